This design comes from an exercise in tuning for small area on the open sky130 flow, not from production work. Where RTL was checked, it was by simulation tests only, not by an equivalence proof against the original. Runs are listed by start time; runs that overlapped did not see each other's results, and the first one shown may already differ from the original design. Some runs may be left out. An edit can pass the tests and still lose a function that they never use. For runs 1 to 3 and 12, only the layout was checked, not whether the RTL still works. Power figures rest on the tool's default switching activity, not on a simulated workload. No driver is modelled on the clock port, so clocking that relies on it looks cheaper here than on a real chip.

### run.sh
#!/bin/bash
# synth_recipe.tcl (not shown) runs the flow's synth.tcl, then flattens the netlist and writes it again
# the make line also repeats each setting of config.mk as NAME=value (left out here)
make -C /OpenROAD-flow-scripts/flow DESIGN_CONFIG=/design/flow/config.mk WORK_HOME=/design/flow/orfs CLKGATE_MAP_FILE= SYNTH_SCRIPT=/design/flow/synth_recipe.tcl finish
### config.mk
export PLATFORM = sky130hd
export DESIGN_NAME = lcd_frame_refresh
export DESIGN_NICKNAME = lcd_frame_refresh
export VERILOG_FILES = /design/flow/design.v
export SDC_FILE = /design/flow/constraint.sdc
export NUM_CORES = 4
export LEC_CHECK = 0
export CAP_MARGIN = 20
export CORE_MARGIN = 2
export CORE_UTILIZATION = 40
export SLEW_MARGIN = 20
### constraint.sdc
create_clock -name core_clock -period 10.0 [get_ports {clk}]
set_input_delay 2.0000 -clock core_clock [delete_from_list [all_inputs] [get_ports {clk}]]
set_output_delay 2.0000 -clock core_clock [all_outputs]
set_load 0.01 [all_outputs]
### design.v
module lcd_frame_refresh #(
    parameter int unsigned ROWS        = 4,
    parameter int unsigned COLS        = 20,
    parameter int unsigned POWERUP_CYC = 40_000,
    parameter int unsigned SETUP_CYC   = 4,
    parameter int unsigned E_HIGH_CYC  = 25,
    parameter int unsigned CMD_CYC     = 200,
    parameter int unsigned LONG_CYC    = 4_000,
    localparam int unsigned NCHR       = ROWS * COLS,
    localparam int unsigned AW         = $clog2(NCHR + 1)
) (
    input  logic          clk,
    input  logic          rst,
    input  logic          wr_en,
    input  logic [AW-1:0] wr_addr,
    input  logic [7:0]    wr_data,
    output logic          lcd_rs,
    output logic          lcd_rw,
    output logic          lcd_e,
    output logic [7:0]    lcd_data,
    output logic          init_done,
    output logic          frame_done
);
    localparam int unsigned E_ON   = SETUP_CYC - 1;
    localparam int unsigned E_OFF  = SETUP_CYC + E_HIGH_CYC - 1;
    localparam int unsigned DONE_S = SETUP_CYC + E_HIGH_CYC + CMD_CYC - 1;
    localparam int unsigned DONE_L = SETUP_CYC + E_HIGH_CYC + LONG_CYC - 1;
    localparam int unsigned PU_K   = (POWERUP_CYC - 1) / NCHR;
    localparam int unsigned Q_RST  = (POWERUP_CYC - 1) % NCHR;
    localparam int unsigned TMAX   = (DONE_L > PU_K) ? DONE_L : PU_K;
    localparam int unsigned CNT_W  = $clog2(TMAX + 1);
    localparam int unsigned N_RST  = NCHR - 8;
    function automatic logic reached(input logic [CNT_W-1:0] c, input int unsigned k);
        reached = ((c & CNT_W'(k)) == CNT_W'(k));
    endfunction
    function automatic logic [7:0] init_byte(input logic [2:0] s);
        case (s)
            3'd0, 3'd1, 3'd2: init_byte = 8'h30;
            3'd3:             init_byte = 8'h38;
            3'd4:             init_byte = 8'h08;
            3'd5:             init_byte = 8'h01;
            3'd6:             init_byte = 8'h06;
            default:          init_byte = 8'h0C;
        endcase
    endfunction
    logic [CNT_W-1:0] cnt_q;
    logic [AW-1:0]    q_q;        
    logic [AW-1:0]    nidx_q;     
    logic             busy_q;
    logic             dirty_q;
    logic [7:0]       hold_q;     
    logic             rs_q, e_q, init_done_q, frame_done_q;
    logic [7:0]       data_q;
    logic             wr_ok;
    assign wr_ok = wr_en && (wr_addr < AW'(NCHR));
    logic [2:0] step;
    assign step = nidx_q[2:0];
    logic powerup, in_init, idle, xfer_addr, xfer_char;
    assign powerup   = !init_done_q && !busy_q;
    assign in_init   = !init_done_q &&  busy_q;
    assign idle      =  init_done_q && !busy_q;
    assign xfer_addr =  init_done_q &&  busy_q && !rs_q;
    assign xfer_char =  init_done_q &&  busy_q &&  rs_q;
    logic long_c, done_c, q_zero;
    assign long_c = in_init && (step <= 3'd2 || step == 3'd5);
    assign done_c = busy_q && (long_c ? reached(cnt_q, DONE_L) : reached(cnt_q, DONE_S));
    assign q_zero = (q_q == '0);
    logic row_end, last_chr;
    always_comb begin
        row_end = 1'b0;
        for (int r = 0; r < int'(ROWS); r++)
            if (nidx_q == AW'(r * COLS)) row_end = 1'b1;
    end
    assign last_chr = (nidx_q == '0);
    logic pu_launch, init_step, init_next, init_end, addr0_launch, char_done;
    logic addr_row_launch, char_launch, addr_launch, launch, nidx_inc;
    assign pu_launch       = powerup && q_zero && reached(cnt_q, PU_K);
    assign init_step       = in_init && done_c;
    assign init_next       = init_step && (step != 3'd7);
    assign init_end        = init_step && (step == 3'd7);
    assign addr0_launch    = idle && dirty_q;
    assign char_done       = xfer_char && done_c;
    assign addr_row_launch = char_done && row_end && !last_chr;
    assign char_launch     = (xfer_addr && done_c) || (char_done && !row_end);
    assign addr_launch     = addr0_launch || addr_row_launch;
    assign launch          = pu_launch || init_next || addr_launch || char_launch;
    assign nidx_inc        = init_step || char_launch;
    logic [7:0] l_byte;
    always_comb begin
        if (char_launch)      l_byte = hold_q;
        else if (addr_launch) l_byte = {1'b1, nidx_q[2], 1'b0, nidx_q[5], 1'b0, nidx_q[5], 2'b00};
        else if (pu_launch)   l_byte = init_byte(3'd0);
        else                  l_byte = init_byte(step + 3'd1);
    end
    always_ff @(posedge clk) begin
        if (rst) begin
            cnt_q   <= '0;
            q_q     <= AW'(Q_RST);
            nidx_q  <= AW'(N_RST);
            busy_q  <= 1'b0;
            dirty_q <= 1'b1;
        end else begin
            cnt_q   <= (launch || done_c) ? '0
                     : cnt_q + CNT_W'(busy_q || (powerup && q_zero));
            q_q     <= q_zero ? AW'(NCHR - 1) : q_q - AW'(1);
            if (nidx_inc) nidx_q <= (nidx_q == AW'(NCHR - 1)) ? '0 : nidx_q + AW'(1);
            busy_q  <= launch || (busy_q && !done_c);
            dirty_q <= wr_ok || (dirty_q && !addr0_launch);
        end
    end
    always_ff @(posedge clk or posedge rst) begin
        if (rst) begin
            rs_q         <= 1'b0;
            e_q          <= 1'b0;
            data_q       <= 8'h00;
            init_done_q  <= 1'b0;
            frame_done_q <= 1'b0;
        end else begin
            if (launch) begin
                rs_q   <= char_launch;
                data_q <= l_byte;
            end
            e_q          <= launch ? 1'b0
                          : e_q ? !reached(cnt_q, E_OFF)
                          : (busy_q && cnt_q == CNT_W'(E_ON));
            init_done_q  <= init_done_q || init_end;
            frame_done_q <= char_done && last_chr;
        end
    end
    logic [AW:0]   wdiff;
    logic [AW-1:0] wslot;
    assign wdiff = {1'b0, wr_addr} - {1'b0, q_q};
    assign wslot = wdiff[AW] ? AW'(wdiff[AW-1:0] + AW'(NCHR)) : wdiff[AW-1:0];
    logic [NCHR-1:0] hit;
    always_comb begin
        for (int p = 0; p < int'(NCHR); p++) hit[p] = wr_ok && (wslot == AW'(p));
    end
    logic [7:0]      slot_q [NCHR];
    logic [NCHR-1:0] vld_q;
    always_ff @(posedge clk) begin
        for (int p = 0; p < int'(NCHR); p++) begin
            if (p % 2 == 0) begin
                slot_q[p] <= ~(hit[p] ? ~wr_data : slot_q[(p + NCHR - 1) % NCHR]);
                vld_q[p]  <= !rst && !(!hit[p] && vld_q[(p + NCHR - 1) % NCHR]);
            end else begin
                slot_q[p] <= ~(hit[p] ? wr_data : slot_q[p - 1]);
                vld_q[p]  <= rst || !(hit[p] || vld_q[p - 1]);
            end
        end
    end
    logic [7:0] tap_byte;
    assign tap_byte = vld_q[NCHR-1] ? 8'h20 : ~slot_q[NCHR-1];
    logic snoop, capture;
    assign snoop   = wr_ok && (wr_addr == nidx_q);
    assign capture = (q_q == nidx_q);
    always_ff @(posedge clk) begin
        if (snoop)        hold_q <= wr_data;
        else if (capture) hold_q <= tap_byte;
    end
    assign lcd_rs     = rs_q;
    assign lcd_rw     = 1'b0;
    assign lcd_e      = e_q;
    assign lcd_data   = data_q;
    assign init_done  = init_done_q;
    assign frame_done = frame_done_q;
endmodule
==> results.sh, run 1 <==
export IMPL_area_growth_pct=14.6
export IMPL_layout_common_cells="748 x dfxtp_1, 643 x mux2i_1, 92 x a21oi_1"
export IMPL_ys_dominant_reg_cell="dfxtp_1"
export IMPL_cts_tree="done"
export IMPL_seq_area_frac_synth_pct=60.3
export IMPL_cts_setup_buffers=0
export IMPL_mostFrequentLayoutCell="dfxtp_1"
export IMPL_cts_root_buffer="clkbuf_16"
export IMPL_port_buffers=29
export IMPL_hp_start="vld_q[77]$_DFF_P_"
export IMPL_status="complete, no violations"
export IMPL_synth_cell_types=74
export IMPL_fmaxAchievable_mhz=173
export IMPL_drt_wirelength_per_cell_um=20.1
export IMPL_yosys_area_top_type="dfxtp_1"
export IMPL_grt_pass1_vias=15727
export IMPL_dp_hpwl_um=34400
export IMPL_die_area_um2=66300
export IMPL_grt_max_degree=79
export IMPL_coreArea_um2=63300
export IMPL_yosys_warnings=2
export IMPL_crit_reg2reg_capture="slot_q[51][5]$_DFF_P_"
export IMPL_p_clk_share_pct=41.8
export IMPL_reg2reg_slack_ps=5900
export IMPL_synth_comb_area_leader="multiplexers"
export IMPL_layout_nets=2140
export IMPL_worst_pin_slew_ps=1040
export IMPL_drtAntennaViolNets=0
export IMPL_synth_compound_area_share_pct=4.06
export IMPL_power_frac_seq_pct=51.7
export IMPL_setup_violations=0
export IMPL_grt_pass1_wl_um=94800
export IMPL_cts_buffer_depth=3
export IMPL_synth_mux_area_share_pct=25.1
export IMPL_gr_total_overflow=0
export IMPL_numCtsBuffers=77
export IMPL_drive_gt1_share_pct=12.3
export IMPL_leakagePower_nw=15.8
export IMPL_worst_r2r_cell_count=13
export IMPL_synth_top_cells_by_area="dfxtp_1 58%, mux2i_1 25%, a21oi_1 1.8%"
export IMPL_hold_path_endpoint="vld_q[78]$_DFF_P_"
export IMPL_cp_slowest_stage_delay_ps=550
export IMPL_fin_crit_sh_pct=57.7
export IMPL_cts_resized=0
export IMPL_gp_congestion=0.792
export IMPL_drtPass1Iterations=5
export IMPL_yosysTopAreaCellShare_pct=58.2
export IMPL_grt_usage_pct=18.4
export IMPL_fin_crit_ps=5770
export IMPL_peakVddDrop_uv=126
export IMPL_final_setup_tns_ps=0
export IMPL_synth_xor_area_share_pct=1.19
export IMPL_async_flop_share_pct=1.56
export IMPL_start_kind="input port"
export IMPL_fp_dieH_um=258
export IMPL_initial_core_util_pct=40.6
export IMPL_cpMaxStageDelayCell="clkdlybuf4s50_1"
export IMPL_synth_cell_area_um2=25700
export IMPL_p_per_area_nw_per_um2=236
export IMPL_finalHoldViolCount=0
export IMPL_synth_seq_cells=768
export IMPL_relSlewSlack_pct=30.1
export IMPL_viasPerCell=5.00
export IMPL_syn_avg_cell_area_um2=12.4
export IMPL_antenna_found_initial=1
export IMPL_intPower_mw=5.37
export IMPL_synth_fa_ha_area_share_pct=0.954
export IMPL_row_count=92
export IMPL_routed_wl_um=60500
export IMPL_combPwrFrac_pct=6.5
export IMPL_antenna_cells=0
export IMPL_synth_edf_count=8
export IMPL_clkLatencyLatePin_ps=610
export IMPL_min_path_type="reg -> reg"
export IMPL_first_iter_violations=771
export IMPL_p_switching_mw=1.58
export IMPL_dp_cells=2870
export IMPL_synthSimpleGateAreaFrac_pct=6.19
export IMPL_num_fill_cells=5770
export IMPL_postSynthCellCount=2070
export IMPL_critPathArrivalTime_ps=6220
export IMPL_post_route_util_pct=46.6
export IMPL_grt_setup_unrepaired="false"
export IMPL_fp_dieW_um=258
export IMPL_worstPathRequired_ps=10450
export IMPL_swShare_pct=22.7
export IMPL_clock_sinks=768
export IMPL_clk_pin_slew_worst_paths_ps=60
export IMPL_maxCapViolations=0
export IMPL_endpoint_kind="flop"
export IMPL_drcViolationCount=0
export IMPL_ctsHtreeMaxLevel=3
export IMPL_holdPathStages=1
export IMPL_crit_chain="clkdlybuf4s50_1 > inv_1 > ha_1 > fa_1 > nand2b_1 > a21oi_1 > xnor2_2 > inv_2 > ha_1 > nand2_1 > a311o_1 > a211oi_4 > buf_4 > nand2_1 > mux2i_1"
export IMPL_io_pins=31
export IMPL_synth_nets=2107
export IMPL_critPathKind="in -> reg"
export IMPL_num_vias=15041
export IMPL_r2r_start="q_q[0]$_SDFF_PP1_"
export IMPL_finClkSkew_ps=26.7
export IMPL_finalNonFillerCells=3006
export IMPL_cts_hold_buf=0
export IMPL_final_max_slew_viol_count=0
export IMPL_worstPathMaxFanout=24
[sequential cells by signal (all words and copies together) (netlist names)]
register	flops
vld_q	80
dirty_q	1
rs_q	1
hold_q	8
frame_done_q	1
slot_q	640
q_q	7
nidx_q	7
e_q	1
cnt_q	12
init_done_q	1
data_q	8
busy_q	1
[critical path, delay by kind of cell]
| kind | cells | cell delay, ps |
|---|---|---|
| compound gates | 3 | 900 |
| fa+ha+maj | 3 | 970 |
| xor+xnor | 1 | 210 |
| simple gates | 3 | 690 |
| mux | 1 | 210 |
| buf+inv | 4 | 1210 |
[metrics by stage]
step           worst slack [ps]  hold WS, ps  power [mW]  area (um2)
3_5_place_dp               3660          394        4.11       26900
5_1_grt                    4050          405        7.22       29500
3_3_place_gp               3640          388        4.10       26900
2_1_floorplan              4920          385        3.93       25700
4_1_cts                    4270          398        7.01       29500
6_report                   4230          389        6.95       29500
[logic make-up after synthesis]
family	Yosys count
multiplexers	645
XOR/XNOR	34
adder cells (fa/ha/maj)	19
buffers and inverters	139
flip-flops	768
AND/OR/NAND/NOR	297
other	1
AO/OA/AOI/OAI	167
[synthesized netlist by cell type, drive strengths merged, types with 3 or more instances]
| master | instances |
|---|---|
| a2111oi | 3 |
| nand4 | 9 |
| nand3 | 18 |
| and3 | 6 |
| ha | 18 |
| xor2 | 15 |
| a21o | 7 |
| a21oi | 92 |
| dfxtp | 748 |
| o32ai | 3 |
| nand2b | 4 |
| inv | 27 |
| mux2i | 643 |
| nand2 | 119 |
| edfxtp | 8 |
| clkbuf | 94 |
| dfrtp | 12 |
| or2 | 30 |
| xnor2 | 19 |
| buf | 17 |
| and2 | 18 |
| nor2 | 65 |
| o31ai | 3 |
| nor3 | 8 |
| nor4 | 7 |
| o21ai | 23 |
| a211oi | 8 |
[routing by layer]
| metal | share of wire, % | GRT usage, % |
|---|---|---|
| met1 | 50 | 26.1 |
| met5 | 0 | 0 |
| met3 | 3.7 | 2.80 |
| met2 | 44 | 29.0 |
| met4 | 2.1 | 5.57 |
[worst max-delay path by stage]
stage	to	start	depth (start not counted)	slack, ps
2_1_floorplan	vld_q[55]$_DFF_P_	wr_addr[0]	14	4920
3_3_place_gp	slot_q[55][0]$_DFF_P_	wr_addr[0]	15	3640
3_5_place_dp	slot_q[55][5]$_DFF_P_	wr_addr[0]	15	3660
4_1_cts	slot_q[51][5]$_DFF_P_	wr_addr[0]	15	4270
5_1_grt	slot_q[51][6]$_DFF_P_	wr_addr[0]	15	4050
6_report	slot_q[51][5]$_DFF_P_	wr_addr[0]	15	4230
[power by group through the flow]
| stage | registers, mW | logic [mW] | clock network, mW |
|---|---|---|---|
| 5_1_grt | 3.63 | 0.500 | 3.09 |
| 6_report | 3.59 | 0.454 | 2.90 |
| 3_5_place_dp | 3.65 | 0.451 | 0 |
| 2_1_floorplan | 3.61 | 0.318 | 0 |
| 4_1_cts | 3.60 | 0.458 | 2.96 |
| 3_3_place_gp | 3.66 | 0.439 | 0 |
[layout make-up]
class | instances | area (um2) | share of cell area, %
Clock inverter | 27 | 302 | 1.02
Tap cell | 846 | 1060 | 3.59
Sequential cell | 768 | 15500 | 52.6
Clock buffer | 109 | 2270 | 7.71
Timing Repair Buffer | 65 | 515 | 1.75
Inverter | 28 | 105 | 0.357
Multi-Input combinational cell | 1163 | 9710 | 32.9
==> inputs of run 2 (changes only) <==
--- a/design.v
+++ b/design.v
@@ -137,12 +137,21 @@
     end
-    logic [7:0]      slot_q [NCHR];
-    logic [NCHR-1:0] vld_q;
-    always_ff @(posedge clk) begin
-        for (int p = 0; p < int'(NCHR); p++) begin
-            if (p % 2 == 0) begin
-                slot_q[p] <= ~(hit[p] ? ~wr_data : slot_q[(p + NCHR - 1) % NCHR]);
-                vld_q[p]  <= !rst && !(!hit[p] && vld_q[(p + NCHR - 1) % NCHR]);
-            end else begin
-                slot_q[p] <= ~(hit[p] ? wr_data : slot_q[p - 1]);
-                vld_q[p]  <= rst || !(hit[p] || vld_q[p - 1]);
+    logic [7:0] x_even, x_odd;
+    assign x_even = ~(wr_data ^ 8'h20);
+    assign x_odd  = rst ? 8'h00 : (wr_data ^ 8'h20);
+    logic [7:0] slot_q [NCHR];
+    logic [7:0] slot_d [NCHR];
+    for (genvar p = 0; p < int'(NCHR); p++) begin : g_slot
+        if (p % 2 == 0) begin : g_even
+            for (genvar b = 0; b < 8; b++) begin : g_bit
+                lcd_frame_refresh_cell u_cell (
+                    .sel_n(!hit[p] || rst), .sel(hit[p] || rst), .x(x_even[b]),
+                    .prev(slot_q[(p + NCHR - 1) % NCHR][b]), .d(slot_d[p][b])
+                );
+            end
+        end else begin : g_odd
+            for (genvar b = 0; b < 8; b++) begin : g_bit
+                lcd_frame_refresh_cell u_cell (
+                    .sel_n(!hit[p] && !rst), .sel(hit[p] && !rst), .x(x_odd[b]),
+                    .prev(slot_q[p - 1][b]), .d(slot_d[p][b])
+                );
             end
@@ -150,4 +159,7 @@
     end
+    always_ff @(posedge clk) begin
+        for (int p = 0; p < int'(NCHR); p++) slot_q[p] <= slot_d[p];
+    end
     logic [7:0] tap_byte;
-    assign tap_byte = vld_q[NCHR-1] ? 8'h20 : ~slot_q[NCHR-1];
+    assign tap_byte = ~slot_q[NCHR-1] ^ 8'h20;
     logic snoop, capture;
@@ -166 +178,10 @@
 endmodule
+module lcd_frame_refresh_cell (
+    input  logic sel_n,
+    input  logic sel,
+    input  logic x,
+    input  logic prev,
+    output logic d
+);
+    assign d = ~((sel_n | x) & (sel | prev));
+endmodule
--- a/config.mk
+++ b/config.mk
@@ -11 +11,3 @@
 export SLEW_MARGIN = 20
+export SYNTH_HIERARCHICAL = 1
+export SYNTH_MINIMUM_KEEP_SIZE = 0
==> run 2 against run 1 <==
  * Die area shrank 14%
  * Largest cell class unchanged
  * Setup slack lost 1000 ps
  * Largest power group unchanged
  * Critical path type unchanged
  * Critical endpoint is now slot_q[29][7]$_DFF_P_
  * Area after synthesis shrank 14%
  * Fmax shrank 15%
  * Power shrank 18%
  * First-iteration DRC count grew 130%
  * Clock skew shrank 4.4 ps
  * Final cell count shrank 5.4%
  * Global-route usage grew 6.0 points
==> results.sh, run 2 <==
export IMPL_top_regs="slot_q: 640 flops, cnt_q: 12 flops"
export IMPL_setup_violations=0
export IMPL_ctsHtreeMaxLevel=3
export IMPL_cts_tree="done"
export IMPL_synth_seq_cells=688
export IMPL_cp_slowest_stage_delay_ps=800
export IMPL_layout_nets=2127
export IMPL_post_route_util_pct=47.1
export IMPL_power_frac_seq_pct=48.8
export IMPL_cts_resized=0
export IMPL_yosys_warnings=10
export IMPL_final_max_slew_viol_count=0
export IMPL_cts_buffer_depth=3
export IMPL_multiInputGateArea_um2=8000
export IMPL_die_area_um2=57000
export IMPL_cts_root_buffer="clkbuf_16"
export IMPL_critPathArrivalTime_ps=7310
export IMPL_dp_hpwl_um=42300
export IMPL_fin_crit_sh_pct=68.0
export IMPL_clkLatencyLatePin_ps=610
export IMPL_worst_pin_slew_ps=1230
export IMPL_intPower_mw=4.33
export IMPL_ys_top_cells_by_count="668 x dfxtp_1, 643 x o22ai_1, 67 x nand2_1"
export IMPL_synth_cell_types=80
export IMPL_cpMaxStageDelayCell="a21oi_2"
export IMPL_antenna_found_initial=1
export IMPL_clk_pin_slew_worst_paths_ps=60
export IMPL_critPathKind="in -> reg"
export IMPL_grt_setup_unrepaired="false"
export IMPL_drtPass1Iterations=6
export IMPL_gr_total_overflow=0
export IMPL_finClkSkew_ps=22.3
export IMPL_first_iter_violations=1797
export IMPL_finalHoldViolCount=0
export IMPL_ff_latch_area_um2=13900
export IMPL_syn_avg_cell_area_um2=11.1
export IMPL_drt_wirelength_per_cell_um=24.8
export IMPL_synth_cell_area_um2=22000
export IMPL_seq_area_frac_synth_pct=63.1
export IMPL_area_growth_pct=17.0
export IMPL_ys_dominant_reg_cell="dfxtp_1"
export IMPL_io_pins=31
export IMPL_swShare_pct=23.6
export IMPL_status="complete, no violations"
export IMPL_cts_setup_buffers=0
export IMPL_regMostFlops="slot_q"
export IMPL_num_vias=17650
export IMPL_p_clk_share_pct=45.2
export IMPL_worstPathMaxFanout=16
export IMPL_cts_hold_buf=0
export IMPL_combPwrFrac_pct=6.1
export IMPL_fp_dieW_um=239
export IMPL_p_per_area_nw_per_um2=220
export IMPL_relSlewSlack_pct=17.5
export IMPL_largest_reg_flops=640
export IMPL_synth_most_common_cell="dfxtp_1"
export IMPL_layout_common_cells="668 x dfxtp_1, 643 x o22ai_1, 70 x clkbuf_16"
export IMPL_coreArea_um2=54800
export IMPL_synth_edf_count=8
export IMPL_peakVddDrop_uv=136
export IMPL_yosys_area_top_type="dfxtp_1"
export IMPL_worstPathRequired_ps=10510
export IMPL_port_buffers=29
export IMPL_routed_wl_um=70400
export IMPL_cp_top_family="compound AO/OA/AOI/OAI gates"
export IMPL_clock_sinks=688
export IMPL_drtAntennaViolNets=0
export IMPL_start_kind="input port"
export IMPL_yosysTopAreaCellShare_pct=60.7
export IMPL_fin_crit_ps=6800
export IMPL_viasPerCell=6.21
export IMPL_drive_gt1_share_pct=10.8
export IMPL_hp_start="slot_q[36][4]$_DFF_P_"
export IMPL_gp_congestion=0.914
export IMPL_num_fill_cells=4958
export IMPL_synth_nets=2036
export IMPL_path_buf_inv=4
export IMPL_drcViolationCount=0
export IMPL_synth_top_cells_by_area="dfxtp_1 61%, o22ai_1 18%, dfrtp_1 1.4%"
export IMPL_maxCapViolations=0
export IMPL_worstSetupStartpoint="wr_addr[0]"
export IMPL_design_area_um2=25800
export IMPL_min_path_type="reg -> reg"
export IMPL_p_switching_mw=1.34
export IMPL_initial_core_util_pct=40.3
export IMPL_grt_pass1_vias=17278
export IMPL_fmaxAchievable_mhz=147
export IMPL_mostFrequentLayoutCell="dfxtp_1"
export IMPL_grt_usage_pct=24.3
export IMPL_numCtsBuffers=67
export IMPL_postSynthCellCount=1995
export IMPL_async_flop_share_pct=1.74
export IMPL_row_count=86
export IMPL_grt_max_degree=59
export IMPL_final_setup_tns_ps=0
export IMPL_endpoint_kind="flop"
export IMPL_r2r_start="q_q[1]$_SDFF_PP1_"
export IMPL_grt_pass1_wl_um=106000
export IMPL_crit_chain="clkdlybuf4s50_1 > inv_1 > ha_1 > fa_1 > nor2b_1 > o22a_1 > xnor2_4 > inv_1 > ha_1 > inv_2 > or4_1 > a21boi_1 > o311ai_2 > a21oi_2 > a21oi_1 > o22ai_1"
export IMPL_leakagePower_nw=8.98
export IMPL_fp_dieH_um=239
export IMPL_dpl_instance_area_um2=23500
run 2: per-module statistics from Yosys, one instance, submodules excluded:
module                  times used  cells inside  flops+latches  cell area [um2]
lcd_frame_refresh                1          1355            688            18000
lcd_frame_refresh_cell         640             1              0             6.26
run 2: worst paths after layout:
check,end,cells after the start,slack [ps]
setup / recovery,slot_q[29][7]$_DFF_P_,16,3200
hold / removal,slot_q[37][4]$_DFF_P_,1,410
setup reg to reg,slot_q[29][7]$_DFF_P_,13,4650
hold reg to reg,slot_q[37][4]$_DFF_P_,1,410
max in group asynchronous,data_q[4]$_DFFE_PP0P_,2,7540
min in group asynchronous,frame_done_q$_DFF_PP0_,2,1950
run 2: metal layers:
layer / global-route usage (%) / part of all wire [%] / wire length [um] / vias up
met2: 37.9 / 45 / 31500 / 786
met4: 9.73 / 3.6 / 2540 / 2
li1: - / - / - / 8049
met5: 0 / 0.017 / 12 / -
met1: 33.1 / 44 / 30900 / 8624
met3: 5.09 / 7.8 / 5470 / 189
run 2: stage by stage:
step	instances	setup slack, ps	hold WS [ps]	total power [mW]
floorplan	1995	4270	402	3.01
global placement	2721	2870	403	3.15
detailed placement	2721	2690	407	3.15
CTS	2841	3300	403	5.68
global route	2842	2940	422	5.83
finish	2843	3200	405	5.67
run 2: cells by family after synthesis:
kind of cell             synth area share (%)
AO/OA/AOI/OAI                            25.3
XOR/XNOR                                 1.55
adder cells (fa/ha/maj)                  1.34
buffers and inverters                    1.65
flip-flops                               63.1
multiplexers                            0.284
other                                  0.0170
AND/OR/NAND/NOR                          6.76
run 2: final cells by class:
| cell class | count | share of cell area [%] |
|---|---|---|
| diodes | 2 | 0.0194 |
| clock buffers | 93 | 7.55 |
| clock inverters | 27 | 1.18 |
| inverters | 37 | 0.538 |
| multi-input cells | 1220 | 31.0 |
| flip-flops and latches | 688 | 53.9 |
| well taps | 704 | 3.41 |
| repair buffers | 72 | 2.35 |
run 2: power groups by stage:
stage | Clock [mW] | Combinational [mW] | Sequential [mW]
6_report | 2.56 | 0.343 | 2.76
3_5_place_dp | 0 | 0.327 | 2.82
5_1_grt | 2.71 | 0.357 | 2.76
2_1_floorplan | 0 | 0.192 | 2.82
3_3_place_gp | 0 | 0.322 | 2.82
4_1_cts | 2.59 | 0.329 | 2.76
==> inputs of run 3 (changes only) <==
--- a/design.v
+++ b/design.v
@@ -133,8 +133,15 @@
     assign wslot = wdiff[AW] ? AW'(wdiff[AW-1:0] + AW'(NCHR)) : wdiff[AW-1:0];
-    logic [NCHR-1:0] hit;
+    logic [(NCHR+15)/16-1:0] sel_hi;
+    logic [15:0]             sel_lo;
+    logic [NCHR-1:0]         sel;
     always_comb begin
-        for (int p = 0; p < int'(NCHR); p++) hit[p] = wr_ok && (wslot == AW'(p));
+        for (int h = 0; h < int'((NCHR + 15) / 16); h++)
+            sel_hi[h] = (wr_ok && wslot[AW-1:4] == (AW-4)'(h)) || rst;
+        for (int l = 0; l < 16; l++)
+            sel_lo[l] = (wslot[3:0] == 4'(l)) || rst;
+        for (int p = 0; p < int'(NCHR); p++)
+            sel[p] = sel_hi[p / 16] && sel_lo[p % 16];
     end
     logic [7:0] x_even, x_odd;
-    assign x_even = ~(wr_data ^ 8'h20);
+    assign x_even = rst ? 8'hFF : ~(wr_data ^ 8'h20);
     assign x_odd  = rst ? 8'h00 : (wr_data ^ 8'h20);
@@ -146,3 +153,3 @@
                 lcd_frame_refresh_cell u_cell (
-                    .sel_n(!hit[p] || rst), .sel(hit[p] || rst), .x(x_even[b]),
+                    .sel_n(!sel[p]), .sel(sel[p]), .x(x_even[b]),
                     .prev(slot_q[(p + NCHR - 1) % NCHR][b]), .d(slot_d[p][b])
@@ -153,3 +160,3 @@
                 lcd_frame_refresh_cell u_cell (
-                    .sel_n(!hit[p] && !rst), .sel(hit[p] && !rst), .x(x_odd[b]),
+                    .sel_n(!sel[p]), .sel(sel[p]), .x(x_odd[b]),
                     .prev(slot_q[p - 1][b]), .d(slot_d[p][b])
--- a/config.mk
+++ b/config.mk
@@ -9,3 +9,6 @@
 export CORE_MARGIN = 2
-export CORE_UTILIZATION = 40
+export CORE_UTILIZATION = 65
+export CTS_BUF_LIST = sky130_fd_sc_hd__clkbuf_8
+export CTS_CLUSTER_SIZE = 20
+export PLACE_DENSITY = 0.75
 export SLEW_MARGIN = 20
==> run 3 against run 2 <==
  * Clock power decreased by 7.8%
  * Synthesized cell count fell by 3.9%
  * Sequential cell count stayed put
  * Sequential power is 12% higher
  * Clock skew grew 1.0 ps
  * Setup slack better by 950 ps
  * Critical path depth down 4
  * Combinational power grew 49%
  * Area after synthesis is 1.9% lower
  * Non-clock buffer count fell by 21
  * Sequential share of layout area is 2.5 points higher
  * Count of clock-buffer cells in the layout is 44 higher
  * Largest cell class unchanged
==> results.sh, run 3 <==
export IMPL_status="complete, no violations"
export IMPL_post_route_util_pct=75.6
export IMPL_coreArea_um2=32600
export IMPL_io_pins=31
export IMPL_clock_sinks=688
export IMPL_num_fill_cells=2171
export IMPL_endpoint_kind="flop"
export IMPL_row_count=66
export IMPL_mostFrequentLayoutCell="dfxtp_1"
export IMPL_yosysTopAreaCellShare_pct=61.9
export IMPL_drive_gt1_share_pct=11.2
export IMPL_yosys_warnings=10
export IMPL_fp_dieH_um=186
export IMPL_layout_nets=2054
export IMPL_finalHoldViolCount=0
export IMPL_regMostFlops="slot_q"
export IMPL_yosys_area_top_type="dfxtp_1"
export IMPL_fin_crit_sh_pct=58.6
export IMPL_cts_setup_buffers=0
export IMPL_synth_nets=1955
export IMPL_multiInputGateArea_um2=7330
export IMPL_grt_max_degree=85
export IMPL_cts_tree="done"
export IMPL_finClkSkew_ps=23.3
export IMPL_syn_avg_cell_area_um2=11.3
export IMPL_first_iter_violations=1601
export IMPL_leakagePower_nw=9.69
export IMPL_drtAntennaViolNets=0
export IMPL_synth_edf_count=8
export IMPL_die_area_um2=34700
export IMPL_gp_congestion=0.942
export IMPL_synth_top_cells_by_area="dfxtp_1 62%, o22ai_1 19%, a21o_1 1.9%"
export IMPL_ys_top_cells_by_count="668 x dfxtp_1, 640 x o22ai_1, 75 x a21oi_1"
export IMPL_worstPathMaxFanout=12
export IMPL_cts_buffer_depth=3
export IMPL_postSynthCellCount=1917
export IMPL_numCtsBuffers=101
export IMPL_async_flop_share_pct=1.74
export IMPL_dpl_instance_area_um2=22400
export IMPL_grt_usage_pct=32.9
export IMPL_cts_root_buffer="clkbuf_8"
export IMPL_cts_hold_buf=0
export IMPL_num_vias=16933
export IMPL_relSlewSlack_pct=18.8
export IMPL_top_regs="slot_q: 640 flops, cnt_q: 12 flops"
export IMPL_worstPathRequired_ps=10580
export IMPL_min_path_type="reg -> reg"
export IMPL_drt_wirelength_per_cell_um=23.2
export IMPL_routed_wl_um=59000
export IMPL_port_buffers=29
export IMPL_area_growth_pct=14.0
export IMPL_seq_area_frac_synth_pct=64.4
export IMPL_antenna_cells=0
export IMPL_worst_pin_slew_ps=1220
export IMPL_final_setup_tns_ps=0
export IMPL_busiest_layer="met2"
export IMPL_critPathArrivalTime_ps=6440
export IMPL_layout_common_cells="668 x dfxtp_1, 640 x o22ai_1, 137 x clkbuf_8"
export IMPL_dp_hpwl_um=32100
export IMPL_ff_latch_area_um2=13900
export IMPL_gr_usage_met2_pct=49.8
export IMPL_peakVddDrop_uv=175
export IMPL_critPathKind="in -> reg"
export IMPL_use_met1_pct=46.4
export IMPL_gr_total_overflow=0
export IMPL_grt_pass1_vias=16040
export IMPL_p_per_area_nw_per_um2=242
export IMPL_cts_resized=0
export IMPL_viasPerCell=6.67
export IMPL_synth_cell_types=68
export IMPL_synth_seq_cells=688
export IMPL_drcViolationCount=0
export IMPL_initial_core_util_pct=66.3
export IMPL_synth_most_common_cell="dfxtp_1"
export IMPL_fmaxAchievable_mhz=171
export IMPL_clkLatencyLatePin_ps=670
export IMPL_grt_pass1_wl_um=90100
export IMPL_final_max_slew_viol_count=0
export IMPL_fp_dieW_um=186
export IMPL_drtPass1Iterations=6
export IMPL_grt_setup_unrepaired="false"
export IMPL_met3_usage_pct=7.41
export IMPL_start_kind="input port"
export IMPL_clk_pin_slew_worst_paths_ps=70
export IMPL_antenna_found_initial=0
export IMPL_design_area_um2=24600
export IMPL_fin_crit_ps=5860
export IMPL_maxCapViolations=0
export IMPL_ctsHtreeMaxLevel=3
export IMPL_ys_dominant_reg_cell="dfxtp_1"
export IMPL_synth_cell_area_um2=21600
export IMPL_largest_reg_flops=640
export IMPL_setup_violations=0
-- run 3: cell types whose count changed after synthesis, moves of 18 or more --
cell	change
nand2_1	-23
nand3_1	-42
a21o_1	+30
a21oi_1	+18
o21ai_0	-20
nor3_1	-28
a31oi_1	+27
-- run 3: power by group --
part | total, mW | internal [mW] | switching (mW)
combinational | 0.510 | 0.174 | 0.336
clock | 2.36 | 1.30 | 1.06
sequential | 3.09 | 3.00 | 0.0856
-- run 3: cell families (layout without fill, tap and decap cells) --
logic type,after synthesis,count (layout),synth area share (%)
XOR/XNOR,34,34,1.38
multiplexers,14,14,0.654
buffers and inverters,94,273,1.87
adder cells (fa/ha/maj),20,20,1.19
flip-flops,688,688,64.4
other,1,1,0.0173
AO/OA/AOI/OAI,881,881,26.3
AND/OR/NAND/NOR,185,185,4.22
-- run 3: cell type report --
class | count | share of cell area (%)
Sequential cell | 688 | 56.4
Multi-Input combinational cell | 1135 | 29.8
Clock buffer | 137 | 7.65
Tap cell | 442 | 2.24
Timing Repair Buffer | 51 | 2.05
Clock inverter | 46 | 1.26
Inverter | 39 | 0.599
-- run 3: Yosys stat by module (local to each module, per instance) --
module / copies in the design / cell area (um2) / flip-flops and latches
lcd_frame_refresh: 1 / 17600 / 688
lcd_frame_refresh_cell: 640 / 6.26 / 0
-- run 3: path summary, 6_finish.rpt --
kind,slack (ps),cells after the start,end,from
hold / removal,400,1,slot_q[57][7]$_DFF_P_,slot_q[56][7]$_DFF_P_
min in group asynchronous,1650,3,data_q[7]$_DFFE_PP0P_,rst
hold reg to reg,400,1,slot_q[57][7]$_DFF_P_,slot_q[56][7]$_DFF_P_
max in group asynchronous,8120,3,e_q$_DFF_PP0_,rst
setup / recovery,4140,12,slot_q[58][2]$_DFF_P_,wr_addr[0]
setup reg to reg,5520,12,slot_q[38][7]$_DFF_P_,q_q[3]$_SDFF_PP1_
-- run 3: routing by layer --
| layer | wire length, um | share of wire, % | vias to the layer above |
|---|---|---|---|
| met2 | 26100 | 44 | 912 |
| met3 | 5710 | 9.7 | 106 |
| met5 | 0 | 0 | - |
| li1 | - | - | 7738 |
| met4 | 1470 | 2.5 | 0 |
| met1 | 25600 | 43 | 8177 |
-- run 3: worst max-delay path: stages --
cell and delay [ps]:
clkdlybuf4s50_1 470, inv_1 90, ha_1 180, inv_1 70
fa_1 460, xnor2_1 380, nand2_1 100, mux2i_1 850
a21oi_1 160, nor2_1 930, a21oi_1 440, o22ai_1 300
-- run 3: metrics by stage --
step,std cells,hold WS (ps),worst slack (ps),total power [mW]
finish,2538,405,4140,5.96
floorplan,1917,402,4890,3.46
global placement,2348,403,3560,3.60
global route,2538,409,3850,6.15
detailed placement,2351,407,3500,3.62
CTS,2534,406,4130,5.95
==> inputs of run 4 (changes only) <==
--- a/design.v
+++ b/design.v
@@ -23,2 +23,5 @@
 );
+    localparam int unsigned RL     = 16;                
+    localparam int unsigned NRING  = (NCHR + RL - 1) / RL;
+    localparam int unsigned HW     = AW - 4;            
     localparam int unsigned E_ON   = SETUP_CYC - 1;
@@ -27,4 +30,4 @@
     localparam int unsigned DONE_L = SETUP_CYC + E_HIGH_CYC + LONG_CYC - 1;
-    localparam int unsigned PU_K   = (POWERUP_CYC - 1) / NCHR;
-    localparam int unsigned Q_RST  = (POWERUP_CYC - 1) % NCHR;
+    localparam int unsigned PU_K   = (POWERUP_CYC - 1) / RL;
+    localparam int unsigned Q_RST  = (POWERUP_CYC - 1) % RL;
     localparam int unsigned TMAX   = (DONE_L > PU_K) ? DONE_L : PU_K;
@@ -46,3 +49,3 @@
     logic [CNT_W-1:0] cnt_q;
-    logic [AW-1:0]    q_q;        
+    logic [3:0]       q_q;        
     logic [AW-1:0]    nidx_q;     
@@ -66,3 +69,3 @@
     assign done_c = busy_q && (long_c ? reached(cnt_q, DONE_L) : reached(cnt_q, DONE_S));
-    assign q_zero = (q_q == '0);
+    assign q_zero = (q_q == 4'd0);
     logic row_end, last_chr;
@@ -97,3 +100,3 @@
             cnt_q   <= '0;
-            q_q     <= AW'(Q_RST);
+            q_q     <= 4'(Q_RST);
             nidx_q  <= AW'(N_RST);
@@ -104,3 +107,3 @@
                      : cnt_q + CNT_W'(busy_q || (powerup && q_zero));
-            q_q     <= q_zero ? AW'(NCHR - 1) : q_q - AW'(1);
+            q_q     <= q_q - 4'd1;
             if (nidx_inc) nidx_q <= (nidx_q == AW'(NCHR - 1)) ? '0 : nidx_q + AW'(1);
@@ -129,16 +132,11 @@
     end
-    logic [AW:0]   wdiff;
-    logic [AW-1:0] wslot;
-    assign wdiff = {1'b0, wr_addr} - {1'b0, q_q};
-    assign wslot = wdiff[AW] ? AW'(wdiff[AW-1:0] + AW'(NCHR)) : wdiff[AW-1:0];
-    logic [(NCHR+15)/16-1:0] sel_hi;
-    logic [15:0]             sel_lo;
-    logic [NCHR-1:0]         sel;
-    always_comb begin
-        for (int h = 0; h < int'((NCHR + 15) / 16); h++)
-            sel_hi[h] = (wr_ok && wslot[AW-1:4] == (AW-4)'(h)) || rst;
-        for (int l = 0; l < 16; l++)
-            sel_lo[l] = (wslot[3:0] == 4'(l)) || rst;
-        for (int p = 0; p < int'(NCHR); p++)
-            sel[p] = sel_hi[p / 16] && sel_lo[p % 16];
+    logic [3:0] wslot;
+    assign wslot = wr_addr[3:0] - q_q;
+    logic [NRING-1:0] sel_hi;
+    logic [RL-1:0]    sel_lo;
+    always_comb begin
+        for (int h = 0; h < int'(NRING); h++)
+            sel_hi[h] = (wr_ok && wr_addr[AW-1:4] == HW'(h)) || rst;
+        for (int l = 0; l < int'(RL); l++)
+            sel_lo[l] = (wslot == 4'(l)) || rst;
     end
@@ -147,17 +145,16 @@
     assign x_odd  = rst ? 8'h00 : (wr_data ^ 8'h20);
-    logic [7:0] slot_q [NCHR];
-    logic [7:0] slot_d [NCHR];
-    for (genvar p = 0; p < int'(NCHR); p++) begin : g_slot
-        if (p % 2 == 0) begin : g_even
+    logic [7:0] slot_q [NRING][RL];
+    logic [7:0] slot_d [NRING][RL];
+    for (genvar h = 0; h < int'(NRING); h++) begin : g_ring
+        for (genvar j = 0; j < int'(RL); j++) begin : g_slot
+            logic sel, sel_n;
+            lcd_frame_refresh_sel u_sel (
+                .hi(sel_hi[h]), .lo(sel_lo[j]), .hi_n(!sel_hi[h]), .lo_n(!sel_lo[j]),
+                .sel(sel), .sel_n(sel_n)
+            );
             for (genvar b = 0; b < 8; b++) begin : g_bit
                 lcd_frame_refresh_cell u_cell (
-                    .sel_n(!sel[p]), .sel(sel[p]), .x(x_even[b]),
-                    .prev(slot_q[(p + NCHR - 1) % NCHR][b]), .d(slot_d[p][b])
-                );
-            end
-        end else begin : g_odd
-            for (genvar b = 0; b < 8; b++) begin : g_bit
-                lcd_frame_refresh_cell u_cell (
-                    .sel_n(!sel[p]), .sel(sel[p]), .x(x_odd[b]),
-                    .prev(slot_q[p - 1][b]), .d(slot_d[p][b])
+                    .sel_n(sel_n), .sel(sel),
+                    .x((j % 2 == 0) ? x_even[b] : x_odd[b]),
+                    .prev(slot_q[h][(j + RL - 1) % RL][b]), .d(slot_d[h][j][b])
                 );
@@ -167,9 +164,14 @@
     always_ff @(posedge clk) begin
-        for (int p = 0; p < int'(NCHR); p++) slot_q[p] <= slot_d[p];
+        for (int h = 0; h < int'(NRING); h++)
+            for (int j = 0; j < int'(RL); j++) slot_q[h][j] <= slot_d[h][j];
     end
     logic [7:0] tap_byte;
-    assign tap_byte = ~slot_q[NCHR-1] ^ 8'h20;
+    always_comb begin
+        tap_byte = 8'h20;
+        for (int h = 0; h < int'(NRING); h++)
+            if (nidx_q[AW-1:4] == HW'(h)) tap_byte = ~slot_q[h][RL-1] ^ 8'h20;
+    end
     logic snoop, capture;
     assign snoop   = wr_ok && (wr_addr == nidx_q);
-    assign capture = (q_q == nidx_q);
+    assign capture = (q_q == nidx_q[3:0]);
     always_ff @(posedge clk) begin
@@ -184,2 +186,13 @@
     assign frame_done = frame_done_q;
+endmodule
+module lcd_frame_refresh_sel (
+    input  logic hi,
+    input  logic lo,
+    input  logic hi_n,
+    input  logic lo_n,
+    output logic sel,
+    output logic sel_n
+);
+    assign sel   = !(hi_n || lo_n);
+    assign sel_n = !(hi && lo);
 endmodule
--- a/config.mk
+++ b/config.mk
@@ -11,3 +11,4 @@
 export CTS_BUF_LIST = sky130_fd_sc_hd__clkbuf_8
-export CTS_CLUSTER_SIZE = 20
+export CTS_CLUSTER_DIAMETER = 60
+export CTS_CLUSTER_SIZE = 18
 export PLACE_DENSITY = 0.75
==> run 4 against run 3 <==
  * Power decreased by 10%
  * Clock power decreased by 47%
  * Fmax increased by 19%
  * Setup slack improved by 940 ps
  * Final cell count decreased by 8.7%
  * Non-clock buffer count increased by 1
  * Critical path depth decreased by 3
  * Sequential power increased by about 10%
  * Sequential cell count decreased by 3
  * Still clean
  * Routed wire length increased by 4.9%
  * Register-to-register slack improved by 1100 ps
  * Combinational power increased by 37%
==> results.sh, run 4 <==
export IMPL_die_area_um2=33400
export IMPL_synth_most_common_cell="dfxtp_1"
export IMPL_endpoint_kind="flop"
export IMPL_worstSetupStartpoint="wr_addr[0]"
export IMPL_layout_common_cells="665 x dfxtp_1, 643 x o22ai_1, 114 x nand2_1"
export IMPL_largest_reg_flops=640
export IMPL_io_pins=31
export IMPL_fin_crit_sh_pct=49.2
export IMPL_gr_total_overflow=0
export IMPL_seq_area_frac_synth_pct=66.7
export IMPL_synth_nets=1867
export IMPL_row_count=65
export IMPL_final_setup_tns_ps=0
export IMPL_initial_core_util_pct=66.0
export IMPL_drtPass1Iterations=12
export IMPL_post_route_util_pct=71.0
export IMPL_fp_dieW_um=183
export IMPL_coreArea_um2=31500
export IMPL_worstPathRequired_ps=10500
export IMPL_synth_cell_area_um2=20800
export IMPL_dp_hpwl_um=35700
export IMPL_ys_top_cells_by_count="665 x dfxtp_1, 643 x o22ai_1, 121 x nand2_1"
export IMPL_synth_cell_types=61
export IMPL_cts_buffer_depth=3
export IMPL_worst_pin_slew_ps=1310
export IMPL_first_iter_violations=1906
export IMPL_final_max_slew_viol_count=0
export IMPL_cpMaxStageDelayCell="a21oi_1"
export IMPL_drive_gt1_share_pct=6.01
export IMPL_setup_violations=0
export IMPL_fin_crit_ps=4920
export IMPL_yosysTopAreaCellShare_pct=64.1
export IMPL_start_kind="input port"
export IMPL_postSynthCellCount=1834
export IMPL_routed_wl_um=61900
export IMPL_num_fill_cells=2277
export IMPL_relSlewSlack_pct=12.7
export IMPL_gp_congestion=0.971
export IMPL_syn_avg_cell_area_um2=11.3
export IMPL_yosys_area_top_type="dfxtp_1"
export IMPL_grt_usage_pct=36.3
export IMPL_fmaxAchievable_mhz=203
export IMPL_cp_slowest_stage_delay_ps=1030
export IMPL_grt_setup_unrepaired="false"
export IMPL_drcViolationCount=0
export IMPL_cts_hold_buf=0
export IMPL_worstPathMaxFanout=11
export IMPL_cts_setup_buffers=0
export IMPL_leakagePower_nw=8.53
export IMPL_drtAntennaViolNets=0
export IMPL_regMostFlops="slot_q"
export IMPL_multiInputGateArea_um2=6680
export IMPL_place_ws_ps=4660
export IMPL_crit_chain="clkdlybuf4s50_1 > inv_1 > ha_1 > inv_1 > fa_1 > nor2_1 > a21oi_1 > nor2_1 > o22ai_1"
export IMPL_mostFrequentLayoutCell="dfxtp_1"
export IMPL_ys_dominant_reg_cell="dfxtp_1"
export IMPL_fp_dieH_um=183
export IMPL_synth_seq_cells=685
export IMPL_finClkSkew_ps=36.8
export IMPL_dp_cells=2261
export IMPL_grt_pass1_wl_um=91100
export IMPL_grt_pass1_vias=15084
export IMPL_min_path_type="reg -> reg"
export IMPL_port_buffers=29
export IMPL_cts_resized=0
export IMPL_synth_edf_count=8
export IMPL_critPathKind="in -> reg"
export IMPL_grt_max_degree=42
export IMPL_drt_wirelength_per_cell_um=26.7
export IMPL_viasPerCell=6.96
export IMPL_p_per_area_nw_per_um2=239
export IMPL_antenna_found_initial=1
export IMPL_top_regs="slot_q: 640 flops, cnt_q: 12 flops"
export IMPL_peakVddDrop_uv=189
export IMPL_power_mw=5.35
export IMPL_maxCapViolations=0
export IMPL_clk_pin_slew_worst_paths_ps=100
export IMPL_numCtsBuffers=45
export IMPL_r2r_start="q_q[0]$_SDFF_PP1_"
export IMPL_area_growth_pct=7.64
export IMPL_design_area_um2=22300
export IMPL_num_vias=16114
export IMPL_dpl_instance_area_um2=21600
export IMPL_async_flop_share_pct=1.75
export IMPL_ff_latch_area_um2=13900
export IMPL_clock_sinks=685
export IMPL_antenna_cells=0
export IMPL_synth_top_cells_by_area="dfxtp_1 64%, o22ai_1 19%, nand2_1 2.2%"
export IMPL_ctsHtreeMaxLevel=2
export IMPL_finalNonFillerCells=2316
export IMPL_clkLatencyLatePin_ps=620
export IMPL_layout_nets=1939
export IMPL_cts_tree="done"
export IMPL_finalHoldViolCount=0
export IMPL_hold_ws_ps=402
export IMPL_yosys_warnings=10
export IMPL_cts_root_buffer="clkbuf_8"
export IMPL_hp_start="slot_q[23][4]$_DFF_P_"
export IMPL_critPathArrivalTime_ps=5420
export IMPL_status="complete, no violations"
export IMPL_layout_setup_ws_ps=5080
## run 4: cell types whose count changed after synthesis, sizes merged, moves of 12 or more
cell / change
nand2: +78
a31oi: -26
xor2: -12
a21oi: -57
a31o: -22
nor2: +52
clkbuf: -25
a21o: -40
## run 4: modules after synthesis (local to each module, per instance)
module / flops+latches / cells
lcd_frame_refresh: 685 / 1034
lcd_frame_refresh_sel: 0 / 2
lcd_frame_refresh_cell: 0 / 1
## run 4: layout make-up
class                      count  share of cell area (%)
clock buffer                  45                    2.77
clock inverter                10                   0.358
inverter                      32                   0.560
multi-input combinational   1090                    29.9
sequential                   685                    62.0
tap                          402                    2.25
timing repair buffer          52                    2.16
## run 4: worst paths after layout
path / to / slack (ps) / cells after the start
setup / recovery: slot_q[13][1]$_DFF_P_ / 5080 / 9
max in group asynchronous: data_q[3]$_DFFE_PP0P_ / 7460 / 4
min in group asynchronous: rs_q$_DFFE_PP0P_ / 2240 / 4
setup reg to reg: slot_q[13][1]$_DFF_P_ / 6570 / 7
hold / removal: slot_q[24][4]$_DFF_P_ / 400 / 1
hold reg to reg: slot_q[24][4]$_DFF_P_ / 400 / 1
## run 4: power by group
part           internal, mW  leakage [nW]  switching (mW)
clock                 0.423         0.366           0.818
combinational         0.256          2.34           0.442
sequential             3.23          5.83           0.181
total                  3.90          8.53            1.44
## run 4: logic make-up after synthesis
kind of cell | count (synthesis) | share of synthesized area [%]
other | 1 | 0.0181
buffers and inverters | 59 | 1.24
DFF | 685 | 66.7
AOI/OAI and AO/OA | 738 | 22.6
muxes | 13 | 1.05
adders and majority gates | 15 | 0.940
xor gates and xnor gates | 31 | 1.31
and+or+nand+nor | 292 | 6.15
## run 4: metal layers
metal	track usage [%]	wire [um]	up-vias	share of wire, %
met3	10.5	7300	225	12
met5	0	11	-	0.018
met2	53.4	26200	1019	42
li1	-	-	7186	-
met4	18.6	3440	2	5.6
met1	49.1	24900	7682	40
## run 4: worst max-delay path: cells and delay by family
family	cells	cell delay, ps
adders and majority gates	2	880
buffers and inverters	3	650
AOI/OAI and AO/OA	2	1310
and+or+nand+nor	2	580
==> inputs of run 5 (changes only) <==
--- a/config.mk
+++ b/config.mk
@@ -10,5 +10,5 @@
 export CORE_UTILIZATION = 65
-export CTS_BUF_LIST = sky130_fd_sc_hd__clkbuf_8
-export CTS_CLUSTER_DIAMETER = 60
-export CTS_CLUSTER_SIZE = 18
+export CTS_BUF_LIST = sky130_fd_sc_hd__clkbuf_16
+export CTS_CLUSTER_DIAMETER = 80
+export CTS_CLUSTER_SIZE = 30
 export PLACE_DENSITY = 0.75
==> run 5 against run 4 <==
  * Sequential cell count is the same
  * Combinational power is essentially flat
  * Critical endpoint unchanged
  * Critical path depth is the same
  * Critical path type unchanged
  * Sequential power is essentially flat
==> results.sh, run 5 <==
export IMPL_status="complete, no violations"
export IMPL_clk_pin_slew_worst_paths_ps=110
export IMPL_p_switching_mw=1.42
export IMPL_numCtsBuffers=27
export IMPL_ys_top_cells_by_count="665 x dfxtp_1, 643 x o22ai_1, 121 x nand2_1"
export IMPL_cts_setup_buffers=0
export IMPL_ys_dominant_reg_cell="dfxtp_1"
export IMPL_ctsHtreeMaxLevel=1
export IMPL_fp_dieH_um=183
export IMPL_power_mw=5.40
export IMPL_top_regs="slot_q: 640 flops, cnt_q: 12 flops"
export IMPL_drive_gt1_share_pct=4.86
export IMPL_worstPathRequired_ps=10500
export IMPL_cts_hold_buf=0
export IMPL_yosys_area_top_type="dfxtp_1"
export IMPL_antenna_found_initial=1
export IMPL_first_iter_violations=1936
export IMPL_grt_usage_pct=36.1
export IMPL_gp_congestion=0.971
export IMPL_synth_xor_area_share_pct=1.31
export IMPL_cts_buffer_depth=3
export IMPL_r2r_start="q_q[0]$_SDFF_PP1_"
export IMPL_row_count=65
export IMPL_final_max_slew_viol_count=0
export IMPL_relSlewSlack_pct=12.6
export IMPL_finClkSkew_ps=23.6
export IMPL_drtAntennaViolNets=0
export IMPL_hp_start="slot_q[19][1]$_DFF_P_"
export IMPL_synth_seq_cells=685
export IMPL_final_setup_tns_ps=0
export IMPL_swShare_pct=26.3
export IMPL_multiInputGateArea_um2=6680
export IMPL_min_path_type="reg -> reg"
export IMPL_worstSetupStartpoint="wr_addr[0]"
export IMPL_synth_fa_ha_area_share_pct=0.940
export IMPL_cts_tree="done"
export IMPL_grt_pass1_wl_um=90700
export IMPL_num_vias=16029
export IMPL_design_area_um2=22400
export IMPL_synthSimpleGateAreaFrac_pct=6.15
export IMPL_synth_cell_area_um2=20800
export IMPL_combPwrFrac_pct=13.0
export IMPL_peakVddDrop_uv=206
export IMPL_synth_comb_area_leader="compound AO/OA/AOI/OAI gates"
export IMPL_critPathArrivalTime_ps=5440
export IMPL_fin_crit_sh_pct=49.4
export IMPL_critPathKind="in -> reg"
export IMPL_ff_latch_area_um2=13900
export IMPL_finalHoldViolCount=0
export IMPL_drt_wirelength_per_cell_um=27.0
export IMPL_synth_nets=1867
export IMPL_antenna_cells=0
export IMPL_start_kind="input port"
export IMPL_io_pins=31
export IMPL_clock_sinks=685
export IMPL_dpl_instance_area_um2=21600
export IMPL_drcViolationCount=0
export IMPL_layout_common_cells="665 x dfxtp_1, 643 x o22ai_1, 114 x nand2_1"
export IMPL_syn_avg_cell_area_um2=11.3
export IMPL_cts_resized=0
export IMPL_postSynthCellCount=1834
export IMPL_clkLatencyLatePin_ps=590
export IMPL_die_area_um2=33400
export IMPL_worst_pin_slew_ps=1310
export IMPL_p_per_area_nw_per_um2=241
export IMPL_viasPerCell=6.99
export IMPL_synth_cell_types=61
export IMPL_synth_most_common_cell="dfxtp_1"
export IMPL_endpoint_kind="flop"
export IMPL_seq_area_frac_synth_pct=66.7
export IMPL_yosys_warnings=10
export IMPL_synth_top_cells_by_area="dfxtp_1 64%, o22ai_1 19%, nand2_1 2.2%"
export IMPL_coreArea_um2=31500
export IMPL_yosysTopAreaCellShare_pct=64.1
export IMPL_grt_pass1_vias=14907
export IMPL_cts_root_buffer="clkbuf_16"
export IMPL_fin_crit_ps=4940
export IMPL_port_buffers=29
export IMPL_async_flop_share_pct=1.75
export IMPL_power_frac_seq_pct=63.1
export IMPL_gr_total_overflow=0
export IMPL_leakagePower_nw=8.53
export IMPL_layout_nets=1921
export IMPL_fmaxAchievable_mhz=202
export IMPL_routed_wl_um=61900
export IMPL_grt_max_degree=42
export IMPL_largest_reg_flops=640
export IMPL_worstPathMaxFanout=11
export IMPL_num_fill_cells=2276
export IMPL_intPower_mw=3.98
export IMPL_grt_setup_unrepaired="false"
export IMPL_regMostFlops="slot_q"
export IMPL_synth_edf_count=8
export IMPL_p_clk_share_pct=23.9
export IMPL_area_growth_pct=7.77
export IMPL_synth_compound_area_share_pct=22.6
export IMPL_dp_hpwl_um=35700
export IMPL_fp_dieW_um=183
export IMPL_initial_core_util_pct=66.0
export IMPL_synth_mux_area_share_pct=1.05
export IMPL_drtPass1Iterations=6
export IMPL_setup_violations=0
export IMPL_mostFrequentLayoutCell="dfxtp_1"
export IMPL_maxCapViolations=0
run 5: final timing paths:
kind	to	slack, ps	cells after the start
min in group asynchronous	init_done_q$_DFF_PP0_	2270	4
max in group asynchronous	data_q[0]$_DFFE_PP0P_	7440	4
min reg2reg	slot_q[20][1]$_DFF_P_	410	1
max	slot_q[13][1]$_DFF_P_	5060	9
max reg2reg	slot_q[13][1]$_DFF_P_	6540	7
min	slot_q[20][1]$_DFF_P_	410	1
run 5: per-layer routing:
layer	global-route usage, %	part of all wire, %
met5	0	0.019
met4	17.5	5.3
met3	9.76	13
met2	53.9	43
met1	49.0	39
run 5: critical path, cell delays in order:
cell,delay (ps)
clkdlybuf4s50_1,480
inv_1,110
ha_1,140
inv_1,60
fa_1,740
nor2_1,220
a21oi_1,1030
nor2_1,380
o22ai_1,290
run 5: power groups by stage:
stage | combinational [mW] | sequential (mW) | clock, mW
2_1_floorplan | 0.457 | 3.38 | 0
3_3_place_gp | 0.643 | 3.45 | 0
3_5_place_dp | 0.668 | 3.45 | 0
4_1_cts | 0.672 | 3.40 | 1.29
5_1_grt | 0.740 | 3.44 | 1.39
6_report | 0.699 | 3.41 | 1.29
run 5: Yosys stat by module (local to each module, per instance):
| module | cell area (um2) | copies in the design | cells inside |
|---|---|---|---|
| lcd_frame_refresh | 16200 | 1 | 1034 |
| lcd_frame_refresh_cell | 6.26 | 640 | 1 |
| lcd_frame_refresh_sel | 7.51 | 80 | 2 |
run 5: cells by family (layout without fill, tap and decap cells):
logic type,Yosys count,count (layout)
muxes,13,13
DFF,685,685
AOI/OAI and AO/OA,738,738
xor gates and xnor gates,31,31
other,1,1
and+or+nand+nor,292,292
buffers and inverters,59,117
adders and majority gates,15,15
run 5: layout make-up:
| class | count | area share (%) |
|---|---|---|
| multi-input cells | 1090 | 29.9 |
| inverters | 32 | 0.559 |
| well taps | 402 | 2.25 |
| clock inverters | 6 | 0.229 |
| repair buffers | 52 | 2.16 |
| flip-flops and latches | 685 | 61.9 |
| clock buffers | 27 | 3.02 |
run 5: stage by stage:
stage               std cells  hold slack, ps  utilization [%]  setup WS, ps
floorplan                1834             402                -          5350
global placement         2259             403             68.7          4680
detailed placement       2261             408             68.8          4660
CTS                      2294             413             71.1          5250
global route             2294             419             71.1          5040
finish                   2294             409             71.1          5060
==> inputs of run 6 (changes only) <==
--- a/config.mk
+++ b/config.mk
@@ -7,3 +7,3 @@
 export LEC_CHECK = 0
-export CAP_MARGIN = 20
+export CAP_MARGIN = 0
 export CORE_MARGIN = 2
@@ -14,3 +14,3 @@
 export PLACE_DENSITY = 0.75
-export SLEW_MARGIN = 20
+export SLEW_MARGIN = 0
 export SYNTH_HIERARCHICAL = 1
==> run 6 against run 5 <==
  * Synthesized cell count is the same
  * Sequential share of layout area grew 0.11 points
  * Critical endpoint is now slot_q[75][5]$_DFF_P_
  * Cell area shrank 0.18%
==> results.sh, run 6 <==
export IMPL_reg2reg_slack_ps=6520
export IMPL_final_max_slew_viol_count=0
export IMPL_regMostFlops="slot_q"
export IMPL_min_path_type="reg -> reg"
export IMPL_cts_hold_buf=0
export IMPL_synth_edf_count=8
export IMPL_grt_setup_unrepaired="false"
export IMPL_finalHoldViolCount=0
export IMPL_fin_crit_ps=5030
export IMPL_layout_nets=1919
export IMPL_dp_hpwl_um=35400
export IMPL_num_vias=16086
export IMPL_initial_core_util_pct=66.0
export IMPL_synth_cell_types=61
export IMPL_grt_max_degree=42
export IMPL_fmaxAchievable_mhz=199
export IMPL_drcViolationCount=0
export IMPL_clk_pin_slew_worst_paths_ps=110
export IMPL_drive_gt1_share_pct=4.81
export IMPL_worstPathRequired_ps=10500
export IMPL_drt_wirelength_per_cell_um=26.9
export IMPL_dpl_instance_area_um2=21600
export IMPL_p_per_area_nw_per_um2=242
export IMPL_start_kind="input port"
export IMPL_cts_buffer_depth=3
export IMPL_fp_dieH_um=183
export IMPL_relSlewSlack_pct=7.37
export IMPL_status="complete, no violations"
export IMPL_drtPass1Iterations=7
export IMPL_syn_avg_cell_area_um2=11.3
export IMPL_dp_cells=2259
export IMPL_r2r_start="q_q[0]$_SDFF_PP1_"
export IMPL_hold_path_endpoint="slot_q[20][1]$_DFF_P_"
export IMPL_routed_wl_um=61800
export IMPL_largest_reg_flops=640
export IMPL_fp_dieW_um=183
export IMPL_critPathKind="in -> reg"
export IMPL_cp_top_family="compound AO/OA/AOI/OAI gates"
export IMPL_viasPerCell=7.02
export IMPL_clkLatencyLatePin_ps=590
export IMPL_top_regs="slot_q: 640 flops, cnt_q: 12 flops"
export IMPL_die_area_um2=33400
export IMPL_cts_resized=0
export IMPL_io_pins=31
export IMPL_cts_tree="done"
export IMPL_synth_most_common_cell="dfxtp_1"
export IMPL_ys_dominant_reg_cell="dfxtp_1"
export IMPL_cpMaxStageDelayCell="a21oi_1"
export IMPL_synth_seq_cells=685
export IMPL_ctsHtreeMaxLevel=1
export IMPL_seq_area_frac_synth_pct=66.7
export IMPL_hp_start="slot_q[19][1]$_DFF_P_"
export IMPL_yosysTopAreaCellShare_pct=64.1
export IMPL_synth_top_cells_by_area="dfxtp_1 64%, o22ai_1 19%, nand2_1 2.2%"
export IMPL_first_iter_violations=2143
export IMPL_synth_cell_area_um2=20800
export IMPL_worst_pin_slew_ps=1390
export IMPL_grt_usage_pct=36.3
export IMPL_yosys_area_top_type="dfxtp_1"
export IMPL_synth_nets=1867
export IMPL_numCtsBuffers=27
export IMPL_postSynthCellCount=1834
export IMPL_crit_chain="clkdlybuf4s50_1 > inv_1 > ha_1 > inv_1 > fa_1 > nor2b_1 > a21oi_1 > nor2_1 > o22ai_1"
export IMPL_fin_crit_sh_pct=50.3
export IMPL_crit_reg2reg_capture="slot_q[75][5]$_DFF_P_"
export IMPL_final_setup_tns_ps=0
export IMPL_cts_setup_buffers=0
export IMPL_finClkSkew_ps=21.8
export IMPL_gp_congestion=0.971
export IMPL_cts_root_buffer="clkbuf_16"
export IMPL_cp_slowest_stage_delay_ps=1080
export IMPL_grt_pass1_wl_um=91300
export IMPL_finalNonFillerCells=2292
export IMPL_clock_sinks=685
export IMPL_layout_common_cells="665 x dfxtp_1, 643 x o22ai_1, 114 x nand2_1"
export IMPL_async_flop_share_pct=1.75
export IMPL_worst_r2r_cell_count=7
export IMPL_mostFrequentLayoutCell="dfxtp_1"
export IMPL_path_buf_inv=3
export IMPL_row_count=65
export IMPL_gr_total_overflow=0
export IMPL_crit_top_cell="inv_1"
export IMPL_maxCapViolations=0
export IMPL_drtAntennaViolNets=0
export IMPL_ys_top_cells_by_count="665 x dfxtp_1, 643 x o22ai_1, 121 x nand2_1"
export IMPL_coreArea_um2=31500
export IMPL_critPathArrivalTime_ps=5530
export IMPL_yosys_warnings=10
export IMPL_grt_pass1_vias=14969
export IMPL_antenna_cells=0
export IMPL_area_growth_pct=7.58
export IMPL_antenna_found_initial=1
export IMPL_setup_violations=0
export IMPL_num_fill_cells=2329
export IMPL_peakVddDrop_uv=193
export IMPL_leakagePower_nw=8.52
export IMPL_holdPathStages=1
export IMPL_design_area_um2=22300
export IMPL_endpoint_kind="flop"
export IMPL_worstPathMaxFanout=11
export IMPL_port_buffers=29
==> run 6: modules after synthesis, one instance, submodules excluded <==
module,copies in the design,flops+latches,cell area [um2],cells inside
lcd_frame_refresh_cell,640,0,6.26,1
lcd_frame_refresh_sel,80,0,7.51,2
lcd_frame_refresh,1,685,16200,1034
==> run 6: cells by family after synthesis <==
| kind of cell | after synthesis | synth area share [%] |
|---|---|---|
| compound gates | 738 | 22.6 |
| simple gates | 292 | 6.15 |
| other cells | 1 | 0.0181 |
| buf+inv | 59 | 1.24 |
| mux | 13 | 1.05 |
| xor+xnor | 31 | 1.31 |
| fa+ha+maj | 15 | 0.940 |
| flops | 685 | 66.7 |
==> run 6: final cells by class <==
cell class | instances | area [um2] | share of cell area, %
repair buffers | 50 | 448 | 2.01
inverters | 32 | 120 | 0.538
flip-flops and latches | 685 | 13900 | 62.0
well taps | 402 | 503 | 2.25
clock inverters | 6 | 51.3 | 0.230
clock buffers | 27 | 676 | 3.03
multi-input cells | 1090 | 6680 | 29.9
==> run 6: report_power, final <==
group / total [mW] / switching [mW] / internal, mW
Sequential: 3.41 / 0.179 / 3.23
Combinational: 0.699 / 0.444 / 0.255
Clock: 1.29 / 0.794 / 0.498
==> run 6: per-layer routing <==
layer | GRT usage (%) | up-vias | wire length [um]
met5 | 0 | - | 12
met4 | 17.0 | 2 | 3150
met3 | 8.92 | 204 | 7340
met2 | 54.8 | 1051 | 26700
met1 | 49.5 | 7669 | 24600
li1 | - | 7160 | -
==> run 6: stage by stage <==
| step | hold WS [ps] | power (mW) | setup slack (ps) | utilization [%] |
|---|---|---|---|---|
| finish | 409 | 5.40 | 4970 | 71.0 |
| global route | 420 | 5.57 | 4910 | 71.0 |
| CTS | 409 | 5.36 | 5220 | 71.0 |
| detailed placement | 408 | 4.12 | 4620 | 68.7 |
| global placement | 403 | 4.10 | 4680 | 68.7 |
| floorplan | 402 | 3.84 | 5350 | - |
==> run 6: worst max path at each step <==
stage          slack (ps)  cells after the start       start               endpoint
2_1_floorplan        5350                      3         rst   slot_q[0][7]$_DFF_P_
3_3_place_gp         4680                      9  wr_addr[0]  slot_q[11][7]$_DFF_P_
3_5_place_dp         4620                      9  wr_addr[0]  slot_q[75][5]$_DFF_P_
4_1_cts              5220                      9  wr_addr[0]  slot_q[75][5]$_DFF_P_
5_1_grt              4910                      9  wr_addr[0]  slot_q[75][5]$_DFF_P_
6_report             4970                      9  wr_addr[0]  slot_q[75][5]$_DFF_P_
==> inputs of run 7 (changes only) <==
==> flow/run.sh (new file) <==
#!/bin/bash
# Own layout flow: the standard ORFS flow (standard.sh, unchanged synthesis), with
# smaller port buffers and clock tree synthesis without dummy loads. The make output goes
# to standard.log; ORFS writes each step's full log under orfs/logs/.
set -euo pipefail
cd "$(dirname "$0")/.."
export BUFFER_PORTS_ARGS="-buffer_cell sky130_fd_sc_hd__buf_1"
export CTS_ARGS="-sink_clustering_enable -repair_clock_nets -sink_clustering_size 30 -sink_clustering_max_diameter 80 -buf_list sky130_fd_sc_hd__clkbuf_16 -dont_use_dummy_load"
bash standard.sh > standard.log 2>&1
==> standard.sh (new file) <==
#!/bin/bash
# synth_recipe.tcl (not shown) runs the flow's synth.tcl, then flattens the netlist and writes it again
# the make line also repeats each setting of config.mk as NAME=value (left out here)
make -C /OpenROAD-flow-scripts/flow DESIGN_CONFIG=/design/flow/config.mk WORK_HOME=/design/flow/orfs CLKGATE_MAP_FILE= SYNTH_SCRIPT=/design/flow/synth_recipe.tcl "${@:-finish}"
removed: run.sh
==> run 7 against run 6 <==
  * Synthesized cell count is the same
  * Die area is the same
  * Critical path depth is the same
  * Fmax grew 11%
  * Routed wire length is essentially flat
  * Final cell count shrank 0.13%
  * Sequential share of layout area grew 0.61 points
  * First-iteration DRC count grew 8.2%
==> results.sh, run 7 <==
export IMPL_status="complete, no violations"
export IMPL_async_flop_share_pct=1.75
export IMPL_wirelength_met1_um=25600
export IMPL_critPathArrivalTime_ps=5000
export IMPL_finalHoldViolCount=0
export IMPL_row_count=65
export IMPL_fp_dieW_um=183
export IMPL_numCtsBuffers=27
export IMPL_p_per_area_nw_per_um2=242
export IMPL_drive_gt1_share_pct=4.77
export IMPL_antenna_cells=0
export IMPL_fp_dieH_um=183
export IMPL_clk_pin_slew_worst_paths_ps=100
export IMPL_clkLatencyLatePin_ps=590
export IMPL_port_buffers=29
export IMPL_peakVddDrop_uv=156
export IMPL_layout_common_cells="665 x dfxtp_1, 643 x o22ai_1, 114 x nand2_1"
export IMPL_synth_seq_cells=685
export IMPL_drcViolationCount=0
export IMPL_synth_cell_types=61
export IMPL_drtPass1Iterations=8
export IMPL_fin_crit_sh_pct=45.2
export IMPL_min_path_type="reg -> reg"
export IMPL_ff_latch_area_um2=13900
export IMPL_drt_wirelength_per_cell_um=27.0
export IMPL_syn_avg_cell_area_um2=11.3
export IMPL_final_setup_tns_ps=0
export IMPL_routed_wl_um=61800
export IMPL_seq_area_frac_synth_pct=66.7
export IMPL_initial_core_util_pct=66.0
export IMPL_largest_reg_flops=640
export IMPL_endpoint_kind="flop"
export IMPL_cts_setup_buffers=0
export IMPL_ctsHtreeMaxLevel=1
export IMPL_synth_nets=1867
export IMPL_ys_top_cells_by_count="665 x dfxtp_1, 643 x o22ai_1, 121 x nand2_1"
export IMPL_maxCapViolations=0
export IMPL_synth_top_cells_by_area="dfxtp_1 64%, o22ai_1 19%, nand2_1 2.2%"
export IMPL_gp_congestion=1.02
export IMPL_leakagePower_nw=8.42
export IMPL_grt_max_degree=42
export IMPL_grt_usage_pct=36.2
export IMPL_dp_hpwl_um=35400
export IMPL_mostFrequentLayoutCell="dfxtp_1"
export IMPL_setup_violations=0
export IMPL_wl_met3_um=6630
export IMPL_grt_pass1_wl_um=91100
export IMPL_relSlewSlack_pct=11.6
export IMPL_fmaxAchievable_mhz=221
export IMPL_cts_buffer_depth=3
export IMPL_coreArea_um2=31500
export IMPL_clock_sinks=685
export IMPL_worstPathMaxFanout=11
export IMPL_postSynthCellCount=1834
export IMPL_fin_crit_ps=4520
export IMPL_layout_nets=1922
export IMPL_antenna_found_initial=1
export IMPL_synth_most_common_cell="dfxtp_1"
export IMPL_die_area_um2=33400
export IMPL_grt_setup_unrepaired="false"
export IMPL_area_growth_pct=6.53
export IMPL_viasPerCell=6.96
export IMPL_drtAntennaViolNets=0
export IMPL_num_vias=15935
export IMPL_critPathKind="in -> reg"
export IMPL_finClkSkew_ps=44.9
export IMPL_top_regs="slot_q: 640 flops, cnt_q: 12 flops"
export IMPL_worst_pin_slew_ps=1320
export IMPL_reg2reg_slack_ps=6660
export IMPL_cts_tree="done"
export IMPL_synth_cell_area_um2=20800
export IMPL_gr_total_overflow=0
export IMPL_wl_met2_um=26300
export IMPL_cts_hold_buf=0
export IMPL_cts_resized=0
export IMPL_synth_edf_count=8
export IMPL_first_iter_violations=2319
export IMPL_grt_pass1_vias=14801
export IMPL_num_fill_cells=2291
export IMPL_start_kind="input port"
export IMPL_hold_ws_ps=394
export IMPL_ys_dominant_reg_cell="dfxtp_1"
export IMPL_final_max_slew_viol_count=0
export IMPL_regMostFlops="slot_q"
export IMPL_yosysTopAreaCellShare_pct=64.1
export IMPL_post_route_util_pct=70.3
export IMPL_worstPathRequired_ps=10480
export IMPL_highest_layer="met4"
export IMPL_multiInputGateArea_um2=6680
export IMPL_yosys_area_top_type="dfxtp_1"
export IMPL_cts_root_buffer="clkbuf_16"
export IMPL_io_pins=31
export IMPL_yosys_warnings=10
-- run 7: cell counts after synthesis --
No cell type changed its count.
-- run 7: worst max-delay path, stage by stage --
cell	delay, ps
buf_1	170
inv_1	80
ha_1	200
inv_1	80
fa_1	560
nor2b_1	280
a21oi_1	960
nor2_1	410
o22ai_1	250
-- run 7: layer usage --
layer  vias to the layer above  track usage [%]
li1                       7129                -
met1                      7625             50.8
met2                       966             54.1
met3                       215             7.82
met4                         0             16.6
met5                         -                0
-- run 7: power by group --
part | internal (mW) | switching (mW)
logic | 0.251 | 0.446
clock network | 0.486 | 0.768
registers | 3.23 | 0.177
-- run 7: area by class of cell --
type / count / area share [%]
clock buffers: 27 / 3.05
well taps: 402 / 2.27
flip-flops and latches: 685 / 62.6
multi-input cells: 1090 / 30.2
inverters: 32 / 0.543
repair buffers: 53 / 1.31
-- run 7: stage by stage --
stage               setup slack [ps]  total power [mW]  cell area [um2]  cells
floorplan                       5350              3.84            20800   1834
global placement                5120              4.09            21400   2262
detailed placement              5050              4.11            21400   2262
CTS                             5600              5.32            22100   2289
global route                    5410              5.53            22100   2289
finish                          5480              5.35            22100   2289
-- run 7: logic make-up after synthesis --
group | share of synthesized area [%]
DFF | 66.7
and+or+nand+nor | 6.15
xor gates and xnor gates | 1.31
muxes | 1.05
other | 0.0181
buffers and inverters | 1.24
adders and majority gates | 0.940
AOI/OAI and AO/OA | 22.6
-- run 7: modules after synthesis (local to each module, per instance) --
module                  times used  area [um2]  flip-flops and latches  cells inside
lcd_frame_refresh                1       16200                     685          1034
lcd_frame_refresh_sel           80        7.51                       0             2
lcd_frame_refresh_cell         640        6.26                       0             1
-- run 7: path summary, 6_finish.rpt --
kind | startpoint | to | depth (start not counted)
worst max-delay path | wr_addr[0] | slot_q[75][0]$_DFF_P_ | 9
worst max register to register | q_q[0]$_SDFF_PP1_ | slot_q[13][1]$_DFF_P_ | 7
max in group asynchronous | rst | data_q[6]$_DFFE_PP0P_ | 4
min in group asynchronous | rst | e_q$_DFF_PP0_ | 3
worst min-delay path | slot_q[23][1]$_DFF_P_ | slot_q[24][1]$_DFF_P_ | 1
worst min register to register | slot_q[23][1]$_DFF_P_ | slot_q[24][1]$_DFF_P_ | 1
==> inputs of run 8 (changes only) <==
--- a/flow/run.sh
+++ b/flow/run.sh
@@ -7,3 +7,3 @@
 export BUFFER_PORTS_ARGS="-buffer_cell sky130_fd_sc_hd__buf_1"
-export CTS_ARGS="-sink_clustering_enable -repair_clock_nets -sink_clustering_size 30 -sink_clustering_max_diameter 80 -buf_list sky130_fd_sc_hd__clkbuf_16 -dont_use_dummy_load"
+export CTS_ARGS="-sink_clustering_enable -repair_clock_nets -sink_clustering_size 20 -sink_clustering_max_diameter 60 -buf_list sky130_fd_sc_hd__clkbuf_8 -dont_use_dummy_load"
 bash standard.sh > standard.log 2>&1
==> run 8 against run 7 <==
  * Still clean
  * Final cell count increased by 0.61%
  * Non-clock buffer count unchanged
  * Sequential power about the same
  * Worst hold slack got worse by 14 ps
  * First-iteration DRC count decreased by 7.7%
  * Clock power decreased by 8%
  * Register-to-register slack improved by 30 ps
  * Critical path type unchanged
==> results.sh, run 8 <==
export IMPL_gp_congestion=1.02
export IMPL_regMostFlops="slot_q"
export IMPL_ctsHtreeMaxLevel=2
export IMPL_largest_reg_flops=640
export IMPL_synth_top_cells_by_area="dfxtp_1 64%, o22ai_1 19%, nand2_1 2.2%"
export IMPL_first_iter_violations=2141
export IMPL_p_switching_mw=1.39
export IMPL_fin_crit_ps=4510
export IMPL_worst_pin_slew_ps=1300
export IMPL_worstPathRequired_ps=10510
export IMPL_crit_chain="buf_1 > inv_1 > ha_1 > inv_1 > fa_1 > nor2b_1 > a21oi_1 > nor2_1 > o22ai_1"
export IMPL_synth_cell_area_um2=20800
export IMPL_cts_resized=0
export IMPL_cts_root_buffer="clkbuf_8"
export IMPL_cts_setup_buffers=0
export IMPL_mostFrequentLayoutCell="dfxtp_1"
export IMPL_port_buffers=29
export IMPL_numCtsBuffers=41
export IMPL_synth_most_common_cell="dfxtp_1"
export IMPL_worstPathMaxFanout=11
export IMPL_finClkSkew_ps=51.0
export IMPL_critPathKind="in -> reg"
export IMPL_setup_violations=0
export IMPL_cts_tree="done"
export IMPL_async_flop_share_pct=1.75
export IMPL_antenna_found_initial=1
export IMPL_routed_wl_um=61600
export IMPL_maxCapViolations=0
export IMPL_num_fill_cells=2312
export IMPL_drt_wirelength_per_cell_um=26.7
export IMPL_layout_common_cells="665 x dfxtp_1, 643 x o22ai_1, 114 x nand2_1"
export IMPL_p_clk_share_pct=21.9
export IMPL_status="complete, no violations"
export IMPL_coreArea_um2=31500
export IMPL_cts_buffer_depth=3
export IMPL_num_vias=16026
export IMPL_yosysTopAreaCellShare_pct=64.1
export IMPL_multiInputGateArea_um2=6680
export IMPL_postSynthCellCount=1834
export IMPL_viasPerCell=6.96
export IMPL_critPathArrivalTime_ps=5020
export IMPL_relSlewSlack_pct=13.2
export IMPL_cpMaxStageDelayCell="a21oi_1"
export IMPL_initial_core_util_pct=66.0
export IMPL_clock_sinks=685
export IMPL_crit_top_cell="inv_1"
export IMPL_seq_area_frac_synth_pct=66.7
export IMPL_row_count=65
export IMPL_post_route_util_pct=69.9
export IMPL_grt_max_degree=42
export IMPL_intPower_mw=3.85
export IMPL_fp_dieH_um=183
export IMPL_power_frac_seq_pct=64.9
export IMPL_final_max_slew_viol_count=0
export IMPL_grt_pass1_wl_um=90600
export IMPL_drive_gt1_share_pct=5.47
export IMPL_leakagePower_nw=8.39
export IMPL_p_per_area_nw_per_um2=238
export IMPL_grt_setup_unrepaired="false"
export IMPL_swShare_pct=26.6
export IMPL_drcViolationCount=0
export IMPL_fin_crit_sh_pct=45.1
export IMPL_clkLatencyLatePin_ps=600
export IMPL_power_mw=5.24
export IMPL_fmaxAchievable_mhz=222
export IMPL_endpoint_kind="flop"
export IMPL_ys_top_cells_by_count="665 x dfxtp_1, 643 x o22ai_1, 121 x nand2_1"
export IMPL_ys_dominant_reg_cell="dfxtp_1"
export IMPL_grt_usage_pct=36.2
export IMPL_synth_seq_cells=685
export IMPL_dp_hpwl_um=35400
export IMPL_drtAntennaViolNets=0
export IMPL_ff_latch_area_um2=13900
export IMPL_finalHoldViolCount=0
export IMPL_cts_hold_buf=0
export IMPL_start_kind="input port"
export IMPL_yosys_warnings=10
export IMPL_drtPass1Iterations=7
export IMPL_grt_pass1_vias=14751
export IMPL_layout_nets=1936
export IMPL_io_pins=31
export IMPL_synth_nets=1867
export IMPL_die_area_um2=33400
export IMPL_peakVddDrop_uv=135
export IMPL_yosys_area_top_type="dfxtp_1"
export IMPL_min_path_type="reg -> reg"
export IMPL_combPwrFrac_pct=13.2
export IMPL_fp_dieW_um=183
export IMPL_syn_avg_cell_area_um2=11.3
export IMPL_gr_total_overflow=0
export IMPL_final_setup_tns_ps=0
export IMPL_top_regs="slot_q: 640 flops, cnt_q: 12 flops"
export IMPL_antenna_cells=0
export IMPL_area_growth_pct=6.00
export IMPL_cp_slowest_stage_delay_ps=990
export IMPL_synth_cell_types=61
export IMPL_synth_edf_count=8
export IMPL_clk_pin_slew_worst_paths_ps=110
-- run 8: kinds of logic after synthesis --
| kind of cell | count (synthesis) | share of synthesized area, % |
|---|---|---|
| AOI/OAI and AO/OA | 738 | 22.6 |
| xor gates and xnor gates | 31 | 1.31 |
| adders and majority gates | 15 | 0.940 |
| buffers and inverters | 59 | 1.24 |
| DFF | 685 | 66.7 |
| muxes | 13 | 1.05 |
| other | 1 | 0.0181 |
| and+or+nand+nor | 292 | 6.15 |
-- run 8: path summary, 6_finish.rpt --
path,start,endpoint,slack (ps),cells after the start
max reg2reg,q_q[1]$_SDFF_PP1_,slot_q[75][0]$_DFF_P_,6690,9
min reg2reg,slot_q[23][6]$_DFF_P_,slot_q[24][6]$_DFF_P_,380,1
max,wr_addr[0],slot_q[75][0]$_DFF_P_,5490,9
min,slot_q[23][6]$_DFF_P_,slot_q[24][6]$_DFF_P_,380,1
min in group asynchronous,rst,e_q$_DFF_PP0_,1670,3
max in group asynchronous,rst,frame_done_q$_DFF_PP0_,7720,4
-- run 8: layout make-up --
cell class	count	area share [%]
Clock buffer	41	2.56
Inverter	32	0.546
Multi-Input combinational cell	1090	30.3
Sequential cell	685	62.9
Tap cell	402	2.29
Timing Repair Buffer	53	1.31
-- run 8: modules after synthesis, one instance, submodules excluded --
module | cells inside | times used | flip-flops and latches
lcd_frame_refresh | 1034 | 1 | 685
lcd_frame_refresh_sel | 2 | 80 | 0
lcd_frame_refresh_cell | 1 | 640 | 0
-- run 8: metal layers --
metal  up-vias  wire, um  global-route usage, %
met4         2      3090                   17.6
li1       7167         -                      -
met2       991     26500                   53.7
met3       204      7220                   8.72
met5         -        67                   1.48
met1      7662     24700                   49.9
-- run 8: stage by stage --
stage / cells / worst slack, ps / hold WS (ps) / area, um2
final: 2303 / 5490 / 380 / 22000
after floorplan: 1834 / 5350 / 402 / 20800
after detailed placement: 2262 / 5050 / 407 / 21400
after global routing: 2303 / 5420 / 395 / 22000
after global placement: 2262 / 5120 / 403 / 21400
after CTS: 2303 / 5640 / 384 / 22000
-- run 8: power groups by stage --
stage                     Clock [mW]  Sequential, mW  Combinational, mW
after floorplan                    0            3.38              0.457
after global placement             0            3.45              0.639
after detailed placement           0            3.44              0.664
after CTS                       1.14            3.39              0.668
after global routing            1.25            3.43              0.735
final                           1.15            3.40              0.694
-- run 8: critical path: cells and delay by family --
family	cells	cell delay (ps)
adders and majority gates	2	760
AOI/OAI and AO/OA	2	1250
buffers and inverters	3	310
and+or+nand+nor	2	700
==> inputs of run 9 (changes only) <==
--- a/flow/run.sh
+++ b/flow/run.sh
@@ -7,3 +7,3 @@
 export BUFFER_PORTS_ARGS="-buffer_cell sky130_fd_sc_hd__buf_1"
-export CTS_ARGS="-sink_clustering_enable -repair_clock_nets -sink_clustering_size 20 -sink_clustering_max_diameter 60 -buf_list sky130_fd_sc_hd__clkbuf_8 -dont_use_dummy_load"
+export CTS_ARGS="-sink_clustering_enable -repair_clock_nets -sink_clustering_size 34 -sink_clustering_max_diameter 60 -buf_list sky130_fd_sc_hd__clkbuf_16 -dont_use_dummy_load"
 bash standard.sh > standard.log 2>&1
==> run 9 against run 8 <==
  * Non-clock buffer count stayed put
  * Still clean
  * Highest routed layer unchanged
  * Register-to-register slack worse by 20 ps
  * Clock skew is 8.0 ps higher
==> results.sh, run 9 <==
export IMPL_drive_gt1_share_pct=5.22
export IMPL_clock_sinks=685
export IMPL_worstPathRequired_ps=10440
export IMPL_cts_resized=0
export IMPL_numCtsBuffers=36
export IMPL_grt_max_degree=42
export IMPL_synth_cell_area_um2=20800
export IMPL_status="complete, no violations"
export IMPL_layout_nets=1931
export IMPL_routed_wl_um=62300
export IMPL_endpoint_kind="flop"
export IMPL_seq_area_frac_synth_pct=66.7
export IMPL_cp_slowest_stage_delay_ps=970
export IMPL_dp_hpwl_um=35400
export IMPL_num_vias=16088
export IMPL_clk_pin_slew_worst_paths_ps=110
export IMPL_design_area_um2=22300
export IMPL_finClkSkew_ps=58.9
export IMPL_die_area_um2=33400
export IMPL_setup_violations=0
export IMPL_reg2reg_slack_ps=6670
export IMPL_ys_dominant_reg_cell="dfxtp_1"
export IMPL_first_iter_violations=2355
export IMPL_cts_setup_buffers=0
export IMPL_path_buf_inv=3
export IMPL_peakVddDrop_uv=147
export IMPL_layout_common_cells="665 x dfxtp_1, 643 x o22ai_1, 114 x nand2_1"
export IMPL_highest_layer="met5"
export IMPL_async_flop_share_pct=1.75
export IMPL_antenna_found_initial=0
export IMPL_finalHoldViolCount=0
export IMPL_final_setup_tns_ps=0
export IMPL_synth_most_common_cell="dfxtp_1"
export IMPL_crit_chain="buf_1 > inv_1 > ha_1 > inv_1 > fa_1 > nor2b_1 > a21oi_1 > nor2_1 > o22ai_1"
export IMPL_grt_pass1_vias=14956
export IMPL_synth_top_cells_by_area="dfxtp_1 64%, o22ai_1 19%, nand2_1 2.2%"
export IMPL_top_regs="slot_q: 640 flops, cnt_q: 12 flops"
export IMPL_cp_top_family="compound AO/OA/AOI/OAI gates"
export IMPL_synth_cell_types=61
export IMPL_hp_start="slot_q[27][2]$_DFF_P_"
export IMPL_cts_hold_buf=0
export IMPL_maxCapViolations=0
export IMPL_drcViolationCount=0
export IMPL_worstPathMaxFanout=11
export IMPL_leakagePower_nw=8.54
export IMPL_p_per_area_nw_per_um2=248
export IMPL_relSlewSlack_pct=12.4
export IMPL_fin_crit_ps=4580
export IMPL_ys_top_cells_by_count="665 x dfxtp_1, 643 x o22ai_1, 121 x nand2_1"
export IMPL_crit_top_cell="inv_1"
export IMPL_drt_wirelength_per_cell_um=27.1
export IMPL_syn_avg_cell_area_um2=11.3
export IMPL_viasPerCell=7.00
export IMPL_fmaxAchievable_mhz=218
export IMPL_wirelength_met1_um=25000
export IMPL_cpMaxStageDelayCell="a21oi_1"
export IMPL_dpl_instance_area_um2=21400
export IMPL_mostFrequentLayoutCell="dfxtp_1"
export IMPL_fp_dieW_um=183
export IMPL_synth_edf_count=8
export IMPL_wl_met2_um=27000
export IMPL_yosysTopAreaCellShare_pct=64.1
export IMPL_largest_reg_flops=640
export IMPL_start_kind="input port"
export IMPL_cts_tree="done"
export IMPL_port_buffers=29
export IMPL_area_growth_pct=7.62
export IMPL_critPathArrivalTime_ps=5020
export IMPL_clkLatencyLatePin_ps=560
export IMPL_postSynthCellCount=1834
export IMPL_synth_nets=1867
export IMPL_drtAntennaViolNets=0
export IMPL_grt_pass1_wl_um=91300
export IMPL_num_fill_cells=2266
export IMPL_worstSetupStartpoint="wr_addr[0]"
export IMPL_row_count=65
export IMPL_r2r_start="q_q[0]$_SDFF_PP1_"
export IMPL_initial_core_util_pct=66.0
export IMPL_coreArea_um2=31500
export IMPL_io_pins=31
export IMPL_antenna_cells=0
export IMPL_cts_root_buffer="clkbuf_16"
export IMPL_cts_buffer_depth=3
export IMPL_critPathKind="in -> reg"
export IMPL_fin_crit_sh_pct=45.8
export IMPL_grt_setup_unrepaired="false"
export IMPL_regMostFlops="slot_q"
export IMPL_yosys_warnings=10
export IMPL_synth_seq_cells=685
export IMPL_wl_met3_um=7020
export IMPL_grt_usage_pct=36.5
export IMPL_fp_dieH_um=183
export IMPL_ctsHtreeMaxLevel=2
export IMPL_min_path_type="reg -> reg"
export IMPL_final_max_slew_viol_count=0
export IMPL_drtPass1Iterations=7
export IMPL_yosys_area_top_type="dfxtp_1"
export IMPL_gr_total_overflow=0
export IMPL_gp_congestion=1.02
export IMPL_worst_pin_slew_ps=1310
[run 9: power breakdown]
| group | internal (mW) | leakage (nW) | switching, mW |
|---|---|---|---|
| registers | 3.23 | 5.83 | 0.178 |
| logic | 0.251 | 2.26 | 0.448 |
| clock network | 0.645 | 0.444 | 0.800 |
[run 9: through the flow]
step	setup WS (ps)	power (mW)	cells	utilization, %	hold slack [ps]
after floorplan	5350	3.84	1834	-	402
after global placement	5120	4.09	2262	68.1	403
after detailed placement	5050	4.11	2262	68.1	407
after CTS	5600	5.51	2298	71.0	351
after global routing	5360	5.72	2298	71.0	349
final	5420	5.55	2298	71.0	353
[run 9: worst register-to-register path: stages (launching register included)]
cell,delay [ps]
dfxtp_1,450
ha_1,210
inv_1,60
fa_1,710
nor2b_1,460
a21oi_1,390
buf_4,310
nor2_1,410
o22ai_1,190
[run 9: cells by family after synthesis]
kind of cell	after synthesis	share of synthesized area, %
buffers and inverters	59	1.24
adder cells (fa/ha/maj)	15	0.940
other	1	0.0181
multiplexers	13	1.05
AND/OR/NAND/NOR	292	6.15
flip-flops	685	66.7
AO/OA/AOI/OAI	738	22.6
XOR/XNOR	31	1.31
[run 9: metal layers]
layer,track usage (%),up-vias
met4,18.1,2
met3,7.62,222
met2,54.6,996
met5,1.48,-
met1,50.4,7697
li1,-,7171
[run 9: area by class of cell]
type	instances	area [um2]	share of cell area (%)
clock buffers	36	901	4.03
inverters	32	120	0.538
multi-input cells	1090	6680	29.9
flip-flops and latches	685	13900	62.0
well taps	402	503	2.25
repair buffers	53	289	1.29
[run 9: worst paths after layout]
kind,end,cells past startpoint
max in group asynchronous,frame_done_q$_DFF_PP0_,4
setup / recovery,slot_q[75][0]$_DFF_P_,9
hold / removal,slot_q[28][2]$_DFF_P_,1
hold reg to reg,slot_q[28][2]$_DFF_P_,1
min in group asynchronous,init_done_q$_DFF_PP0_,3
setup reg to reg,slot_q[55][5]$_DFF_P_,8
[run 9: Yosys stat by module (local to each module, per instance)]
module | flip-flops and latches | cell area, um2 | times used
lcd_frame_refresh_cell | 0 | 6.26 | 640
lcd_frame_refresh_sel | 0 | 7.51 | 80
lcd_frame_refresh | 685 | 16200 | 1
==> inputs of run 10 (changes only) <==
--- a/flow/run.sh
+++ b/flow/run.sh
@@ -7,3 +7,4 @@
 export BUFFER_PORTS_ARGS="-buffer_cell sky130_fd_sc_hd__buf_1"
-export CTS_ARGS="-sink_clustering_enable -repair_clock_nets -sink_clustering_size 34 -sink_clustering_max_diameter 60 -buf_list sky130_fd_sc_hd__clkbuf_16 -dont_use_dummy_load"
+export CTS_ARGS="-sink_clustering_enable -repair_clock_nets -sink_clustering_size 18 -sink_clustering_max_diameter 60 -buf_list sky130_fd_sc_hd__clkbuf_8 -dont_use_dummy_load"
+export RECOVER_POWER=100
 bash standard.sh > standard.log 2>&1
==> run 10 against run 9 <==
  * The layout now fails its checks (max-capacitance violations, max-slew violations)
  * Fmax fell by 37%
  * Clock skew fell by 33 ps
  * Critical path depth fell by 2
  * Combinational power fell by 0.7%
  * Critical path type unchanged
==> results.sh, run 10 <==
export IMPL_row_count=65
export IMPL_design_area_um2=22000
export IMPL_min_path_type="reg -> reg"
export IMPL_grt_pass1_wl_um=91100
export IMPL_synth_top_cells_by_area="dfxtp_1 64%, o22ai_1 19%, nand2_1 2.2%"
export IMPL_drt_wirelength_per_cell_um=26.9
export IMPL_largest_reg_flops=640
export IMPL_ctsHtreeMaxLevel=2
export IMPL_crit_top_cell="clkbuf_1"
export IMPL_finClkSkew_ps=26.1
export IMPL_cts_root_buffer="clkbuf_8"
export IMPL_ys_top_cells_by_count="665 x dfxtp_1, 643 x o22ai_1, 121 x nand2_1"
export IMPL_clock_sinks=685
export IMPL_p_per_area_nw_per_um2=241
export IMPL_synth_seq_cells=685
export IMPL_gr_usage_met2_pct=54.2
export IMPL_yosysTopAreaCellShare_pct=64.1
export IMPL_first_iter_violations=2106
export IMPL_worstPathRequired_ps=10340
export IMPL_maxCapViolations=10
export IMPL_fin_crit_ps=7230
export IMPL_layout_setup_ws_ps=2770
export IMPL_gr_total_overflow=0
export IMPL_layout_nets=1940
export IMPL_regMostFlops="slot_q"
export IMPL_io_pins=31
export IMPL_dpl_instance_area_um2=21400
export IMPL_grt_usage_pct=36.4
export IMPL_setup_violations=0
export IMPL_viasPerCell=6.92
export IMPL_power_mw=5.29
export IMPL_relSlewSlack_pct=-115
export IMPL_drcViolationCount=0
export IMPL_hold_ws_ps=396
export IMPL_grt_max_degree=42
export IMPL_cts_resized=0
export IMPL_peakVddDrop_uv=142
export IMPL_port_buffers=29
export IMPL_coreArea_um2=31500
export IMPL_fp_dieW_um=183
export IMPL_crit_chain="buf_1 > clkbuf_1 > inv_1 > clkbuf_1 > nand2_2 > clkbuf_1 > o22ai_1"
export IMPL_top_regs="slot_q: 640 flops, cnt_q: 12 flops"
export IMPL_layout_common_cells="665 x dfxtp_1, 643 x o22ai_1, 115 x nand2_1"
export IMPL_critPathArrivalTime_ps=7560
export IMPL_synth_cell_area_um2=20800
export IMPL_worstPathMaxFanout=40
export IMPL_synth_cell_types=61
export IMPL_status="complete, but fails checks"
export IMPL_cpMaxStageDelayCell="clkbuf_1"
export IMPL_synth_nets=1867
export IMPL_initial_core_util_pct=66.0
export IMPL_fp_dieH_um=183
export IMPL_drtPass1Iterations=6
export IMPL_cts_hold_buf=0
export IMPL_gp_congestion=1.02
export IMPL_finalHoldViolCount=0
export IMPL_seq_area_frac_synth_pct=66.7
export IMPL_busiest_layer="met2"
export IMPL_ys_dominant_reg_cell="dfxtp_1"
export IMPL_cts_buffer_depth=3
export IMPL_worst_pin_slew_ps=3230
export IMPL_reg2reg_slack_ps=6570
export IMPL_numCtsBuffers=45
export IMPL_clkLatencyLatePin_ps=610
export IMPL_antenna_found_initial=1
export IMPL_die_area_um2=33400
export IMPL_final_setup_tns_ps=0
export IMPL_use_met1_pct=50.4
export IMPL_fmaxAchievable_mhz=138
export IMPL_yosys_area_top_type="dfxtp_1"
export IMPL_endpoint_kind="flop"
export IMPL_antenna_cells=0
export IMPL_dp_hpwl_um=35400
export IMPL_yosys_warnings=10
export IMPL_async_flop_share_pct=1.75
export IMPL_dp_cells=2262
export IMPL_grt_setup_unrepaired="false"
export IMPL_place_ws_ps=5050
export IMPL_finalNonFillerCells=2307
export IMPL_routed_wl_um=62000
export IMPL_cts_setup_buffers=0
export IMPL_mostFrequentLayoutCell="dfxtp_1"
export IMPL_drtAntennaViolNets=0
export IMPL_clk_pin_slew_worst_paths_ps=100
export IMPL_post_route_util_pct=69.9
export IMPL_postSynthCellCount=1834
export IMPL_synth_edf_count=8
export IMPL_met3_usage_pct=8.44
export IMPL_violations="max-capacitance violations, max-slew violations"
export IMPL_leakagePower_nw=8.38
export IMPL_grt_pass1_vias=14878
export IMPL_cp_slowest_stage_delay_ps=2300
export IMPL_synth_most_common_cell="dfxtp_1"
export IMPL_start_kind="input port"
export IMPL_cts_tree="done"
export IMPL_drive_gt1_share_pct=4.46
export IMPL_critPathKind="in -> reg"
export IMPL_syn_avg_cell_area_um2=11.3
export IMPL_fin_crit_sh_pct=72.3
export IMPL_num_vias=15974
export IMPL_final_max_slew_viol_count=345
export IMPL_area_growth_pct=5.95
==> run 10: cell counts after synthesis <==
Identical to the previous run, type by type.
==> run 10: where the power goes <==
group / switching (mW) / internal, mW
combinational: 0.445 / 0.250
sequential: 0.177 / 3.23
clock: 0.788 / 0.406
==> run 10: layer usage <==
layer | wire length, um | up-vias
li1 | - | 7169
met1 | 25200 | 7595
met2 | 26500 | 1005
met3 | 7210 | 205
met4 | 3040 | 0
met5 | 0 | -
==> run 10: Yosys stat by module, one instance, submodules excluded <==
module / cell area (um2) / cells inside / copies in the design / flops+latches
lcd_frame_refresh_sel: 7.51 / 2 / 80 / 0
lcd_frame_refresh_cell: 6.26 / 1 / 640 / 0
lcd_frame_refresh: 16200 / 1034 / 1 / 685
==> run 10: cell type report <==
cell class | count | area (um2)
Sequential cell | 685 | 13900
Multi-Input combinational cell | 1090 | 6660
Inverter | 32 | 120
Clock buffer | 45 | 619
Timing Repair Buffer | 53 | 248
Fill cell | 2315 | 9480
Tap cell | 402 | 503
==> run 10: worst paths after layout <==
check                                      startpoint  cells after the start                endpoint
worst max-delay path                              rst                      7   slot_q[16][2]$_DFF_P_
worst min-delay path            slot_q[58][4]$_DFF_P_                      1   slot_q[59][4]$_DFF_P_
worst max register to register      q_q[1]$_SDFF_PP1_                     10   slot_q[24][2]$_DFF_P_
worst min register to register  slot_q[58][4]$_DFF_P_                      1   slot_q[59][4]$_DFF_P_
max in group asynchronous                         rst                      4  frame_done_q$_DFF_PP0_
min in group asynchronous                         rst                      3   init_done_q$_DFF_PP0_
==> run 10: cell families (layout without fill, tap and decap cells) <==
family	Yosys count	after routing	synth area share [%]
adders and majority gates	15	15	0.940
muxes	13	13	1.05
and+or+nand+nor	292	292	6.15
buffers and inverters	59	130	1.24
DFF	685	685	66.7
AOI/OAI and AO/OA	738	738	22.6
xor gates and xnor gates	31	31	1.31
other	1	1	0.0181
==> run 10: worst max-delay path: cells and delay by family <==
| family | cells | cell delay [ps] |
|---|---|---|
| compound gates | 1 | 450 |
| simple gates | 1 | 230 |
| buf+inv | 5 | 4860 |
==> inputs of run 11 (changes only) <==
--- a/flow/run.sh
+++ b/flow/run.sh
@@ -8,3 +8,3 @@
 export CTS_ARGS="-sink_clustering_enable -repair_clock_nets -sink_clustering_size 18 -sink_clustering_max_diameter 60 -buf_list sky130_fd_sc_hd__clkbuf_8 -dont_use_dummy_load"
-export RECOVER_POWER=100
+
 bash standard.sh > standard.log 2>&1
==> run 11 against run 10 <==
  * First-iteration DRC count grew 2.0%
  * Cell area rose by 0.30%
  * The run now finishes clean
  * Non-clock buffer count unchanged
  * Critical path type unchanged
  * Largest cell class unchanged
  * Highest routed layer unchanged
  * Clock skew grew 4.7 ps
  * Synthesized cell count unchanged
==> results.sh, run 11 <==
export IMPL_hold_ws_ps=396
export IMPL_drt_wirelength_per_cell_um=26.8
export IMPL_cp_slowest_stage_delay_ps=940
export IMPL_start_kind="input port"
export IMPL_multiInputGateArea_um2=6680
export IMPL_dp_cells=2262
export IMPL_initial_core_util_pct=66.0
export IMPL_final_setup_tns_ps=0
export IMPL_first_iter_violations=2149
export IMPL_synth_seq_cells=685
export IMPL_routed_wl_um=61900
export IMPL_num_vias=16126
export IMPL_endpoint_kind="flop"
export IMPL_num_fill_cells=2307
export IMPL_finClkSkew_ps=30.8
export IMPL_crit_reg2reg_capture="slot_q[13][1]$_DFF_P_"
export IMPL_layout_nets=1940
export IMPL_row_count=65
export IMPL_grt_max_degree=42
export IMPL_status="complete, no violations"
export IMPL_layout_setup_ws_ps=5530
export IMPL_io_pins=31
export IMPL_worstPathMaxFanout=11
export IMPL_clock_sinks=685
export IMPL_viasPerCell=6.99
export IMPL_worst_pin_slew_ps=1280
export IMPL_maxCapViolations=0
export IMPL_power_mw=5.29
export IMPL_critPathKind="in -> reg"
export IMPL_r2r_start="q_q[0]$_SDFF_PP1_"
export IMPL_cpMaxStageDelayCell="a21oi_1"
export IMPL_synth_top_cells_by_area="dfxtp_1 64%, o22ai_1 19%, nand2_1 2.2%"
export IMPL_port_buffers=29
export IMPL_place_ws_ps=5050
export IMPL_grt_usage_pct=36.4
export IMPL_ys_top_cells_by_count="665 x dfxtp_1, 643 x o22ai_1, 121 x nand2_1"
export IMPL_dpl_instance_area_um2=21400
export IMPL_drcViolationCount=0
export IMPL_finalHoldViolCount=0
export IMPL_holdPathStages=1
export IMPL_final_max_slew_viol_count=0
export IMPL_regMostFlops="slot_q"
export IMPL_finalNonFillerCells=2308
export IMPL_fin_crit_ps=4470
export IMPL_min_path_type="reg -> reg"
export IMPL_post_route_util_pct=70.1
export IMPL_layout_common_cells="665 x dfxtp_1, 643 x o22ai_1, 114 x nand2_1"
export IMPL_drtPass1Iterations=9
export IMPL_numCtsBuffers=45
export IMPL_synth_edf_count=8
export IMPL_ys_dominant_reg_cell="dfxtp_1"
export IMPL_largest_reg_flops=640
export IMPL_top_regs="slot_q: 640 flops, cnt_q: 12 flops"
export IMPL_coreArea_um2=31500
export IMPL_cp_top_family="compound AO/OA/AOI/OAI gates"
export IMPL_reg2reg_slack_ps=6670
export IMPL_crit_chain="buf_1 > inv_1 > ha_1 > inv_1 > fa_1 > nor2_1 > a21oi_1 > nor2_1 > o22ai_1"
export IMPL_grt_pass1_vias=14878
export IMPL_fp_dieH_um=183
export IMPL_synth_nets=1867
export IMPL_peakVddDrop_uv=142
export IMPL_hp_start="slot_q[58][4]$_DFF_P_"
export IMPL_cts_tree="done"
export IMPL_syn_avg_cell_area_um2=11.3
export IMPL_async_flop_share_pct=1.75
export IMPL_p_per_area_nw_per_um2=240
export IMPL_yosysTopAreaCellShare_pct=64.1
export IMPL_dp_hpwl_um=35400
export IMPL_fmaxAchievable_mhz=224
export IMPL_cts_hold_buf=0
export IMPL_ctsHtreeMaxLevel=2
export IMPL_cts_buffer_depth=3
export IMPL_worstPathRequired_ps=10510
export IMPL_fin_crit_sh_pct=44.7
export IMPL_fp_dieW_um=183
export IMPL_leakagePower_nw=8.42
export IMPL_gr_total_overflow=0
export IMPL_area_growth_pct=6.27
export IMPL_yosys_warnings=10
export IMPL_relSlewSlack_pct=14.4
export IMPL_clkLatencyLatePin_ps=610
export IMPL_setup_violations=0
export IMPL_grt_pass1_wl_um=91100
export IMPL_synth_cell_types=61
export IMPL_drive_gt1_share_pct=5.67
export IMPL_antenna_found_initial=1
export IMPL_gp_congestion=1.02
export IMPL_worst_r2r_cell_count=7
export IMPL_drtAntennaViolNets=0
export IMPL_yosys_area_top_type="dfxtp_1"
export IMPL_die_area_um2=33400
export IMPL_hold_path_endpoint="slot_q[59][4]$_DFF_P_"
export IMPL_ff_latch_area_um2=13900
export IMPL_cts_root_buffer="clkbuf_8"
export IMPL_postSynthCellCount=1834
export IMPL_clk_pin_slew_worst_paths_ps=110
export IMPL_synth_most_common_cell="dfxtp_1"
export IMPL_mostFrequentLayoutCell="dfxtp_1"
export IMPL_path_buf_inv=3
export IMPL_critPathArrivalTime_ps=4980
export IMPL_cts_setup_buffers=0
export IMPL_design_area_um2=22100
export IMPL_synth_cell_area_um2=20800
export IMPL_cts_resized=0
export IMPL_grt_setup_unrepaired="false"
export IMPL_seq_area_frac_synth_pct=66.7
==> run 11: cell counts after synthesis <==
Identical to the previous run, type by type.
==> run 11: worst register-to-register path, stage by stage, from the launching register on <==
cell and delay, ps:
dfxtp_1 430, ha_1 200, inv_1 60, fa_1 710, nor2_1 220, a21oi_1 940
nor2_1 360, o22ai_1 310
==> run 11: logic make-up (layout without fill, tap and decap cells) <==
kind of cell	count (synthesis)	after routing	synth area share [%]
other	1	2	0.0181
flip-flops	685	685	66.7
buffers and inverters	59	130	1.24
XOR/XNOR	31	31	1.31
AO/OA/AOI/OAI	738	738	22.6
adder cells (fa/ha/maj)	15	15	0.940
AND/OR/NAND/NOR	292	292	6.15
multiplexers	13	13	1.05
==> run 11: power breakdown <==
| group | switching, mW | internal (mW) | leakage, nW |
|---|---|---|---|
| clock | 0.785 | 0.406 | 0.324 |
| sequential | 0.177 | 3.23 | 5.83 |
| combinational | 0.444 | 0.251 | 2.26 |
| total | 1.41 | 3.88 | 8.42 |
==> run 11: worst max-delay path by stage <==
stage,from,endpoint,depth (start not counted)
2_1_floorplan,rst,slot_q[0][7]$_DFF_P_,3
3_3_place_gp,wr_addr[1],slot_q[24][4]$_DFF_P_,10
3_5_place_dp,wr_addr[1],slot_q[24][4]$_DFF_P_,10
4_1_cts,wr_addr[1],slot_q[56][1]$_DFF_P_,10
5_1_grt,wr_addr[0],slot_q[71][0]$_DFF_P_,10
6_report,wr_addr[0],slot_q[13][1]$_DFF_P_,9
==> run 11: routing by layer <==
metal / part of all wire [%] / vias up / global-route usage [%]
met1: 40 / 7660 / 50.4
li1: - / 7178 / -
met5: 0 / - / 0
met2: 43 / 1063 / 54.2
met3: 12 / 225 / 8.44
met4: 5.1 / 0 / 17.7
==> run 11: final cells by class <==
class                           instances  area share (%)
Antenna cell                            1          0.0113
Timing Repair Buffer                   53            1.31
Sequential cell                       685            62.8
Inverter                               32           0.544
Tap cell                              402            2.28
Multi-Input combinational cell       1090            30.3
Clock buffer                           45            2.81
==> run 11: Yosys stat by module, one instance, submodules excluded <==
module / cell area [um2] / flip-flops and latches / copies in the design / cells
lcd_frame_refresh: 16200 / 685 / 1 / 1034
lcd_frame_refresh_cell: 6.26 / 0 / 640 / 1
lcd_frame_refresh_sel: 7.51 / 0 / 80 / 2
==> inputs of run 12 (changes only) <==
--- a/design.v
+++ b/design.v
@@ -77,21 +77,17 @@
     assign last_chr = (nidx_q == '0);
-    logic pu_launch, init_step, init_next, init_end, addr0_launch, char_done;
-    logic addr_row_launch, char_launch, addr_launch, launch, nidx_inc;
-    assign pu_launch       = powerup && q_zero && reached(cnt_q, PU_K);
-    assign init_step       = in_init && done_c;
-    assign init_next       = init_step && (step != 3'd7);
-    assign init_end        = init_step && (step == 3'd7);
-    assign addr0_launch    = idle && dirty_q;
-    assign char_done       = xfer_char && done_c;
-    assign addr_row_launch = char_done && row_end && !last_chr;
-    assign char_launch     = (xfer_addr && done_c) || (char_done && !row_end);
-    assign addr_launch     = addr0_launch || addr_row_launch;
-    assign launch          = pu_launch || init_next || addr_launch || char_launch;
-    assign nidx_inc        = init_step || char_launch;
+    logic pu_launch, init_end, frame_end, addr0_launch, launch, is_char, char_launch;
+    assign pu_launch    = powerup && q_zero && reached(cnt_q, PU_K);
+    assign init_end     = in_init && done_c && (step == 3'd7);
+    assign frame_end    = xfer_char && done_c && last_chr;
+    assign addr0_launch = idle && dirty_q;
+    assign launch       = pu_launch || addr0_launch || (done_c && !init_end && !frame_end);
+    assign is_char      = busy_q && !(rs_q && row_end);
+    assign char_launch  = launch && init_done_q && is_char;
+    logic nidx_inc;
+    assign nidx_inc = (in_init && done_c) || char_launch;
     logic [7:0] l_byte;
     always_comb begin
-        if (char_launch)      l_byte = hold_q;
-        else if (addr_launch) l_byte = {1'b1, nidx_q[2], 1'b0, nidx_q[5], 1'b0, nidx_q[5], 2'b00};
-        else if (pu_launch)   l_byte = init_byte(3'd0);
-        else                  l_byte = init_byte(step + 3'd1);
+        if (!init_done_q) l_byte = init_byte(step + 3'd1);
+        else if (is_char) l_byte = hold_q;
+        else              l_byte = {1'b1, nidx_q[2], 1'b0, nidx_q[5], 1'b0, nidx_q[5], 2'b00};
     end
@@ -125,7 +121,6 @@
             end
-            e_q          <= launch ? 1'b0
-                          : e_q ? !reached(cnt_q, E_OFF)
+            e_q          <= e_q ? !reached(cnt_q, E_OFF)
                           : (busy_q && cnt_q == CNT_W'(E_ON));
             init_done_q  <= init_done_q || init_end;
-            frame_done_q <= char_done && last_chr;
+            frame_done_q <= frame_end;
         end
--- a/config.mk
+++ b/config.mk
@@ -9,3 +9,3 @@
 export CORE_MARGIN = 2
-export CORE_UTILIZATION = 65
+export CORE_UTILIZATION = 80
 export CTS_BUF_LIST = sky130_fd_sc_hd__clkbuf_16
@@ -13,3 +13,3 @@
 export CTS_CLUSTER_SIZE = 30
-export PLACE_DENSITY = 0.75
+export PLACE_DENSITY = 0.88
 export SLEW_MARGIN = 0
==> run 12 against run 11 <==
  * Sequential power hardly changed
  * Cell area shrank 0.82%
  * Sequential cell count did not move
  * Synthesized cell count decreased by 1.6%
  * Critical endpoint is now slot_q[5][5]$_DFF_P_
==> results.sh, run 12 <==
export IMPL_postSynthCellCount=1804
export IMPL_ff_latch_area_um2=13900
export IMPL_finClkSkew_ps=41.9
export IMPL_crit_chain="clkbuf_2 > or2_2 > buf_4 > clkinv_1 > buf_4 > o22ai_1"
export IMPL_grt_pass1_wl_um=89300
export IMPL_drtPass1Iterations=7
export IMPL_antenna_found_initial=0
export IMPL_mostFrequentLayoutCell="dfxtp_1"
export IMPL_grt_max_degree=46
export IMPL_cp_slowest_stage_delay_ps=990
export IMPL_multiInputGateArea_um2=6630
export IMPL_ctsHtreeMaxLevel=2
export IMPL_cts_resized=0
export IMPL_gr_total_overflow=0
export IMPL_path_depth=6
export IMPL_cp_top_family="buffers and inverters"
export IMPL_layout_setup_ws_ps=5230
export IMPL_viasPerCell=7.41
export IMPL_grt_usage_pct=44.2
export IMPL_critPathKind="in -> reg"
export IMPL_numCtsBuffers=44
export IMPL_synth_seq_cells=685
export IMPL_place_ws_ps=4860
export IMPL_coreArea_um2=25300
export IMPL_first_iter_violations=2557
export IMPL_grt_pass1_vias=15457
export IMPL_yosys_area_top_type="dfxtp_1"
export IMPL_ys_dominant_reg_cell="dfxtp_1"
export IMPL_endpoint_kind="flop"
export IMPL_start_kind="input port"
export IMPL_reg2reg_slack_ps=6430
export IMPL_synth_edf_count=8
export IMPL_min_path_type="reg -> reg"
export IMPL_critPathArrivalTime_ps=5270
export IMPL_largest_reg_flops=640
export IMPL_num_fill_cells=1296
export IMPL_initial_core_util_pct=81.8
export IMPL_crit_reg2reg_capture="slot_q[20][0]$_DFF_P_"
export IMPL_dp_hpwl_um=34800
export IMPL_timing_critical_path_to="slot_q[5][5]$_DFF_P_"
export IMPL_drt_wirelength_per_cell_um=27.2
export IMPL_final_max_slew_viol_count=0
export IMPL_cts_setup_buffers=0
export IMPL_routed_wl_um=60100
export IMPL_synth_nets=1836
export IMPL_cts_buffer_depth=3
export IMPL_finalHoldViolCount=0
export IMPL_status="complete, no violations"
export IMPL_relSlewSlack_pct=3.47
export IMPL_grt_setup_unrepaired="false"
export IMPL_gp_congestion=1.10
export IMPL_maxCapViolations=0
export IMPL_row_count=58
export IMPL_clk_pin_slew_worst_paths_ps=100
export IMPL_power_mw=5.29
export IMPL_ys_top_cells_by_count="665 x dfxtp_1, 648 x o22ai_1, 110 x nand2_1, 110 x nor2_1, 29 x inv_1"
export IMPL_async_flop_share_pct=1.75
export IMPL_fmaxAchievable_mhz=210
export IMPL_drcViolationCount=0
export IMPL_peakVddDrop_uv=203
export IMPL_cts_tree="done"
export IMPL_die_area_um2=27200
export IMPL_clock_sinks=685
export IMPL_seq_area_frac_synth_pct=66.9
export IMPL_synth_most_common_cell="dfxtp_1"
export IMPL_yosys_warnings=10
export IMPL_worstSetupStartpoint="rst"
export IMPL_clkLatencyLatePin_ps=600
export IMPL_worst_r2r_cell_count=7
export IMPL_synth_cell_types=61
export IMPL_dpl_instance_area_um2=21300
export IMPL_worstPathRequired_ps=10500
export IMPL_layout_nets=1907
export IMPL_layout_common_cells="665 x dfxtp_1, 648 x o22ai_1, 110 x nor2_1"
export IMPL_yosysTopAreaCellShare_pct=64.3
export IMPL_worstPathMaxFanout=45
export IMPL_drive_gt1_share_pct=5.98
export IMPL_r2r_start="q_q[0]$_SDFF_PP1_"
export IMPL_fp_dieW_um=165
export IMPL_p_per_area_nw_per_um2=242
export IMPL_drtAntennaViolNets=0
export IMPL_final_setup_tns_ps=0
export IMPL_worst_pin_slew_ps=1450
export IMPL_synth_cell_area_um2=20700
export IMPL_regMostFlops="slot_q"
export IMPL_num_vias=16354
export IMPL_top_regs="slot_q: 640 flops, cnt_q: 12 flops"
export IMPL_fp_dieH_um=165
export IMPL_port_buffers=29
export IMPL_cpMaxStageDelayCell="clkinv_1"
export IMPL_cts_root_buffer="clkbuf_8"
export IMPL_fin_crit_ps=4770
export IMPL_cts_hold_buf=0
export IMPL_setup_violations=0
export IMPL_area_growth_pct=5.67
export IMPL_syn_avg_cell_area_um2=11.5
export IMPL_crit_top_cell="buf_4"
export IMPL_design_area_um2=21900
export IMPL_io_pins=31
export IMPL_synth_top_cells_by_area="dfxtp_1 64%, o22ai_1 20%, nand2_1 2.0%"
export IMPL_fin_crit_sh_pct=47.7
export IMPL_path_buf_inv=4
export IMPL_leakagePower_nw=8.36
## run 12: cell type report
class | count | area share (%)
Tap cell | 330 | 1.89
Sequential cell | 685 | 63.3
Inverter | 29 | 0.497
Clock buffer | 44 | 2.77
Antenna cell | 3 | 0.0343
Timing Repair Buffer | 50 | 1.22
Multi-Input combinational cell | 1065 | 30.3
## run 12: how the worst min path moves through the flow
stage                            end  cells after the start                  start  slack (ps)
2_1_floorplan  slot_q[10][0]$_DFF_P_                      1   slot_q[9][0]$_DFF_P_         400
5_1_grt        slot_q[53][2]$_DFF_P_                      1  slot_q[52][2]$_DFF_P_         420
3_5_place_dp   slot_q[45][0]$_DFF_P_                      1  slot_q[44][0]$_DFF_P_         410
6_report       slot_q[56][7]$_DFF_P_                      1  slot_q[55][7]$_DFF_P_         390
4_1_cts        slot_q[56][7]$_DFF_P_                      1  slot_q[55][7]$_DFF_P_         400
3_3_place_gp   slot_q[39][2]$_DFF_P_                      1  slot_q[38][2]$_DFF_P_         400
## run 12: logic make-up (layout without fill, tap and decap cells)
group | Yosys count | after routing | synth area share (%)
muxes | 30 | 30 | 2.02
xor gates and xnor gates | 31 | 31 | 1.35
DFF | 685 | 685 | 66.9
buffers and inverters | 54 | 123 | 1.24
AOI/OAI and AO/OA | 719 | 719 | 22.0
other | 1 | 4 | 0.0181
and+or+nand+nor | 270 | 270 | 5.65
adders and majority gates | 14 | 14 | 0.882
## run 12: per-layer routing
layer | share of wire (%) | up-vias | GRT usage, %
li1 | - | 7049 | -
met1 | 36 | 7625 | 56.8
met2 | 43 | 1338 | 66.2
met3 | 14 | 342 | 15.2
met4 | 6.6 | 0 | 23.9
met5 | 0 | - | 0
## run 12: per-module statistics from Yosys (local to each module, per instance)
module                  times used  cell area (um2)  flip-flops and latches  cells inside
lcd_frame_refresh_sel           80             7.51                       0             2
lcd_frame_refresh                1            16100                     685          1004
lcd_frame_refresh_cell         640             6.26                       0             1
## run 12: report_power, final
group	switching [mW]	internal [mW]	leakage [nW]	total, mW
sequential	0.193	3.23	5.83	3.42
clock	0.776	0.397	0.316	1.17
combinational	0.449	0.252	2.22	0.700
total	1.42	3.88	8.36	5.29
## run 12: metrics by stage
step | util (%) | instances | hold slack (ps)
after floorplan | - | 1804 | 402
after global placement | 84.0 | 2159 | 403
after detailed placement | 84.0 | 2159 | 408
after CTS | 86.4 | 2203 | 399
after global routing | 86.4 | 2203 | 421
final | 86.4 | 2206 | 390
==> inputs of run 13 (changes only) <==
--- a/design.v
+++ b/design.v
@@ -60,3 +60,3 @@
     assign step = nidx_q[2:0];
-    logic powerup, in_init, idle, xfer_addr, xfer_char;
+    logic powerup, in_init, idle, xfer_char;
     assign powerup   = !init_done_q && !busy_q;
@@ -64,3 +64,2 @@
     assign idle      =  init_done_q && !busy_q;
-    assign xfer_addr =  init_done_q &&  busy_q && !rs_q;
     assign xfer_char =  init_done_q &&  busy_q &&  rs_q;
==> flow/run.sh (replaced) <==
#!/bin/bash
# Own layout flow: the standard ORFS flow (standard.sh, unchanged synthesis), with
# smaller port buffers (buf_1) and clock tree synthesis with small leaf clusters of
# clkbuf_8 and no dummy loads. The make output goes to standard.log; ORFS writes each
# step's full log under orfs/logs/.
set -euo pipefail
cd "$(dirname "$0")/.."
export BUFFER_PORTS_ARGS="-buffer_cell sky130_fd_sc_hd__buf_1"
export CTS_ARGS="-sink_clustering_enable -repair_clock_nets -sink_clustering_size 18 -sink_clustering_max_diameter 60 -buf_list sky130_fd_sc_hd__clkbuf_8 -dont_use_dummy_load"
bash standard.sh > standard.log 2>&1
==> run 13 against run 12 <==
  * The layout now fails its checks (max-capacitance violations, max-slew violations)
  * Highest routed layer is now met5
  * Critical path depth rose by 3
  * Via count rose by 1.6%
  * Sequential cell count did not move
  * Die area rose by 0.38%
  * Routed wire length rose by 2.8%
  * Largest cell class unchanged
  * Critical path type unchanged
  * Sequential power barely moved
==> results.sh, run 13 <==
export IMPL_status="complete, but fails checks"
export IMPL_violations="max-capacitance violations, max-slew violations"
export IMPL_viasPerCell=7.50
export IMPL_final_setup_tns_ps=0
export IMPL_clkLatencyLatePin_ps=600
export IMPL_syn_avg_cell_area_um2=11.4
export IMPL_worstPathRequired_ps=10390
export IMPL_drcViolationCount=0
export IMPL_path_buf_inv=3
export IMPL_first_iter_violations=2901
export IMPL_final_max_slew_viol_count=7
export IMPL_gr_total_overflow=0
export IMPL_area_growth_pct=5.67
export IMPL_cp_slowest_stage_delay_ps=1070
export IMPL_critPathArrivalTime_ps=5670
export IMPL_gp_congestion=0.990
export IMPL_fp_dieH_um=165
export IMPL_coreArea_um2=25800
export IMPL_port_buffers=29
export IMPL_relSlewSlack_pct=-2.55
export IMPL_leakagePower_nw=8.34
export IMPL_cts_hold_buf=0
export IMPL_maxCapViolations=2
export IMPL_fin_crit_sh_pct=52.8
export IMPL_cpMaxStageDelayCell="xnor2_1"
export IMPL_drtAntennaViolNets=0
export IMPL_clk_pin_slew_worst_paths_ps=100
export IMPL_drtPass1Iterations=18
export IMPL_synth_top_cells_by_area="dfxtp_1 64%, o22ai_1 19%, nand2_1 1.9%"
export IMPL_largest_reg_flops=640
export IMPL_row_count=59
export IMPL_cts_tree="done"
export IMPL_endpoint_kind="flop"
export IMPL_top_regs="slot_q: 640 flops, cnt_q: 12 flops"
export IMPL_ys_top_cells_by_count="665 x dfxtp_1, 648 x o22ai_1, 105 x nand2_1, 105 x nor2_1, 30 x inv_1"
export IMPL_grt_pass1_wl_um=90500
export IMPL_routed_wl_um=61800
export IMPL_cts_root_buffer="clkbuf_8"
export IMPL_antenna_found_initial=2
export IMPL_setup_violations=0
export IMPL_start_kind="input port"
export IMPL_drt_wirelength_per_cell_um=27.9
export IMPL_synth_most_common_cell="dfxtp_1"
export IMPL_cts_setup_buffers=0
export IMPL_finClkSkew_ps=77.4
export IMPL_dpl_instance_area_um2=21300
export IMPL_cts_buffer_depth=3
export IMPL_cp_top_family="compound AO/OA/AOI/OAI gates"
export IMPL_synth_edf_count=8
export IMPL_peakVddDrop_uv=217
export IMPL_mostFrequentLayoutCell="dfxtp_1"
export IMPL_grt_max_degree=48
export IMPL_num_vias=16621
export IMPL_clock_sinks=685
export IMPL_critPathKind="in -> reg"
export IMPL_power_mw=5.31
export IMPL_yosys_warnings=10
export IMPL_num_fill_cells=1365
export IMPL_grt_usage_pct=44.6
export IMPL_layout_nets=1913
export IMPL_finalNonFillerCells=2216
export IMPL_yosys_area_top_type="dfxtp_1"
export IMPL_hold_ws_ps=381
export IMPL_synth_cell_types=58
export IMPL_initial_core_util_pct=80.7
export IMPL_worst_pin_slew_ps=1530
export IMPL_synth_seq_cells=685
export IMPL_fmaxAchievable_mhz=189
export IMPL_synth_nets=1848
export IMPL_regMostFlops="slot_q"
export IMPL_fin_crit_ps=5280
export IMPL_async_flop_share_pct=1.75
export IMPL_crit_top_cell="inv_1"
export IMPL_min_path_type="reg -> reg"
export IMPL_dp_cells=2169
export IMPL_multiInputGateArea_um2=6720
export IMPL_drive_gt1_share_pct=6.81
export IMPL_crit_chain="buf_1 > inv_1 > ha_1 > inv_1 > fa_1 > xnor2_1 > a31oi_1 > nor2_1 > o22ai_1"
export IMPL_ys_dominant_reg_cell="dfxtp_1"
export IMPL_ff_latch_area_um2=13900
export IMPL_postSynthCellCount=1816
export IMPL_layout_common_cells="665 x dfxtp_1, 648 x o22ai_1, 105 x nor2_1"
export IMPL_yosysTopAreaCellShare_pct=64.0
export IMPL_fp_dieW_um=165
export IMPL_cts_resized=0
export IMPL_finalHoldViolCount=0
export IMPL_design_area_um2=22000
export IMPL_io_pins=31
export IMPL_grt_pass1_vias=15586
export IMPL_numCtsBuffers=45
export IMPL_grt_setup_unrepaired="false"
export IMPL_dp_hpwl_um=35400
export IMPL_worstPathMaxFanout=16
export IMPL_die_area_um2=27300
export IMPL_p_per_area_nw_per_um2=242
export IMPL_ctsHtreeMaxLevel=2
export IMPL_seq_area_frac_synth_pct=66.6
export IMPL_synth_cell_area_um2=20800
-- run 13: per-module statistics from Yosys (local to each module, per instance) --
module / cells inside / flip-flops and latches / area (um2)
lcd_frame_refresh: 1016 / 685 / 16200
lcd_frame_refresh_cell: 1 / 0 / 6.26
lcd_frame_refresh_sel: 2 / 0 / 7.51
-- run 13: cells by family after synthesis --
family / synth area share (%)
compound gates: 22.5
flops: 66.6
simple gates: 5.64
buf+inv: 1.21
xor+xnor: 1.26
mux: 1.88
fa+ha+maj: 0.879
other cells: 0.0180
-- run 13: layout make-up --
type | instances | area share (%)
Clock buffer | 45 | 2.82
Sequential cell | 685 | 63.1
Tap cell | 335 | 1.91
Multi-Input combinational cell | 1072 | 30.6
Timing Repair Buffer | 47 | 1.12
Antenna cell | 2 | 0.0228
Inverter | 30 | 0.513
-- run 13: through the flow --
| step | setup slack (ps) | utilization, % |
|---|---|---|
| 6_report | 4720 | 85.3 |
| 2_1_floorplan | 5170 | - |
| 4_1_cts | 4970 | 85.2 |
| 3_3_place_gp | 4580 | 82.8 |
| 5_1_grt | 4590 | 85.3 |
| 3_5_place_dp | 4390 | 82.8 |
-- run 13: metal layers --
layer  vias to the layer above  global-route usage [%]  part of all wire (%)
li1                       7142                       -                     -
met1                      7809                    56.8                    35
met2                      1285                    66.3                    43
met3                       383                    13.5                    13
met4                         2                    29.1                   8.2
met5                         -                       0                 0.023
-- run 13: worst reg2reg max path, cell delays in order, from the launching register on --
cell and delay [ps]:
dfxtp_1 460, ha_1 180, inv_1 60, fa_1 410, xnor2_1 1070, a31oi_1 870, nor2_1 670, o22ai_1 240
-- run 13: where the power goes --
part	leakage, nW	total (mW)	internal, mW	switching (mW)
registers	5.83	3.42	3.23	0.193
logic	2.19	0.710	0.253	0.457
clock network	0.324	1.18	0.406	0.771
total	8.34	5.31	3.89	1.42
-- run 13: worst paths after layout --
path / startpoint / endpoint / slack, ps / cells after the start
worst max-delay path: wr_addr[0] / slot_q[35][6]$_DFF_P_ / 4720 / 9
max in group asynchronous: rst / e_q$_DFF_PP0_ / 6890 / 2
min in group asynchronous: rst / data_q[1]$_DFFE_PP0P_ / 2370 / 2
worst min-delay path: slot_q[22][6]$_DFF_P_ / slot_q[23][6]$_DFF_P_ / 380 / 1
worst max register to register: q_q[0]$_SDFF_PP1_ / slot_q[35][6]$_DFF_P_ / 5870 / 7
worst min register to register: slot_q[22][6]$_DFF_P_ / slot_q[23][6]$_DFF_P_ / 380 / 1
==> inputs of run 14 (changes only) <==
--- a/flow/run.sh
+++ b/flow/run.sh
@@ -8,3 +8,3 @@
 export BUFFER_PORTS_ARGS="-buffer_cell sky130_fd_sc_hd__buf_1"
-export CTS_ARGS="-sink_clustering_enable -repair_clock_nets -sink_clustering_size 18 -sink_clustering_max_diameter 60 -buf_list sky130_fd_sc_hd__clkbuf_8 -dont_use_dummy_load"
+export CTS_ARGS="-sink_clustering_enable -repair_clock_nets -sink_clustering_size 10 -sink_clustering_max_diameter 40 -buf_list sky130_fd_sc_hd__clkbuf_4 -dont_use_dummy_load"
 bash standard.sh > standard.log 2>&1
==> run 14 against run 13 <==
  * Still fails the layout checks on max-capacitance violations, max-slew violations
  * Area after synthesis is the same
  * Routed wire length grew 0.88%
  * Sequential power is essentially flat
  * Setup slack gained 320 ps
  * Count of clock-buffer cells in the layout grew 34
  * Clock power is essentially flat
  * Largest power group unchanged
  * Core utilization shrank 0.097 points
  * Worst hold slack gained 7.1 ps
==> results.sh, run 14 <==
export IMPL_yosys_area_top_type="dfxtp_1"
export IMPL_critPathArrivalTime_ps=5530
export IMPL_finClkSkew_ps=69.2
export IMPL_routed_wl_um=62300
export IMPL_worstPathMaxFanout=16
export IMPL_fp_dieW_um=165
export IMPL_drt_wirelength_per_cell_um=27.7
export IMPL_antenna_found_initial=6
export IMPL_async_flop_share_pct=1.75
export IMPL_clk_pin_slew_worst_paths_ps=110
export IMPL_first_iter_violations=2964
export IMPL_cts_setup_buffers=0
export IMPL_num_vias=16781
export IMPL_peakVddDrop_uv=186
export IMPL_min_path_type="reg -> reg"
export IMPL_p_per_area_nw_per_um2=241
export IMPL_maxCapViolations=1
export IMPL_crit_reg2reg_capture="slot_q[76][2]$_DFF_P_"
export IMPL_holdPathStages=1
export IMPL_io_pins=31
export IMPL_num_fill_cells=1389
export IMPL_status="complete, but fails checks"
export IMPL_dpl_instance_area_um2=21300
export IMPL_crit_top_cell="a21o_1"
export IMPL_multiInputGateArea_um2=6710
export IMPL_die_area_um2=27300
export IMPL_cts_root_buffer="clkbuf_4"
export IMPL_worstPathRequired_ps=10560
export IMPL_layout_common_cells="665 x dfxtp_1, 648 x o22ai_1, 105 x nor2_1"
export IMPL_drcViolationCount=0
export IMPL_ys_top_cells_by_count="665 x dfxtp_1, 648 x o22ai_1, 105 x nand2_1, 105 x nor2_1, 30 x inv_1"
export IMPL_ff_latch_area_um2=13900
export IMPL_synth_top_cells_by_area="dfxtp_1 64%, o22ai_1 19%, nand2_1 1.9%"
export IMPL_cts_buffer_depth=3
export IMPL_drtAntennaViolNets=0
export IMPL_clock_sinks=685
export IMPL_cts_resized=0
export IMPL_swShare_pct=27.4
export IMPL_coreArea_um2=25800
export IMPL_syn_avg_cell_area_um2=11.4
export IMPL_synth_seq_cells=685
export IMPL_row_count=59
export IMPL_fmaxAchievable_mhz=201
export IMPL_endpoint_kind="flop"
export IMPL_power_frac_seq_pct=64.5
export IMPL_fin_crit_sh_pct=49.6
export IMPL_cts_hold_buf=0
export IMPL_area_growth_pct=5.55
export IMPL_top_regs="slot_q: 640 flops, cnt_q: 12 flops"
export IMPL_relSlewSlack_pct=-13.0
export IMPL_largest_reg_flops=640
export IMPL_cts_tree="done"
export IMPL_worstSetupStartpoint="wr_addr[1]"
export IMPL_grt_pass1_wl_um=91000
export IMPL_finalHoldViolCount=0
export IMPL_grt_usage_pct=45.0
export IMPL_fp_dieH_um=165
export IMPL_final_setup_tns_ps=0
export IMPL_drive_gt1_share_pct=8.46
export IMPL_fin_crit_ps=4960
export IMPL_grt_setup_unrepaired="false"
export IMPL_viasPerCell=7.45
export IMPL_seq_area_frac_synth_pct=66.6
export IMPL_gp_congestion=0.990
export IMPL_ctsHtreeMaxLevel=3
export IMPL_violations="max-capacitance violations, max-slew violations"
export IMPL_worst_pin_slew_ps=1690
export IMPL_combPwrFrac_pct=13.4
export IMPL_hp_start="slot_q[9][7]$_DFF_P_"
export IMPL_leakagePower_nw=8.38
export IMPL_ys_dominant_reg_cell="dfxtp_1"
export IMPL_crit_chain="buf_1 > ha_1 > a21o_1 > a21o_1 > xnor2_1 > a31oi_1 > nor2_1 > o22ai_1"
export IMPL_cp_slowest_stage_delay_ps=880
export IMPL_synth_edf_count=8
export IMPL_numCtsBuffers=79
export IMPL_gr_total_overflow=0
export IMPL_postSynthCellCount=1816
export IMPL_initial_core_util_pct=80.7
export IMPL_synth_cell_area_um2=20800
export IMPL_critPathKind="in -> reg"
export IMPL_port_buffers=29
export IMPL_clkLatencyLatePin_ps=770
export IMPL_mostFrequentLayoutCell="dfxtp_1"
export IMPL_regMostFlops="slot_q"
export IMPL_grt_max_degree=48
export IMPL_layout_nets=1948
export IMPL_hold_path_endpoint="slot_q[10][7]$_DFF_P_"
export IMPL_intPower_mw=3.85
export IMPL_worst_r2r_cell_count=8
export IMPL_drtPass1Iterations=10
export IMPL_yosysTopAreaCellShare_pct=64.0
export IMPL_yosys_warnings=10
export IMPL_start_kind="input port"
export IMPL_p_clk_share_pct=22.0
export IMPL_synth_cell_types=58
export IMPL_design_area_um2=21900
export IMPL_dp_hpwl_um=35400
export IMPL_grt_pass1_vias=15926
export IMPL_final_max_slew_viol_count=6
export IMPL_synth_nets=1848
export IMPL_p_switching_mw=1.45
export IMPL_r2r_start="q_q[1]$_SDFF_PP1_"
export IMPL_synth_most_common_cell="dfxtp_1"
export IMPL_reg2reg_slack_ps=6020
export IMPL_cpMaxStageDelayCell="a31oi_1"
export IMPL_setup_violations=0
run 14: worst max path at each step:
stage,to,slack [ps]
2_1_floorplan,slot_q[0][7]$_DFF_P_,5170
3_3_place_gp,slot_q[53][2]$_DFF_P_,4580
3_5_place_dp,slot_q[35][6]$_DFF_P_,4390
4_1_cts,slot_q[35][6]$_DFF_P_,5160
5_1_grt,slot_q[35][6]$_DFF_P_,4810
6_report,slot_q[76][2]$_DFF_P_,5040
run 14: metrics by stage:
step	setup slack (ps)	power, mW	util [%]	std cells	hold slack, ps
after floorplan	5170	3.85	-	1816	402
after global placement	4580	4.07	82.8	2169	403
after detailed placement	4390	4.12	82.8	2169	407
after CTS	5160	5.23	85.1	2248	373
after global routing	4810	5.45	85.2	2250	382
final	5040	5.30	85.2	2251	388
run 14: critical path, delay by kind of cell:
kind / cells / cell delay [ps]
xor gates and xnor gates: 1 / 850
adders and majority gates: 1 / 280
buffers and inverters: 1 / 240
and+or+nand+nor: 1 / 720
AOI/OAI and AO/OA: 4 / 1420
run 14: power groups by stage:
| stage | logic (mW) | registers, mW | clock network, mW |
|---|---|---|---|
| finish | 0.711 | 3.42 | 1.17 |
| global route | 0.743 | 3.45 | 1.26 |
| CTS | 0.670 | 3.41 | 1.15 |
| detailed placement | 0.663 | 3.46 | 0 |
| global placement | 0.624 | 3.45 | 0 |
| floorplan | 0.466 | 3.38 | 0 |
run 14: metal layers:
metal / global-route usage [%] / wire length [um]
met3: 15.0 / 9100
met1: 57.0 / 21900
met4: 28.3 / 4630
met5: 0 / 57
met2: 66.6 / 26600
run 14: final cells by class:
type,count,area share [%]
diodes,2,0.0228
clock buffers,79,2.70
inverters,30,0.513
multi-input cells,1072,30.6
flip-flops and latches,685,63.1
well taps,335,1.91
repair buffers,48,1.15
run 14: kinds of logic (layout without fill, tap and decap cells):
group	after synthesis	after routing	synth area share, %
muxes	28	28	1.88
and+or+nand+nor	270	270	5.64
other	1	3	0.0180
adders and majority gates	14	14	0.879
AOI/OAI and AO/OA	729	729	22.5
buffers and inverters	59	157	1.21
DFF	685	685	66.6
xor gates and xnor gates	30	30	1.26
run 14: per-module statistics from Yosys (local to each module, per instance):
module | cell area, um2 | flip-flops and latches | cells inside
lcd_frame_refresh_sel | 7.51 | 0 | 2
lcd_frame_refresh | 16200 | 685 | 1016
lcd_frame_refresh_cell | 6.26 | 0 | 1
==> inputs of run 15 (changes only) <==
--- a/flow/run.sh
+++ b/flow/run.sh
@@ -8,3 +8,3 @@
 export BUFFER_PORTS_ARGS="-buffer_cell sky130_fd_sc_hd__buf_1"
-export CTS_ARGS="-sink_clustering_enable -repair_clock_nets -sink_clustering_size 10 -sink_clustering_max_diameter 40 -buf_list sky130_fd_sc_hd__clkbuf_4 -dont_use_dummy_load"
+export CTS_ARGS="-sink_clustering_enable -repair_clock_nets -sink_clustering_size 18 -sink_clustering_max_diameter 60 -buf_list sky130_fd_sc_hd__clkbuf_8 -dont_use_dummy_load"
 bash standard.sh > standard.log 2>&1
--- a/config.mk
+++ b/config.mk
@@ -7,10 +7,7 @@
 export LEC_CHECK = 0
-export CAP_MARGIN = 0
+export CAP_MARGIN = 10
 export CORE_MARGIN = 2
 export CORE_UTILIZATION = 80
-export CTS_BUF_LIST = sky130_fd_sc_hd__clkbuf_16
-export CTS_CLUSTER_DIAMETER = 80
-export CTS_CLUSTER_SIZE = 30
 export PLACE_DENSITY = 0.88
-export SLEW_MARGIN = 0
+export SLEW_MARGIN = 10
 export SYNTH_HIERARCHICAL = 1
==> run 15 against run 14 <==
  * Still fails the layout checks on max-capacitance violations, max-slew violations
  * Via count fell by 1.1%
  * Non-clock buffer count fell by 1
  * Critical path depth rose by 1
  * First-iteration DRC count fell by 4.3%
  * Critical endpoint is now slot_q[35][6]$_DFF_P_
==> results.sh, run 15 <==
export IMPL_drtPass1Iterations=9
export IMPL_ys_top_cells_by_count="665 x dfxtp_1, 648 x o22ai_1, 105 x nand2_1, 105 x nor2_1, 30 x inv_1"
export IMPL_initial_core_util_pct=80.7
export IMPL_crit_top_cell="inv_1"
export IMPL_clkLatencyLatePin_ps=610
export IMPL_top_regs="slot_q: 640 flops, cnt_q: 12 flops"
export IMPL_design_area_um2=22000
export IMPL_synth_top_cells_by_area="dfxtp_1 64%, o22ai_1 19%, nand2_1 1.9%"
export IMPL_numCtsBuffers=45
export IMPL_viasPerCell=7.49
export IMPL_worst_pin_slew_ps=1540
export IMPL_fmaxAchievable_mhz=192
export IMPL_clk_pin_slew_worst_paths_ps=100
export IMPL_violations="max-capacitance violations, max-slew violations"
export IMPL_peakVddDrop_uv=218
export IMPL_routed_wl_um=61800
export IMPL_finalHoldViolCount=0
export IMPL_fp_dieW_um=165
export IMPL_clock_sinks=685
export IMPL_cpMaxStageDelayCell="xnor2_1"
export IMPL_antenna_found_initial=2
export IMPL_synth_cell_area_um2=20800
export IMPL_die_area_um2=27300
export IMPL_cts_buffer_depth=3
export IMPL_cts_resized=0
export IMPL_gr_usage_met2_pct=66.3
export IMPL_setup_violations=0
export IMPL_crit_chain="buf_1 > inv_1 > ha_1 > inv_1 > fa_1 > xnor2_1 > a31oi_1 > nor2_1 > o22ai_1"
export IMPL_cts_tree="done"
export IMPL_synth_nets=1848
export IMPL_layout_nets=1913
export IMPL_mostFrequentLayoutCell="dfxtp_1"
export IMPL_row_count=59
export IMPL_critPathKind="in -> reg"
export IMPL_coreArea_um2=25800
export IMPL_endpoint_kind="flop"
export IMPL_fin_crit_sh_pct=52.1
export IMPL_final_setup_tns_ps=0
export IMPL_relSlewSlack_pct=-2.85
export IMPL_critPathArrivalTime_ps=5610
export IMPL_dpl_instance_area_um2=21300
export IMPL_fin_crit_ps=5210
export IMPL_finClkSkew_ps=81.7
export IMPL_layout_common_cells="665 x dfxtp_1, 648 x o22ai_1, 105 x nor2_1"
export IMPL_worstPathRequired_ps=10400
export IMPL_gp_congestion=0.990
export IMPL_start_kind="input port"
export IMPL_num_fill_cells=1367
export IMPL_use_met1_pct=56.8
export IMPL_grt_usage_pct=44.6
export IMPL_yosys_area_top_type="dfxtp_1"
export IMPL_async_flop_share_pct=1.75
export IMPL_grt_pass1_vias=15586
export IMPL_regMostFlops="slot_q"
export IMPL_status="complete, but fails checks"
export IMPL_drcViolationCount=0
export IMPL_ys_dominant_reg_cell="dfxtp_1"
export IMPL_ctsHtreeMaxLevel=2
export IMPL_area_growth_pct=5.69
export IMPL_drtAntennaViolNets=0
export IMPL_first_iter_violations=2838
export IMPL_grt_max_degree=48
export IMPL_yosys_warnings=10
export IMPL_worstPathMaxFanout=16
export IMPL_io_pins=31
export IMPL_synth_seq_cells=685
export IMPL_cts_root_buffer="clkbuf_8"
export IMPL_p_per_area_nw_per_um2=242
export IMPL_drive_gt1_share_pct=6.87
export IMPL_synth_edf_count=8
export IMPL_dp_hpwl_um=35400
export IMPL_largest_reg_flops=640
export IMPL_grt_pass1_wl_um=90500
export IMPL_leakagePower_nw=8.34
export IMPL_cts_hold_buf=0
export IMPL_drt_wirelength_per_cell_um=27.9
export IMPL_gr_total_overflow=0
export IMPL_yosysTopAreaCellShare_pct=64.0
export IMPL_fp_dieH_um=165
export IMPL_synth_cell_types=58
export IMPL_seq_area_frac_synth_pct=66.6
export IMPL_min_path_type="reg -> reg"
export IMPL_num_vias=16597
export IMPL_postSynthCellCount=1816
export IMPL_power_mw=5.31
export IMPL_port_buffers=29
export IMPL_cp_slowest_stage_delay_ps=1010
export IMPL_cts_setup_buffers=0
export IMPL_busiest_layer="met2"
export IMPL_grt_setup_unrepaired="false"
export IMPL_final_max_slew_viol_count=6
export IMPL_maxCapViolations=1
export IMPL_hold_ws_ps=384
export IMPL_met3_usage_pct=13.5
export IMPL_synth_most_common_cell="dfxtp_1"
export IMPL_syn_avg_cell_area_um2=11.4
==> run 15: cell counts after synthesis <==
Identical to the previous run, type by type.
==> run 15: cells by family after synthesis <==
family                     share of synthesized area, %
AOI/OAI and AO/OA                                  22.5
adders and majority gates                         0.879
muxes                                              1.88
buffers and inverters                              1.21
other                                            0.0180
DFF                                                66.6
xor gates and xnor gates                           1.26
and+or+nand+nor                                    5.64
==> run 15: routing by layer <==
metal	vias up	part of all wire (%)
met5	-	0.021
met4	2	8.0
met3	388	14
met2	1299	43
met1	7763	35
li1	7145	-
==> run 15: critical path: cells and delay by family <==
family,cells,cell delay [ps]
buf+inv,3,280
simple gates,1,660
fa+ha+maj,2,550
xor+xnor,1,1010
compound gates,2,1090
==> run 15: per-module statistics from Yosys (local to each module, per instance) <==
| module | flops+latches | cell area, um2 |
|---|---|---|
| lcd_frame_refresh | 685 | 16200 |
| lcd_frame_refresh_cell | 0 | 6.26 |
| lcd_frame_refresh_sel | 0 | 7.51 |
==> run 15: final timing paths <==
| kind | start | to | slack [ps] | depth (start not counted) |
|---|---|---|---|---|
| worst max-delay path | wr_addr[0] | slot_q[35][6]$_DFF_P_ | 4790 | 9 |
| worst min-delay path | slot_q[22][6]$_DFF_P_ | slot_q[23][6]$_DFF_P_ | 380 | 1 |
| worst max register to register | q_q[0]$_SDFF_PP1_ | slot_q[35][6]$_DFF_P_ | 5940 | 7 |
| worst min register to register | slot_q[22][6]$_DFF_P_ | slot_q[23][6]$_DFF_P_ | 380 | 1 |
| max in group asynchronous | rst | e_q$_DFF_PP0_ | 6890 | 2 |
| min in group asynchronous | rst | data_q[2]$_DFFE_PP0P_ | 2370 | 2 |
==> run 15: area by class of cell <==
type                    count  area [um2]  share of cell area [%]
flip-flops and latches    685       13900                    63.0
multi-input cells        1072        6720                    30.6
clock buffers              45         619                    2.82
well taps                 335         419                    1.91
repair buffers             47         245                    1.12
inverters                  30         113                   0.512
diodes                      1        2.50                  0.0114
==> run 15: power breakdown <==
part           switching [mW]  internal (mW)  leakage [nW]
combinational           0.457          0.253          2.19
clock                   0.771          0.406         0.324
sequential              0.193           3.23          5.83
==> run 15: metrics by stage <==
stage / setup slack [ps] / instances / util [%]
global placement: 4580 / 2169 / 82.8
CTS: 4970 / 2214 / 85.2
detailed placement: 4390 / 2169 / 82.8
global route: 4580 / 2214 / 85.3
floorplan: 5170 / 1816 / -
finish: 4790 / 2215 / 85.3
==> inputs of run 16 (changes only) <==
--- a/config.mk
+++ b/config.mk
@@ -7,3 +7,3 @@
 export LEC_CHECK = 0
-export CAP_MARGIN = 10
+export CAP_MARGIN = 20
 export CORE_MARGIN = 2
@@ -11,3 +11,3 @@
 export PLACE_DENSITY = 0.88
-export SLEW_MARGIN = 10
+export SLEW_MARGIN = 20
 export SYNTH_HIERARCHICAL = 1
==> run 16 against run 15 <==
  * Now clean on timing, DRC and antenna
  * Die area did not move
  * Setup slack improved by 160 ps
  * Area after synthesis did not move
  * Sequential power barely moved
  * Largest power group unchanged
  * Count of clock-buffer cells in the layout did not move
  * Largest cell class unchanged
==> results.sh, run 16 <==
export IMPL_largest_reg_flops=640
export IMPL_synth_top_cells_by_area="dfxtp_1 64%, o22ai_1 19%, nand2_1 1.9%"
export IMPL_coreArea_um2=25800
export IMPL_setup_violations=0
export IMPL_cts_buffer_depth=3
export IMPL_layout_common_cells="665 x dfxtp_1, 648 x o22ai_1, 105 x nor2_1"
export IMPL_synth_most_common_cell="dfxtp_1"
export IMPL_synthSimpleGateAreaFrac_pct=5.64
export IMPL_fp_dieH_um=165
export IMPL_top_regs="slot_q: 640 flops, cnt_q: 12 flops"
export IMPL_yosysTopAreaCellShare_pct=64.0
export IMPL_synth_cell_area_um2=20800
export IMPL_cts_tree="done"
export IMPL_drive_gt1_share_pct=7.18
export IMPL_synth_cell_types=58
export IMPL_area_growth_pct=6.02
export IMPL_grt_usage_pct=44.3
export IMPL_synth_comb_area_leader="compound AO/OA/AOI/OAI gates"
export IMPL_power_mw=5.32
export IMPL_layout_setup_ws_ps=4950
export IMPL_dp_hpwl_um=35500
export IMPL_critPathKind="in -> reg"
export IMPL_drtAntennaViolNets=0
export IMPL_ys_top_cells_by_count="665 x dfxtp_1, 648 x o22ai_1, 105 x nand2_1, 105 x nor2_1, 30 x inv_1"
export IMPL_yosys_warnings=10
export IMPL_clkLatencyLatePin_ps=610
export IMPL_peakVddDrop_uv=208
export IMPL_final_setup_tns_ps=0
export IMPL_worstPathMaxFanout=47
export IMPL_layout_nets=1915
export IMPL_critPathArrivalTime_ps=5520
export IMPL_path_buf_inv=5
export IMPL_cts_resized=0
export IMPL_yosys_area_top_type="dfxtp_1"
export IMPL_gr_total_overflow=0
export IMPL_grt_pass1_wl_um=90000
export IMPL_crit_chain="clkbuf_2 > inv_1 > buf_8 > nand2_2 > buf_4 > inv_2 > o22ai_1"
export IMPL_post_route_util_pct=85.6
export IMPL_fin_crit_ps=5050
export IMPL_die_area_um2=27300
export IMPL_antenna_found_initial=2
export IMPL_io_pins=31
export IMPL_grt_pass1_vias=15500
export IMPL_num_vias=16620
export IMPL_synth_compound_area_share_pct=22.5
export IMPL_synth_xor_area_share_pct=1.26
export IMPL_clk_pin_slew_worst_paths_ps=100
export IMPL_worstPathRequired_ps=10480
export IMPL_clock_sinks=685
export IMPL_fin_crit_sh_pct=50.5
export IMPL_start_kind="input port"
export IMPL_grt_max_degree=48
export IMPL_seq_area_frac_synth_pct=66.6
export IMPL_viasPerCell=7.49
export IMPL_synth_nets=1848
export IMPL_maxCapViolations=0
export IMPL_regMostFlops="slot_q"
export IMPL_mostFrequentLayoutCell="dfxtp_1"
export IMPL_ys_dominant_reg_cell="dfxtp_1"
export IMPL_finalHoldViolCount=0
export IMPL_leakagePower_nw=8.37
export IMPL_fp_dieW_um=165
export IMPL_cp_top_family="buffers and inverters"
export IMPL_fmaxAchievable_mhz=198
export IMPL_syn_avg_cell_area_um2=11.4
export IMPL_worst_pin_slew_ps=1360
export IMPL_dpl_instance_area_um2=21400
export IMPL_drtPass1Iterations=8
export IMPL_synth_edf_count=8
export IMPL_postSynthCellCount=1816
export IMPL_synth_mux_area_share_pct=1.88
export IMPL_final_max_slew_viol_count=0
export IMPL_synth_seq_cells=685
export IMPL_cp_slowest_stage_delay_ps=730
export IMPL_design_area_um2=22000
export IMPL_port_buffers=29
export IMPL_status="complete, no violations"
export IMPL_endpoint_kind="flop"
export IMPL_num_fill_cells=1362
export IMPL_grt_setup_unrepaired="false"
export IMPL_finClkSkew_ps=55.6
export IMPL_ctsHtreeMaxLevel=2
export IMPL_p_per_area_nw_per_um2=241
export IMPL_relSlewSlack_pct=9.19
export IMPL_multiInputGateArea_um2=6750
export IMPL_first_iter_violations=2806
export IMPL_min_path_type="reg -> reg"
export IMPL_routed_wl_um=61700
export IMPL_cpMaxStageDelayCell="clkbuf_2"
export IMPL_ff_latch_area_um2=13900
export IMPL_drt_wirelength_per_cell_um=27.8
export IMPL_cts_root_buffer="clkbuf_8"
export IMPL_synth_fa_ha_area_share_pct=0.879
export IMPL_row_count=59
export IMPL_initial_core_util_pct=80.7
export IMPL_cts_setup_buffers=0
export IMPL_numCtsBuffers=45
export IMPL_place_ws_ps=4540
export IMPL_cts_hold_buf=0
export IMPL_async_flop_share_pct=1.75
export IMPL_drcViolationCount=0
export IMPL_gp_congestion=0.990
## run 16: worst paths after layout
check | from | endpoint | slack [ps] | depth (start not counted)
worst max-delay path | rst | slot_q[35][6]$_DFF_P_ | 4950 | 7
worst min-delay path | slot_q[21][2]$_DFF_P_ | slot_q[22][2]$_DFF_P_ | 380 | 1
worst max register to register | q_q[1]$_SDFF_PP1_ | slot_q[53][0]$_DFF_P_ | 6160 | 9
worst min register to register | slot_q[21][2]$_DFF_P_ | slot_q[22][2]$_DFF_P_ | 380 | 1
max in group asynchronous | rst | data_q[1]$_DFFE_PP0P_ | 7290 | 3
min in group asynchronous | rst | data_q[0]$_DFFE_PP0P_ | 2170 | 2
## run 16: Yosys stat by module, one instance, submodules excluded
module / flops+latches / cell area [um2]
lcd_frame_refresh_sel: 0 / 7.51
lcd_frame_refresh_cell: 0 / 6.26
lcd_frame_refresh: 685 / 16200
## run 16: metal layers
metal	GRT usage (%)	vias to the layer above	part of all wire, %
met5	0	-	0
met4	29.0	0	7.3
met3	12.9	360	14
met2	66.0	1305	43
met1	56.6	7807	36
li1	-	7148	-
## run 16: worst reg2reg max path: stages (launching register included)
cell,delay (ps)
dfxtp_1,410
inv_1,130
ha_1,300
a21o_1,180
a21o_1,220
xor2_1,900
a31oi_1,520
buf_4,340
nor2_1,420
o22ai_1,250
## run 16: per-stage QoR
step / cells / hold slack (ps)
CTS: 2215 / 377
global placement: 2169 / 403
global route: 2216 / 389
floorplan: 1816 / 402
finish: 2220 / 380
detailed placement: 2170 / 407
## run 16: cell families (layout without fill, tap and decap cells)
family	after synthesis	after routing
multiplexers	28	28
AND/OR/NAND/NOR	270	270
AO/OA/AOI/OAI	729	729
flip-flops	685	685
XOR/XNOR	30	30
other	1	5
adder cells (fa/ha/maj)	14	14
buffers and inverters	59	124
## run 16: where the power goes
group          switching [mW]  leakage [nW]  total (mW)  internal [mW]
clock                   0.775         0.324        1.18          0.406
sequential              0.194          5.83        3.42           3.23
combinational           0.458          2.22       0.714          0.256
total                    1.43          8.37        5.32           3.89
## run 16: cell type report
class | count | share of cell area (%)
Inverter | 30 | 0.511
Sequential cell | 685 | 62.8
Multi-Input combinational cell | 1072 | 30.6
Timing Repair Buffer | 49 | 1.27
Clock buffer | 45 | 2.81
Tap cell | 335 | 1.90
Antenna cell | 4 | 0.0454
==> inputs of run 17 (changes only) <==
--- a/config.mk
+++ b/config.mk
@@ -9,4 +9,4 @@
 export CORE_MARGIN = 2
-export CORE_UTILIZATION = 80
-export PLACE_DENSITY = 0.88
+export CORE_UTILIZATION = 65
+export PLACE_DENSITY = 0.75
 export SLEW_MARGIN = 20
==> run 17 against run 16 <==
  * Cell area up 0.27%
  * Global-route usage down 8.3 points
  * Non-clock buffer count down 7
  * Critical path depth unchanged
  * Largest power group unchanged
  * Highest routed layer is now met5
==> results.sh, run 17 <==
export IMPL_status="complete, no violations"
export IMPL_cts_resized=0
export IMPL_cts_hold_buf=0
export IMPL_synth_top_cells_by_area="dfxtp_1 64%, o22ai_1 19%, nand2_1 1.9%"
export IMPL_grt_pass1_wl_um=90600
export IMPL_drive_gt1_share_pct=7.20
export IMPL_antenna_found_initial=2
export IMPL_grt_usage_pct=36.0
export IMPL_intPower_mw=3.89
export IMPL_critPathArrivalTime_ps=5430
export IMPL_final_setup_tns_ps=0
export IMPL_p_switching_mw=1.43
export IMPL_power_frac_seq_pct=64.1
export IMPL_leakagePower_nw=8.34
export IMPL_grt_pass1_vias=15075
export IMPL_dp_hpwl_um=34500
export IMPL_gr_total_overflow=0
export IMPL_peakVddDrop_uv=161
export IMPL_port_buffers=29
export IMPL_fp_dieW_um=183
export IMPL_routed_wl_um=61400
export IMPL_ys_top_cells_by_count="665 x dfxtp_1, 648 x o22ai_1, 105 x nand2_1, 105 x nor2_1, 30 x inv_1"
export IMPL_initial_core_util_pct=65.9
export IMPL_cts_buffer_depth=3
export IMPL_fp_dieH_um=183
export IMPL_gp_congestion=0.957
export IMPL_yosys_area_top_type="dfxtp_1"
export IMPL_yosys_warnings=10
export IMPL_worstPathMaxFanout=47
export IMPL_area_growth_pct=6.31
export IMPL_fin_crit_sh_pct=49.9
export IMPL_layout_setup_ws_ps=5010
export IMPL_min_path_type="reg -> reg"
export IMPL_synth_cell_area_um2=20800
export IMPL_drtAntennaViolNets=0
export IMPL_hp_start="slot_q[23][4]$_DFF_P_"
export IMPL_async_flop_share_pct=1.75
export IMPL_maxCapViolations=0
export IMPL_synth_nets=1848
export IMPL_worstPathRequired_ps=10430
export IMPL_top_regs="slot_q: 640 flops, cnt_q: 12 flops"
export IMPL_combPwrFrac_pct=13.4
export IMPL_fin_crit_ps=4990
export IMPL_synth_edf_count=8
export IMPL_syn_avg_cell_area_um2=11.4
export IMPL_ctsHtreeMaxLevel=2
export IMPL_seq_area_frac_synth_pct=66.6
export IMPL_r2r_start="q_q[1]$_SDFF_PP1_"
export IMPL_row_count=65
export IMPL_endpoint_kind="flop"
export IMPL_ff_latch_area_um2=13900
export IMPL_critPathKind="in -> reg"
export IMPL_ys_dominant_reg_cell="dfxtp_1"
export IMPL_clk_pin_slew_worst_paths_ps=110
export IMPL_drtPass1Iterations=6
export IMPL_viasPerCell=7.08
export IMPL_p_clk_share_pct=22.6
export IMPL_first_iter_violations=2072
export IMPL_cts_setup_buffers=0
export IMPL_mostFrequentLayoutCell="dfxtp_1"
export IMPL_worst_pin_slew_ps=1220
export IMPL_num_vias=16122
export IMPL_relSlewSlack_pct=18.8
export IMPL_place_ws_ps=4480
export IMPL_postSynthCellCount=1816
export IMPL_setup_violations=0
export IMPL_layout_common_cells="665 x dfxtp_1, 648 x o22ai_1, 105 x nor2_1"
export IMPL_swShare_pct=26.8
export IMPL_finalHoldViolCount=0
export IMPL_regMostFlops="slot_q"
export IMPL_finClkSkew_ps=75.5
export IMPL_synth_cell_types=58
export IMPL_drt_wirelength_per_cell_um=27.0
export IMPL_synth_most_common_cell="dfxtp_1"
export IMPL_synth_seq_cells=685
export IMPL_multiInputGateArea_um2=6790
export IMPL_yosysTopAreaCellShare_pct=64.0
export IMPL_final_max_slew_viol_count=0
export IMPL_grt_max_degree=48
export IMPL_die_area_um2=33400
export IMPL_grt_setup_unrepaired="false"
export IMPL_cts_tree="done"
export IMPL_worstSetupStartpoint="rst"
export IMPL_layout_nets=1908
export IMPL_start_kind="input port"
export IMPL_clock_sinks=685
export IMPL_fmaxAchievable_mhz=200
export IMPL_p_per_area_nw_per_um2=240
export IMPL_clkLatencyLatePin_ps=620
export IMPL_num_fill_cells=2338
export IMPL_numCtsBuffers=45
export IMPL_drcViolationCount=0
export IMPL_io_pins=31
export IMPL_coreArea_um2=31600
export IMPL_largest_reg_flops=640
export IMPL_cts_root_buffer="clkbuf_8"
run 17: cell types whose count changed in the layout (fill, tap and decap cells not counted):
cell / previous run / this run
buf_4: 18 / 12
a31oi_1: 13 / 9
a31oi_2: 4 / 8
diode_2: 4 / 1
xor2_1: 14 / 12
xor2_2: 0 / 2
buf_8: 1 / 0
clkinv_1: 1 / 0
inv_4: 0 / 1
run 17: cell type report:
cell class | instances | share of cell area, %
Sequential cell | 685 | 62.7
Multi-Input combinational cell | 1072 | 30.7
Clock buffer | 45 | 2.80
Tap cell | 402 | 2.28
Timing Repair Buffer | 42 | 0.996
Inverter | 30 | 0.521
Antenna cell | 1 | 0.0113
run 17: worst paths after layout:
| check | end | slack (ps) | depth (start not counted) |
|---|---|---|---|
| worst min register to register | slot_q[24][4]$_DFF_P_ | 400 | 1 |
| worst min-delay path | slot_q[24][4]$_DFF_P_ | 400 | 1 |
| min in group asynchronous | init_done_q$_DFF_PP0_ | 2020 | 2 |
| worst max-delay path | slot_q[49][3]$_DFF_P_ | 5010 | 7 |
| max in group asynchronous | data_q[5]$_DFFE_PP0P_ | 7330 | 3 |
| worst max register to register | slot_q[69][1]$_DFF_P_ | 6440 | 8 |
run 17: metrics by stage:
step / cells / instance area (um2) / hold WS (ps) / utilization, % / power [mW]
4_1_cts: 2275 / 22000 / 402 / 69.8 / 5.27
2_1_floorplan: 1816 / 20800 / 402 / - / 3.85
5_1_grt: 2276 / 22100 / 412 / 70.0 / 5.49
6_report: 2277 / 22100 / 398 / 70.0 / 5.31
3_3_place_gp: 2230 / 21400 / 403 / 67.8 / 4.10
3_5_place_dp: 2230 / 21400 / 407 / 67.9 / 4.12
run 17: power by group through the flow:
stage                     Sequential, mW  Clock, mW  Combinational [mW]
final                               3.40       1.20               0.710
after CTS                           3.40       1.20               0.674
after global placement              3.45          0               0.646
after floorplan                     3.38          0               0.466
after global routing                3.43       1.30               0.751
after detailed placement            3.45          0               0.670
run 17: layer usage:
layer  track usage (%)  routed length (um)
met3              10.1                7240
met1              47.8               24300
met5                 0                  26
met4              17.3                3210
met2              54.8               26600
run 17: critical path, stage by stage:
cell      delay (ps)
clkbuf_2         750
inv_1            410
buf_4            340
nand2_1          610
inv_1            530
nor2_1           600
o22ai_1          160
run 17: kinds of logic (layout without fill, tap and decap cells):
| family | Yosys count | after routing | share of synthesized area (%) |
|---|---|---|---|
| buf+inv | 59 | 117 | 1.21 |
| other cells | 1 | 2 | 0.0180 |
| flops | 685 | 685 | 66.6 |
| fa+ha+maj | 14 | 14 | 0.879 |
| simple gates | 270 | 270 | 5.64 |
| compound gates | 729 | 729 | 22.5 |
| xor+xnor | 30 | 30 | 1.26 |
| mux | 28 | 28 | 1.88 |
run 17: modules after synthesis, one instance, submodules excluded:
module / flip-flops and latches / cells / copies in the design / area [um2]
lcd_frame_refresh_cell: 0 / 1 / 640 / 6.26
lcd_frame_refresh_sel: 0 / 2 / 80 / 7.51
lcd_frame_refresh: 685 / 1016 / 1 / 16200
==> inputs of run 18 (changes only) <==
--- a/config.mk
+++ b/config.mk
@@ -7,3 +7,3 @@
 export LEC_CHECK = 0
-export CAP_MARGIN = 20
+export CAP_MARGIN = 0
 export CORE_MARGIN = 2
@@ -11,3 +11,3 @@
 export PLACE_DENSITY = 0.75
-export SLEW_MARGIN = 20
+export SLEW_MARGIN = 0
 export SYNTH_HIERARCHICAL = 1
==> run 18 against run 17 <==
  * Final cell count about the same
  * Clock power about the same
  * Fmax decreased by 2.1%
  * Setup slack got worse by 110 ps
  * Core utilization decreased by 0.19 points
  * Highest routed layer unchanged
  * Worst hold slack got worse by 7.8 ps
  * Global-route usage about the same
  * Area after synthesis unchanged
  * Largest power group unchanged
  * Non-clock buffer count unchanged
  * Power decreased by 0.25%
==> results.sh, run 18 <==
export IMPL_antenna_cells=0
export IMPL_ff_latch_area_um2=13900
export IMPL_seq_area_frac_synth_pct=66.6
export IMPL_fin_crit_sh_pct=51.0
export IMPL_top_regs="slot_q: 640 flops, cnt_q: 12 flops"
export IMPL_status="complete, no violations"
export IMPL_combPwrFrac_pct=13.4
export IMPL_setup_violations=0
export IMPL_syn_avg_cell_area_um2=11.4
export IMPL_regMostFlops="slot_q"
export IMPL_synth_seq_cells=685
export IMPL_routed_wl_um=61200
export IMPL_reg2reg_slack_ps=6000
export IMPL_cts_root_buffer="clkbuf_8"
export IMPL_power_frac_seq_pct=64.2
export IMPL_critPathArrivalTime_ps=5530
export IMPL_synth_fa_ha_area_share_pct=0.879
export IMPL_synth_compound_area_share_pct=22.5
export IMPL_p_clk_share_pct=22.4
export IMPL_initial_core_util_pct=65.9
export IMPL_antenna_found_initial=1
export IMPL_ys_top_cells_by_count="665 x dfxtp_1, 648 x o22ai_1, 105 x nand2_1, 105 x nor2_1, 30 x inv_1"
export IMPL_r2r_start="q_q[1]$_SDFF_PP1_"
export IMPL_synth_cell_area_um2=20800
export IMPL_fin_crit_ps=5100
export IMPL_gp_congestion=0.957
export IMPL_synth_mux_area_share_pct=1.88
export IMPL_die_area_um2=33400
export IMPL_num_vias=16070
export IMPL_coreArea_um2=31600
export IMPL_layout_common_cells="665 x dfxtp_1, 648 x o22ai_1, 105 x nor2_1"
export IMPL_num_fill_cells=2357
export IMPL_synth_comb_area_leader="compound AO/OA/AOI/OAI gates"
export IMPL_ys_dominant_reg_cell="dfxtp_1"
export IMPL_cts_hold_buf=0
export IMPL_viasPerCell=7.06
export IMPL_layout_nets=1908
export IMPL_worstPathRequired_ps=10430
export IMPL_fp_dieW_um=183
export IMPL_worst_pin_slew_ps=1420
export IMPL_worst_r2r_cell_count=8
export IMPL_yosys_warnings=10
export IMPL_drcViolationCount=0
export IMPL_first_iter_violations=1949
export IMPL_async_flop_share_pct=1.75
export IMPL_drtAntennaViolNets=0
export IMPL_hp_start="slot_q[23][3]$_DFF_P_"
export IMPL_drtPass1Iterations=6
export IMPL_synth_edf_count=8
export IMPL_clock_sinks=685
export IMPL_layout_setup_ws_ps=4900
export IMPL_grt_pass1_vias=15040
export IMPL_crit_reg2reg_capture="slot_q[11][3]$_DFF_P_"
export IMPL_min_path_type="reg -> reg"
export IMPL_grt_setup_unrepaired="false"
export IMPL_cts_setup_buffers=0
export IMPL_p_per_area_nw_per_um2=241
export IMPL_grt_pass1_wl_um=91000
export IMPL_drt_wirelength_per_cell_um=26.9
export IMPL_critPathKind="in -> reg"
export IMPL_io_pins=31
export IMPL_leakagePower_nw=8.32
export IMPL_row_count=65
export IMPL_cts_tree="done"
export IMPL_worstPathMaxFanout=16
export IMPL_dp_hpwl_um=34500
export IMPL_place_ws_ps=4490
export IMPL_finalHoldViolCount=0
export IMPL_final_setup_tns_ps=0
export IMPL_peakVddDrop_uv=167
export IMPL_synth_nets=1848
export IMPL_yosys_area_top_type="dfxtp_1"
export IMPL_fp_dieH_um=183
export IMPL_gr_total_overflow=0
export IMPL_synth_cell_types=58
export IMPL_fmaxAchievable_mhz=196
export IMPL_intPower_mw=3.89
export IMPL_area_growth_pct=6.02
export IMPL_synthSimpleGateAreaFrac_pct=5.64
export IMPL_largest_reg_flops=640
export IMPL_hold_path_endpoint="slot_q[24][3]$_DFF_P_"
export IMPL_mostFrequentLayoutCell="dfxtp_1"
export IMPL_synth_most_common_cell="dfxtp_1"
export IMPL_relSlewSlack_pct=4.78
export IMPL_postSynthCellCount=1816
export IMPL_power_mw=5.30
export IMPL_swShare_pct=26.7
export IMPL_yosysTopAreaCellShare_pct=64.0
export IMPL_synth_top_cells_by_area="dfxtp_1 64%, o22ai_1 19%, nand2_1 1.9%"
export IMPL_start_kind="input port"
export IMPL_drive_gt1_share_pct=6.88
export IMPL_port_buffers=29
export IMPL_numCtsBuffers=45
export IMPL_clk_pin_slew_worst_paths_ps=100
export IMPL_finClkSkew_ps=80.9
export IMPL_p_switching_mw=1.41
export IMPL_cts_buffer_depth=3
export IMPL_ctsHtreeMaxLevel=2
export IMPL_synth_xor_area_share_pct=1.26
export IMPL_maxCapViolations=0
export IMPL_clkLatencyLatePin_ps=610
export IMPL_grt_max_degree=48
export IMPL_final_max_slew_viol_count=0
export IMPL_cts_resized=0
export IMPL_endpoint_kind="flop"
export IMPL_holdPathStages=1
export IMPL_grt_usage_pct=36.0
export IMPL_multiInputGateArea_um2=6750
-- run 18: cell counts after synthesis --
No cell type changed its count.
-- run 18: final cells by class --
| class | count | area share [%] |
|---|---|---|
| timing repair buffer | 42 | 0.942 |
| inverter | 30 | 0.511 |
| clock buffer | 45 | 2.81 |
| tap | 402 | 2.28 |
| sequential | 685 | 62.8 |
| multi-input combinational | 1072 | 30.6 |
-- run 18: worst max-delay path by stage --
stage,start,endpoint,cells past startpoint
floorplan,rst,slot_q[0][7]$_DFF_P_,4
global placement,wr_addr[1],slot_q[10][7]$_DFF_P_,8
detailed placement,wr_addr[1],slot_q[74][1]$_DFF_P_,8
CTS,wr_addr[1],slot_q[74][6]$_DFF_P_,8
global route,wr_addr[1],slot_q[11][0]$_DFF_P_,8
finish,wr_addr[1],slot_q[11][3]$_DFF_P_,8
-- run 18: modules after synthesis, one instance, submodules excluded --
| module | cells | flip-flops and latches | area [um2] | times used |
|---|---|---|---|---|
| lcd_frame_refresh | 1016 | 685 | 16200 | 1 |
| lcd_frame_refresh_sel | 2 | 0 | 7.51 | 80 |
| lcd_frame_refresh_cell | 1 | 0 | 6.26 | 640 |
-- run 18: metal layers --
metal | global-route usage, % | wire length, um | vias to the layer above
met2 | 55.3 | 26500 | 1019
met3 | 8.36 | 7070 | 217
met4 | 16.0 | 3200 | 2
met5 | 0 | 12 | -
li1 | - | - | 7121
met1 | 49.0 | 24500 | 7711
-- run 18: worst max-delay path, stage by stage --
cell     delay, ps
buf_1          210
ha_1           290
a21o_1         180
a21o_1         200
xnor2_1        960
a31oi_1        820
nor2_1         710
o22ai_1        140
-- run 18: power groups by stage --
stage          clock network (mW)  registers, mW  logic (mW)
2_1_floorplan                   0           3.38       0.466
3_3_place_gp                    0           3.45       0.646
3_5_place_dp                    0           3.45       0.670
4_1_cts                      1.19           3.40       0.674
5_1_grt                      1.29           3.43       0.747
6_report                     1.19           3.40       0.708
-- run 18: cells by family (layout without fill, tap and decap cells) --
group | count (synthesis) | in the layout
and+or+nand+nor | 270 | 270
other | 1 | 1
xor gates and xnor gates | 30 | 30
DFF | 685 | 685
adders and majority gates | 14 | 14
AOI/OAI and AO/OA | 729 | 729
buffers and inverters | 59 | 117
muxes | 28 | 28
-- run 18: through the flow --
step           hold WS [ps]  cell area (um2)  cells  util (%)
4_1_cts                 391            22000   2275      69.8
5_1_grt                 409            22000   2276      69.9
2_1_floorplan           402            20800   1816         -
3_3_place_gp            403            21400   2230      67.8
6_report                390            22000   2276      69.9
3_5_place_dp            407            21400   2230      67.8
==> inputs of run 19 (changes only) <==
==> design.v: back to that of run 4 <==
==> flow/run.sh (replaced) <==
#!/bin/bash
# Own layout flow: the standard ORFS flow (standard.sh, unchanged synthesis), with
# smaller port buffers and clock tree synthesis without dummy loads. The make output goes
# to standard.log; ORFS writes each step's full log under orfs/logs/.
set -euo pipefail
cd "$(dirname "$0")/.."
export BUFFER_PORTS_ARGS="-buffer_cell sky130_fd_sc_hd__buf_1"
export CTS_ARGS="-sink_clustering_enable -repair_clock_nets -sink_clustering_size 18 -sink_clustering_max_diameter 60 -buf_list sky130_fd_sc_hd__clkbuf_8 -dont_use_dummy_load"

bash standard.sh > standard.log 2>&1
--- a/config.mk
+++ b/config.mk
@@ -9,4 +9,7 @@
 export CORE_MARGIN = 2
-export CORE_UTILIZATION = 65
-export PLACE_DENSITY = 0.75
+export CORE_UTILIZATION = 80
+export CTS_BUF_LIST = sky130_fd_sc_hd__clkbuf_16
+export CTS_CLUSTER_DIAMETER = 80
+export CTS_CLUSTER_SIZE = 30
+export PLACE_DENSITY = 0.88
 export SLEW_MARGIN = 0
==> run 19 against run 18 <==
  * Still clean on timing, DRC and antenna
  * Final cell count shrank 2.2%
  * Power is essentially flat
  * Setup slack gained 280 ps
  * Critical path depth shrank 2
  * Sequential power is essentially flat
  * Fmax grew 5.7%
  * Clock power is essentially flat
  * Critical endpoint is now slot_q[49][3]$_DFF_P_
  * Largest power group unchanged
  * Highest routed layer unchanged
==> results.sh, run 19 <==
export IMPL_fp_dieW_um=165
export IMPL_place_ws_ps=4750
export IMPL_busiest_layer="met2"
export IMPL_final_max_slew_viol_count=0
export IMPL_port_buffers=29
export IMPL_synth_cell_area_um2=20800
export IMPL_drive_gt1_share_pct=4.91
export IMPL_status="complete, no violations"
export IMPL_crit_chain="clkbuf_2 > inv_1 > nand2_2 > clkinv_1 > buf_4 > o22ai_1"
export IMPL_r2r_start="q_q[0]$_SDFF_PP1_"
export IMPL_min_path_type="reg -> reg"
export IMPL_cts_buffer_depth=3
export IMPL_yosys_warnings=10
export IMPL_yosys_area_top_type="dfxtp_1"
export IMPL_syn_avg_cell_area_um2=11.3
export IMPL_viasPerCell=7.47
export IMPL_first_iter_violations=2548
export IMPL_worstPathMaxFanout=41
export IMPL_cts_resized=0
export IMPL_regMostFlops="slot_q"
export IMPL_gr_total_overflow=0
export IMPL_mostFrequentLayoutCell="dfxtp_1"
export IMPL_layout_nets=1931
export IMPL_drtPass1Iterations=6
export IMPL_synth_edf_count=8
export IMPL_drtAntennaViolNets=0
export IMPL_layout_setup_ws_ps=5170
export IMPL_peakVddDrop_uv=229
export IMPL_use_met1_pct=56.3
export IMPL_worstSetupStartpoint="rst"
export IMPL_grt_pass1_vias=15777
export IMPL_async_flop_share_pct=1.75
export IMPL_p_per_area_nw_per_um2=242
export IMPL_grt_pass1_wl_um=90700
export IMPL_die_area_um2=27300
export IMPL_met3_usage_pct=12.0
export IMPL_seq_area_frac_synth_pct=66.7
export IMPL_fmaxAchievable_mhz=207
export IMPL_synth_top_cells_by_area="dfxtp_1 64%, o22ai_1 19%, nand2_1 2.2%"
export IMPL_fin_crit_ps=4830
export IMPL_ys_top_cells_by_count="665 x dfxtp_1, 643 x o22ai_1, 121 x nand2_1"
export IMPL_cp_slowest_stage_delay_ps=990
export IMPL_cts_root_buffer="clkbuf_8"
export IMPL_maxCapViolations=0
export IMPL_area_growth_pct=5.48
export IMPL_ctsHtreeMaxLevel=2
export IMPL_synth_nets=1867
export IMPL_setup_violations=0
export IMPL_cts_hold_buf=0
export IMPL_drcViolationCount=0
export IMPL_endpoint_kind="flop"
export IMPL_worst_pin_slew_ps=1350
export IMPL_multiInputGateArea_um2=6680
export IMPL_antenna_found_initial=2
export IMPL_clock_sinks=685
export IMPL_ff_latch_area_um2=13900
export IMPL_final_setup_tns_ps=0
export IMPL_clkLatencyLatePin_ps=610
export IMPL_grt_usage_pct=44.5
export IMPL_synth_cell_types=61
export IMPL_worstPathRequired_ps=10500
export IMPL_antenna_cells=0
export IMPL_numCtsBuffers=44
export IMPL_fin_crit_sh_pct=48.3
export IMPL_finClkSkew_ps=78.2
export IMPL_start_kind="input port"
export IMPL_critPathKind="in -> reg"
export IMPL_postSynthCellCount=1834
export IMPL_grt_setup_unrepaired="false"
export IMPL_ys_dominant_reg_cell="dfxtp_1"
export IMPL_layout_common_cells="665 x dfxtp_1, 643 x o22ai_1, 114 x nand2_1"
export IMPL_timing_critical_path_to="slot_q[49][3]$_DFF_P_"
export IMPL_worst_r2r_cell_count=7
export IMPL_synth_most_common_cell="dfxtp_1"
export IMPL_routed_wl_um=61200
export IMPL_num_vias=16634
export IMPL_initial_core_util_pct=82.0
export IMPL_cpMaxStageDelayCell="clkinv_1"
export IMPL_critPathArrivalTime_ps=5320
export IMPL_gp_congestion=0.951
export IMPL_reg2reg_slack_ps=6350
export IMPL_coreArea_um2=25300
export IMPL_finalHoldViolCount=0
export IMPL_grt_max_degree=42
export IMPL_drt_wirelength_per_cell_um=27.5
export IMPL_io_pins=31
export IMPL_cts_setup_buffers=0
export IMPL_num_fill_cells=1273
export IMPL_clk_pin_slew_worst_paths_ps=100
export IMPL_fp_dieH_um=165
export IMPL_relSlewSlack_pct=9.90
export IMPL_yosysTopAreaCellShare_pct=64.1
export IMPL_row_count=58
export IMPL_gr_usage_met2_pct=68.6
export IMPL_synth_seq_cells=685
export IMPL_leakagePower_nw=8.35
export IMPL_crit_reg2reg_capture="slot_q[24][3]$_DFF_P_"
export IMPL_cts_tree="done"
export IMPL_largest_reg_flops=640
export IMPL_top_regs="slot_q: 640 flops, cnt_q: 12 flops"
export IMPL_dp_hpwl_um=36500
## run 19: cell count changes in the layout (fill, tap and decap cells not counted), moves of 8 or more
cell     previous run  this run
a21o_1              4        16
a21oi_1            10        18
a31o_2             17         6
mux2_2             14         0
nand2_1            99       114
o22a_1              0         8
## run 19: layout make-up
class	instances	area share, %
Tap cell	330	1.89
Timing Repair Buffer	45	1.05
Clock buffer	44	2.77
Inverter	32	0.548
Sequential cell	685	63.3
Multi-Input combinational cell	1090	30.5
## run 19: how the worst min path moves through the flow
stage	startpoint	endpoint	depth (start not counted)
floorplan	slot_q[9][0]$_DFF_P_	slot_q[10][0]$_DFF_P_	1
global placement	slot_q[73][3]$_DFF_P_	slot_q[74][3]$_DFF_P_	1
detailed placement	slot_q[39][2]$_DFF_P_	slot_q[40][2]$_DFF_P_	1
CTS	slot_q[0][7]$_DFF_P_	slot_q[1][7]$_DFF_P_	1
global route	slot_q[0][7]$_DFF_P_	slot_q[1][7]$_DFF_P_	1
finish	slot_q[0][7]$_DFF_P_	slot_q[1][7]$_DFF_P_	1
## run 19: cells by family (layout without fill, tap and decap cells)
family                     count (synthesis)  after routing  synth area share [%]
AOI/OAI and AO/OA                        738            738                  22.6
other                                      1              1                0.0181
and+or+nand+nor                          292            292                  6.15
adders and majority gates                 15             15                 0.940
DFF                                      685            685                  66.7
xor gates and xnor gates                  31             31                  1.31
muxes                                     13             13                  1.05
buffers and inverters                     59            121                  1.24
## run 19: worst max-delay path: cells and delay by family
family / cells / cell delay (ps)
compound gates: 1 / 240
buf+inv: 4 / 2240
simple gates: 1 / 800
## run 19: per-stage QoR
stage / cell area (um2) / total power [mW] / hold slack [ps] / utilization [%] / instances
floorplan: 20800 / 3.84 / 402 / - / 1834
finish: 21900 / 5.30 / 373 / 86.5 / 2226
detailed placement: 21300 / 4.11 / 407 / 84.1 / 2182
global route: 21900 / 5.43 / 395 / 86.5 / 2226
global placement: 21300 / 4.07 / 403 / 84.1 / 2182
CTS: 21900 / 5.24 / 376 / 86.5 / 2226
## run 19: report_power, final
part	leakage [nW]	switching, mW	internal, mW	total (mW)
Clock	0.316	0.781	0.397	1.18
Combinational	2.20	0.445	0.248	0.692
Sequential	5.83	0.200	3.23	3.43
## run 19: per-module statistics from Yosys, one instance, submodules excluded
module | cells | cell area [um2] | flip-flops and latches | copies in the design
lcd_frame_refresh_sel | 2 | 7.51 | 0 | 80
lcd_frame_refresh | 1034 | 16200 | 685 | 1
lcd_frame_refresh_cell | 1 | 6.26 | 0 | 640
## run 19: metal layers
metal	up-vias	share of wire, %	wire length [um]
li1	7156	-	-
met1	7815	36	22000
met2	1330	44	26900
met3	329	13	8180
met4	4	6.6	4050
met5	-	0.039	24
==> inputs of run 20 (changes only) <==
--- a/config.mk
+++ b/config.mk
@@ -13,2 +13,4 @@
 export CTS_CLUSTER_SIZE = 30
+export GPL_ROUTABILITY_DRIVEN = 0
+export GPL_TIMING_DRIVEN = 0
 export PLACE_DENSITY = 0.88
==> run 20 against run 19 <==
  * Now fails the layout checks on max-capacitance violations, max-slew violations
  * Power is 0.48% higher
  * Core utilization is 1.5 points higher
  * Global-route usage is 1.4 points higher
  * Via count is 1.9% higher
  * Routed wire length is 3.4% higher
  * Setup slack worse by 580 ps
  * Sequential share of layout area is 1.1 points lower
  * Final cell count is 1.2% higher
==> results.sh, run 20 <==
export IMPL_status="complete, but fails checks"
export IMPL_violations="max-capacitance violations, max-slew violations"
export IMPL_grt_max_degree=39
export IMPL_port_buffers=29
export IMPL_top_regs="slot_q: 640 flops, cnt_q: 12 flops"
export IMPL_first_iter_violations=2802
export IMPL_numCtsBuffers=44
export IMPL_fp_dieW_um=165
export IMPL_grt_pass1_vias=16054
export IMPL_drtPass1Iterations=12
export IMPL_fin_crit_sh_pct=54.0
export IMPL_worst_pin_slew_ps=1720
export IMPL_power_mw=5.32
export IMPL_initial_core_util_pct=82.0
export IMPL_die_area_um2=27300
export IMPL_yosys_warnings=10
export IMPL_cts_resized=0
export IMPL_hp_start="slot_q[55][0]$_DFF_P_"
export IMPL_postSynthCellCount=1834
export IMPL_syn_avg_cell_area_um2=11.3
export IMPL_cts_buffer_depth=3
export IMPL_area_growth_pct=7.34
export IMPL_finClkSkew_ps=56.6
export IMPL_maxCapViolations=5
export IMPL_grt_pass1_wl_um=92700
export IMPL_min_path_type="reg -> reg"
export IMPL_io_pins=31
export IMPL_relSlewSlack_pct=-14.5
export IMPL_start_kind="input port"
export IMPL_seq_area_frac_synth_pct=66.7
export IMPL_final_setup_tns_ps=0
export IMPL_num_vias=16956
export IMPL_critPathKind="in -> reg"
export IMPL_largest_reg_flops=640
export IMPL_worst_r2r_cell_count=9
export IMPL_clkLatencyLatePin_ps=610
export IMPL_ys_top_cells_by_count="665 x dfxtp_1, 643 x o22ai_1, 121 x nand2_1"
export IMPL_wl_met2_um=26000
export IMPL_coreArea_um2=25300
export IMPL_r2r_start="q_q[0]$_SDFF_PP1_"
export IMPL_worstPathRequired_ps=10500
export IMPL_fin_crit_ps=5400
export IMPL_clk_pin_slew_worst_paths_ps=100
export IMPL_num_fill_cells=1174
export IMPL_regMostFlops="slot_q"
export IMPL_antenna_found_initial=1
export IMPL_synth_cell_area_um2=20800
export IMPL_wirelength_met1_um=22500
export IMPL_drtAntennaViolNets=0
export IMPL_dp_hpwl_um=37500
export IMPL_layout_nets=1958
export IMPL_post_route_util_pct=88.0
export IMPL_yosys_area_top_type="dfxtp_1"
export IMPL_fp_dieH_um=165
export IMPL_critPathArrivalTime_ps=5900
export IMPL_highest_layer="met4"
export IMPL_synth_edf_count=8
export IMPL_worstPathMaxFanout=21
export IMPL_ctsHtreeMaxLevel=2
export IMPL_reg2reg_slack_ps=6030
export IMPL_setup_violations=0
export IMPL_leakagePower_nw=8.54
export IMPL_async_flop_share_pct=1.75
export IMPL_hold_path_endpoint="slot_q[56][0]$_DFF_P_"
export IMPL_viasPerCell=7.53
export IMPL_routed_wl_um=63200
export IMPL_clock_sinks=685
export IMPL_synth_top_cells_by_area="dfxtp_1 64%, o22ai_1 19%, nand2_1 2.2%"
export IMPL_antenna_cells=0
export IMPL_row_count=58
export IMPL_p_per_area_nw_per_um2=239
export IMPL_drt_wirelength_per_cell_um=28.1
export IMPL_grt_setup_unrepaired="false"
export IMPL_synth_seq_cells=685
export IMPL_cts_tree="done"
export IMPL_fmaxAchievable_mhz=185
export IMPL_endpoint_kind="flop"
export IMPL_grt_usage_pct=45.9
export IMPL_final_max_slew_viol_count=30
export IMPL_ys_dominant_reg_cell="dfxtp_1"
export IMPL_yosysTopAreaCellShare_pct=64.1
export IMPL_synth_cell_types=61
export IMPL_gr_total_overflow=0
export IMPL_mostFrequentLayoutCell="dfxtp_1"
export IMPL_wl_met3_um=9740
export IMPL_peakVddDrop_uv=239
export IMPL_cts_setup_buffers=0
export IMPL_drive_gt1_share_pct=5.82
export IMPL_layout_common_cells="665 x dfxtp_1, 643 x o22ai_1, 114 x nand2_1"
export IMPL_drcViolationCount=0
export IMPL_holdPathStages=1
export IMPL_synth_most_common_cell="dfxtp_1"
export IMPL_layout_setup_ws_ps=4600
export IMPL_synth_nets=1867
export IMPL_finalHoldViolCount=0
export IMPL_crit_reg2reg_capture="slot_q[39][4]$_DFF_P_"
export IMPL_cts_hold_buf=0
export IMPL_hold_ws_ps=388
export IMPL_cts_root_buffer="clkbuf_8"
export IMPL_place_ws_ps=4170
==> run 20: cell counts after synthesis <==
Identical to the previous run, type by type.
==> run 20: layer usage <==
metal  up-vias  GRT usage (%)
met5         -              0
met4         0           29.3
met3       403           15.9
met2      1447           66.1
met1      7882           59.2
li1       7224              -
==> run 20: logic make-up after synthesis <==
kind of cell	count (synthesis)	share of synthesized area [%]
XOR/XNOR	31	1.31
flip-flops	685	66.7
multiplexers	13	1.05
AND/OR/NAND/NOR	292	6.15
other	1	0.0181
AO/OA/AOI/OAI	738	22.6
buffers and inverters	59	1.24
adder cells (fa/ha/maj)	15	0.940
==> run 20: worst max-delay path by stage <==
| stage | startpoint | to | slack [ps] | cells after the start |
|---|---|---|---|---|
| final | rst | slot_q[19][7]$_DFF_P_ | 4600 | 8 |
| after global placement | rst | slot_q[48][7]$_DFF_P_ | 920 | 4 |
| after floorplan | rst | slot_q[0][7]$_DFF_P_ | 5350 | 3 |
| after detailed placement | rst | slot_q[6][6]$_DFF_P_ | 4170 | 8 |
| after CTS | rst | slot_q[6][1]$_DFF_P_ | 4770 | 8 |
| after global routing | rst | slot_q[19][0]$_DFF_P_ | 4460 | 8 |
==> run 20: final cells by class <==
type,instances,area (um2),area share [%]
Timing Repair Buffer,45,474,2.13
Inverter,32,120,0.539
Clock buffer,44,606,2.72
Sequential cell,685,13900,62.2
Buffer,27,136,0.612
Multi-Input combinational cell,1090,6680,30.0
Tap cell,330,413,1.85
==> run 20: worst max-delay path: stages <==
cell	delay, ps
buf_1	160
inv_1	140
clkbuf_1	520
buf_1	910
nand2_1	810
inv_1	680
nor2_1	280
o22ai_1	370
==> run 20: per-stage QoR <==
step | cell area [um2] | std cells
3_5_place_dp | 21700 | 2209
5_1_grt | 22300 | 2253
4_1_cts | 22300 | 2253
3_3_place_gp | 21300 | 2193
2_1_floorplan | 20800 | 1834
6_report | 22300 | 2253
==> run 20: report_power, final <==
part,leakage [nW],total [mW],switching [mW],internal [mW]
Clock,0.316,1.18,0.778,0.398
Sequential,5.83,3.41,0.188,3.23
Combinational,2.39,0.733,0.473,0.260
Total,8.54,5.32,1.44,3.88
==> run 20: Yosys stat by module, one instance, submodules excluded <==
module,cell area [um2],cells
lcd_frame_refresh,16200,1034
lcd_frame_refresh_cell,6.26,1
lcd_frame_refresh_sel,7.51,2

[what the ideal ports hide]
The flow's constraints put no driver on any port. The routed layouts listed below were extracted and timed again, unchanged, in two steps.
Step 1: set_driving_cell puts a clkbuf_16 on clk and a buf_2 on each other input, an assumption about the parent block.
Step 2 adds t to the input delays and takes it off the output delays; t is the mean of the earliest and latest rising clock arrival at the registers after step 1. Input paths then give back, and output paths get back, about the clock's delay inside the block.
Slacks: ideal / step 1 / step 2; pairs: ideal / step 1.
run | shift t [ns] | setup WS [ns] | worst setup path after step 2
run 1 | 0.659 | 4.227 / 4.263 / 3.604 | input to register
run 2 | 0.657 | 3.197 / 3.224 / 2.567 | input to register
run 3 | 0.709 | 4.145 / 4.171 / 3.462 | input to register
run 4 | 0.654 | 5.084 / 5.111 / 4.457 | input to register
run 5 | 0.639 | 5.055 / 5.086 / 4.447 | input to register
run 6 | 0.635 | 4.968 / 4.997 / 4.361 | input to register
run 7 | 0.623 | 5.483 / 5.509 / 4.886 | input to register
run 8 | 0.627 | 5.488 / 5.511 / 4.884 | input to register
run 9 | 0.589 | 5.423 / 5.451 / 4.862 | input to register
run 10 | 0.639 | 2.773 / 2.795 / 2.156 | input to register
run 11 | 0.637 | 5.526 / 5.551 / 4.915 | input to register
run 12 | 0.629 | 5.228 / 5.249 / 4.620 | input to register
run 13 | 0.615 | 4.720 / 4.747 / 4.132 | input to register
run 14 | 0.773 | 5.037 / 5.053 / 4.280 | input to register
run 15 | 0.616 | 4.790 / 4.816 / 4.200 | input to register
run 16 | 0.635 | 4.954 / 4.982 / 4.347 | input to register
run 17 | 0.643 | 5.006 / 5.039 / 4.396 | input to register
run 18 | 0.629 | 4.899 / 4.918 / 4.289 | input to register
run 19 | 0.628 | 5.175 / 5.196 / 4.568 | input to register
run 20 | 0.627 | 4.599 / 4.621 / 3.995 | input to register
For run 14, which loses most, drivers alone change the setup slack by +0.016 ns; drivers and shift together by -0.757 ns.
